What follows belongs to an exercise in optimizing a design on an open flow for small area; a production flow would make more cautious choices.
RTL that was checked went through simulation tests only; none was proved equivalent to the original.
Order is by start time. A run may have started before the one above it ended, and the first run may already hold edits.
Not every run is shown, and edits may drop behaviour that the tests do not exercise.
For runs 7 to 11 and 30, only the layout was checked, not whether the RTL still works.
No activity file was given, so power comes from the tool's default toggle rates.

`design.v`:
```
package ex_stage_pkg;
    localparam int XLEN_DEF = 64;
endpackage
module ex_stage_add #(
    parameter int W = 64
) (
    input  logic [W-1:0] a,
    input  logic [W-1:0] b,
    input  logic         ci,
    output logic [W-1:0] s,
    output logic [W-1:0] p,
    output logic [W-1:0] g,
    output logic         co,
    output logic         c_msb
);
    logic [W-1:0] gg, pp;
    always_comb begin
        p  = a ^ b;
        g  = a & b;
        gg = g;
        pp = p;
        gg[0] = g[0] | (p[0] & ci);
        for (int l = 0; (1 << l) < W; l++) begin
            for (int j = (2 << l) - 1; j < W; j += (2 << l)) begin
                gg[j] = gg[j] | (pp[j] & gg[j - (1 << l)]);
                pp[j] = pp[j] & pp[j - (1 << l)];
            end
        end
        for (int l = $clog2(W) - 2; l >= 0; l--) begin
            for (int j = (3 << l) - 1; j < W; j += (2 << l)) begin
                gg[j] = gg[j] | (pp[j] & gg[j - (1 << l)]);
                pp[j] = pp[j] & pp[j - (1 << l)];
            end
        end
        s  = p ^ {gg[W-2:0], ci};
        co = gg[W-1];
        c_msb = gg[W-2];
    end
endmodule
module ex_stage
#(
    parameter int XLEN = ex_stage_pkg::XLEN_DEF
) (
    input  logic            clk,
    input  logic            reset,
    input  logic [XLEN-1:0] pc_ex,
    input  logic [XLEN-1:0] rdata1_ex,
    input  logic [XLEN-1:0] rdata2_ex,
    input  logic [XLEN-1:0] imm_ex,
    input  logic [4:0]      rs1_ex,
    input  logic [4:0]      rs2_ex,
    input  logic [4:0]      rd_ex,
    input  logic [3:0]      funct_ex,
    input  logic [1:0]      aluop_ex,
    input  logic            alusrc_ex,
    input  logic            mul_ex,
    input  logic            branch_ex,
    input  logic            memread_ex,
    input  logic            memtoreg_ex,
    input  logic            memwrite_ex,
    input  logic            regwrite_ex,
    input  logic [4:0]      memwb_rd,
    input  logic            memwb_regwrite,
    input  logic [XLEN-1:0] memwb_wdata,
    input  logic            ex_flush,
    output logic [XLEN-1:0] mem_branch_tgt,
    output logic [XLEN-1:0] mem_alu_result,
    output logic [XLEN-1:0] mem_store_data,
    output logic            mem_zero,
    output logic [4:0]      mem_rd,
    output logic            mem_branch,
    output logic            mem_memread,
    output logic            mem_memtoreg,
    output logic            mem_memwrite,
    output logic            mem_regwrite,
    output logic            ex_stall
);
    logic [XLEN-1:0] r_alu_result, r_store_data, r_branch_tgt;
    logic [4:0]      r_rd;
    logic [4:0]      r_ctrl;       
    logic [6:0]      r_cnt;
    logic            r_bk;         
    logic w_mul_go, w_setup, w_final, w_step, w_add, w_pass, w_stall;
    assign w_mul_go = mul_ex && !ex_flush;
    assign w_final  = r_cnt[6] && r_cnt[1] && r_cnt[0];              
    assign w_setup  = (r_cnt[6:2] == 5'd0) && !(r_cnt[1] && r_cnt[0]);  
    assign w_step   = !w_setup && !w_final;
    assign w_add    = w_mul_go && w_step && r_bk;
    assign w_pass   = w_mul_go && ((w_step && !r_bk) || w_final);
    assign w_stall  = w_mul_go && !w_final;
    assign ex_stall = w_stall && !reset;
    logic [6:0] w_cnt_inc;
    assign w_cnt_inc = r_cnt + 7'd1;
    always_ff @(posedge clk or posedge reset) begin
        if (reset) r_cnt <= '0;
        else       r_cnt <= w_stall ? w_cnt_inc : 7'd0;
    end
    logic [63:0] w_b_next;
    always_comb
        for (int i = 0; i < 64; i++) w_b_next[i] = rdata2_ex[(i + 1) % 64];
    always_ff @(posedge clk) r_bk <= w_b_next[r_cnt[5:0]];
    logic w_ex_ok, w_ex_a, w_ex_b, w_wb_a, w_wb_b;
    assign w_ex_ok = r_ctrl[0] && !r_ctrl[2] && (r_rd != 5'd0);
    assign w_ex_a  = (w_ex_ok && r_rd == rs1_ex) || w_pass;
    assign w_ex_b  = (w_ex_ok && r_rd == rs2_ex) || w_add;
    assign w_wb_a  = memwb_regwrite && (memwb_rd != 5'd0) && (memwb_rd == rs1_ex);
    assign w_wb_b  = memwb_regwrite && (memwb_rd != 5'd0) && (memwb_rd == rs2_ex);
    logic [XLEN-1:0] w_fwd_a, w_fwd_b;
    assign w_fwd_a = w_ex_a ? r_alu_result : (w_wb_a ? memwb_wdata : rdata1_ex);
    assign w_fwd_b = w_ex_b ? r_alu_result : (w_wb_b ? memwb_wdata : rdata2_ex);
    logic [3:0] w_f;
    logic d_add, d_sub, d_sll, d_slt, d_sltu, d_xor, d_srl, d_sra, d_or, d_and;
    always_comb begin
        if (aluop_ex == 2'b00)      w_f = 4'b0000;
        else if (aluop_ex == 2'b01) w_f = 4'b1000;
        else if (aluop_ex[0] && funct_ex[2:0] != 3'b101) w_f = {1'b0, funct_ex[2:0]};
        else                        w_f = funct_ex;
        d_sub  = (w_f == 4'b1000);
        d_sll  = (w_f == 4'b0001);
        d_slt  = (w_f == 4'b0010);
        d_sltu = (w_f == 4'b0011);
        d_xor  = (w_f == 4'b0100);
        d_srl  = (w_f == 4'b0101);
        d_sra  = (w_f == 4'b1101);
        d_or   = (w_f == 4'b0110);
        d_and  = (w_f == 4'b0111);
        d_add  = !(d_sub || d_sll || d_slt || d_sltu || d_xor || d_srl || d_sra || d_or || d_and);
    end
    logic u_shift, u_imm, u_b, u_sub, u_rev, u_sra;
    logic s_sum, s_p, s_g, s_slt, s_sltu, s_pr;
    assign u_shift = !mul_ex && (d_sll || d_srl || d_sra);
    assign u_imm   = !mul_ex && !u_shift && alusrc_ex;
    assign u_b     = (!mul_ex && !u_shift && !alusrc_ex) || w_add;
    assign u_sub   = !mul_ex && (d_sub || d_slt || d_sltu);
    assign u_rev   = !mul_ex && (d_srl || d_sra);
    assign u_sra   = !mul_ex && d_sra;
    assign s_sum   = mul_ex ? !w_setup : (d_add || d_sub);
    assign s_p     = !mul_ex && (d_xor || d_or || d_sll);
    assign s_pr    = u_rev;
    assign s_g     = !mul_ex && (d_and || d_or);
    assign s_slt   = !mul_ex && d_slt;
    assign s_sltu  = !mul_ex && d_sltu;
    logic [5:0]      w_shamt;
    logic [XLEN-1:0] w_x;
    logic            w_fill;
    assign w_shamt = u_shift ? (alusrc_ex ? imm_ex[5:0] : w_fwd_b[5:0]) :
                     (w_add ? r_cnt[5:0] : 6'd0);
    assign w_fill  = u_sra && w_fwd_a[XLEN-1];
    always_comb begin
        for (int i = 0; i < XLEN; i++) w_x[i] = u_rev ? w_fwd_a[XLEN-1-i] : w_fwd_a[i];
        for (int l = 0; l < 6; l++)
            if (w_shamt[l])
                for (int i = XLEN - 1; i >= 0; i--)
                    w_x[i] = (i >= (1 << l)) ? w_x[i - (1 << l)] : w_fill;
    end
    logic [XLEN-1:0] w_y, w_sum, w_p, w_g, w_res;
    logic            w_co, w_cm, w_ltu, w_lt;
    assign w_y = ({XLEN{u_imm}} & imm_ex) | ({XLEN{u_b}} & w_fwd_b);
    ex_stage_add #(.W(XLEN)) u_add (
        .a(w_x), .b(w_y ^ {XLEN{u_sub}}), .ci(u_sub),
        .s(w_sum), .p(w_p), .g(w_g), .co(w_co), .c_msb(w_cm)
    );
    assign w_ltu = !w_co;
    assign w_lt  = w_p[XLEN-1] ? w_ltu : w_x[XLEN-1];
    always_comb begin
        w_res = ({XLEN{s_sum}} & w_sum) | ({XLEN{s_p}} & w_p) | ({XLEN{s_g}} & w_g);
        for (int i = 0; i < XLEN; i++) w_res[i] = w_res[i] | (s_pr && w_p[XLEN-1-i]);
        w_res[0] = w_res[0] | (s_slt && w_lt) | (s_sltu && w_ltu);
    end
    logic [XLEN-1:0] w_tgt;
    logic            w_tgt_co, w_tgt_cm;
    logic [XLEN-2:0] w_tgt_p, w_tgt_g;
    ex_stage_add #(.W(XLEN-1)) u_tgt (
        .a(pc_ex[XLEN-1:1]), .b(imm_ex[XLEN-2:0]), .ci(1'b0),
        .s(w_tgt[XLEN-1:1]), .p(w_tgt_p), .g(w_tgt_g), .co(w_tgt_co), .c_msb(w_tgt_cm)
    );
    assign w_tgt[0] = pc_ex[0];
    always_ff @(posedge clk or posedge reset) begin
        if (reset)                    r_ctrl <= '0;
        else if (ex_flush || w_stall) r_ctrl <= '0;
        else r_ctrl <= {branch_ex, memread_ex, memtoreg_ex, memwrite_ex, regwrite_ex};
    end
    always_ff @(posedge clk) begin
        r_alu_result <= w_res;
        r_store_data <= w_fwd_b;
        r_branch_tgt <= w_tgt;
        r_rd         <= rd_ex;
    end
    assign mem_alu_result = r_alu_result;
    assign mem_store_data = r_store_data;
    assign mem_branch_tgt = r_branch_tgt;
    assign mem_zero       = (r_alu_result == '0);
    assign mem_rd         = r_rd;
    assign {mem_branch, mem_memread, mem_memtoreg, mem_memwrite, mem_regwrite} = r_ctrl;
endmodule
```
`run.sh`:
```
#!/bin/bash
# synth_recipe.tcl (not shown) runs the flow's synth.tcl, then flattens the netlist and writes it again
# the make line also repeats each setting of config.mk as NAME=value (left out here)
make -C /OpenROAD-flow-scripts/flow DESIGN_CONFIG=/design/flow/config.mk WORK_HOME=/design/flow/orfs CLKGATE_MAP_FILE= SYNTH_SCRIPT=/design/flow/synth_recipe.tcl finish
```
`config.mk`:
```
export PLATFORM = sky130hd
export DESIGN_NAME = ex_stage
export DESIGN_NICKNAME = ex_stage
export VERILOG_FILES = /design/flow/design.v
export SDC_FILE = /design/flow/constraint.sdc
export NUM_CORES = 4
export LEC_CHECK = 0
export CAP_MARGIN = 20
export CORE_MARGIN = 2
export CORE_UTILIZATION = 60
export SETUP_SLACK_MARGIN = 0.05
export SLEW_MARGIN = 20
```
`constraint.sdc`:
```
create_clock -name core_clock -period 9.0 [get_ports {clk}]
set_input_delay 1.8000 -clock core_clock [delete_from_list [all_inputs] [get_ports {clk}]]
set_output_delay 1.8000 -clock core_clock [all_outputs]
set_load 0.01 [all_outputs]
```
==> results of run 1 <==
stage by stage:
stage                     setup WS (ps)   util  instances
after floorplan                     877      -       2603
after global placement             28.1  0.837       3823
after detailed placement           -127  0.837       3823
after CTS                           354  0.858       3865
cell families after synthesis:
kind of cell,count (synthesis)
compound gates,865
xor+xnor,122
mux,394
flops,210
fa+ha+maj,189
simple gates,567
buf+inv,256
worst min-delay path by stage:
stage,from,endpoint,slack (ps)
2_1_floorplan,r_alu_result[18]$_DFF_P_,r_store_data[18]$_DFF_P_,540
3_5_place_dp,r_alu_result[6]$_DFF_P_,r_store_data[6]$_DFF_P_,560
3_3_place_gp,r_alu_result[8]$_DFF_P_,r_store_data[8]$_DFF_P_,570
4_1_cts,r_alu_result[6]$_DFF_P_,r_store_data[6]$_DFF_P_,560
cells in the mapped netlist, drive strengths merged (12+ instances only):
library cell / number / area [um^2]
a211oi: 18 / 148
a21o: 82 / 616
a21oi: 129 / 646
a221o: 19 / 190
a221oi: 17 / 168
a222oi: 47 / 470
a22oi: 73 / 553
and2: 13 / 81.3
and3: 13 / 81.3
buf: 82 / 453
clkbuf: 99 / 372
dfrtp: 12 / 300
dfxtp: 198 / 3960
fa: 63 / 1260
ha: 126 / 1580
inv: 75 / 282
mux2: 73 / 826
mux2i: 300 / 3020
mux4: 21 / 473
nand2: 182 / 686
nand3: 45 / 230
nand4: 33 / 206
nor2: 178 / 699
nor2b: 15 / 93.8
nor3: 29 / 145
nor4: 20 / 125
o211ai: 30 / 244
o21ai: 262 / 1310
o21bai: 14 / 105
o22ai: 68 / 425
xnor2: 86 / 753
xor2: 36 / 315
per-layer routing:
layer	GRT usage	overflow
met5	0.156	0
met3	0.477	1
met4	0.668	4
met2	0.880	3
met1	0.685	0
power by group through the flow:
stage,logic [mW],registers (mW),clock network [mW]
after global placement,2.16,1.35,0
after CTS,2.26,1.34,0.997
after floorplan,0.948,1.31,0
after detailed placement,2.23,1.36,0
==> results.sh, run 1 <==
export IMPL_ctsResizeCount=0
export IMPL_initial_utilization=0.606
export IMPL_synthArstFlopShare=0.0571
export IMPL_ctsLongestPathBuffers=3
export IMPL_avgSynthCellArea_um2=8.48
export IMPL_status="did not finish"
export IMPL_syn_cell_area_mm2=0.0221
export IMPL_placed_area_mm2=0.0305
export IMPL_clockRootBuffer="clkbuf_16"
export IMPL_ctsHoldBuffers=0
export IMPL_overflow=8
export IMPL_synthMuxAreaShare=0.196
export IMPL_stop_error="[ERROR GRT-0116] Global routing finished with congestion. Check the congestion regions in the DRC Viewer."
export IMPL_synth_edf_count=0
export IMPL_top_level_ports=561
export IMPL_routabilityCongestion=1.33
export IMPL_die_w_um=196
export IMPL_cts_sinks=210
export IMPL_grt_usage=0.677
export IMPL_failing_step="5_1_grt"
export IMPL_rows=70
export IMPL_ys_seq_area_frac=0.193
export IMPL_syn_inst=2603
export IMPL_grt_pass1_wl_mm=193
export IMPL_postCtsSetupBuffers=0
export IMPL_synth_comb_area_leader="compound AO/OA/AOI/OAI gates"
export IMPL_synth_xor_area_frac=0.0484
export IMPL_cts_buffers=25
export IMPL_htreeDepth=1
export IMPL_grt_max_degree=65
export IMPL_grt_pass1_vias=29600
export IMPL_synth_fp_nets=3149
export IMPL_yosysWarnings=3
export IMPL_ys_ff_latch=210
export IMPL_port_buffers=560
export IMPL_synth_distinct_cells=92
export IMPL_synthSimpleGateAreaFrac=0.120
export IMPL_dp_hpwl_mm=100
export IMPL_synth_fa_ha_area_frac=0.129
export IMPL_synth_compound_area_frac=0.264
export IMPL_die_h_um=196
export IMPL_synth_flop_cell="dfxtp_1"
==> inputs of run 2 (changes only) <==
==> flow/run.sh (new file) <==
#!/bin/bash
# The standard layout (standard.sh) with two changes:
#  - synthesis maps the logic with an area-oriented ABC script (flow/area.abc);
#  - every port still gets a buffer, made from the smallest buffer cell (buf_1).
set -euo pipefail
HERE=$(pwd)
cat flow/abc_override.tcl synth_recipe.tcl > my_synth.tcl
sed "s#SYNTH_SCRIPT=[^ ]*#SYNTH_SCRIPT=$HERE/my_synth.tcl#" standard.sh > my_standard.sh
export MY_ABC_SCRIPT=$HERE/flow/area.abc
export BUFFER_PORTS_ARGS="-buffer_cell sky130_fd_sc_hd__buf_1"
bash my_standard.sh > flow.log 2>&1
==> flow/abc_override.tcl (new file) <==
# Map with flow/area.abc instead of ORFS's ABC script; everything else is the standard flow's synthesis.
proc abc {args} {
  set i [lsearch $args -script]
  if {$i >= 0} { set args [lreplace $args [expr {$i+1}] [expr {$i+1}] $::env(MY_ABC_SCRIPT)] }
  yosys abc {*}$args
}
==> flow/area.abc (new file) <==
&get -n
&st
&dch
&nf -R 1000
&put
topo
stime -c
==> standard.sh (new file) <==
#!/bin/bash
# synth_recipe.tcl (not shown) runs the flow's synth.tcl, then flattens the netlist and writes it again
# the make line also repeats each setting of config.mk as NAME=value (left out here)
make -C /OpenROAD-flow-scripts/flow DESIGN_CONFIG=/design/flow/config.mk WORK_HOME=/design/flow/orfs CLKGATE_MAP_FILE= SYNTH_SCRIPT=/design/flow/synth_recipe.tcl "${@:-finish}"
--- a/config.mk
+++ b/config.mk
@@ -8,5 +8,5 @@
 export CAP_MARGIN = 20
 export CORE_MARGIN = 2
-export CORE_UTILIZATION = 60
+export CORE_UTILIZATION = 45
 export SETUP_SLACK_MARGIN = 0.05
 export SLEW_MARGIN = 20
removed: run.sh
==> run 2 against run 1 <==
The run now finishes clean. Area after synthesis decreased by 15%. Synthesized cell count shrank 7.5%.
==> results.sh, run 2 <==
export IMPL_status="complete, no violations"
export IMPL_maxSlewViolCount=0
export IMPL_rsz0062_at_grt="no"
export IMPL_synthArstFlopShare=0.0571
export IMPL_final_cells=3851
export IMPL_relSlewSlack=0.279
export IMPL_final_cell_mix="560 x buf_1, 469 x nand2_1, 291 x buf_4"
export IMPL_worstSkewPairLatency_ps=560
export IMPL_synth_area_top_cells="dfxtp_1 21%, nand2_1 9.4%, ha_1 8.4%"
export IMPL_ctsLongestPathBuffers=3
export IMPL_synth_flop_cell="dfxtp_1"
export IMPL_cts_sinks=210
export IMPL_hp_class="reg -> reg"
export IMPL_crit_path_start="memwb_rd[1]"
export IMPL_netlist_top_cells_count="469 x nand2_1, 251 x nor2_1, 247 x a21oi_1, 232 x o21ai_0, 198 x dfxtp_1"
export IMPL_synth_largest_area_cell="dfxtp_1"
export IMPL_grt_max_degree=82
export IMPL_r2r_start="r_rd[0]$_DFF_P_"
export IMPL_fin_setup_tns_ps=0
export IMPL_critPathMaxStageDelay_ps=700
export IMPL_slowest_stage="or4_2"
export IMPL_htreeDepth=1
export IMPL_syn_cell_area_mm2=0.0188
export IMPL_timing_final_hold_violations=0
export IMPL_cap_violations=0
export IMPL_rr_worst_depth=38
export IMPL_cp_endpoint="r_alu_result[62]$_DFF_P_"
export IMPL_worstSetupPathType="in -> reg"
export IMPL_cts_buffers=26
export IMPL_dp_hpwl_mm=73.0
export IMPL_tritoncts="done"
export IMPL_cts_clk_slew_worst_paths_ps=60
export IMPL_via_count=23400
export IMPL_dp_cells=3800
export IMPL_die_area_mm2=0.0435
export IMPL_wirelength_mm=89.6
export IMPL_wl_per_cell_um=23.3
export IMPL_drt_iter0_drc=2633
export IMPL_drc=0
export IMPL_ant_nets=0
export IMPL_drtPass1Iterations=8
export IMPL_overflow=0
export IMPL_layout_drive_gt1_share=0.127
export IMPL_min_period_ps=8610
export IMPL_worstReg2RegEnd="r_alu_result[62]$_DFF_P_"
export IMPL_die_w_um=208
export IMPL_design_area_mm2=0.0253
export IMPL_p_per_area_mw_per_mm2=175
export IMPL_initial_utilization=0.459
export IMPL_routabilityCongestion=1.06
export IMPL_crit_top_cell="nand2_1"
export IMPL_core_area_mm2=0.0410
export IMPL_fmax_mhz=116
export IMPL_finalCritPeriodShare=0.957
export IMPL_ys_ff_latch=210
export IMPL_power_mw=4.42
export IMPL_syn_inst=2407
export IMPL_avgSynthCellArea_um2=7.82
export IMPL_leakagePower_nw=10.3
export IMPL_critical_path_peak_fanout=7
export IMPL_startpoint_type="primary input"
export IMPL_synth_distinct_cells=52
export IMPL_ys_seq_area_frac=0.227
export IMPL_grt_pass1_vias=22800
export IMPL_vdd_drop_max_v=0.000139
export IMPL_synth_fp_nets=2953
export IMPL_nNetsFinal=3844
export IMPL_placed_area_mm2=0.0243
export IMPL_final_common_cell="buf_1"
export IMPL_synth_top_cell_area_share=0.211
export IMPL_grt_pass1_wl_mm=134
export IMPL_yosysWarnings=3
export IMPL_worstPathRequired_ps=9430
export IMPL_top_level_ports=561
export IMPL_die_h_um=208
export IMPL_r2r_slack_ps=880
export IMPL_reg_largest_list="r_alu_result (64), r_branch_tgt (64), r_store_data (64)"
export IMPL_yosysMostFrequentCell="nand2_1"
export IMPL_vias_per_cell=6.06
export IMPL_clockRootBuffer="clkbuf_16"
export IMPL_setup_violations=0
export IMPL_port_buffers=560
export IMPL_grt_usage=0.394
export IMPL_arrival_ps=9050
export IMPL_finalClockSkew_ps=15.7
export IMPL_cp_end_kind="flip-flop"
export IMPL_worst_pin_slew_ps=1080
export IMPL_area_delta_synth_final_pct=34.5
export IMPL_antenna_found_initial=1
export IMPL_rows=74
export IMPL_synth_edf_count=0
-- run 2: power by group --
group | switching (mW) | internal (mW) | total, mW
clock network | 0.448 | 0.744 | 1.19
logic | 1.16 | 0.810 | 1.97
registers | 0.150 | 1.10 | 1.25
-- run 2: per-stage QoR --
| step | hold slack, ps | utilization | setup slack, ps |
|---|---|---|---|
| after floorplan | 539 | - | -2480 |
| final | 544 | 0.617 | 387 |
| after global routing | 590 | 0.617 | 68.7 |
| after global placement | 528 | 0.591 | -174 |
| after detailed placement | 534 | 0.591 | -246 |
| after CTS | 541 | 0.615 | 284 |
-- run 2: timing repair --
item                                    4_1_cts  5_1_grt
endpoints found under the setup margin        0       14
resized for setup                             0       18
setup buffers                                 0        1
hold buffers                                  0        0
-- run 2: logic make-up after synthesis --
group / Yosys count / synth area share
adder cells (fa/ha/maj): 189 / 0.151
XOR/XNOR: 148 / 0.0689
AO/OA/AOI/OAI: 775 / 0.252
flip-flops: 210 / 0.227
AND/OR/NAND/NOR: 852 / 0.184
buffers and inverters: 62 / 0.0124
multiplexers: 171 / 0.106
-- run 2: worst max-delay path: cells and delay by family --
family                   cells  cell delay [ps]
AO/OA/AOI/OAI               22             3910
AND/OR/NAND/NOR             11             1840
adder cells (fa/ha/maj)      2              770
buffers and inverters        4              530
XOR/XNOR                     1              170
-- run 2: worst min-delay path by stage --
stage | cells past startpoint | start | slack, ps | endpoint
after detailed placement | 2 | r_alu_result[27]$_DFF_P_ | 530 | r_store_data[27]$_DFF_P_
after global placement | 2 | r_alu_result[9]$_DFF_P_ | 530 | r_store_data[9]$_DFF_P_
final | 2 | r_alu_result[27]$_DFF_P_ | 540 | r_store_data[27]$_DFF_P_
after global routing | 2 | r_alu_result[32]$_DFF_P_ | 590 | r_store_data[32]$_DFF_P_
after CTS | 2 | r_alu_result[27]$_DFF_P_ | 540 | r_store_data[27]$_DFF_P_
after floorplan | 2 | r_alu_result[55]$_DFF_P_ | 540 | r_store_data[55]$_DFF_P_
-- run 2: area by class of cell --
type                    instances  area (um^2)
well taps                     532          666
multi-input cells            2136        14700
clock inverters                14          228
clock buffers                  34          732
diodes                          1         2.50
flip-flops and latches        210         4260
inverters                      62          234
repair buffers                862         4510
fillers                      3834        15700
-- run 2: per-layer routing --
metal / wire length, um / GRT usage / vias up
li1: - / - / 10700
met1: 35400 / 0.489 / 11100
met2: 42100 / 0.674 / 1327
met3: 7950 / 0.0732 / 199
met4: 4100 / 0.157 / 2
met5: 17 / 0 / -
==> inputs of run 3 (changes only) <==
--- a/config.mk
+++ b/config.mk
@@ -8,5 +8,7 @@
 export CAP_MARGIN = 20
 export CORE_MARGIN = 2
-export CORE_UTILIZATION = 45
+export CORE_UTILIZATION = 50
+export CTS_BUF_LIST = sky130_fd_sc_hd__clkbuf_4
+export GPL_TIMING_DRIVEN = 1
 export SETUP_SLACK_MARGIN = 0.05
 export SLEW_MARGIN = 20
==> run 3 against run 2 <==
Final cell count increased by 1.4%. Via count increased by 2.2%. Die area decreased by 9.8%. First-iteration DRC count increased by 7.2%. Sequential share of layout area increased by 0.19 points. Synthesized cell count unchanged.
==> results.sh, run 3 <==
export IMPL_status="complete, no violations"
export IMPL_syn_cell_area_mm2=0.0188
export IMPL_yosysWarnings=3
export IMPL_tritoncts="done"
export IMPL_cts_sinks=210
export IMPL_die_h_um=198
export IMPL_worstSetupPathType="in -> reg"
export IMPL_drt_iter0_drc=2822
export IMPL_synth_area_top_cells="dfxtp_1 21%, nand2_1 9.4%, ha_1 8.4%"
export IMPL_worstPathBufferInverterCount=7
export IMPL_setup_violations=0
export IMPL_initial_utilization=0.503
export IMPL_final_cell_mix="560 x buf_1, 469 x nand2_1, 309 x buf_4"
export IMPL_grt_usage=0.424
export IMPL_synthArstFlopShare=0.0571
export IMPL_cts_buffers=58
export IMPL_vdd_drop_max_v=0.000113
export IMPL_routabilityCongestion=1.07
export IMPL_area_delta_synth_final_pct=33.0
export IMPL_die_area_mm2=0.0392
export IMPL_grt_pass1_wl_mm=128
export IMPL_rows=71
export IMPL_final_cells=3903
export IMPL_grt_max_degree=72
export IMPL_ys_ff_latch=210
export IMPL_place_ws_ps=-566
export IMPL_final_common_cell="buf_1"
export IMPL_finalCritPeriodShare=0.958
export IMPL_wirelength_mm=85.4
export IMPL_overflow=0
export IMPL_clockRootBuffer="clkbuf_4"
export IMPL_htreeDepth=2
export IMPL_worstPathRequired_ps=9660
export IMPL_min_period_ps=8620
export IMPL_rr_worst_depth=35
export IMPL_ant_nets=0
export IMPL_critPathMaxStageDelay_ps=550
export IMPL_netlist_top_cells_count="469 x nand2_1, 251 x nor2_1, 247 x a21oi_1, 232 x o21ai_0, 198 x dfxtp_1"
export IMPL_reg_largest_list="r_alu_result (64), r_branch_tgt (64), r_store_data (64)"
export IMPL_core_area_mm2=0.0374
export IMPL_timing_final_hold_violations=0
export IMPL_finalClockSkew_ps=30.6
export IMPL_whs_path_depth=2
export IMPL_crit_family="compound AO/OA/AOI/OAI gates"
export IMPL_vias_per_cell=6.12
export IMPL_ys_seq_area_frac=0.227
export IMPL_grt_pass1_vias=22800
export IMPL_fmax_mhz=116
export IMPL_min_to="r_store_data[52]$_DFF_P_"
export IMPL_dp_cells=3793
export IMPL_hp_class="reg -> reg"
export IMPL_arrival_ps=9280
export IMPL_synth_edf_count=0
export IMPL_leakagePower_nw=10.3
export IMPL_worstReg2RegEnd="r_alu_result[60]$_DFF_P_"
export IMPL_top_level_ports=561
export IMPL_wl_per_cell_um=21.9
export IMPL_relSlewSlack=0.264
export IMPL_r2r_start="r_rd[0]$_DFF_P_"
export IMPL_worst_pin_slew_ps=1100
export IMPL_synth_top_cell_area_share=0.211
export IMPL_synth_distinct_cells=52
export IMPL_synth_fp_nets=2953
export IMPL_port_buffers=560
export IMPL_hp_start="r_alu_result[52]$_DFF_P_"
export IMPL_antenna_found_initial=3
export IMPL_startpoint_type="primary input"
export IMPL_cts_clk_slew_worst_paths_ps=80
export IMPL_layout_drive_gt1_share=0.140
export IMPL_nNetsFinal=3889
export IMPL_synth_largest_area_cell="dfxtp_1"
export IMPL_syn_inst=2407
export IMPL_rsz0062_at_grt="no"
export IMPL_dp_hpwl_mm=68.9
export IMPL_r2r_slack_ps=710
export IMPL_p_per_area_mw_per_mm2=163
export IMPL_worstSkewPairLatency_ps=790
export IMPL_via_count=23900
export IMPL_design_area_mm2=0.0250
export IMPL_slowest_stage="or4_1"
export IMPL_drtPass1Iterations=10
export IMPL_synth_flop_cell="dfxtp_1"
export IMPL_fin_ws_ps=378
export IMPL_ctsHoldBuffers=0
export IMPL_placed_area_mm2=0.0243
export IMPL_die_w_um=198
export IMPL_ctsLongestPathBuffers=3
export IMPL_drc=0
export IMPL_cap_violations=0
export IMPL_yosysMostFrequentCell="nand2_1"
export IMPL_critical_path_peak_fanout=25
export IMPL_avgSynthCellArea_um2=7.82
export IMPL_maxSlewViolCount=0
export IMPL_cp_end_kind="flip-flop"
==> run 3: kinds of logic (layout without fill, tap and decap cells) <==
kind of cell,count (synthesis),after routing,share of synthesized area
compound gates,775,775,0.252
other cells,0,2,0
flops,210,210,0.227
fa+ha+maj,189,189,0.151
xor+xnor,148,148,0.0689
mux,171,171,0.106
simple gates,852,852,0.184
buf+inv,62,1045,0.0124
==> run 3: timing repair <==
action	CTS	global route
resized for setup	0	7
setup buffers	0	1
setup endpoints to repair	0	9
==> run 3: where the power goes <==
part | internal (mW) | leakage (nW) | switching, mW | total [mW]
Combinational | 0.807 | 8.05 | 1.15 | 1.96
Sequential | 1.10 | 1.82 | 0.144 | 1.24
Clock | 0.414 | 0.431 | 0.458 | 0.872
Total | 2.32 | 10.3 | 1.75 | 4.08
==> run 3: per-stage QoR <==
| step | TNS, ps | utilization | power, mW | hold WS, ps |
|---|---|---|---|---|
| CTS | 0 | 0.668 | 4.03 | 534 |
| global route | 0 | 0.669 | 4.30 | 568 |
| global placement | -1430 | 0.649 | 3.10 | 524 |
| finish | 0 | 0.669 | 4.08 | 535 |
| floorplan | -102110 | - | 2.25 | 539 |
| detailed placement | -6070 | 0.649 | 3.15 | 527 |
==> run 3: worst max-delay path by stage <==
| stage | start | end | slack, ps | depth (start not counted) |
|---|---|---|---|---|
| global route | memwb_rd[0] | r_alu_result[62]$_DFF_P_ | 80 | 43 |
| detailed placement | memwb_rd[0] | r_alu_result[62]$_DFF_P_ | -570 | 41 |
| CTS | memwb_rd[0] | r_alu_result[62]$_DFF_P_ | 210 | 41 |
| floorplan | memwb_rd[3] | r_alu_result[62]$_DFF_P_ | -2480 | 38 |
| finish | memwb_rd[0] | r_alu_result[60]$_DFF_P_ | 380 | 37 |
| global placement | memwb_rd[0] | r_alu_result[62]$_DFF_P_ | -320 | 41 |
==> run 3: layer usage <==
metal / global-route usage / part of all wire / vias up
met5: 0 / 0.00015 / -
met4: 0.226 / 0.056 / 2
met3: 0.0935 / 0.11 / 284
met2: 0.686 / 0.45 / 1582
met1: 0.527 / 0.38 / 11200
li1: - / - / 10900
==> run 3: final cells by class <==
| class | instances | area, um^2 |
|---|---|---|
| fill | 3320 | 12400 |
| clock buffer | 80 | 601 |
| sequential | 210 | 4260 |
| tap | 511 | 639 |
| clock inverter | 27 | 113 |
| antenna | 2 | 5.00 |
| inverter | 62 | 234 |
| timing repair buffer | 876 | 4550 |
| multi-input combinational | 2135 | 14600 |
==> run 3: worst reg2reg max path, delay by kind of cell (launching register included) <==
| family | cells | cell delay [ps] |
|---|---|---|
| and+or+nand+nor | 11 | 2150 |
| buffers and inverters | 6 | 1460 |
| adders and majority gates | 2 | 750 |
| AOI/OAI and AO/OA | 16 | 3460 |
| DFF | 1 | 360 |
==> inputs of run 4 (changes only) <==
--- a/config.mk
+++ b/config.mk
@@ -6,9 +6,9 @@
 export NUM_CORES = 4
 export LEC_CHECK = 0
-export CAP_MARGIN = 20
+export CAP_MARGIN = 10
 export CORE_MARGIN = 2
 export CORE_UTILIZATION = 50
 export CTS_BUF_LIST = sky130_fd_sc_hd__clkbuf_4
-export GPL_TIMING_DRIVEN = 1
-export SETUP_SLACK_MARGIN = 0.05
-export SLEW_MARGIN = 20
+export GPL_TIMING_DRIVEN = 0
+export SETUP_SLACK_MARGIN = 0.2
+export SLEW_MARGIN = 10
==> run 4 against run 3 <==
Still clean on timing, DRC and antenna. Via count fell by 2.8%. Power fell by 2.4%. Clock power rose by 5.4%. Routed wire length rose by 1.9%. Design area fell by 1.5%. Global-route usage fell by 1.1 points. First-iteration DRC count barely moved. Utilization fell by 0.98 points.
==> results.sh, run 4 <==
export IMPL_ctsLongestPathBuffers=3
export IMPL_wl_met3_mm=10.8
export IMPL_overflow=0
export IMPL_p_per_area_mw_per_mm2=161
export IMPL_ctsHoldBuffers=0
export IMPL_rsz0062_at_grt="no"
export IMPL_worstSetupPathType="in -> reg"
export IMPL_htreeDepth=2
export IMPL_wl_met2_mm=38.7
export IMPL_final_core_util=0.659
export IMPL_die_area_mm2=0.0392
export IMPL_clockRootBuffer="clkbuf_4"
export IMPL_synth_area_top_cells="dfxtp_1 21%, nand2_1 9.4%, ha_1 8.4%"
export IMPL_grt_pass1_vias=21500
export IMPL_setup_violations=0
export IMPL_wirelength_mm=87.0
export IMPL_cts_buffers=59
export IMPL_p_seq_frac=0.311
export IMPL_syn_cell_area_mm2=0.0188
export IMPL_critical_path_peak_fanout=17
export IMPL_worstPathRequired_ps=9710
export IMPL_antenna_found_initial=8
export IMPL_reg_largest_list="r_alu_result (64), r_branch_tgt (64), r_store_data (64)"
export IMPL_netlist_top_cells_count="469 x nand2_1, 251 x nor2_1, 247 x a21oi_1, 232 x o21ai_0, 198 x dfxtp_1"
export IMPL_rows=71
export IMPL_tritoncts="done"
export IMPL_grt_pass1_wl_mm=123
export IMPL_finalCritPeriodShare=0.974
export IMPL_vias_per_cell=6.24
export IMPL_top_layer="met5"
export IMPL_maxSlewViolCount=0
export IMPL_dp_hpwl_mm=62.7
export IMPL_slowest_stage="or4_4"
export IMPL_finalClockSkew_ps=53.4
export IMPL_ant_nets=0
export IMPL_worstReg2RegEnd="r_alu_result[62]$_DFF_P_"
export IMPL_top_level_ports=561
export IMPL_final_cell_mix="553 x buf_1, 460 x nand2_1, 240 x nor2_1"
export IMPL_dp_cells=3525
export IMPL_wl_met1_mm=32.1
export IMPL_initial_utilization=0.503
export IMPL_nNetsFinal=3697
export IMPL_hp_class="reg -> reg"
export IMPL_ys_ff_latch=210
export IMPL_syn_inst=2407
export IMPL_synth_distinct_cells=52
export IMPL_ys_seq_area_frac=0.227
export IMPL_yosysMostFrequentCell="nand2_1"
export IMPL_wl_per_cell_um=23.4
export IMPL_relSlewSlack=0.195
export IMPL_whs_path_depth=2
export IMPL_cts_sinks=210
export IMPL_yosysWarnings=3
export IMPL_avgSynthCellArea_um2=7.82
export IMPL_r2r_slack_ps=350
export IMPL_arrival_ps=9480
export IMPL_cap_violations=0
export IMPL_n_fill_cell=3345
export IMPL_min_period_ps=8770
export IMPL_drc=0
export IMPL_r2r_start="r_rd[0]$_DFF_P_"
export IMPL_startpoint_type="primary input"
export IMPL_intPower_mw=2.25
export IMPL_fin_setup_tns_ps=0
export IMPL_final_common_cell="buf_1"
export IMPL_pwr_share_comb=0.458
export IMPL_power_mw=3.98
export IMPL_die_h_um=198
export IMPL_area_delta_synth_final_pct=31.0
export IMPL_via_count=23200
export IMPL_status="complete, no violations"
export IMPL_swShare=0.435
export IMPL_fmax_mhz=114
export IMPL_grt_max_degree=65
export IMPL_synth_largest_area_cell="dfxtp_1"
export IMPL_synth_edf_count=0
export IMPL_rr_worst_depth=38
export IMPL_synth_fp_nets=2953
export IMPL_p_clk_frac=0.231
export IMPL_worstSkewPairLatency_ps=840
export IMPL_port_buffers=560
export IMPL_routabilityCongestion=0.997
export IMPL_core_area_mm2=0.0374
export IMPL_synth_top_cell_area_share=0.211
export IMPL_min_to="r_store_data[9]$_DFF_P_"
export IMPL_p_sw_mw=1.73
export IMPL_layout_drive_gt1_share=0.116
export IMPL_vdd_drop_max_v=0.0000978
export IMPL_worst_pin_slew_ps=1210
export IMPL_multi_input_area_mm2=0.0152
export IMPL_drt_iter0_drc=2820
export IMPL_hp_start="r_alu_result[9]$_DFF_P_"
export IMPL_leakagePower_nw=9.67
export IMPL_final_cells=3716
export IMPL_cts_clk_slew_worst_paths_ps=70
export IMPL_die_w_um=198
export IMPL_regArea_mm2=0.00427
export IMPL_synthArstFlopShare=0.0571
export IMPL_drtPass1Iterations=9
export IMPL_cp_end_kind="flip-flop"
export IMPL_grt_usage=0.413
export IMPL_timing_final_hold_violations=0
export IMPL_synth_flop_cell="dfxtp_1"
export IMPL_critPathMaxStageDelay_ps=550
run 4: cell count changes in the layout (fill, tap and decap cells not counted), sizes merged, moves of 2 or more:
cell / change
clkbuf: +10
diode: +5
inv: +2
clkinv: -7
or4: +2
nand3: +2
buf: -209
run 4: power by group through the flow:
stage | registers [mW] | logic, mW | clock network [mW]
2_1_floorplan | 1.29 | 0.959 | 0
3_3_place_gp | 1.25 | 1.59 | 0
3_5_place_dp | 1.25 | 1.65 | 0
4_1_cts | 1.24 | 1.72 | 0.929
5_1_grt | 1.25 | 1.96 | 0.979
6_report | 1.24 | 1.82 | 0.919
run 4: layer usage:
metal  up-vias  track usage
met3       327        0.110
met5         -            0
met4         8        0.241
met2      1559        0.651
met1     10800        0.507
li1      10500            -
run 4: what timing repair did:
item	in CTS	in global routing
setup endpoints to repair	50	20
setup buffers	37	27
pin swaps	27	51
gates cloned	7	5
resized for setup	52	94
run 4: critical path, delay by kind of cell:
family                     cells  cell delay [ps]
buffers and inverters          5              720
AOI/OAI and AO/OA             19             4130
and+or+nand+nor               11             2230
adders and majority gates      2              560
run 4: metrics by stage:
stage	area, um^2	hold WS [ps]	worst slack [ps]
floorplan	19000	539	-2480
CTS	24000	538	206
finish	24700	535	231
global route	24600	565	63.5
detailed placement	22700	530	-2630
global placement	21800	527	-6120
run 4: area by class of cell:
cell class | instances | share of cell area
clock buffers | 85 | 0.0259
diodes | 7 | 0.000711
clock inverters | 23 | 0.00492
well taps | 511 | 0.0259
multi-input cells | 2146 | 0.618
inverters | 62 | 0.00954
repair buffers | 672 | 0.142
flip-flops and latches | 210 | 0.173
run 4: kinds of logic after synthesis:
logic type | count (synthesis) | synth area share
DFF | 210 | 0.227
muxes | 171 | 0.106
and+or+nand+nor | 852 | 0.184
xor gates and xnor gates | 148 | 0.0689
adders and majority gates | 189 | 0.151
AOI/OAI and AO/OA | 775 | 0.252
buffers and inverters | 62 | 0.0124
run 4: worst max path at each step:
| stage | to | start | cells past startpoint | slack (ps) |
|---|---|---|---|---|
| after floorplan | r_alu_result[62]$_DFF_P_ | memwb_rd[3] | 38 | -2480 |
| final | r_alu_result[62]$_DFF_P_ | memwb_rd[0] | 37 | 230 |
| after detailed placement | r_alu_result[62]$_DFF_P_ | memwb_rd[0] | 38 | -2630 |
| after global placement | r_alu_result[62]$_DFF_P_ | memwb_rd[3] | 40 | -6120 |
| after CTS | r_alu_result[62]$_DFF_P_ | memwb_rd[0] | 34 | 210 |
| after global routing | r_alu_result[62]$_DFF_P_ | memwb_rd[0] | 41 | 60 |
==> inputs of run 5 (changes only) <==
--- a/design.v
+++ b/design.v
@@ -86,6 +86,6 @@
     assign w_setup  = (r_cnt[6:2] == 5'd0) && !(r_cnt[1] && r_cnt[0]);  
     assign w_step   = !w_setup && !w_final;
-    assign w_add    = w_mul_go && w_step && r_bk;
-    assign w_pass   = w_mul_go && ((w_step && !r_bk) || w_final);
+    assign w_add    = mul_ex && w_step && r_bk;
+    assign w_pass   = mul_ex && ((w_step && !r_bk) || w_final);
     assign w_stall  = w_mul_go && !w_final;
     assign ex_stall = w_stall && !reset;
==> flow/run.sh (replaced) <==
#!/bin/bash
# The standard layout (standard.sh) with these changes:
#  - synthesis maps the logic with an area-oriented ABC script (flow/area.abc);
#  - every port still gets a buffer, made from the smallest buffer cell (buf_1);
#  - clock tree synthesis adds no dummy loads.
set -euo pipefail
HERE=$(pwd)
cat flow/abc_override.tcl synth_recipe.tcl > my_synth.tcl
sed "s#SYNTH_SCRIPT=[^ ]*#SYNTH_SCRIPT=$HERE/my_synth.tcl#" standard.sh > my_standard.sh
export MY_ABC_SCRIPT=$HERE/flow/area.abc
export BUFFER_PORTS_ARGS="-buffer_cell sky130_fd_sc_hd__buf_1"
export CTS_ARGS="-sink_clustering_enable -repair_clock_nets -buf_list sky130_fd_sc_hd__clkbuf_4 -dont_use_dummy_load"
bash my_standard.sh > flow.log 2>&1
==> run 5 against run 4 <==
Clock power down 23%. Sequential cell count unchanged. Area after synthesis down 0.15%. Via count up 2.1%. Synthesized cell count up 1.8%. First-iteration DRC count up 7.1%. Worst setup slack better by 58 ps. Clock skew down 0.57 ps. Combinational power down 8%. Register-to-register slack better by 30 ps. Final cell count down 1.5%. Largest cell class unchanged.
==> results.sh, run 5 <==
export IMPL_htreeDepth=2
export IMPL_finalCritPeriodShare=0.968
export IMPL_place_ws_ps=-2650
export IMPL_cts_buffers=59
export IMPL_fmax_mhz=115
export IMPL_ys_ff_latch=210
export IMPL_ctsLongestPathBuffers=3
export IMPL_power_mw=3.61
export IMPL_syn_cell_area_mm2=0.0188
export IMPL_grt_usage=0.432
export IMPL_final_cells=3661
export IMPL_ant_nets=0
export IMPL_crit_top_cell="o21ai_0"
export IMPL_dp_cells=3509
export IMPL_rsz0062_at_grt="no"
export IMPL_intPower_mw=2.01
export IMPL_design_area_mm2=0.0242
export IMPL_pwr_share_comb=0.466
export IMPL_arrival_ps=9370
export IMPL_nNetsFinal=3734
export IMPL_p_sw_mw=1.60
export IMPL_critical_path_peak_fanout=33
export IMPL_wirelength_mm=91.4
export IMPL_synth_top_cell_area_share=0.211
export IMPL_clockRootBuffer="clkbuf_4"
export IMPL_synth_distinct_cells=53
export IMPL_leakagePower_nw=9.61
export IMPL_r2r_slack_ps=380
export IMPL_cp_end_kind="flip-flop"
export IMPL_hold_slack_ps=546
export IMPL_worstPathRequired_ps=9660
export IMPL_via_count=23700
export IMPL_synth_edf_count=0
export IMPL_rows=70
export IMPL_cts_clk_slew_worst_paths_ps=70
export IMPL_placed_area_mm2=0.0225
export IMPL_final_common_cell="buf_1"
export IMPL_status="complete, no violations"
export IMPL_worstSetupPathType="in -> reg"
export IMPL_die_h_um=198
export IMPL_port_buffers=560
export IMPL_yosysMostFrequentCell="nand2_1"
export IMPL_synthArstFlopShare=0.0571
export IMPL_drc=0
export IMPL_wl_met2_mm=39.9
export IMPL_grt_pass1_vias=21900
export IMPL_synth_largest_area_cell="dfxtp_1"
export IMPL_p_seq_frac=0.339
export IMPL_slowest_stage="or4_4"
export IMPL_final_cell_mix="555 x buf_1, 418 x nand2_1, 316 x nor2_1"
export IMPL_relSlewSlack=0.180
export IMPL_synth_area_top_cells="dfxtp_1 21%, nand2_1 8.5%, ha_1 8.4%"
export IMPL_avgSynthCellArea_um2=7.67
export IMPL_timing_final_hold_violations=0
export IMPL_layout_drive_gt1_share=0.0982
export IMPL_drtPass1Iterations=10
export IMPL_wl_per_cell_um=25.0
export IMPL_cap_violations=0
export IMPL_top_level_ports=561
export IMPL_hp_class="reg -> reg"
export IMPL_setup_violations=0
export IMPL_die_area_mm2=0.0391
export IMPL_syn_inst=2450
export IMPL_worst_pin_slew_ps=1230
export IMPL_swShare=0.443
export IMPL_vdd_drop_max_v=0.000114
export IMPL_netlist_top_cells_count="427 x nand2_1, 323 x nor2_1, 278 x o21ai_0, 247 x a21oi_1, 198 x dfxtp_1"
export IMPL_routabilityCongestion=0.967
export IMPL_maxSlewViolCount=0
export IMPL_critPathMaxStageDelay_ps=550
export IMPL_antenna_found_initial=5
export IMPL_dp_hpwl_mm=61.8
export IMPL_reg_largest_list="r_alu_result (64), r_branch_tgt (64), r_store_data (64)"
export IMPL_synth_fp_nets=2996
export IMPL_startpoint_type="primary input"
export IMPL_yosysWarnings=3
export IMPL_overflow=0
export IMPL_die_w_um=198
export IMPL_finalClockSkew_ps=52.8
export IMPL_ctsHoldBuffers=0
export IMPL_p_per_area_mw_per_mm2=149
export IMPL_vias_per_cell=6.47
export IMPL_worstSkewPairLatency_ps=820
export IMPL_wl_met1_mm=33.1
export IMPL_synth_flop_cell="dfxtp_1"
export IMPL_wl_met3_mm=11.5
export IMPL_area_delta_synth_final_pct=28.6
export IMPL_initial_utilization=0.511
export IMPL_drt_iter0_drc=3021
export IMPL_cts_sinks=210
export IMPL_ys_seq_area_frac=0.227
export IMPL_grt_max_degree=89
export IMPL_min_period_ps=8710
export IMPL_core_area_mm2=0.0368
export IMPL_top_layer="met5"
export IMPL_p_clk_frac=0.195
export IMPL_grt_pass1_wl_mm=128
export IMPL_fin_ws_ps=289
export IMPL_tritoncts="done"
==> run 5: cells by family (layout without fill, tap and decap cells) <==
kind of cell    after synthesis  after routing  share of synthesized area
mux                         140            140                     0.0890
simple gates                889            896                      0.192
flops                       210            210                      0.227
other cells                   0              7                          0
compound gates              807            825                      0.259
xor+xnor                    147            147                     0.0685
fa+ha+maj                   189            189                      0.151
buf+inv                      68            779                     0.0136
==> run 5: what timing repair did <==
| action | 4_1_cts | 5_1_grt |
|---|---|---|
| resized for setup | 57 | 55 |
| pin swaps | 22 | 37 |
| setup endpoints to repair | 49 | 19 |
| setup buffers | 33 | 26 |
| gates cloned | 18 | 9 |
==> run 5: cell type report <==
type,count,area (um^2)
diodes,7,17.5
clock buffers,59,443
fillers,3385,12600
inverters,68,284
multi-input cells,2197,15300
flip-flops and latches,210,4270
well taps,468,586
repair buffers,652,3260
==> run 5: per-layer routing <==
metal,vias to the layer above,GRT usage
met3,388,0.126
li1,10600,-
met1,11000,0.527
met4,2,0.264
met2,1673,0.674
met5,-,0
==> run 5: critical path, delay by kind of cell <==
family | cells | cell delay, ps
and+or+nand+nor | 10 | 1960
AOI/OAI and AO/OA | 19 | 4090
buffers and inverters | 4 | 560
adders and majority gates | 2 | 920
==> run 5: metrics by stage <==
stage | TNS, ps | utilization
4_1_cts | 0 | 0.642
6_report | 0 | 0.657
3_5_place_dp | -86630 | 0.611
2_1_floorplan | -21460 | -
3_3_place_gp | -200190 | 0.591
5_1_grt | 0 | 0.657
==> run 5: power groups by stage <==
stage | sequential (mW) | clock [mW] | combinational [mW]
floorplan | 1.28 | 0 | 0.878
global placement | 1.24 | 0 | 1.47
detailed placement | 1.24 | 0 | 1.52
CTS | 1.22 | 0.708 | 1.58
global route | 1.24 | 0.753 | 1.82
finish | 1.22 | 0.704 | 1.68
==> run 5: worst paths after layout <==
check	startpoint	endpoint	cells after the start
worst max-delay path	memwb_rd[2]	r_alu_result[46]$_DFF_P_	35
worst min-delay path	r_alu_result[53]$_DFF_P_	r_store_data[53]$_DFF_P_	2
worst max register to register	r_rd[1]$_DFF_P_	r_alu_result[46]$_DFF_P_	34
min in group asynchronous	reset	r_cnt[0]$_DFF_PP0_	2
worst min register to register	r_alu_result[53]$_DFF_P_	r_store_data[53]$_DFF_P_	2
max in group asynchronous	reset	r_cnt[1]$_DFF_PP0_	2
==> inputs of run 6 (changes only) <==
==> flow/area.abc (replaced) <==
&get -n
&st
&dch
&nf -R 30
&put
topo
stime -c
==> run 6 against run 5 <==
Clock power fell by 2%. Synthesized cell count fell by 6.0%. Register-to-register slack improved by 110 ps. Largest power group unchanged.
==> results.sh, run 6 <==
export IMPL_status="complete, no violations"
export IMPL_finalClockSkew_ps=44.5
export IMPL_p_sw_mw=1.59
export IMPL_hp_class="reg -> reg"
export IMPL_synth_top_cell_area_share=0.209
export IMPL_cts_buffers=59
export IMPL_finalCritPeriodShare=0.963
export IMPL_vdd_drop_max_v=0.000111
export IMPL_wl_per_cell_um=24.5
export IMPL_fin_setup_tns_ps=0
export IMPL_core_area_mm2=0.0376
export IMPL_cts_sinks=210
export IMPL_cap_violations=0
export IMPL_synth_xor_area_frac=0.0677
export IMPL_pwr_share_comb=0.465
export IMPL_final_common_cell="buf_1"
export IMPL_nNetsFinal=3569
export IMPL_drt_iter0_drc=2432
export IMPL_relSlewSlack=0.146
export IMPL_routabilityCongestion=0.952
export IMPL_grt_usage=0.414
export IMPL_htreeDepth=2
export IMPL_fmax_mhz=115
export IMPL_design_area_mm2=0.0242
export IMPL_place_ws_ps=-2620
export IMPL_rsz0062_at_grt="no"
export IMPL_min_period_ps=8660
export IMPL_yosysWarnings=3
export IMPL_critPathMaxStageDelay_ps=560
export IMPL_p_seq_frac=0.343
export IMPL_synth_flop_cell="dfxtp_1"
export IMPL_critical_path_peak_fanout=5
export IMPL_grt_pass1_vias=21200
export IMPL_p_clk_frac=0.192
export IMPL_overflow=0
export IMPL_synth_compound_area_frac=0.233
export IMPL_p_per_area_mw_per_mm2=149
export IMPL_syn_cell_area_mm2=0.0190
export IMPL_drc=0
export IMPL_die_area_mm2=0.0396
export IMPL_grt_max_degree=65
export IMPL_slowest_stage="or4_4"
export IMPL_rows=71
export IMPL_dp_cells=3414
export IMPL_wirelength_mm=86.7
export IMPL_worstSkewPairLatency_ps=830
export IMPL_grt_pass1_wl_mm=124
export IMPL_die_w_um=199
export IMPL_startpoint_type="primary input"
export IMPL_reg_largest_list="r_alu_result (64), r_branch_tgt (64), r_store_data (64)"
export IMPL_netlist_top_cells_count="345 x nand2_1, 254 x nor2_1, 205 x o21ai_0, 198 x dfxtp_1, 191 x a21oi_1"
export IMPL_via_count=22600
export IMPL_final_core_util=0.644
export IMPL_final_cells=3540
export IMPL_yosysMostFrequentCell="nand2_1"
export IMPL_worstSetupPathType="in -> reg"
export IMPL_final_cell_mix="558 x buf_1, 336 x nand2_1, 246 x nor2_1"
export IMPL_arrival_ps=9350
export IMPL_drtPass1Iterations=8
export IMPL_worst_pin_slew_ps=1280
export IMPL_die_h_um=199
export IMPL_area_delta_synth_final_pct=27.3
export IMPL_port_buffers=560
export IMPL_synth_fa_ha_area_frac=0.149
export IMPL_synthArstFlopShare=0.0571
export IMPL_avgSynthCellArea_um2=8.25
export IMPL_synth_distinct_cells=54
export IMPL_tritoncts="done"
export IMPL_maxSlewViolCount=0
export IMPL_dp_hpwl_mm=62.6
export IMPL_syn_inst=2303
export IMPL_synth_fp_nets=2849
export IMPL_swShare=0.439
export IMPL_ctsLongestPathBuffers=3
export IMPL_synth_edf_count=0
export IMPL_synth_largest_area_cell="dfxtp_1"
export IMPL_clockRootBuffer="clkbuf_4"
export IMPL_worstPathRequired_ps=9680
export IMPL_ys_ff_latch=210
export IMPL_initial_utilization=0.506
export IMPL_fin_ws_ps=336
export IMPL_leakagePower_nw=9.85
export IMPL_antenna_found_initial=6
export IMPL_cp_end_kind="flip-flop"
export IMPL_synthSimpleGateAreaFrac=0.158
export IMPL_intPower_mw=2.02
export IMPL_crit_top_cell="a21oi_2"
export IMPL_vias_per_cell=6.39
export IMPL_timing_final_hold_violations=0
export IMPL_placed_area_mm2=0.0228
export IMPL_cts_clk_slew_worst_paths_ps=60
export IMPL_synth_area_top_cells="dfxtp_1 21%, mux2i_1 10%, ha_1 8.3%"
export IMPL_ys_seq_area_frac=0.224
export IMPL_layout_drive_gt1_share=0.0970
export IMPL_top_level_ports=561
export IMPL_synth_comb_area_leader="compound AO/OA/AOI/OAI gates"
export IMPL_setup_violations=0
export IMPL_synthMuxAreaShare=0.157
export IMPL_ant_nets=0
==> run 6: cell types whose count changed after synthesis, moves of 4 or more <==
cell	before	now
a21o_1	15	23
mux2i_1	103	189
nand2_1	427	345
clkinv_1	68	59
o22ai_1	6	10
mux2_1	17	57
o21ai_0	278	205
nor3_1	43	39
nand3_1	27	20
nor2_1	323	254
a21oi_1	247	191
xor2_1	81	74
o21a_1	8	12
xnor2_1	66	73
==> run 6: worst paths after layout <==
| path | startpoint | endpoint | slack, ps | cells after the start |
|---|---|---|---|---|
| setup reg to reg | r_cnt[1]$_DFF_PP0_ | r_alu_result[62]$_DFF_P_ | 490 | 36 |
| hold reg to reg | r_alu_result[61]$_DFF_P_ | r_store_data[61]$_DFF_P_ | 550 | 2 |
| max in group asynchronous | reset | r_cnt[1]$_DFF_PP0_ | 7750 | 2 |
| min in group asynchronous | reset | r_cnt[2]$_DFF_PP0_ | 940 | 2 |
| hold / removal | r_alu_result[61]$_DFF_P_ | r_store_data[61]$_DFF_P_ | 550 | 2 |
| setup / recovery | memwb_rd[0] | r_alu_result[62]$_DFF_P_ | 340 | 38 |
==> run 6: cells by family after synthesis <==
kind of cell	after synthesis
compound gates	704
xor+xnor	147
fa+ha+maj	189
buf+inv	59
flops	210
mux	266
simple gates	728
==> run 6: area by class of cell <==
type                            count  area, um^2
Multi-Input combinational cell   2050       15400
Fill cell                        3423       13400
Sequential cell                   210        4270
Timing Repair Buffer              643        3160
Tap cell                          511         639
Clock buffer                       59         443
Inverter                           59         223
Antenna cell                        8        20.0
==> run 6: per-layer routing <==
layer  wire length (um)  GRT usage
met1              33200      0.518
met2              39000      0.656
met3               9430     0.0963
met4               5060      0.233
met5                  0          0
==> run 6: critical path, delay by kind of cell <==
kind,cells,cell delay [ps]
AOI/OAI and AO/OA,23,4390
adders and majority gates,2,730
buffers and inverters,4,640
muxes,2,520
and+or+nand+nor,7,1240
==> run 6: timing repair <==
action,CTS,global route
resized for setup,43,64
gates cloned,12,5
endpoints found under the setup margin,51,24
hold endpoints to repair,0,0
pin swaps,13,26
hold buffers,0,0
setup buffers,23,18
==> run 6: per-stage QoR <==
| stage | total power [mW] | hold slack (ps) |
|---|---|---|
| detailed placement | 2.79 | 528 |
| CTS | 3.53 | 536 |
| floorplan | 2.18 | 536 |
| finish | 3.61 | 547 |
| global placement | 2.74 | 522 |
| global route | 3.81 | 554 |
==> run 6: power groups by stage <==
| stage | registers [mW] | logic [mW] | clock network [mW] |
|---|---|---|---|
| 2_1_floorplan | 1.29 | 0.883 | 0 |
| 3_3_place_gp | 1.25 | 1.49 | 0 |
| 3_5_place_dp | 1.25 | 1.54 | 0 |
| 4_1_cts | 1.24 | 1.59 | 0.706 |
| 5_1_grt | 1.26 | 1.81 | 0.747 |
| 6_report | 1.24 | 1.68 | 0.692 |
==> inputs of run 7 (changes only) <==
--- a/design.v
+++ b/design.v
@@ -80,12 +80,10 @@
     logic [4:0]      r_ctrl;       
     logic [6:0]      r_cnt;
-    logic            r_bk;         
-    logic w_mul_go, w_setup, w_final, w_step, w_add, w_pass, w_stall;
+    logic            r_ak;         
+    logic w_mul_go, w_setup, w_final, w_step, w_stall;
     assign w_mul_go = mul_ex && !ex_flush;
-    assign w_final  = r_cnt[6] && r_cnt[1] && r_cnt[0];              
+    assign w_final  = r_cnt[6] && r_cnt[1];                             
     assign w_setup  = (r_cnt[6:2] == 5'd0) && !(r_cnt[1] && r_cnt[0]);  
-    assign w_step   = !w_setup && !w_final;
-    assign w_add    = mul_ex && w_step && r_bk;
-    assign w_pass   = mul_ex && ((w_step && !r_bk) || w_final);
+    assign w_step   = !w_setup && !w_final;                             
     assign w_stall  = w_mul_go && !w_final;
     assign ex_stall = w_stall && !reset;
@@ -96,12 +94,12 @@
         else       r_cnt <= w_stall ? w_cnt_inc : 7'd0;
     end
-    logic [63:0] w_b_next;
+    logic [63:0] w_a_next;
     always_comb
-        for (int i = 0; i < 64; i++) w_b_next[i] = rdata2_ex[(i + 1) % 64];
-    always_ff @(posedge clk) r_bk <= w_b_next[r_cnt[5:0]];
+        for (int i = 0; i < 64; i++) w_a_next[i] = rdata1_ex[(65 - i) % 64];
+    always_ff @(posedge clk) r_ak <= w_a_next[r_cnt[5:0]];
     logic w_ex_ok, w_ex_a, w_ex_b, w_wb_a, w_wb_b;
     assign w_ex_ok = r_ctrl[0] && !r_ctrl[2] && (r_rd != 5'd0);
-    assign w_ex_a  = (w_ex_ok && r_rd == rs1_ex) || w_pass;
-    assign w_ex_b  = (w_ex_ok && r_rd == rs2_ex) || w_add;
+    assign w_ex_a  = (w_ex_ok && r_rd == rs1_ex) || mul_ex;
+    assign w_ex_b  = (w_ex_ok && r_rd == rs2_ex);
     assign w_wb_a  = memwb_regwrite && (memwb_rd != 5'd0) && (memwb_rd == rs1_ex);
     assign w_wb_b  = memwb_regwrite && (memwb_rd != 5'd0) && (memwb_rd == rs2_ex);
@@ -127,30 +125,26 @@
         d_add  = !(d_sub || d_sll || d_slt || d_sltu || d_xor || d_srl || d_sra || d_or || d_and);
     end
-    logic u_shift, u_imm, u_b, u_sub, u_rev, u_sra;
-    logic s_sum, s_p, s_g, s_slt, s_sltu, s_pr;
-    assign u_shift = !mul_ex && (d_sll || d_srl || d_sra);
-    assign u_imm   = !mul_ex && !u_shift && alusrc_ex;
-    assign u_b     = (!mul_ex && !u_shift && !alusrc_ex) || w_add;
-    assign u_sub   = !mul_ex && (d_sub || d_slt || d_sltu);
-    assign u_rev   = !mul_ex && (d_srl || d_sra);
-    assign u_sra   = !mul_ex && d_sra;
-    assign s_sum   = mul_ex ? !w_setup : (d_add || d_sub);
-    assign s_p     = !mul_ex && (d_xor || d_or || d_sll);
-    assign s_pr    = u_rev;
-    assign s_g     = !mul_ex && (d_and || d_or);
-    assign s_slt   = !mul_ex && d_slt;
-    assign s_sltu  = !mul_ex && d_sltu;
-    logic [5:0]      w_shamt;
-    logic [XLEN-1:0] w_x;
-    logic            w_fill;
-    assign w_shamt = u_shift ? (alusrc_ex ? imm_ex[5:0] : w_fwd_b[5:0]) :
-                     (w_add ? r_cnt[5:0] : 6'd0);
-    assign w_fill  = u_sra && w_fwd_a[XLEN-1];
+    logic u_imm, u_b, u_sub;
+    logic s_sum, s_dbl, s_p, s_g, s_sh, s_shr, s_slt, s_sltu;
+    assign u_imm  = !mul_ex && alusrc_ex;
+    assign u_b    = mul_ex ? r_ak : !alusrc_ex;
+    assign u_sub  = !mul_ex && (d_sub || d_slt || d_sltu);
+    assign s_sum  = mul_ex ? w_final : (d_add || d_sub);
+    assign s_dbl  = mul_ex && w_step;
+    assign s_p    = !mul_ex && (d_xor || d_or);
+    assign s_g    = !mul_ex && (d_and || d_or);
+    assign s_sh   = !mul_ex && d_sll;
+    assign s_shr  = !mul_ex && (d_srl || d_sra);
+    assign s_slt  = !mul_ex && d_slt;
+    assign s_sltu = !mul_ex && d_sltu;
+    logic [XLEN-1:0] w_op_b;
+    assign w_op_b = alusrc_ex ? imm_ex : w_fwd_b;
+    logic [XLEN-1:0] w_sh;
     always_comb begin
-        for (int i = 0; i < XLEN; i++) w_x[i] = u_rev ? w_fwd_a[XLEN-1-i] : w_fwd_a[i];
+        for (int i = 0; i < XLEN; i++) w_sh[i] = s_shr ? w_fwd_a[XLEN-1-i] : w_fwd_a[i];
         for (int l = 0; l < 6; l++)
-            if (w_shamt[l])
+            if (w_op_b[l])
                 for (int i = XLEN - 1; i >= 0; i--)
-                    w_x[i] = (i >= (1 << l)) ? w_x[i - (1 << l)] : w_fill;
+                    w_sh[i] = (i >= (1 << l)) ? w_sh[i - (1 << l)] : (d_sra && w_fwd_a[XLEN-1]);
     end
     logic [XLEN-1:0] w_y, w_sum, w_p, w_g, w_res;
@@ -158,12 +152,13 @@
     assign w_y = ({XLEN{u_imm}} & imm_ex) | ({XLEN{u_b}} & w_fwd_b);
     ex_stage_add #(.W(XLEN)) u_add (
-        .a(w_x), .b(w_y ^ {XLEN{u_sub}}), .ci(u_sub),
+        .a(w_fwd_a), .b(w_y ^ {XLEN{u_sub}}), .ci(u_sub),
         .s(w_sum), .p(w_p), .g(w_g), .co(w_co), .c_msb(w_cm)
     );
     assign w_ltu = !w_co;
-    assign w_lt  = w_p[XLEN-1] ? w_ltu : w_x[XLEN-1];
+    assign w_lt  = w_p[XLEN-1] ? w_ltu : w_fwd_a[XLEN-1];
     always_comb begin
-        w_res = ({XLEN{s_sum}} & w_sum) | ({XLEN{s_p}} & w_p) | ({XLEN{s_g}} & w_g);
-        for (int i = 0; i < XLEN; i++) w_res[i] = w_res[i] | (s_pr && w_p[XLEN-1-i]);
+        w_res = ({XLEN{s_sum}} & w_sum) | ({XLEN{s_dbl}} & {w_sum[XLEN-2:0], 1'b0}) |
+                ({XLEN{s_p}} & w_p) | ({XLEN{s_g}} & w_g) | ({XLEN{s_sh}} & w_sh);
+        for (int i = 0; i < XLEN; i++) w_res[i] = w_res[i] | (s_shr && w_sh[XLEN-1-i]);
         w_res[0] = w_res[0] | (s_slt && w_lt) | (s_sltu && w_ltu);
     end
==> flow/area.abc (replaced) <==
&get -n
&st
&dch
&nf -R 1000
&put
topo
stime -c
==> run 7 against run 6 <==
Still clean. Sequential share of layout area about the same. Area after synthesis up 2.2%. Via count up 4.2%. Worst hold slack worse by 20 ps. Sequential power up 6%. Maximum frequency up 0.82%. Combinational power up 51%. Largest power group unchanged. Highest routed layer unchanged.
==> results.sh, run 7 <==
export IMPL_hp_class="reg -> reg"
export IMPL_syn_cell_area_mm2=0.0194
export IMPL_cp_end_kind="flip-flop"
export IMPL_layout_drive_gt1_share=0.0678
export IMPL_rows=72
export IMPL_worstSetupPathType="in -> reg"
export IMPL_relSlewSlack=0.184
export IMPL_vias_per_cell=6.30
export IMPL_cts_sinks=210
export IMPL_antenna_found_initial=3
export IMPL_drtPass1Iterations=9
export IMPL_grt_pass1_vias=22500
export IMPL_r2r_slack_ps=900
export IMPL_worst_pin_slew_ps=1220
export IMPL_place_ws_ps=-1410
export IMPL_synth_distinct_cells=48
export IMPL_cap_violations=0
export IMPL_netlist_top_cells_count="480 x nor2_1, 344 x nand2_1, 229 x o21ai_0, 198 x dfxtp_1, 188 x a21oi_1"
export IMPL_setup_violations=0
export IMPL_synth_area_top_cells="dfxtp_1 20%, nor2_1 9.3%, ha_1 8.1%"
export IMPL_die_area_mm2=0.0404
export IMPL_ctsHoldBuffers=0
export IMPL_synth_largest_area_cell="dfxtp_1"
export IMPL_p_per_area_mw_per_mm2=187
export IMPL_syn_inst=2515
export IMPL_hold_slack_ps=526
export IMPL_synth_flop_cell="dfxtp_1"
export IMPL_htreeDepth=2
export IMPL_whs_path_depth=2
export IMPL_synth_edf_count=0
export IMPL_r2r_start="r_rd[2]$_DFF_P_"
export IMPL_grt_max_degree=67
export IMPL_wl_per_cell_um=23.3
export IMPL_via_count=23600
export IMPL_final_cell_mix="557 x buf_1, 479 x nor2_1, 341 x nand2_1"
export IMPL_critical_path_peak_fanout=14
export IMPL_finalClockSkew_ps=89.8
export IMPL_yosysWarnings=3
export IMPL_clockRootBuffer="clkbuf_4"
export IMPL_rsz0062_at_grt="no"
export IMPL_avgSynthCellArea_um2=7.72
export IMPL_hp_start="r_alu_result[8]$_DFF_P_"
export IMPL_ctsLongestPathBuffers=3
export IMPL_initial_utilization=0.505
export IMPL_worstReg2RegEnd="r_alu_result[62]$_DFF_P_"
export IMPL_vdd_drop_max_v=0.000113
export IMPL_nNetsFinal=3762
export IMPL_worstPathRequired_ps=9640
export IMPL_yosysMostFrequentCell="nor2_1"
export IMPL_final_cells=3737
export IMPL_fin_setup_tns_ps=0
export IMPL_synth_fp_nets=3061
export IMPL_arrival_ps=9230
export IMPL_final_common_cell="buf_1"
export IMPL_ys_ff_latch=210
export IMPL_crit_family="compound AO/OA/AOI/OAI gates"
export IMPL_critPathMaxStageDelay_ps=590
export IMPL_core_area_mm2=0.0385
export IMPL_worstPathBufferInverterCount=7
export IMPL_dp_cells=3644
export IMPL_ys_seq_area_frac=0.220
export IMPL_cts_buffers=59
export IMPL_design_area_mm2=0.0242
export IMPL_area_delta_synth_final_pct=24.6
export IMPL_fin_ws_ps=406
export IMPL_timing_final_hold_violations=0
export IMPL_dp_hpwl_mm=65.7
export IMPL_maxSlewViolCount=0
export IMPL_top_level_ports=561
export IMPL_finalCritPeriodShare=0.955
export IMPL_synthArstFlopShare=0.0571
export IMPL_port_buffers=560
export IMPL_fmax_mhz=116
export IMPL_routabilityCongestion=0.965
export IMPL_cts_clk_slew_worst_paths_ps=60
export IMPL_drt_iter0_drc=2629
export IMPL_slowest_stage="or4_1"
export IMPL_grt_usage=0.406
export IMPL_die_h_um=201
export IMPL_wirelength_mm=87.1
export IMPL_tritoncts="done"
export IMPL_placed_area_mm2=0.0234
export IMPL_die_w_um=201
export IMPL_grt_pass1_wl_mm=129
export IMPL_ant_nets=0
export IMPL_reg_largest_list="r_alu_result (64), r_branch_tgt (64), r_store_data (64)"
export IMPL_overflow=0
export IMPL_worstSkewPairLatency_ps=830
export IMPL_rr_worst_depth=34
export IMPL_min_to="r_store_data[8]$_DFF_P_"
export IMPL_status="complete, no violations"
export IMPL_startpoint_type="primary input"
export IMPL_leakagePower_nw=10.1
export IMPL_drc=0
export IMPL_min_period_ps=8590
export IMPL_synth_top_cell_area_share=0.204
-- run 7: cell count changes after synthesis, sizes merged, moves of 14 or more --
cell / before / now
a211o: 1 / 43
a22o: 18 / 0
a22oi: 48 / 65
mux2: 57 / 22
mux2i: 189 / 126
nor2: 254 / 480
nor3: 39 / 25
o21ai: 205 / 229
o22ai: 10 / 24
o31ai: 4 / 50
xnor2: 73 / 88
-- run 7: layer usage --
| layer | share of wire | track usage | vias to the layer above |
|---|---|---|---|
| li1 | - | - | 10800 |
| met1 | 0.40 | 0.532 | 11200 |
| met2 | 0.45 | 0.640 | 1380 |
| met3 | 0.11 | 0.0918 | 207 |
| met4 | 0.044 | 0.177 | 0 |
| met5 | 0 | 0 | - |
-- run 7: through the flow --
step	util	power [mW]
2_1_floorplan	-	2.83
3_3_place_gp	0.580	3.64
3_5_place_dp	0.608	3.72
4_1_cts	0.622	4.44
5_1_grt	0.629	4.81
6_report	0.629	4.54
-- run 7: worst min-delay path, cell delays in order (launching register included) --
cell and delay, ps:
dfxtp_1 350, nor2_1 120, a31oi_1 60
-- run 7: layout make-up --
| class | count | area (um^2) |
|---|---|---|
| clock buffers | 59 | 443 |
| fillers | 3651 | 14300 |
| flip-flops and latches | 210 | 4270 |
| diodes | 5 | 12.5 |
| repair buffers | 634 | 3230 |
| inverters | 46 | 175 |
| well taps | 518 | 648 |
| multi-input cells | 2265 | 15400 |
-- run 7: worst max path at each step --
| stage | endpoint | slack (ps) | startpoint | depth (start not counted) |
|---|---|---|---|---|
| 2_1_floorplan | r_alu_result[62]$_DFF_P_ | 120 | memwb_rd[2] | 30 |
| 3_3_place_gp | r_alu_result[63]$_DFF_P_ | -3370 | mul_ex | 29 |
| 3_5_place_dp | r_alu_result[62]$_DFF_P_ | -1410 | memwb_rd[0] | 32 |
| 4_1_cts | r_alu_result[62]$_DFF_P_ | 220 | memwb_rd[2] | 35 |
| 5_1_grt | r_alu_result[62]$_DFF_P_ | 180 | memwb_rd[0] | 36 |
| 6_report | r_alu_result[62]$_DFF_P_ | 410 | memwb_rd[0] | 36 |
-- run 7: cell families after synthesis --
kind of cell / synth area share
AOI/OAI and AO/OA: 0.264
xor gates and xnor gates: 0.0672
adders and majority gates: 0.146
buffers and inverters: 0.00889
DFF: 0.220
muxes: 0.0962
and+or+nand+nor: 0.198
-- run 7: what timing repair did --
item,in CTS,in global routing
gates cloned,3,3
endpoints found under the setup margin,25,18
resized for setup,9,20
pin swaps,5,9
setup buffers,6,17
-- run 7: power breakdown --
group	total, mW	leakage, nW	switching (mW)	internal (mW)
Sequential	1.32	1.82	0.186	1.13
Clock	0.698	0.271	0.405	0.293
Combinational	2.53	7.98	1.60	0.929
==> inputs of run 8 (changes only) <==
--- a/flow/run.sh
+++ b/flow/run.sh
@@ -10,4 +10,4 @@
 export MY_ABC_SCRIPT=$HERE/flow/area.abc
 export BUFFER_PORTS_ARGS="-buffer_cell sky130_fd_sc_hd__buf_1"
-export CTS_ARGS="-sink_clustering_enable -repair_clock_nets -buf_list sky130_fd_sc_hd__clkbuf_4 -dont_use_dummy_load"
+export CTS_ARGS="-sink_clustering_enable -repair_clock_nets -buf_list sky130_fd_sc_hd__clkbuf_8 -dont_use_dummy_load -sink_clustering_size 16 -sink_clustering_max_diameter 80"
 bash my_standard.sh > flow.log 2>&1
==> run 8 against run 7 <==
Clock skew decreased by 39 ps. Worst setup slack got worse by 30 ps. Worst hold slack got worse by 12 ps. Still clean on timing, DRC and antenna. Largest cell class unchanged. Design area decreased by 0.40%. Utilization decreased by 0.25 points.
==> results.sh, run 8 <==
export IMPL_antenna_found_initial=2
export IMPL_synth_fp_nets=3061
export IMPL_synthMuxAreaShare=0.0962
export IMPL_synth_edf_count=0
export IMPL_synthArstFlopShare=0.0571
export IMPL_dp_hpwl_mm=65.7
export IMPL_htreeDepth=1
export IMPL_die_w_um=201
export IMPL_fmax_mhz=116
export IMPL_synth_largest_area_cell="dfxtp_1"
export IMPL_synth_distinct_cells=48
export IMPL_status="complete, no violations"
export IMPL_nNetsFinal=3723
export IMPL_synth_comb_area_leader="compound AO/OA/AOI/OAI gates"
export IMPL_synth_fa_ha_area_frac=0.146
export IMPL_top_level_ports=561
export IMPL_synth_flop_cell="dfxtp_1"
export IMPL_synth_compound_area_frac=0.264
export IMPL_ctsLongestPathBuffers=3
export IMPL_area_delta_synth_final_pct=24.1
export IMPL_critPathMaxStageDelay_ps=590
export IMPL_ys_ff_latch=210
export IMPL_cap_violations=0
export IMPL_rsz0062_at_grt="no"
export IMPL_regArea_mm2=0.00427
export IMPL_final_common_cell="buf_1"
export IMPL_vdd_drop_max_v=0.000110
export IMPL_yosysWarnings=3
export IMPL_min_period_ps=8620
export IMPL_clockRootBuffer="clkbuf_8"
export IMPL_ant_nets=0
export IMPL_finalClockSkew_ps=50.7
export IMPL_die_area_mm2=0.0404
export IMPL_hp_class="reg -> reg"
export IMPL_worstSetupPathType="in -> reg"
export IMPL_fin_ws_ps=376
export IMPL_ys_seq_area_frac=0.220
export IMPL_slowest_stage="or4_1"
export IMPL_relSlewSlack=0.177
export IMPL_setup_violations=0
export IMPL_worstSkewPairLatency_ps=600
export IMPL_tritoncts="done"
export IMPL_finalCritPeriodShare=0.958
export IMPL_rows=72
export IMPL_drtPass1Iterations=7
export IMPL_die_h_um=201
export IMPL_cts_buffers=21
export IMPL_critical_path_peak_fanout=14
export IMPL_timing_final_hold_violations=0
export IMPL_fin_setup_tns_ps=0
export IMPL_drc=0
export IMPL_synth_xor_area_frac=0.0672
export IMPL_cp_end_kind="flip-flop"
export IMPL_p_per_area_mw_per_mm2=183
export IMPL_n_fill_cell=3642
export IMPL_initial_utilization=0.505
export IMPL_wirelength_mm=87.1
export IMPL_synthSimpleGateAreaFrac=0.198
export IMPL_vias_per_cell=6.34
export IMPL_grt_max_degree=67
export IMPL_syn_inst=2515
export IMPL_core_area_mm2=0.0385
export IMPL_via_count=23400
export IMPL_cts_clk_slew_worst_paths_ps=110
export IMPL_syn_cell_area_mm2=0.0194
export IMPL_leakagePower_nw=9.96
export IMPL_yosysMostFrequentCell="nor2_1"
export IMPL_final_cell_mix="558 x buf_1, 479 x nor2_1, 339 x nand2_1"
export IMPL_synth_top_cell_area_share=0.204
export IMPL_power_mw=4.42
export IMPL_overflow=0
export IMPL_layout_drive_gt1_share=0.0576
export IMPL_startpoint_type="primary input"
export IMPL_worst_pin_slew_ps=1230
export IMPL_maxSlewViolCount=0
export IMPL_grt_pass1_wl_mm=129
export IMPL_routabilityCongestion=0.965
export IMPL_multi_input_area_mm2=0.0155
export IMPL_netlist_top_cells_count="480 x nor2_1, 344 x nand2_1, 229 x o21ai_0, 198 x dfxtp_1, 188 x a21oi_1"
export IMPL_wl_per_cell_um=23.6
export IMPL_grt_pass1_vias=22300
export IMPL_avgSynthCellArea_um2=7.72
export IMPL_reg_largest_list="r_alu_result (64), r_branch_tgt (64), r_store_data (64)"
export IMPL_arrival_ps=9120
export IMPL_place_ws_ps=-1410
export IMPL_synth_area_top_cells="dfxtp_1 20%, nor2_1 9.3%, ha_1 8.1%"
export IMPL_port_buffers=560
export IMPL_worstPathRequired_ps=9500
export IMPL_grt_usage=0.404
export IMPL_cts_sinks=210
export IMPL_drt_iter0_drc=2758
## run 8: logic make-up after synthesis
kind of cell | after synthesis
AND/OR/NAND/NOR | 952
AO/OA/AOI/OAI | 805
flip-flops | 210
adder cells (fa/ha/maj) | 189
multiplexers | 164
XOR/XNOR | 149
buffers and inverters | 46
## run 8: repair_timing
action,in CTS,in global routing
gates cloned,4,2
hold buffers,0,0
resized for setup,14,24
setup buffers,12,10
pin swaps,7,6
setup endpoints to repair,30,17
## run 8: report_power, final
part	leakage, nW	total, mW	switching, mW	internal (mW)
clock	0.151	0.561	0.353	0.209
combinational	7.98	2.54	1.60	0.936
sequential	1.82	1.31	0.186	1.13
## run 8: layer usage
metal | up-vias | routed length, um | track usage
met2 | 1398 | 39400 | 0.650
met5 | - | 0 | 0
met4 | 0 | 3820 | 0.160
li1 | 10700 | - | -
met1 | 11100 | 34500 | 0.536
met3 | 201 | 9370 | 0.0768
## run 8: area by class of cell
type | count | share of cell area
Multi-Input combinational cell | 2265 | 0.642
Sequential cell | 210 | 0.177
Timing Repair Buffer | 633 | 0.134
Tap cell | 518 | 0.0269
Clock buffer | 21 | 0.0120
Inverter | 46 | 0.00726
Antenna cell | 1 | 0.000104
## run 8: final timing paths
check	from	endpoint	slack [ps]	depth (start not counted)
worst max-delay path	memwb_rd[0]	r_alu_result[62]$_DFF_P_	380	35
worst min-delay path	r_alu_result[41]$_DFF_P_	r_store_data[41]$_DFF_P_	510	2
worst min register to register	r_alu_result[41]$_DFF_P_	r_store_data[41]$_DFF_P_	510	2
min in group asynchronous	reset	r_cnt[2]$_DFF_PP0_	1160	2
worst max register to register	r_rd[2]$_DFF_P_	r_alu_result[62]$_DFF_P_	1050	33
max in group asynchronous	reset	r_cnt[0]$_DFF_PP0_	7580	2
## run 8: critical path, delay by kind of cell
kind,cells,cell delay [ps]
AO/OA/AOI/OAI,18,3600
AND/OR/NAND/NOR,8,1460
buffers and inverters,6,950
adder cells (fa/ha/maj),2,910
multiplexers,1,390
## run 8: per-stage QoR
step                      hold WS, ps  instance area (um^2)  utilization  std cells
after floorplan                   532                 19600            -       2515
after global routing              541                 24100        0.627       3693
after CTS                         505                 23900        0.620       3681
final                             514                 24100        0.627       3694
after global placement            531                 22300        0.580       3593
after detailed placement          534                 23400        0.608       3644
==> inputs of run 9 (changes only) <==
--- a/flow/run.sh
+++ b/flow/run.sh
@@ -10,4 +10,4 @@
 export MY_ABC_SCRIPT=$HERE/flow/area.abc
 export BUFFER_PORTS_ARGS="-buffer_cell sky130_fd_sc_hd__buf_1"
-export CTS_ARGS="-sink_clustering_enable -repair_clock_nets -buf_list sky130_fd_sc_hd__clkbuf_8 -dont_use_dummy_load -sink_clustering_size 16 -sink_clustering_max_diameter 80"
+export CTS_ARGS="-sink_clustering_enable -repair_clock_nets -buf_list sky130_fd_sc_hd__clkbuf_4 -dont_use_dummy_load"
 bash my_standard.sh > flow.log 2>&1
==> flow/area.abc (replaced) <==
&get -n
&st
&dch
&nf -R 30
&put
topo
stime -c
--- a/config.mk
+++ b/config.mk
@@ -6,9 +6,9 @@
 export NUM_CORES = 4
 export LEC_CHECK = 0
-export CAP_MARGIN = 10
+export CAP_MARGIN = 5
 export CORE_MARGIN = 2
 export CORE_UTILIZATION = 50
 export CTS_BUF_LIST = sky130_fd_sc_hd__clkbuf_4
 export GPL_TIMING_DRIVEN = 0
-export SETUP_SLACK_MARGIN = 0.2
-export SLEW_MARGIN = 10
+export SETUP_SLACK_MARGIN = 0.1
+export SLEW_MARGIN = 5
==> run 9 against run 8 <==
Die area up 0.90%. Synthesized cell count down 1.9%. Non-clock buffer count down 16. Maximum frequency about the same. Global-route usage up 0.44 points. Register-to-register slack worse by 440 ps. Highest routed layer unchanged.
==> results.sh, run 9 <==
export IMPL_ctsLongestPathBuffers=3
export IMPL_yosysMostFrequentCell="nor2_1"
export IMPL_drt_iter0_drc=2263
export IMPL_ctsHoldBuffers=0
export IMPL_vdd_drop_max_v=0.000115
export IMPL_port_buffers=560
export IMPL_antenna_found_initial=1
export IMPL_fin_ws_ps=384
export IMPL_worstPathRequired_ps=9690
export IMPL_die_w_um=202
export IMPL_synth_fp_nets=3013
export IMPL_wl_per_cell_um=23.5
export IMPL_vias_per_cell=6.32
export IMPL_startpoint_type="primary input"
export IMPL_die_area_mm2=0.0408
export IMPL_leakagePower_nw=10.0
export IMPL_syn_inst=2467
export IMPL_netlist_top_cells_count="474 x nor2_1, 313 x nand2_1, 198 x dfxtp_1, 180 x o21ai_0, 172 x a21oi_1"
export IMPL_core_area_mm2=0.0386
export IMPL_timing_final_hold_violations=0
export IMPL_synthArstFlopShare=0.0571
export IMPL_hp_start="r_alu_result[44]$_DFF_P_"
export IMPL_wl_met1_mm=33.6
export IMPL_top_level_ports=561
export IMPL_tritoncts="done"
export IMPL_drtPass1Iterations=10
export IMPL_min_period_ps=8620
export IMPL_rsz0062_at_grt="no"
export IMPL_cap_violations=0
export IMPL_hold_slack_ps=537
export IMPL_slowest_stage="or4_4"
export IMPL_grt_pass1_wl_mm=130
export IMPL_cts_buffers=59
export IMPL_dp_hpwl_mm=65.3
export IMPL_status="complete, no violations"
export IMPL_initial_utilization=0.507
export IMPL_routabilityCongestion=0.966
export IMPL_synth_top_cell_area_share=0.202
export IMPL_maxSlewViolCount=0
export IMPL_overflow=0
export IMPL_ys_ff_latch=210
export IMPL_ys_seq_area_frac=0.218
export IMPL_r2r_slack_ps=610
export IMPL_cp_end_kind="flip-flop"
export IMPL_grt_pass1_vias=22800
export IMPL_layout_drive_gt1_share=0.0572
export IMPL_top_layer="met4"
export IMPL_place_ws_ps=-1970
export IMPL_grt_max_degree=73
export IMPL_setup_violations=0
export IMPL_whs_path_depth=2
export IMPL_wl_met2_mm=39.8
export IMPL_relSlewSlack=0.0762
export IMPL_worstSetupPathType="in -> reg"
export IMPL_worst_pin_slew_ps=1370
export IMPL_critPathMaxStageDelay_ps=670
export IMPL_fmax_mhz=116
export IMPL_final_cells=3668
export IMPL_placed_area_mm2=0.0234
export IMPL_synth_area_top_cells="dfxtp_1 20%, nor2_1 9.1%, mux2i_1 8.1%"
export IMPL_reg_largest_list="r_alu_result (64), r_branch_tgt (64), r_store_data (64)"
export IMPL_final_cell_mix="558 x buf_1, 473 x nor2_1, 313 x nand2_1"
export IMPL_via_count=23200
export IMPL_yosysWarnings=3
export IMPL_drc=0
export IMPL_finalCritPeriodShare=0.957
export IMPL_die_h_um=202
export IMPL_synth_largest_area_cell="dfxtp_1"
export IMPL_worstPathBufferInverterCount=4
export IMPL_p_per_area_mw_per_mm2=189
export IMPL_finalClockSkew_ps=52.1
export IMPL_grt_usage=0.409
export IMPL_min_to="r_store_data[44]$_DFF_P_"
export IMPL_wirelength_mm=86.3
export IMPL_rows=72
export IMPL_rr_worst_depth=27
export IMPL_cts_clk_slew_worst_paths_ps=60
export IMPL_r2r_start="r_rd[4]$_DFF_P_"
export IMPL_arrival_ps=9310
export IMPL_worstSkewPairLatency_ps=820
export IMPL_ant_nets=0
export IMPL_hp_class="reg -> reg"
export IMPL_synth_distinct_cells=52
export IMPL_cts_sinks=210
export IMPL_design_area_mm2=0.0241
export IMPL_dp_cells=3591
export IMPL_area_delta_synth_final_pct=22.9
export IMPL_critical_path_peak_fanout=5
export IMPL_worstReg2RegEnd="r_alu_result[62]$_DFF_P_"
export IMPL_final_common_cell="buf_1"
export IMPL_nNetsFinal=3697
export IMPL_synth_edf_count=0
export IMPL_htreeDepth=2
export IMPL_crit_family="compound AO/OA/AOI/OAI gates"
export IMPL_clockRootBuffer="clkbuf_4"
export IMPL_syn_cell_area_mm2=0.0196
export IMPL_avgSynthCellArea_um2=7.95
export IMPL_synth_flop_cell="dfxtp_1"
export IMPL_wl_met3_mm=8.28
==> run 9: cell count changes in the layout (fill, tap and decap cells not counted), moves of 11 or more <==
cell | before | now
mux2i_1 | 125 | 156
a21oi_1 | 174 | 163
clkbuf_4 | 0 | 59
o21ai_0 | 222 | 175
mux2_1 | 21 | 54
nand2_1 | 339 | 313
clkbuf_8 | 21 | 0
==> run 9: what timing repair did <==
| action | in CTS | in global routing |
|---|---|---|
| gates cloned | 6 | 0 |
| setup buffers | 3 | 8 |
| resized for setup | 13 | 5 |
| endpoints found under the hold margin | 0 | 0 |
| pin swaps | 5 | 6 |
| endpoints found under the setup margin | 30 | 12 |
==> run 9: layout make-up <==
| cell class | count | area (um^2) |
|---|---|---|
| fill | 3581 | 14600 |
| multi-input combinational | 2223 | 15500 |
| antenna | 1 | 2.50 |
| clock buffer | 59 | 443 |
| timing repair buffer | 617 | 3040 |
| sequential | 210 | 4270 |
| inverter | 40 | 150 |
| tap | 518 | 648 |
==> run 9: worst reg2reg max path, stage by stage (launching register included) <==
cell and delay (ps):
dfxtp_1 420, nor3_1 70, a21oi_1 970, a41o_4 780, nor3_1 160, a21oi_1 400, clkinv_1 130, ha_1 310
a21o_1 130, a21oi_2 90, o21ai_2 270, a31oi_2 180, o21ai_2 300, a21boi_2 160, o31ai_4 320, a21oi_2 160
o31a_1 300, buf_4 170, o31ai_4 390, a21o_1 390, nand3_1 130, nand2_1 290, a21oi_1 170, o21ai_0 320
fa_1 530, a222oi_1 380, o211ai_1 140, a31o_1 210
==> run 9: worst max path at each step <==
| stage | start | to | cells past startpoint |
|---|---|---|---|
| 6_report | memwb_rd[2] | r_alu_result[62]$_DFF_P_ | 30 |
| 5_1_grt | memwb_rd[3] | r_alu_result[63]$_DFF_P_ | 30 |
| 4_1_cts | memwb_rd[0] | r_alu_result[63]$_DFF_P_ | 29 |
| 3_5_place_dp | memwb_rd[0] | r_alu_result[63]$_DFF_P_ | 26 |
| 3_3_place_gp | mul_ex | r_alu_result[63]$_DFF_P_ | 25 |
| 2_1_floorplan | memwb_rd[3] | r_alu_result[63]$_DFF_P_ | 27 |
==> run 9: cells by family after synthesis <==
family / synth area share
AND/OR/NAND/NOR: 0.187
buffers and inverters: 0.00766
adder cells (fa/ha/maj): 0.145
AO/OA/AOI/OAI: 0.246
flip-flops: 0.218
XOR/XNOR: 0.0666
multiplexers: 0.131
==> run 9: metal layers <==
layer  vias up  GRT usage
met5         -          0
met4         0      0.202
met3       238     0.0851
met2      1366      0.677
met1     10900      0.504
li1      10600          -
==> run 9: where the power goes <==
group,switching (mW),internal [mW],leakage (nW),total (mW)
clock network,0.407,0.294,0.271,0.701
registers,0.185,1.13,1.82,1.32
logic,1.61,0.935,7.94,2.54
total,2.20,2.36,10.0,4.56
==> run 9: through the flow <==
step / TNS [ps] / utilization / total power, mW
after detailed placement: -45170 / 0.606 / 3.77
after CTS: 0 / 0.621 / 4.49
after global placement: -175870 / 0.581 / 3.69
final: 0 / 0.623 / 4.56
after floorplan: 0 / - / 2.85
after global routing: 0 / 0.623 / 4.82
==> inputs of run 10 (changes only) <==
==> flow/area.abc (replaced) <==
strash
dch
amap
topo
stime -c
==> run 10 against run 9 <==
The layout now fails its checks (capacitance limit, slew limit). Die area shrank 3.2%. Via count grew 7.0%. Worst setup slack worse by 110 ps. Maximum frequency down 1.2%. Critical path type unchanged. Critical endpoint is now r_alu_result[59]$_DFF_P_. Largest cell class unchanged.
==> results.sh, run 10 <==
export IMPL_placed_area_mm2=0.0229
export IMPL_fin_ws_ps=275
export IMPL_grt_pass1_wl_mm=132
export IMPL_grt_usage=0.432
export IMPL_layout_drive_gt1_share=0.0876
export IMPL_dp_hpwl_mm=67.9
export IMPL_core_area_mm2=0.0375
export IMPL_startpoint_type="primary input"
export IMPL_nNetsFinal=3607
export IMPL_cts_clk_slew_worst_paths_ps=60
export IMPL_grt_max_degree=129
export IMPL_netlist_top_cells_count="274 x o22a_1, 260 x nor2_1, 238 x o22ai_1, 208 x clkinv_1, 198 x dfxtp_1"
export IMPL_place_ws_ps=-2400
export IMPL_design_area_mm2=0.0241
export IMPL_drc=0
export IMPL_area_delta_synth_final_pct=27.0
export IMPL_synth_fp_nets=2893
export IMPL_r2r_start="r_rd[2]$_DFF_P_"
export IMPL_cp_end_kind="flip-flop"
export IMPL_final_common_cell="buf_1"
export IMPL_hp_class="reg -> reg"
export IMPL_die_w_um=199
export IMPL_arrival_ps=9330
export IMPL_avgSynthCellArea_um2=8.08
export IMPL_synth_flop_cell="dfxtp_1"
export IMPL_cts_buffers=60
export IMPL_syn_inst=2347
export IMPL_final_cell_mix="556 x buf_1, 274 x o22a_1, 259 x nor2_1"
export IMPL_ys_ff_latch=210
export IMPL_syn_cell_area_mm2=0.0190
export IMPL_setup_violations=0
export IMPL_synthArstFlopShare=0.0571
export IMPL_maxSlewViolCount=21
export IMPL_synth_largest_area_cell="dfxtp_1"
export IMPL_synth_edf_count=0
export IMPL_wl_met3_mm=10.3
export IMPL_worst_pin_slew_ps=1520
export IMPL_whs_path_depth=2
export IMPL_die_h_um=199
export IMPL_wl_met2_mm=40.2
export IMPL_synth_area_top_cells="dfxtp_1 21%, o22a_1 13%, ha_1 8.3%"
export IMPL_overflow=0
export IMPL_wl_per_cell_um=25.3
export IMPL_crit_path_start="mul_ex"
export IMPL_via_count=24800
export IMPL_hold_slack_ps=495
export IMPL_finalClockSkew_ps=94.7
export IMPL_relSlewSlack=-0.0140
export IMPL_worstSetupPathType="in -> reg"
export IMPL_worstPathRequired_ps=9600
export IMPL_top_level_ports=561
export IMPL_port_buffers=560
export IMPL_critPathMaxStageDelay_ps=560
export IMPL_vias_per_cell=6.95
export IMPL_hp_start="r_alu_result[7]$_DFF_P_"
export IMPL_top_layer="met4"
export IMPL_rr_worst_depth=40
export IMPL_status="complete, but fails checks"
export IMPL_check_failures="capacitance limit, slew limit"
export IMPL_slowest_stage="o21a_4"
export IMPL_ys_seq_area_frac=0.225
export IMPL_critical_path_peak_fanout=40
export IMPL_leakagePower_nw=8.46
export IMPL_rsz0062_at_grt="yes"
export IMPL_htreeDepth=2
export IMPL_synth_distinct_cells=44
export IMPL_fmax_mhz=115
export IMPL_cap_violations=1
export IMPL_cts_sinks=210
export IMPL_min_period_ps=8730
export IMPL_timing_final_hold_violations=0
export IMPL_ctsHoldBuffers=0
export IMPL_antenna_found_initial=3
export IMPL_yosysMostFrequentCell="o22a_1"
export IMPL_synth_top_cell_area_share=0.209
export IMPL_yosysWarnings=3
export IMPL_grt_pass1_vias=23000
export IMPL_die_area_mm2=0.0395
export IMPL_tritoncts="done"
export IMPL_n_fill_cell=3428
export IMPL_fin_setup_tns_ps=0
export IMPL_drt_iter0_drc=2993
export IMPL_initial_utilization=0.506
export IMPL_ant_nets=0
export IMPL_drtPass1Iterations=7
export IMPL_routabilityCongestion=0.966
export IMPL_p_per_area_mw_per_mm2=187
export IMPL_rows=71
export IMPL_finalCritPeriodShare=0.969
export IMPL_reg_largest_list="r_alu_result (64), r_branch_tgt (64), r_store_data (64)"
export IMPL_worstSkewPairLatency_ps=860
export IMPL_ctsLongestPathBuffers=3
export IMPL_vdd_drop_max_v=0.000106
export IMPL_wirelength_mm=90.3
export IMPL_wl_met1_mm=34.5
export IMPL_clockRootBuffer="clkbuf_4"
## run 10: layout make-up
type | instances | area (um^2) | area share
inverter | 208 | 911 | 0.0378
clock buffer | 60 | 450 | 0.0187
tap | 511 | 639 | 0.0266
multi-input combinational | 1930 | 14600 | 0.606
antenna | 3 | 7.51 | 0.000312
sequential | 210 | 4270 | 0.177
timing repair inverter | 2 | 10.0 | 0.000416
timing repair buffer | 649 | 3210 | 0.133
## run 10: what timing repair did
item | CTS | global route
pin swaps | 10 | 17
setup buffers | 13 | 17
setup endpoints to repair | 42 | 29
gates resized for setup | 42 | 24
endpoints found under the hold margin | 0 | 0
gates cloned | 3 | 4
## run 10: through the flow
stage / utilization / instances / power, mW
global placement: 0.590 / 3418 / 3.56
CTS: 0.634 / 3549 / 4.40
floorplan: - / 2347 / 2.81
detailed placement: 0.612 / 3473 / 3.63
finish: 0.642 / 3573 / 4.51
global route: 0.642 / 3572 / 4.76
## run 10: where the power goes
| group | total, mW | switching (mW) | internal (mW) |
|---|---|---|---|
| registers | 1.26 | 0.151 | 1.11 |
| logic | 2.56 | 1.59 | 0.966 |
| clock network | 0.701 | 0.403 | 0.298 |
| total | 4.51 | 2.14 | 2.37 |
## run 10: path summary, 6_finish.rpt
check / to / slack (ps)
setup / recovery: r_alu_result[59]$_DFF_P_ / 270
hold / removal: r_store_data[7]$_DFF_P_ / 490
setup reg to reg: r_alu_result[59]$_DFF_P_ / 770
hold reg to reg: r_store_data[7]$_DFF_P_ / 490
max in group asynchronous: r_cnt[0]$_DFF_PP0_ / 7830
min in group asynchronous: r_cnt[1]$_DFF_PP0_ / 890
## run 10: cells by family (layout without fill, tap and decap cells)
family	after synthesis	count (layout)	share of synthesized area
other	0	3	0
AOI/OAI and AO/OA	1248	1249	0.475
DFF	210	210	0.225
and+or+nand+nor	492	492	0.109
buffers and inverters	208	919	0.0412
adders and majority gates	189	189	0.150
## run 10: routing by layer
layer	vias to the layer above	global-route usage
met5	-	0
met4	0	0.225
met3	358	0.0970
met2	1701	0.683
met1	11600	0.550
li1	11100	-
## run 10: worst max-delay path: cells and delay by family
kind	cells	cell delay, ps
AO/OA/AOI/OAI	17	3560
buffers and inverters	8	1880
AND/OR/NAND/NOR	8	1260
adder cells (fa/ha/maj)	2	790
==> inputs of run 11 (changes only) <==
--- a/design.v
+++ b/design.v
@@ -36,4 +36,19 @@
         co = gg[W-1];
         c_msb = gg[W-2];
+    end
+endmodule
+module ex_stage_shl (
+    input  logic [63:0] a,
+    input  logic [5:0]  sh,
+    input  logic        rev,
+    input  logic        fill,
+    output logic [63:0] y
+);
+    always_comb begin
+        for (int i = 0; i < 64; i++) y[i] = rev ? a[63-i] : a[i];
+        for (int l = 0; l < 6; l++)
+            if (sh[l])
+                for (int i = 63; i >= 0; i--)
+                    y[i] = (i >= (1 << l)) ? y[i - (1 << l)] : fill;
     end
 endmodule
@@ -141,11 +156,7 @@
     assign w_op_b = alusrc_ex ? imm_ex : w_fwd_b;
     logic [XLEN-1:0] w_sh;
-    always_comb begin
-        for (int i = 0; i < XLEN; i++) w_sh[i] = s_shr ? w_fwd_a[XLEN-1-i] : w_fwd_a[i];
-        for (int l = 0; l < 6; l++)
-            if (w_op_b[l])
-                for (int i = XLEN - 1; i >= 0; i--)
-                    w_sh[i] = (i >= (1 << l)) ? w_sh[i - (1 << l)] : (d_sra && w_fwd_a[XLEN-1]);
-    end
+    ex_stage_shl u_shl (
+        .a(w_fwd_a), .sh(w_op_b[5:0]), .rev(s_shr), .fill(d_sra && w_fwd_a[XLEN-1]), .y(w_sh)
+    );
     logic [XLEN-1:0] w_y, w_sum, w_p, w_g, w_res;
     logic            w_co, w_cm, w_ltu, w_lt;
==> flow/run.sh (replaced) <==
#!/bin/bash
# The standard layout (standard.sh) with these changes:
#  - synthesis maps the logic with an area-oriented ABC script (flow/area.abc); the shifter
#    module ex_stage_shl is kept apart until after mapping and mapped with flow/shifter.abc
#    (ABC's amap), then flattened like the rest;
#  - every port still gets a buffer, made from the smallest buffer cell (buf_1);
#  - clock tree synthesis adds no dummy loads.
set -euo pipefail
HERE=$(pwd)
cat flow/abc_override.tcl synth_recipe.tcl > my_synth.tcl
sed "s#SYNTH_SCRIPT=[^ ]*#SYNTH_SCRIPT=$HERE/my_synth.tcl#" standard.sh > my_standard.sh
export MY_ABC_SCRIPT=$HERE/flow/area.abc
export MY_ABC_SHL_SCRIPT=$HERE/flow/shifter.abc
export SYNTH_KEEP_MODULES=ex_stage_shl
export BUFFER_PORTS_ARGS="-buffer_cell sky130_fd_sc_hd__buf_1"
export CTS_ARGS="-sink_clustering_enable -repair_clock_nets -buf_list sky130_fd_sc_hd__clkbuf_4 -dont_use_dummy_load"
bash my_standard.sh > flow.log 2>&1
==> flow/abc_override.tcl (replaced) <==
# Map with flow/area.abc instead of ORFS's ABC script; the shifter module (ex_stage_shl) is
# mapped on its own with flow/shifter.abc. Everything else is the standard flow's synthesis.
proc abc {args} {
  set i [lsearch $args -script]
  set main_args [lreplace $args [expr {$i+1}] [expr {$i+1}] $::env(MY_ABC_SCRIPT)]
  set shl_args [lreplace $args [expr {$i+1}] [expr {$i+1}] $::env(MY_ABC_SHL_SCRIPT)]
  yosys abc {*}$shl_args *ex_stage_shl*
  yosys abc {*}$main_args *ex_stage_shl* %n
}
==> flow/area.abc (replaced) <==
&get -n
&st
&dch
&nf -R 30
&put
topo
stime -c
==> flow/shifter.abc (new file) <==
strash
dch
amap
topo
stime -c
==> run 11 against run 10 <==
Now clean on timing, DRC and antenna. Power down 1.8%. Critical path depth down 6. Routed wire length down 1.2%. Non-clock buffer count down 31. Global-route usage up 0.090 points. Sequential cell count unchanged. Maximum frequency down 0.36%. Clock-buffer cell count up 1.
==> results.sh, run 11 <==
export IMPL_startpoint_type="primary input"
export IMPL_ctsLongestPathBuffers=3
export IMPL_initial_utilization=0.507
export IMPL_crit_top_cell="a31oi_1"
export IMPL_finalCritPeriodShare=0.973
export IMPL_vdd_drop_max_v=0.000130
export IMPL_top_level_ports=561
export IMPL_arrival_ps=9440
export IMPL_ctsHoldBuffers=0
export IMPL_dp_hpwl_mm=68.3
export IMPL_fmax_mhz=114
export IMPL_clockRootBuffer="clkbuf_4"
export IMPL_layout_drive_gt1_share=0.0591
export IMPL_cp_endpoint="r_alu_result[63]$_DFF_P_"
export IMPL_yosysWarnings=4
export IMPL_crit_path_start="memwb_rd[2]"
export IMPL_overflow=0
export IMPL_drt_iter0_drc=2969
export IMPL_cts_clk_slew_worst_paths_ps=70
export IMPL_via_count=24000
export IMPL_design_area_mm2=0.0235
export IMPL_htreeDepth=2
export IMPL_rows=71
export IMPL_r2r_slack_ps=700
export IMPL_synthArstFlopShare=0.0571
export IMPL_critical_path_peak_fanout=15
export IMPL_port_buffers=560
export IMPL_worstPathRequired_ps=9680
export IMPL_worst_pin_slew_ps=1390
export IMPL_timing_final_hold_violations=0
export IMPL_reg_largest_list="r_alu_result (64), r_branch_tgt (64), r_store_data (64)"
export IMPL_synth_fa_ha_area_frac=0.148
export IMPL_antenna_found_initial=12
export IMPL_status="complete, no violations"
export IMPL_relSlewSlack=0.0637
export IMPL_synth_compound_area_frac=0.360
export IMPL_cap_violations=0
export IMPL_die_area_mm2=0.0398
export IMPL_wl_per_cell_um=25.0
export IMPL_syn_inst=2363
export IMPL_worstSetupPathType="in -> reg"
export IMPL_final_common_cell="buf_1"
export IMPL_synthMuxAreaShare=0.0234
export IMPL_yosysMostFrequentCell="nand2_1"
export IMPL_area_delta_synth_final_pct=22.7
export IMPL_synth_distinct_cells=51
export IMPL_tritoncts="done"
export IMPL_core_area_mm2=0.0377
export IMPL_p_per_area_mw_per_mm2=189
export IMPL_nNetsFinal=3593
export IMPL_worstReg2RegEnd="r_alu_result[63]$_DFF_P_"
export IMPL_routabilityCongestion=0.977
export IMPL_final_cell_mix="559 x buf_1, 438 x nand2_1, 198 x dfxtp_1"
export IMPL_setup_violations=0
export IMPL_synth_largest_area_cell="dfxtp_1"
export IMPL_rr_worst_depth=27
export IMPL_die_w_um=200
export IMPL_placed_area_mm2=0.0228
export IMPL_synth_edf_count=0
export IMPL_die_h_um=200
export IMPL_cts_sinks=210
export IMPL_rsz0062_at_grt="yes"
export IMPL_grt_max_degree=71
export IMPL_leakagePower_nw=8.91
export IMPL_slowest_stage="o31a_1"
export IMPL_syn_cell_area_mm2=0.0191
export IMPL_synth_area_top_cells="dfxtp_1 21%, o22a_1 9.0%, nand2_1 8.6%"
export IMPL_synth_fp_nets=2909
export IMPL_drtPass1Iterations=9
export IMPL_avgSynthCellArea_um2=8.09
export IMPL_hp_class="reg -> reg"
export IMPL_n_fill_cell=3531
export IMPL_synth_xor_area_frac=0.0678
export IMPL_vias_per_cell=6.73
export IMPL_min_period_ps=8760
export IMPL_ys_seq_area_frac=0.223
export IMPL_cp_end_kind="flip-flop"
export IMPL_drc=0
export IMPL_ys_ff_latch=210
export IMPL_synthSimpleGateAreaFrac=0.162
export IMPL_synth_top_cell_area_share=0.207
export IMPL_finalClockSkew_ps=56.8
export IMPL_grt_usage=0.433
export IMPL_maxSlewViolCount=0
export IMPL_cts_buffers=61
export IMPL_netlist_top_cells_count="439 x nand2_1, 198 x dfxtp_1, 197 x o22a_1, 181 x nor2_1, 135 x o21ai_0"
export IMPL_fin_setup_tns_ps=0
export IMPL_r2r_start="r_rd[2]$_DFF_P_"
export IMPL_worstSkewPairLatency_ps=840
export IMPL_synth_flop_cell="dfxtp_1"
export IMPL_critPathMaxStageDelay_ps=490
export IMPL_synth_comb_area_leader="compound AO/OA/AOI/OAI gates"
export IMPL_ant_nets=0
export IMPL_wirelength_mm=89.1
export IMPL_grt_pass1_wl_mm=131
export IMPL_grt_pass1_vias=22400
## run 11: changes by cell type in the layout (fill, tap and decap cells not counted), sizes merged, moves of 79 or more
cell,before,now
nand2,129,439
a31oi,9,124
nor2,260,181
o22ai,238,108
xnor2,0,97
clkinv,207,76
## run 11: logic make-up after synthesis
logic type	count (synthesis)
XOR/XNOR	148
adder cells (fa/ha/maj)	189
multiplexers	24
AO/OA/AOI/OAI	964
AND/OR/NAND/NOR	753
flip-flops	210
buffers and inverters	75
## run 11: per-layer routing
| layer | global-route usage | vias up | part of all wire |
|---|---|---|---|
| met2 | 0.662 | 1706 | 0.44 |
| met3 | 0.132 | 242 | 0.13 |
| met1 | 0.563 | 11400 | 0.38 |
| li1 | - | 10600 | - |
| met4 | 0.186 | 0 | 0.040 |
| met5 | 0 | - | 0 |
## run 11: what timing repair did
item,4_1_cts,5_1_grt
pin swaps,2,5
gates resized for setup,18,7
hold endpoints to repair,0,0
setup buffers,1,4
gates cloned,3,0
endpoints found under the setup margin,27,15
## run 11: worst min-delay path by stage
stage	start	endpoint	slack [ps]	cells past startpoint
after floorplan	r_alu_result[12]$_DFF_P_	r_store_data[12]$_DFF_P_	540	2
after global placement	r_alu_result[37]$_DFF_P_	r_store_data[37]$_DFF_P_	530	2
after detailed placement	r_alu_result[33]$_DFF_P_	r_store_data[33]$_DFF_P_	530	2
after CTS	r_alu_result[59]$_DFF_P_	r_store_data[59]$_DFF_P_	530	2
after global routing	r_alu_result[8]$_DFF_P_	r_store_data[8]$_DFF_P_	570	2
final	r_alu_result[59]$_DFF_P_	r_store_data[59]$_DFF_P_	530	2
## run 11: where the power goes
part	switching, mW	internal, mW
logic	1.52	0.909
registers	0.177	1.12
clock network	0.409	0.302
## run 11: critical path, delay by kind of cell
family	cells	cell delay [ps]
buffers and inverters	5	1090
AND/OR/NAND/NOR	3	750
XOR/XNOR	3	720
AO/OA/AOI/OAI	16	4190
adder cells (fa/ha/maj)	2	840
## run 11: layout make-up
type	instances	area (um^2)	share of cell area
flip-flops and latches	210	4270	0.182
inverters	75	302	0.0129
diodes	15	37.5	0.00160
well taps	511	639	0.0273
repair inverters	1	8.76	0.000373
repair buffers	618	2900	0.124
clock buffers	61	458	0.0195
multi-input cells	2080	14800	0.633
## run 11: per-stage QoR
stage,hold slack [ps],total power [mW],utilization,std cells,setup slack (ps)
after floorplan,541,2.75,-,2363,-589
after global placement,531,3.53,0.583,3434,-4800
after detailed placement,532,3.60,0.605,3487,-2380
final,531,4.43,0.623,3571,243
after CTS,530,4.33,0.620,3552,206
after global routing,571,4.68,0.623,3567,73.8
## run 11: modules after synthesis, one instance, submodules excluded
module / cells inside / cell area, um^2 / flops+latches / times used
ex_stage: 1868 / 15600 / 210 / 1
ex_stage_shl: 495 / 3470 / 0 / 1
==> inputs of run 12 (changes only) <==
--- a/design.v
+++ b/design.v
@@ -37,4 +37,21 @@
         c_msb = gg[W-2];
     end
+endmodule
+module ex_stage_fwd (
+    input  logic [4:0]  rs,
+    input  logic        ex_ok,
+    input  logic [4:0]  ex_rd,
+    input  logic [63:0] ex_data,
+    input  logic        force_ex,
+    input  logic        wb_we,
+    input  logic [4:0]  wb_rd,
+    input  logic [63:0] wb_data,
+    input  logic [63:0] rf_data,
+    output logic [63:0] y
+);
+    logic ex_hit, wb_hit;
+    assign ex_hit = (ex_ok && ex_rd == rs) || force_ex;
+    assign wb_hit = wb_we && (wb_rd != 5'd0) && (wb_rd == rs);
+    assign y = ex_hit ? ex_data : (wb_hit ? wb_data : rf_data);
 endmodule
 module ex_stage_shl (
@@ -113,13 +130,17 @@
         for (int i = 0; i < 64; i++) w_a_next[i] = rdata1_ex[(65 - i) % 64];
     always_ff @(posedge clk) r_ak <= w_a_next[r_cnt[5:0]];
-    logic w_ex_ok, w_ex_a, w_ex_b, w_wb_a, w_wb_b;
+    logic w_ex_ok;
     assign w_ex_ok = r_ctrl[0] && !r_ctrl[2] && (r_rd != 5'd0);
-    assign w_ex_a  = (w_ex_ok && r_rd == rs1_ex) || mul_ex;
-    assign w_ex_b  = (w_ex_ok && r_rd == rs2_ex);
-    assign w_wb_a  = memwb_regwrite && (memwb_rd != 5'd0) && (memwb_rd == rs1_ex);
-    assign w_wb_b  = memwb_regwrite && (memwb_rd != 5'd0) && (memwb_rd == rs2_ex);
     logic [XLEN-1:0] w_fwd_a, w_fwd_b;
-    assign w_fwd_a = w_ex_a ? r_alu_result : (w_wb_a ? memwb_wdata : rdata1_ex);
-    assign w_fwd_b = w_ex_b ? r_alu_result : (w_wb_b ? memwb_wdata : rdata2_ex);
+    ex_stage_fwd u_fwd_a (
+        .rs(rs1_ex), .ex_ok(w_ex_ok), .ex_rd(r_rd), .ex_data(r_alu_result), .force_ex(mul_ex),
+        .wb_we(memwb_regwrite), .wb_rd(memwb_rd), .wb_data(memwb_wdata), .rf_data(rdata1_ex),
+        .y(w_fwd_a)
+    );
+    ex_stage_fwd u_fwd_b (
+        .rs(rs2_ex), .ex_ok(w_ex_ok), .ex_rd(r_rd), .ex_data(r_alu_result), .force_ex(1'b0),
+        .wb_we(memwb_regwrite), .wb_rd(memwb_rd), .wb_data(memwb_wdata), .rf_data(rdata2_ex),
+        .y(w_fwd_b)
+    );
     logic [3:0] w_f;
     logic d_add, d_sub, d_sll, d_slt, d_sltu, d_xor, d_srl, d_sra, d_or, d_and;
==> flow/run.sh (replaced) <==
#!/bin/bash
# The standard layout (standard.sh) with these changes:
#  - synthesis maps the logic with an area-oriented ABC script (flow/area.abc); the shifter
#    (ex_stage_shl) and forwarding (ex_stage_fwd) modules are kept apart until after mapping
#    and mapped with flow/shifter.abc (ABC's amap), then flattened like the rest;
#  - every port still gets a buffer, made from the smallest buffer cell (buf_1);
#  - clock tree synthesis adds no dummy loads.
set -euo pipefail
HERE=$(pwd)
cat flow/abc_override.tcl synth_recipe.tcl > my_synth.tcl
sed "s#SYNTH_SCRIPT=[^ ]*#SYNTH_SCRIPT=$HERE/my_synth.tcl#" standard.sh > my_standard.sh
export MY_ABC_SCRIPT=$HERE/flow/area.abc
export MY_ABC_SHL_SCRIPT=$HERE/flow/shifter.abc
export MY_AMAP_MODULES="ex_stage_shl ex_stage_fwd"
export SYNTH_KEEP_MODULES="ex_stage_shl ex_stage_fwd"
export BUFFER_PORTS_ARGS="-buffer_cell sky130_fd_sc_hd__buf_1"
export CTS_ARGS="-sink_clustering_enable -repair_clock_nets -buf_list sky130_fd_sc_hd__clkbuf_4 -dont_use_dummy_load"
bash my_standard.sh > flow.log 2>&1
==> flow/abc_override.tcl (replaced) <==
# Map with flow/area.abc instead of ORFS's ABC script; the modules named in MY_AMAP_MODULES
# (kept apart until after mapping) are mapped on their own with flow/shifter.abc (ABC's amap).
# Everything else is the standard flow's synthesis.
proc abc {args} {
  set i [lsearch $args -script]
  set main_args [lreplace $args [expr {$i+1}] [expr {$i+1}] $::env(MY_ABC_SCRIPT)]
  set amap_args [lreplace $args [expr {$i+1}] [expr {$i+1}] $::env(MY_ABC_SHL_SCRIPT)]
  set sel {}
  foreach m $::env(MY_AMAP_MODULES) { lappend sel "*$m*" }
  yosys abc {*}$amap_args {*}$sel
  yosys abc {*}$main_args {*}$sel %n
}
==> run 12 against run 11 <==
Clock-buffer cell count did not move. Clock skew up 23 ps. Worst setup slack worse by 42 ps. Sequential power hardly changed. Synthesized cell count is 6.0% lower. Sequential cell count unchanged. Global-route usage decreased by 1.7 points. Worst hold slack gained 9.0 ps. Non-clock buffer count down 3. Power rose by 4.0%. Design area shrank 0.67%. Highest routed layer unchanged.
==> results.sh, run 12 <==
export IMPL_cp_end_kind="flip-flop"
export IMPL_status="complete, no violations"
export IMPL_wirelength_mm=85.2
export IMPL_rsz0062_at_grt="no"
export IMPL_worstPathBufferInverterCount=7
export IMPL_synthArstFlopShare=0.0571
export IMPL_syn_inst=2221
export IMPL_area_delta_synth_final_pct=23.5
export IMPL_rows=71
export IMPL_synth_distinct_cells=55
export IMPL_critPathMaxStageDelay_ps=580
export IMPL_reg_largest_list="r_alu_result (64), r_branch_tgt (64), r_store_data (64)"
export IMPL_synthMuxAreaShare=0.0226
export IMPL_antenna_found_initial=12
export IMPL_crit_family="compound AO/OA/AOI/OAI gates"
export IMPL_port_buffers=560
export IMPL_cap_violations=0
export IMPL_fin_ws_ps=201
export IMPL_core_area_mm2=0.0374
export IMPL_p_per_area_mw_per_mm2=198
export IMPL_htreeDepth=2
export IMPL_worstSkewPairLatency_ps=820
export IMPL_setup_violations=0
export IMPL_ctsLongestPathBuffers=3
export IMPL_grt_usage=0.416
export IMPL_syn_cell_area_mm2=0.0189
export IMPL_synth_area_top_cells="dfxtp_1 21%, o22a_1 9.1%, ha_1 8.4%"
export IMPL_synth_compound_area_frac=0.415
export IMPL_synth_top_cell_area_share=0.210
export IMPL_drc=0
export IMPL_layout_drive_gt1_share=0.0666
export IMPL_grt_pass1_vias=21700
export IMPL_overflow=0
export IMPL_netlist_top_cells_count="276 x nand2_1, 243 x o21ai_0, 202 x a22oi_1, 198 x dfxtp_1, 197 x o22a_1"
export IMPL_synthSimpleGateAreaFrac=0.108
export IMPL_worst_pin_slew_ps=1090
export IMPL_vdd_drop_max_v=0.000108
export IMPL_yosysWarnings=4
export IMPL_synth_comb_area_leader="compound AO/OA/AOI/OAI gates"
export IMPL_finalClockSkew_ps=80.0
export IMPL_grt_pass1_wl_mm=126
export IMPL_routabilityCongestion=0.985
export IMPL_nNetsFinal=3445
export IMPL_synth_fp_nets=2767
export IMPL_n_fill_cell=3426
export IMPL_cts_clk_slew_worst_paths_ps=60
export IMPL_grt_max_degree=65
export IMPL_fmax_mhz=114
export IMPL_arrival_ps=9490
export IMPL_ctsHoldBuffers=0
export IMPL_cts_sinks=210
export IMPL_startpoint_type="primary input"
export IMPL_ant_nets=0
export IMPL_synth_fa_ha_area_frac=0.150
export IMPL_ys_seq_area_frac=0.226
export IMPL_synth_xor_area_frac=0.0599
export IMPL_cts_buffers=61
export IMPL_tritoncts="done"
export IMPL_hold_slack_ps=540
export IMPL_synth_flop_cell="dfxtp_1"
export IMPL_worstPathRequired_ps=9690
export IMPL_die_h_um=198
export IMPL_regArea_mm2=0.00427
export IMPL_synth_edf_count=0
export IMPL_die_w_um=198
export IMPL_place_ws_ps=-1130
export IMPL_vias_per_cell=6.79
export IMPL_timing_final_hold_violations=0
export IMPL_relSlewSlack=0.268
export IMPL_crit_top_cell="o21ai_2"
export IMPL_clockRootBuffer="clkbuf_4"
export IMPL_avgSynthCellArea_um2=8.50
export IMPL_hp_class="reg -> reg"
export IMPL_maxSlewViolCount=0
export IMPL_final_common_cell="buf_1"
export IMPL_ys_ff_latch=210
export IMPL_synth_largest_area_cell="dfxtp_1"
export IMPL_drt_iter0_drc=3015
export IMPL_min_period_ps=8800
export IMPL_die_area_mm2=0.0393
export IMPL_dp_hpwl_mm=67.7
export IMPL_wl_per_cell_um=24.9
export IMPL_drtPass1Iterations=9
export IMPL_final_cell_mix="558 x buf_1, 275 x nand2_1, 211 x o21ai_0"
export IMPL_initial_utilization=0.505
export IMPL_multi_input_area_mm2=0.0146
export IMPL_yosysMostFrequentCell="nand2_1"
export IMPL_top_level_ports=561
export IMPL_finalCritPeriodShare=0.978
export IMPL_leakagePower_nw=8.45
export IMPL_worstSetupPathType="in -> reg"
export IMPL_critical_path_peak_fanout=33
export IMPL_slowest_stage="fa_2"
export IMPL_via_count=23200
==> run 12: worst reg2reg max path: cells and delay by family (launching register included) <==
kind | cells | cell delay (ps)
buffers and inverters | 4 | 860
xor gates and xnor gates | 1 | 280
adders and majority gates | 2 | 1010
and+or+nand+nor | 5 | 870
AOI/OAI and AO/OA | 18 | 4800
DFF | 1 | 520
==> run 12: cell families (layout without fill, tap and decap cells) <==
kind of cell               count (synthesis)  after routing
buffers and inverters                     89            765
other                                      1             15
AOI/OAI and AO/OA                       1098           1098
and+or+nand+nor                          483            483
xor gates and xnor gates                 129            129
adders and majority gates                189            189
DFF                                      210            210
muxes                                     22             22
==> run 12: metal layers <==
layer  global-route usage  up-vias  wire length (um)
li1                     -    10400                 -
met1                0.538    11100             33000
met2                0.652     1519             38400
met3               0.0976      252              9680
met4                0.203        0              4140
met5                    0        -                 0
==> run 12: through the flow <==
stage               instance area [um^2]   util  total power, mW  instances  setup TNS (ps)
floorplan                          19100      -             2.90       2221          -22020
global placement                   21900  0.585             3.73       3292         -324330
detailed placement                 22700  0.608             3.81       3342          -22780
CTS                                23200  0.621             4.53       3403               0
global route                       23300  0.623             4.86       3420               0
finish                             23300  0.623             4.61       3422               0
==> run 12: area by class of cell <==
| cell class | count | area share |
|---|---|---|
| diodes | 14 | 0.00150 |
| flip-flops and latches | 210 | 0.183 |
| well taps | 511 | 0.0274 |
| multi-input cells | 1922 | 0.626 |
| inverters | 89 | 0.0167 |
| clock buffers | 61 | 0.0197 |
| repair buffers | 615 | 0.126 |
==> run 12: worst paths after layout <==
kind,from,to,slack (ps),cells after the start
setup / recovery,rs2_ex[3],r_alu_result[63]$_DFF_P_,200,30
hold / removal,r_alu_result[12]$_DFF_P_,r_store_data[12]$_DFF_P_,540,2
setup reg to reg,r_rd[1]$_DFF_P_,r_alu_result[63]$_DFF_P_,580,30
hold reg to reg,r_alu_result[12]$_DFF_P_,r_store_data[12]$_DFF_P_,540,2
max in group asynchronous,reset,r_cnt[0]$_DFF_PP0_,7770,2
min in group asynchronous,reset,r_ctrl[1]$_DFF_PP0_,940,2
==> run 12: report_power, final <==
group          switching (mW)  internal [mW]  total, mW
logic                    1.64          0.965       2.61
registers               0.161           1.14       1.30
clock network           0.401          0.303      0.704
total                    2.20           2.41       4.61
==> run 12: what timing repair did <==
| action | CTS | global route |
|---|---|---|
| gates resized for setup | 5 | 8 |
| pin swaps | 1 | 2 |
| endpoints found under the setup margin | 17 | 9 |
| gates cloned | 0 | 0 |
| setup buffers | 0 | 5 |
==> run 12: modules after synthesis, one instance, submodules excluded <==
| module | cell area (um^2) | times used | cells inside | flops+latches |
|---|---|---|---|---|
| ex_stage | 13000 | 1 | 1288 | 210 |
| ex_stage_fwd | 1190 | 2 | 219 | 0 |
| ex_stage_shl | 3470 | 1 | 495 | 0 |
==> inputs of run 13 (changes only) <==
--- a/config.mk
+++ b/config.mk
@@ -11,4 +11,4 @@
 export CTS_BUF_LIST = sky130_fd_sc_hd__clkbuf_4
 export GPL_TIMING_DRIVEN = 0
-export SETUP_SLACK_MARGIN = 0.1
+export SETUP_SLACK_MARGIN = 0.2
 export SLEW_MARGIN = 5
==> run 13 against run 12 <==
Critical path type unchanged. Sequential cell count unchanged. Largest power group unchanged. Register-to-register slack better by 480 ps. Global-route usage did not move.
==> results.sh, run 13 <==
export IMPL_status="complete, no violations"
export IMPL_layout_drive_gt1_share=0.0686
export IMPL_synth_flop_cell="dfxtp_1"
export IMPL_place_ws_ps=-1130
export IMPL_fin_ws_ps=276
export IMPL_ant_nets=0
export IMPL_crit_top_cell="o21ai_2"
export IMPL_cts_buffers=61
export IMPL_critPathMaxStageDelay_ps=580
export IMPL_leakagePower_nw=8.47
export IMPL_worstSkewPairLatency_ps=830
export IMPL_final_common_cell="buf_1"
export IMPL_finalCritPeriodShare=0.969
export IMPL_core_area_mm2=0.0374
export IMPL_antenna_found_initial=12
export IMPL_overflow=0
export IMPL_yosysWarnings=4
export IMPL_die_area_mm2=0.0393
export IMPL_grt_usage=0.416
export IMPL_setup_violations=0
export IMPL_finalClockSkew_ps=89.4
export IMPL_htreeDepth=2
export IMPL_cts_sinks=210
export IMPL_synth_fp_nets=2767
export IMPL_grt_max_degree=65
export IMPL_synthSimpleGateAreaFrac=0.108
export IMPL_rows=71
export IMPL_ys_ff_latch=210
export IMPL_slowest_stage="fa_2"
export IMPL_synth_distinct_cells=55
export IMPL_design_area_mm2=0.0233
export IMPL_reg_largest_list="r_alu_result (64), r_branch_tgt (64), r_store_data (64)"
export IMPL_die_h_um=198
export IMPL_rsz0062_at_grt="no"
export IMPL_cap_violations=0
export IMPL_placed_area_mm2=0.0227
export IMPL_synth_top_cell_area_share=0.210
export IMPL_cts_clk_slew_worst_paths_ps=60
export IMPL_startpoint_type="primary input"
export IMPL_relSlewSlack=0.226
export IMPL_nNetsFinal=3450
export IMPL_regArea_mm2=0.00427
export IMPL_hp_class="reg -> reg"
export IMPL_synth_largest_area_cell="dfxtp_1"
export IMPL_vias_per_cell=6.78
export IMPL_synth_xor_area_frac=0.0599
export IMPL_final_cell_mix="558 x buf_1, 275 x nand2_1, 211 x o21ai_0"
export IMPL_via_count=23200
export IMPL_initial_utilization=0.505
export IMPL_worstSetupPathType="in -> reg"
export IMPL_syn_cell_area_mm2=0.0189
export IMPL_top_level_ports=561
export IMPL_wirelength_mm=85.3
export IMPL_synth_compound_area_frac=0.415
export IMPL_drt_iter0_drc=2953
export IMPL_dp_hpwl_mm=67.7
export IMPL_timing_final_hold_violations=0
export IMPL_worstPathRequired_ps=9710
export IMPL_critical_path_peak_fanout=33
export IMPL_synth_comb_area_leader="compound AO/OA/AOI/OAI gates"
export IMPL_fmax_mhz=115
export IMPL_min_period_ps=8720
export IMPL_grt_pass1_vias=21700
export IMPL_yosysMostFrequentCell="nand2_1"
export IMPL_tritoncts="done"
export IMPL_multi_input_area_mm2=0.0146
export IMPL_netlist_top_cells_count="276 x nand2_1, 243 x o21ai_0, 202 x a22oi_1, 198 x dfxtp_1, 197 x o22a_1"
export IMPL_p_per_area_mw_per_mm2=197
export IMPL_grt_pass1_wl_mm=126
export IMPL_die_w_um=198
export IMPL_synthMuxAreaShare=0.0226
export IMPL_clockRootBuffer="clkbuf_4"
export IMPL_vdd_drop_max_v=0.000109
export IMPL_drtPass1Iterations=9
export IMPL_area_delta_synth_final_pct=23.7
export IMPL_arrival_ps=9430
export IMPL_wl_per_cell_um=24.9
export IMPL_maxSlewViolCount=0
export IMPL_synthArstFlopShare=0.0571
export IMPL_port_buffers=560
export IMPL_drc=0
export IMPL_worstPathBufferInverterCount=7
export IMPL_cp_end_kind="flip-flop"
export IMPL_synth_fa_ha_area_frac=0.150
export IMPL_worst_pin_slew_ps=1160
export IMPL_crit_family="compound AO/OA/AOI/OAI gates"
export IMPL_syn_inst=2221
export IMPL_ctsLongestPathBuffers=3
export IMPL_ys_seq_area_frac=0.226
export IMPL_avgSynthCellArea_um2=8.50
export IMPL_synth_edf_count=0
export IMPL_routabilityCongestion=0.985
export IMPL_synth_area_top_cells="dfxtp_1 21%, o22a_1 9.1%, ha_1 8.4%"
export IMPL_n_fill_cell=3427
-- run 13: cell types whose count changed in the layout (fill, tap and decap cells not counted) --
cell | before | now
buf_4 | 11 | 16
clkinv_4 | 1 | 0
inv_4 | 1 | 0
inv_6 | 0 | 1
inv_8 | 0 | 1
o31a_1 | 2 | 1
o31a_2 | 0 | 1
-- run 13: final timing paths --
path,startpoint,endpoint,slack (ps),cells after the start
worst max-delay path,rs2_ex[3],r_alu_result[63]$_DFF_P_,280,30
worst min-delay path,r_alu_result[12]$_DFF_P_,r_store_data[12]$_DFF_P_,540,2
worst max register to register,r_rd[1]$_DFF_P_,r_alu_result[63]$_DFF_P_,1060,31
worst min register to register,r_alu_result[12]$_DFF_P_,r_store_data[12]$_DFF_P_,540,2
max in group asynchronous,reset,r_cnt[0]$_DFF_PP0_,7770,2
min in group asynchronous,reset,r_ctrl[2]$_DFF_PP0_,950,2
-- run 13: what timing repair did --
item                       in CTS  in global routing
setup buffers                   0                 10
pin swaps                       1                  3
setup endpoints to repair      20                 15
gates resized for setup         5                 11
hold buffers                    0                  0
-- run 13: power breakdown --
group	switching [mW]	internal [mW]
Clock	0.401	0.303
Combinational	1.64	0.967
Sequential	0.161	1.14
Total	2.20	2.41
-- run 13: area by class of cell --
| cell class | instances | area share |
|---|---|---|
| inverters | 89 | 0.0169 |
| repair buffers | 620 | 0.127 |
| multi-input cells | 1922 | 0.625 |
| flip-flops and latches | 210 | 0.183 |
| well taps | 511 | 0.0274 |
| clock buffers | 61 | 0.0196 |
| diodes | 14 | 0.00150 |
-- run 13: metal layers --
layer,GRT usage,part of all wire,wire (um)
met1,0.538,0.39,33100
met2,0.652,0.45,38300
met3,0.0976,0.11,9610
met4,0.203,0.050,4250
met5,0,0,0
-- run 13: worst min-delay path, cell delays in order (launching register included) --
cell	delay [ps]
dfxtp_1	330
nand2_1	60
o21ai_0	90
-- run 13: cells by family (layout without fill, tap and decap cells) --
group	after synthesis	after routing
xor gates and xnor gates	129	129
other	1	15
AOI/OAI and AO/OA	1098	1098
buffers and inverters	89	770
muxes	22	22
adders and majority gates	189	189
and+or+nand+nor	483	483
DFF	210	210
-- run 13: Yosys stat by module (local to each module, per instance) --
| module | cells inside | times used | area (um^2) |
|---|---|---|---|
| ex_stage | 1288 | 1 | 13000 |
| ex_stage_fwd | 219 | 2 | 1190 |
| ex_stage_shl | 495 | 1 | 3470 |
-- run 13: metrics by stage --
step / util / cells / setup TNS, ps / power, mW / hold slack, ps
floorplan: - / 2221 / -22020 / 2.90 / 533
global placement: 0.585 / 3292 / -324330 / 3.73 / 520
detailed placement: 0.608 / 3342 / -22780 / 3.81 / 527
CTS: 0.621 / 3403 / 0 / 4.53 / 534
global route: 0.624 / 3425 / 0 / 4.87 / 559
finish: 0.624 / 3427 / 0 / 4.61 / 542
==> inputs of run 14 (changes only) <==
--- a/flow/run.sh
+++ b/flow/run.sh
@@ -5,5 +5,5 @@
 #    and mapped with flow/shifter.abc (ABC's amap), then flattened like the rest;
 #  - every port still gets a buffer, made from the smallest buffer cell (buf_1);
-#  - clock tree synthesis adds no dummy loads.
+#  - clock tree synthesis uses clkbuf_8 with clusters of up to 12 sinks and adds no dummy loads.
 set -euo pipefail
 HERE=$(pwd)
@@ -15,4 +15,4 @@
 export SYNTH_KEEP_MODULES="ex_stage_shl ex_stage_fwd"
 export BUFFER_PORTS_ARGS="-buffer_cell sky130_fd_sc_hd__buf_1"
-export CTS_ARGS="-sink_clustering_enable -repair_clock_nets -buf_list sky130_fd_sc_hd__clkbuf_4 -dont_use_dummy_load"
+export CTS_ARGS="-sink_clustering_enable -repair_clock_nets -buf_list sky130_fd_sc_hd__clkbuf_8 -dont_use_dummy_load -sink_clustering_size 12 -sink_clustering_max_diameter 60"
 bash my_standard.sh > flow.log 2>&1
--- a/config.mk
+++ b/config.mk
@@ -9,5 +9,5 @@
 export CORE_MARGIN = 2
 export CORE_UTILIZATION = 50
-export CTS_BUF_LIST = sky130_fd_sc_hd__clkbuf_4
+export CTS_BUF_LIST = sky130_fd_sc_hd__clkbuf_8
 export GPL_TIMING_DRIVEN = 0
 export SETUP_SLACK_MARGIN = 0.2
==> run 14 against run 13 <==
Still clean on timing, DRC and antenna. Utilization is 0.25 points lower. Maximum frequency is 1.3% higher. Clock-buffer cell count is 36 lower. Clock power is 13% lower. First-iteration DRC count is 4.7% lower. Sequential share of layout area is 0.075 points higher. Area after synthesis stayed put. Worst setup slack better by 110 ps. Register-to-register slack better by 70 ps. Critical path depth stayed put. Sequential power hardly changed. Final cell count is 1.1% lower. Largest power group unchanged.
==> results.sh, run 14 <==
export IMPL_critPathMaxStageDelay_ps=570
export IMPL_yosysWarnings=4
export IMPL_dp_cells=3342
export IMPL_timing_final_hold_violations=0
export IMPL_die_h_um=198
export IMPL_layout_drive_gt1_share=0.0579
export IMPL_critical_path_peak_fanout=33
export IMPL_hp_class="reg -> reg"
export IMPL_leakagePower_nw=8.38
export IMPL_setup_violations=0
export IMPL_antenna_found_initial=11
export IMPL_final_common_cell="buf_1"
export IMPL_synth_flop_cell="dfxtp_1"
export IMPL_drtPass1Iterations=8
export IMPL_slowest_stage="fa_2"
export IMPL_vdd_drop_max_v=0.000137
export IMPL_synth_top_cell_area_share=0.210
export IMPL_synth_largest_area_cell="dfxtp_1"
export IMPL_port_buffers=560
export IMPL_relSlewSlack=0.233
export IMPL_maxSlewViolCount=0
export IMPL_syn_inst=2221
export IMPL_whs_path_depth=2
export IMPL_die_area_mm2=0.0393
export IMPL_ctsLongestPathBuffers=3
export IMPL_synthArstFlopShare=0.0571
export IMPL_netlist_top_cells_count="276 x nand2_1, 243 x o21ai_0, 202 x a22oi_1, 198 x dfxtp_1, 197 x o22a_1"
export IMPL_final_cells=3388
export IMPL_final_cell_mix="557 x buf_1, 275 x nand2_1, 211 x o21ai_0"
export IMPL_multi_input_area_mm2=0.0146
export IMPL_wl_per_cell_um=25.0
export IMPL_drt_iter0_drc=2814
export IMPL_top_level_ports=561
export IMPL_p_per_area_mw_per_mm2=194
export IMPL_grt_max_degree=65
export IMPL_power_mw=4.51
export IMPL_arrival_ps=9110
export IMPL_crit_top_cell="o21ai_2"
export IMPL_nNetsFinal=3414
export IMPL_n_fill_cell=3423
export IMPL_ant_nets=0
export IMPL_rsz0062_at_grt="no"
export IMPL_fin_setup_tns_ps=0
export IMPL_cts_buffers=25
export IMPL_yosysMostFrequentCell="nand2_1"
export IMPL_reg_largest_list="r_alu_result (64), r_branch_tgt (64), r_store_data (64)"
export IMPL_tritoncts="done"
export IMPL_cts_clk_slew_worst_paths_ps=100
export IMPL_avgSynthCellArea_um2=8.50
export IMPL_finalCritPeriodShare=0.957
export IMPL_synth_area_top_cells="dfxtp_1 21%, o22a_1 9.1%, ha_1 8.4%"
export IMPL_status="complete, no violations"
export IMPL_ctsHoldBuffers=0
export IMPL_synth_edf_count=0
export IMPL_cap_violations=0
export IMPL_finalClockSkew_ps=101
export IMPL_drc=0
export IMPL_via_count=23000
export IMPL_worstSetupPathType="in -> reg"
export IMPL_cp_end_kind="flip-flop"
export IMPL_ys_ff_latch=210
export IMPL_ys_seq_area_frac=0.226
export IMPL_rows=71
export IMPL_place_ws_ps=-1130
export IMPL_routabilityCongestion=0.985
export IMPL_grt_pass1_wl_mm=126
export IMPL_dp_hpwl_mm=67.7
export IMPL_fin_ws_ps=385
export IMPL_grt_pass1_vias=21500
export IMPL_min_period_ps=8610
export IMPL_initial_utilization=0.505
export IMPL_startpoint_type="primary input"
export IMPL_fmax_mhz=116
export IMPL_area_delta_synth_final_pct=23.2
export IMPL_regArea_mm2=0.00427
export IMPL_clockRootBuffer="clkbuf_8"
export IMPL_worst_pin_slew_ps=1150
export IMPL_synth_fp_nets=2767
export IMPL_vias_per_cell=6.79
export IMPL_htreeDepth=1
export IMPL_hold_slack_ps=520
export IMPL_cts_sinks=210
export IMPL_core_area_mm2=0.0374
export IMPL_worstPathRequired_ps=9500
export IMPL_synth_distinct_cells=55
export IMPL_die_w_um=198
export IMPL_wirelength_mm=84.7
export IMPL_rr_worst_depth=31
export IMPL_grt_usage=0.413
export IMPL_syn_cell_area_mm2=0.0189
export IMPL_worstSkewPairLatency_ps=640
export IMPL_overflow=0
==> run 14: cell counts after synthesis <==
Identical to the previous run, type by type.
==> run 14: logic make-up after synthesis <==
logic type | after synthesis | share of synthesized area
AOI/OAI and AO/OA | 1098 | 0.415
xor gates and xnor gates | 129 | 0.0599
adders and majority gates | 189 | 0.150
buffers and inverters | 89 | 0.0177
DFF | 210 | 0.226
muxes | 22 | 0.0226
other | 1 | 0.000199
and+or+nand+nor | 483 | 0.108
==> run 14: what timing repair did <==
action	in CTS	in global routing
setup buffers	2	8
setup endpoints to repair	25	14
pin swaps	2	3
resized for setup	7	12
==> run 14: per-layer routing <==
metal	routed length [um]	track usage	vias up	share of wire
li1	-	-	10300	-
met1	33300	0.537	11000	0.39
met2	37800	0.649	1474	0.45
met3	9180	0.0899	264	0.11
met4	4390	0.197	0	0.052
met5	0	0	-	0
==> run 14: path summary, 6_finish.rpt <==
check,from,end,slack (ps)
worst max-delay path,rs2_ex[3],r_alu_result[62]$_DFF_P_,390
worst min-delay path,r_alu_result[44]$_DFF_P_,r_store_data[44]$_DFF_P_,520
worst max register to register,r_rd[1]$_DFF_P_,r_alu_result[62]$_DFF_P_,1130
worst min register to register,r_alu_result[44]$_DFF_P_,r_store_data[44]$_DFF_P_,520
max in group asynchronous,reset,r_cnt[0]$_DFF_PP0_,7590
min in group asynchronous,reset,r_ctrl[2]$_DFF_PP0_,1100
==> run 14: Yosys stat by module, one instance, submodules excluded <==
module | copies in the design | flip-flops and latches | area (um^2) | cells
ex_stage_fwd | 2 | 0 | 1190 | 219
ex_stage_shl | 1 | 0 | 3470 | 495
ex_stage | 1 | 210 | 13000 | 1288
==> run 14: report_power, final <==
| group | internal, mW | total [mW] | switching [mW] | leakage [nW] |
|---|---|---|---|---|
| combinational | 0.971 | 2.60 | 1.63 | 6.38 |
| sequential | 1.14 | 1.30 | 0.160 | 1.82 |
| clock | 0.245 | 0.613 | 0.368 | 0.180 |
==> run 14: stage by stage <==
stage	instance area, um^2	utilization
floorplan	19100	-
global placement	21900	0.585
detailed placement	22700	0.608
CTS	23100	0.618
global route	23300	0.622
finish	23300	0.622
==> run 14: area by class of cell <==
cell class                      count  share of cell area
Clock buffer                       25              0.0148
Tap cell                          511              0.0275
Timing Repair Buffer              620               0.128
Multi-Input combinational cell   1922               0.628
Inverter                           89              0.0170
Sequential cell                   210               0.183
Antenna cell                       11             0.00118
==> run 14: critical path, delay by kind of cell <==
kind,cells,cell delay [ps]
compound gates,19,4360
fa+ha+maj,2,1000
buf+inv,7,1380
simple gates,1,200
xor+xnor,1,300
==> inputs of run 15 (changes only) <==
--- a/config.mk
+++ b/config.mk
@@ -8,5 +8,5 @@
 export CAP_MARGIN = 5
 export CORE_MARGIN = 2
-export CORE_UTILIZATION = 50
+export CORE_UTILIZATION = 56
 export CTS_BUF_LIST = sky130_fd_sc_hd__clkbuf_8
 export GPL_TIMING_DRIVEN = 0
==> run 15 against run 14 <==
Still clean. Sequential cell count is the same. Critical path type unchanged. Worst hold slack better by 11 ps. Highest routed layer unchanged. Final cell count fell by 1.9%. Via count increased by 1.6%. Sequential share of layout area about the same. Worst setup slack better by 84 ps.
==> results.sh, run 15 <==
export IMPL_synth_flop_cell="dfxtp_1"
export IMPL_p_clk_frac=0.132
export IMPL_tritoncts="done"
export IMPL_final_cell_mix="558 x buf_1, 275 x nand2_1, 214 x o21ai_0"
export IMPL_syn_cell_area_mm2=0.0189
export IMPL_maxSlewViolCount=0
export IMPL_worstPathBufferInverterCount=6
export IMPL_syn_inst=2221
export IMPL_pwr_share_comb=0.581
export IMPL_leakagePower_nw=8.38
export IMPL_reg_largest_list="r_alu_result (64), r_branch_tgt (64), r_store_data (64)"
export IMPL_overflow=0
export IMPL_final_core_util=0.696
export IMPL_drc=0
export IMPL_crit_path_start="memwb_rd[1]"
export IMPL_wl_per_cell_um=25.2
export IMPL_fmax_mhz=117
export IMPL_worst_pin_slew_ps=1360
export IMPL_yosysWarnings=4
export IMPL_ant_nets=0
export IMPL_cap_violations=0
export IMPL_grt_pass1_wl_mm=126
export IMPL_crit_top_cell="o21ai_2"
export IMPL_yosysMostFrequentCell="nand2_1"
export IMPL_worstPathRequired_ps=9470
export IMPL_setup_violations=0
export IMPL_min_period_ps=8530
export IMPL_layout_drive_gt1_share=0.0576
export IMPL_synthArstFlopShare=0.0571
export IMPL_status="complete, no violations"
export IMPL_die_h_um=188
export IMPL_cp_end_kind="flip-flop"
export IMPL_cts_buffers=24
export IMPL_die_w_um=188
export IMPL_avgSynthCellArea_um2=8.50
export IMPL_synth_top_cell_area_share=0.210
export IMPL_finalClockSkew_ps=36.2
export IMPL_finalCritPeriodShare=0.948
export IMPL_initial_utilization=0.566
export IMPL_ys_seq_area_frac=0.226
export IMPL_whs_path_depth=2
export IMPL_top_level_ports=561
export IMPL_slowest_stage="o31a_2"
export IMPL_startpoint_type="primary input"
export IMPL_synth_area_top_cells="dfxtp_1 21%, o22a_1 9.1%, ha_1 8.4%"
export IMPL_worst_path_stages=30
export IMPL_dp_hpwl_mm=65.3
export IMPL_rr_worst_depth=32
export IMPL_die_area_mm2=0.0352
export IMPL_grt_usage=0.453
export IMPL_swShare=0.478
export IMPL_via_count=23400
export IMPL_arrival_ps=9000
export IMPL_crit_family="compound AO/OA/AOI/OAI gates"
export IMPL_rows=67
export IMPL_synth_largest_area_cell="dfxtp_1"
export IMPL_hp_start="r_alu_result[26]$_DFF_P_"
export IMPL_nNetsFinal=3414
export IMPL_hp_class="reg -> reg"
export IMPL_worstSetupPathType="in -> reg"
export IMPL_area_delta_synth_final_pct=23.0
export IMPL_final_cells=3322
export IMPL_critical_path_peak_fanout=28
export IMPL_port_buffers=560
export IMPL_final_common_cell="buf_1"
export IMPL_ys_ff_latch=210
export IMPL_routabilityCongestion=1.00
export IMPL_relSlewSlack=0.0844
export IMPL_r2r_start="r_rd[1]$_DFF_P_"
export IMPL_grt_pass1_vias=22100
export IMPL_rsz0062_at_grt="no"
export IMPL_htreeDepth=1
export IMPL_clockRootBuffer="clkbuf_8"
export IMPL_p_seq_frac=0.287
export IMPL_p_sw_mw=2.15
export IMPL_drt_iter0_drc=3328
export IMPL_cts_sinks=210
export IMPL_synth_fp_nets=2767
export IMPL_p_per_area_mw_per_mm2=194
export IMPL_vias_per_cell=7.04
export IMPL_wirelength_mm=83.7
export IMPL_drtPass1Iterations=12
export IMPL_ctsLongestPathBuffers=3
export IMPL_worstSkewPairLatency_ps=600
export IMPL_vdd_drop_max_v=0.000130
export IMPL_antenna_found_initial=7
export IMPL_timing_final_hold_violations=0
export IMPL_cts_clk_slew_worst_paths_ps=80
export IMPL_synth_distinct_cells=55
export IMPL_critPathMaxStageDelay_ps=430
export IMPL_netlist_top_cells_count="276 x nand2_1, 243 x o21ai_0, 202 x a22oi_1, 198 x dfxtp_1, 197 x o22a_1"
export IMPL_grt_max_degree=65
export IMPL_intPower_mw=2.35
export IMPL_dp_cells=3282
export IMPL_core_area_mm2=0.0334
export IMPL_synth_edf_count=0
-- run 15: final timing paths --
kind                                       endpoint  slack [ps]
max                        r_alu_result[63]$_DFF_P_         470
min                        r_store_data[26]$_DFF_P_         530
max reg2reg                r_alu_result[63]$_DFF_P_        1210
min reg2reg                r_store_data[26]$_DFF_P_         530
max in group asynchronous        r_cnt[3]$_DFF_PP0_        7580
min in group asynchronous       r_ctrl[4]$_DFF_PP0_        1140
-- run 15: logic make-up (layout without fill, tap and decap cells) --
kind of cell | Yosys count | after routing | synth area share
muxes | 22 | 22 | 0.0226
AOI/OAI and AO/OA | 1098 | 1099 | 0.415
other | 1 | 9 | 0.000199
and+or+nand+nor | 483 | 483 | 0.108
xor gates and xnor gates | 129 | 129 | 0.0599
adders and majority gates | 189 | 189 | 0.150
buffers and inverters | 89 | 733 | 0.0177
DFF | 210 | 210 | 0.226
-- run 15: timing repair --
| item | in CTS | in global routing |
|---|---|---|
| setup buffers | 4 | 3 |
| setup endpoints to repair | 21 | 13 |
| gates resized for setup | 6 | 11 |
| hold endpoints to repair | 0 | 0 |
| hold buffers | 0 | 0 |
| gates cloned | 1 | 0 |
| pin swaps | 3 | 3 |
-- run 15: power by group through the flow --
stage          registers (mW)  clock network, mW  logic [mW]
6_report                 1.29              0.594        2.61
5_1_grt                  1.31              0.622        2.79
4_1_cts                  1.28              0.596        2.51
3_5_place_dp             1.30                  0        2.49
3_3_place_gp             1.30                  0        2.39
2_1_floorplan            1.37                  0        1.53
-- run 15: area by class of cell --
class                      instances  area [um^2]
antenna                            8         20.0
clock buffer                      24          330
fill                            2755        10200
inverter                          89          394
multi-input combinational       1923        14600
sequential                       210         4270
tap                              448          561
timing repair buffer             620         3000
-- run 15: modules after synthesis, one instance, submodules excluded --
module,area [um^2],cells
ex_stage_shl,3470,495
ex_stage,13000,1288
ex_stage_fwd,1190,219
-- run 15: worst register-to-register path, delay by kind of cell (launching register included) --
kind | cells | cell delay [ps]
AO/OA/AOI/OAI | 18 | 4130
XOR/XNOR | 2 | 430
adder cells (fa/ha/maj) | 2 | 800
buffers and inverters | 5 | 1030
flip-flops | 1 | 480
AND/OR/NAND/NOR | 5 | 800
-- run 15: metal layers --
metal	vias to the layer above	track usage	part of all wire
met4	0	0.257	0.068
met3	365	0.106	0.12
met2	1764	0.720	0.44
li1	10300	-	-
met1	11000	0.566	0.37
met5	-	0	0
-- run 15: per-stage QoR --
stage / setup TNS, ps / area (um^2) / setup WS [ps] / power [mW] / hold WS, ps
floorplan: -22020 / 19100 / -728 / 2.90 / 533
global placement: -301730 / 21800 / -5880 / 3.69 / 524
detailed placement: -16560 / 22700 / -947 / 3.80 / 535
CTS: 0 / 23100 / 217 / 4.40 / 530
global route: 0 / 23200 / 175 / 4.72 / 557
finish: 0 / 23200 / 469 / 4.50 / 532
==> inputs of run 16 (changes only) <==
--- a/design.v
+++ b/design.v
@@ -195,10 +195,19 @@
         w_res[0] = w_res[0] | (s_slt && w_lt) | (s_sltu && w_ltu);
     end
+    localparam int TGT_RC = 8;
     logic [XLEN-1:0] w_tgt;
+    logic            w_tgt_c;
+    always_comb begin
+        w_tgt_c = 1'b0;
+        for (int i = 1; i <= TGT_RC; i++) begin
+            w_tgt[i] = pc_ex[i] ^ imm_ex[i-1] ^ w_tgt_c;
+            w_tgt_c  = (pc_ex[i] & imm_ex[i-1]) | (pc_ex[i] & w_tgt_c) | (imm_ex[i-1] & w_tgt_c);
+        end
+    end
     logic            w_tgt_co, w_tgt_cm;
-    logic [XLEN-2:0] w_tgt_p, w_tgt_g;
-    ex_stage_add #(.W(XLEN-1)) u_tgt (
-        .a(pc_ex[XLEN-1:1]), .b(imm_ex[XLEN-2:0]), .ci(1'b0),
-        .s(w_tgt[XLEN-1:1]), .p(w_tgt_p), .g(w_tgt_g), .co(w_tgt_co), .c_msb(w_tgt_cm)
+    logic [XLEN-2-TGT_RC:0] w_tgt_p, w_tgt_g;
+    ex_stage_add #(.W(XLEN-1-TGT_RC)) u_tgt (
+        .a(pc_ex[XLEN-1:TGT_RC+1]), .b(imm_ex[XLEN-2:TGT_RC]), .ci(w_tgt_c),
+        .s(w_tgt[XLEN-1:TGT_RC+1]), .p(w_tgt_p), .g(w_tgt_g), .co(w_tgt_co), .c_msb(w_tgt_cm)
     );
     assign w_tgt[0] = pc_ex[0];
--- a/config.mk
+++ b/config.mk
@@ -8,5 +8,5 @@
 export CAP_MARGIN = 5
 export CORE_MARGIN = 2
-export CORE_UTILIZATION = 56
+export CORE_UTILIZATION = 50
 export CTS_BUF_LIST = sky130_fd_sc_hd__clkbuf_8
 export GPL_TIMING_DRIVEN = 0
==> run 16 against run 15 <==
Still clean on timing, DRC and antenna. Combinational power about the same. Final cell count rose by 0.21%. Clock power rose by 3%. Worst setup slack improved by 13 ps. Synthesized cell count decreased by 0.41%. Power increased by 0.36%. Die area up 11%. Sequential power hardly changed. Critical path depth is 2 lower. Via count is 3.3% lower. Non-clock buffer count down 5.
==> results.sh, run 16 <==
export IMPL_p_per_area_mw_per_mm2=196
export IMPL_dp_hpwl_mm=66.0
export IMPL_vias_per_cell=6.79
export IMPL_synth_edf_count=0
export IMPL_area_delta_synth_final_pct=22.8
export IMPL_final_common_cell="buf_1"
export IMPL_synth_distinct_cells=55
export IMPL_placed_area_mm2=0.0226
export IMPL_cts_sinks=210
export IMPL_vdd_drop_max_v=0.000123
export IMPL_design_area_mm2=0.0231
export IMPL_synthArstFlopShare=0.0571
export IMPL_slowest_stage="o41a_2"
export IMPL_cp_end_kind="flip-flop"
export IMPL_setup_violations=0
export IMPL_netlist_top_cells_count="291 x nand2_1, 231 x a22oi_1, 227 x o21ai_0, 198 x dfxtp_1, 197 x o22a_1"
export IMPL_rows=71
export IMPL_top_layer="met4"
export IMPL_finalClockSkew_ps=47.1
export IMPL_worstPathRequired_ps=9480
export IMPL_reg_largest_list="r_alu_result (64), r_branch_tgt (64), r_store_data (64)"
export IMPL_cap_violations=0
export IMPL_ctsLongestPathBuffers=3
export IMPL_overflow=0
export IMPL_synth_largest_area_cell="dfxtp_1"
export IMPL_htreeDepth=1
export IMPL_startpoint_type="primary input"
export IMPL_wl_per_cell_um=24.9
export IMPL_yosysWarnings=5
export IMPL_cts_clk_slew_worst_paths_ps=90
export IMPL_routabilityCongestion=1.00
export IMPL_layout_drive_gt1_share=0.0547
export IMPL_wl_met2_mm=37.6
export IMPL_synth_area_top_cells="dfxtp_1 21%, a22oi_1 9.2%, o22a_1 9.2%"
export IMPL_die_h_um=198
export IMPL_power_mw=4.52
export IMPL_wl_met1_mm=33.2
export IMPL_crit_top_cell="buf_12"
export IMPL_dp_cells=3298
export IMPL_ctsHoldBuffers=0
export IMPL_synth_fa_ha_area_frac=0.150
export IMPL_tritoncts="done"
export IMPL_synth_flop_cell="dfxtp_1"
export IMPL_top_level_ports=561
export IMPL_port_buffers=560
export IMPL_cts_buffers=25
export IMPL_antenna_found_initial=3
export IMPL_status="complete, no violations"
export IMPL_fmax_mhz=117
export IMPL_synth_xor_area_frac=0.0578
export IMPL_die_w_um=198
export IMPL_hold_slack_ps=522
export IMPL_final_cells=3329
export IMPL_ys_seq_area_frac=0.227
export IMPL_rsz0062_at_grt="yes"
export IMPL_relSlewSlack=0.0942
export IMPL_grt_pass1_vias=21600
export IMPL_synthSimpleGateAreaFrac=0.113
export IMPL_syn_inst=2212
export IMPL_hp_class="reg -> reg"
export IMPL_place_ws_ps=-1200
export IMPL_ant_nets=0
export IMPL_syn_cell_area_mm2=0.0188
export IMPL_yosysMostFrequentCell="nand2_1"
export IMPL_die_area_mm2=0.0392
export IMPL_synth_fp_nets=2754
export IMPL_fin_setup_tns_ps=0
export IMPL_grt_usage=0.408
export IMPL_clockRootBuffer="clkbuf_8"
export IMPL_min_period_ps=8520
export IMPL_leakagePower_nw=8.36
export IMPL_wl_met3_mm=7.73
export IMPL_finalCritPeriodShare=0.946
export IMPL_synthMuxAreaShare=0.0254
export IMPL_initial_utilization=0.504
export IMPL_worst_pin_slew_ps=1360
export IMPL_worstSkewPairLatency_ps=630
export IMPL_wirelength_mm=82.9
export IMPL_synth_compound_area_frac=0.411
export IMPL_core_area_mm2=0.0373
export IMPL_n_fill_cell=3389
export IMPL_drc=0
export IMPL_avgSynthCellArea_um2=8.50
export IMPL_synth_top_cell_area_share=0.211
export IMPL_worstPathBufferInverterCount=7
export IMPL_final_cell_mix="559 x buf_1, 290 x nand2_1, 231 x a22oi_1"
export IMPL_critPathMaxStageDelay_ps=590
export IMPL_final_core_util=0.618
export IMPL_crit_family="compound AO/OA/AOI/OAI gates"
export IMPL_arrival_ps=8990
export IMPL_synth_comb_area_leader="compound AO/OA/AOI/OAI gates"
export IMPL_critical_path_peak_fanout=33
export IMPL_drtPass1Iterations=6
export IMPL_grt_pass1_wl_mm=124
export IMPL_via_count=22600
export IMPL_grt_max_degree=65
export IMPL_ys_ff_latch=210
export IMPL_drt_iter0_drc=2364
export IMPL_nNetsFinal=3396
export IMPL_worstSetupPathType="in -> reg"
export IMPL_maxSlewViolCount=0
export IMPL_fin_ws_ps=482
export IMPL_timing_final_hold_violations=0
## run 16: worst paths after layout
| path | start | endpoint | slack (ps) | depth (start not counted) |
|---|---|---|---|---|
| hold / removal | r_alu_result[7]$_DFF_P_ | r_store_data[7]$_DFF_P_ | 520 | 2 |
| hold reg to reg | r_alu_result[7]$_DFF_P_ | r_store_data[7]$_DFF_P_ | 520 | 2 |
| min in group asynchronous | reset | r_ctrl[3]$_DFF_PP0_ | 1140 | 2 |
| max in group asynchronous | reset | r_cnt[0]$_DFF_PP0_ | 7600 | 2 |
| setup / recovery | memwb_rd[1] | r_alu_result[63]$_DFF_P_ | 480 | 28 |
| setup reg to reg | r_rd[1]$_DFF_P_ | r_alu_result[63]$_DFF_P_ | 1360 | 28 |
## run 16: repair_timing
item                                    CTS  global route
pin swaps                                 0             2
endpoints found under the setup margin   30            21
setup buffers                             0             2
gates resized for setup                  12            11
## run 16: worst register-to-register path: cells and delay by family, from the launching register on
kind | cells | cell delay [ps]
simple gates | 4 | 570
xor+xnor | 1 | 230
fa+ha+maj | 2 | 1030
compound gates | 17 | 4470
flops | 1 | 450
buf+inv | 4 | 770
## run 16: cell type report
cell class / count / area (um^2) / area share
Multi-Input combinational cell: 1925 / 14600 / 0.631
Sequential cell: 210 / 4270 / 0.185
Timing Repair Buffer: 615 / 2950 / 0.128
Tap cell: 474 / 593 / 0.0257
Clock buffer: 25 / 344 / 0.0149
Inverter: 77 / 344 / 0.0149
Antenna cell: 3 / 7.51 / 0.000325
## run 16: where the power goes
| part | total, mW | leakage, nW | switching [mW] | internal [mW] |
|---|---|---|---|---|
| registers | 1.30 | 1.82 | 0.158 | 1.14 |
| clock network | 0.612 | 0.180 | 0.366 | 0.246 |
| logic | 2.61 | 6.36 | 1.64 | 0.964 |
## run 16: logic make-up after synthesis
family                   Yosys count
XOR/XNOR                         124
buffers and inverters             77
flip-flops                       210
multiplexers                      27
AO/OA/AOI/OAI                   1090
AND/OR/NAND/NOR                  498
adder cells (fa/ha/maj)          185
other                              1
## run 16: Yosys stat by module, one instance, submodules excluded
module,times used,cells inside
ex_stage,1,1279
ex_stage_fwd,2,219
ex_stage_shl,1,495
## run 16: per-layer routing
layer / up-vias / GRT usage
met3: 245 / 0.0744
li1: 10200 / -
met1: 10800 / 0.528
met2: 1318 / 0.651
met4: 0 / 0.207
met5: - / 0
==> inputs of run 17 (changes only) <==
--- a/config.mk
+++ b/config.mk
@@ -11,4 +11,4 @@
 export CTS_BUF_LIST = sky130_fd_sc_hd__clkbuf_8
 export GPL_TIMING_DRIVEN = 0
-export SETUP_SLACK_MARGIN = 0.2
+export SETUP_SLACK_MARGIN = 0.12
 export SLEW_MARGIN = 5
==> run 17 against run 16 <==
Clock-buffer cell count did not move. Synthesized cell count is the same. Sequential power is essentially flat. Register-to-register slack got worse by 70 ps. Combinational power is essentially flat. Sequential cell count unchanged. Sequential share of layout area hardly changed. Critical endpoint is now r_branch_tgt[56]$_DFF_P_. Largest cell class unchanged.
==> results.sh, run 17 <==
export IMPL_status="complete, no violations"
export IMPL_relSlewSlack=0.101
export IMPL_synth_comb_area_leader="compound AO/OA/AOI/OAI gates"
export IMPL_synth_area_top_cells="dfxtp_1 21%, a22oi_1 9.2%, o22a_1 9.2%"
export IMPL_crit_top_cell="fa_1"
export IMPL_slowest_stage="fa_1"
export IMPL_die_w_um=198
export IMPL_via_count=22700
export IMPL_ctsLongestPathBuffers=3
export IMPL_worst_pin_slew_ps=1350
export IMPL_die_h_um=198
export IMPL_antenna_found_initial=3
export IMPL_worstPathBufferInverterCount=1
export IMPL_grt_max_degree=65
export IMPL_ys_seq_area_frac=0.227
export IMPL_synth_xor_area_frac=0.0578
export IMPL_cap_violations=0
export IMPL_final_cell_mix="559 x buf_1, 290 x nand2_1, 231 x a22oi_1"
export IMPL_worstPathRequired_ps=9490
export IMPL_regArea_mm2=0.00427
export IMPL_design_area_mm2=0.0231
export IMPL_reg_largest_list="r_alu_result (64), r_branch_tgt (64), r_store_data (64)"
export IMPL_cp_cell_sequence="buf_1 -> ha_1 -> fa_1 -> fa_1 -> fa_1 -> fa_1 -> fa_1 -> fa_1 -> fa_1 -> fa_1 -> fa_1 -> a211oi_1 -> o31ai_1 -> a31o_1 -> a21o_1 -> a41o_1 -> a31oi_4 -> o41a_4 -> o31ai_1 -> a21o_1 -> nand3_1 -> nand2_1 -> fa_1 -> xor2_1"
export IMPL_crit_path_start="imm_ex[0]"
export IMPL_cts_clk_slew_worst_paths_ps=90
export IMPL_final_core_util=0.618
export IMPL_min_period_ps=8610
export IMPL_port_buffers=560
export IMPL_worstSkewPairLatency_ps=630
export IMPL_syn_cell_area_mm2=0.0188
export IMPL_syn_inst=2212
export IMPL_tritoncts="done"
export IMPL_final_cells=3329
export IMPL_setup_violations=0
export IMPL_critical_path_peak_fanout=5
export IMPL_vdd_drop_max_v=0.000123
export IMPL_arrival_ps=9100
export IMPL_grt_pass1_vias=21600
export IMPL_synthSimpleGateAreaFrac=0.113
export IMPL_routabilityCongestion=1.00
export IMPL_rr_worst_depth=28
export IMPL_drc=0
export IMPL_critPathMaxStageDelay_ps=440
export IMPL_yosysWarnings=5
export IMPL_r2r_start="r_rd[1]$_DFF_P_"
export IMPL_synthMuxAreaShare=0.0254
export IMPL_rsz0062_at_grt="no"
export IMPL_yosysMostFrequentCell="nand2_1"
export IMPL_cts_buffers=25
export IMPL_fin_ws_ps=395
export IMPL_area_delta_synth_final_pct=22.7
export IMPL_dp_cells=3298
export IMPL_dp_hpwl_mm=66.0
export IMPL_worstSetupPathType="in -> reg"
export IMPL_maxSlewViolCount=0
export IMPL_timing_final_hold_violations=0
export IMPL_initial_utilization=0.504
export IMPL_top_level_ports=561
export IMPL_core_area_mm2=0.0373
export IMPL_layout_drive_gt1_share=0.0540
export IMPL_ys_ff_latch=210
export IMPL_rows=71
export IMPL_fmax_mhz=116
export IMPL_drt_iter0_drc=2438
export IMPL_overflow=0
export IMPL_wirelength_mm=82.9
export IMPL_whs_path_depth=2
export IMPL_hp_class="reg -> reg"
export IMPL_grt_pass1_wl_mm=124
export IMPL_r2r_slack_ps=1290
export IMPL_synth_largest_area_cell="dfxtp_1"
export IMPL_leakagePower_nw=8.36
export IMPL_vias_per_cell=6.81
export IMPL_placed_area_mm2=0.0226
export IMPL_crit_family="adder cells"
export IMPL_n_fill_cell=3389
export IMPL_synth_fa_ha_area_frac=0.150
export IMPL_min_to="r_store_data[7]$_DFF_P_"
export IMPL_synth_distinct_cells=55
export IMPL_drtPass1Iterations=7
export IMPL_clockRootBuffer="clkbuf_8"
export IMPL_wl_per_cell_um=24.9
export IMPL_startpoint_type="primary input"
export IMPL_multi_input_area_mm2=0.0146
export IMPL_place_ws_ps=-1200
export IMPL_nNetsFinal=3396
export IMPL_ctsHoldBuffers=0
export IMPL_die_area_mm2=0.0392
export IMPL_grt_usage=0.408
export IMPL_finalCritPeriodShare=0.956
export IMPL_cp_end_kind="flip-flop"
export IMPL_finalClockSkew_ps=51.0
export IMPL_final_common_cell="buf_1"
export IMPL_avgSynthCellArea_um2=8.50
export IMPL_synth_fp_nets=2754
export IMPL_synth_flop_cell="dfxtp_1"
export IMPL_cts_sinks=210
export IMPL_netlist_top_cells_count="291 x nand2_1, 231 x a22oi_1, 227 x o21ai_0, 198 x dfxtp_1, 197 x o22a_1"
export IMPL_p_per_area_mw_per_mm2=196
export IMPL_synth_compound_area_frac=0.411
export IMPL_hp_start="r_alu_result[7]$_DFF_P_"
export IMPL_synthArstFlopShare=0.0571
export IMPL_worstReg2RegEnd="r_alu_result[63]$_DFF_P_"
export IMPL_htreeDepth=1
export IMPL_synth_top_cell_area_share=0.211
export IMPL_hold_slack_ps=527
export IMPL_synth_edf_count=0
export IMPL_ant_nets=0
## run 17: cell count changes in the layout (fill, tap and decap cells not counted)
cell,previous run,this run
clkbuf_2,1,2
o41a_2,1,0
a211oi_1,7,8
buf_2,1,0
a211oi_2,1,0
o41a_1,0,1
## run 17: worst max path at each step
| stage | endpoint | slack, ps | depth (start not counted) |
|---|---|---|---|
| 2_1_floorplan | r_alu_result[63]$_DFF_P_ | -650 | 23 |
| 3_3_place_gp | r_alu_result[63]$_DFF_P_ | -5920 | 20 |
| 3_5_place_dp | r_alu_result[63]$_DFF_P_ | -1200 | 27 |
| 4_1_cts | r_alu_result[63]$_DFF_P_ | 50 | 27 |
| 5_1_grt | r_alu_result[63]$_DFF_P_ | 140 | 29 |
| 6_report | r_branch_tgt[56]$_DFF_P_ | 390 | 24 |
## run 17: area by class of cell
| class | count | share of cell area |
|---|---|---|
| multi-input combinational | 1925 | 0.631 |
| clock buffer | 25 | 0.0149 |
| sequential | 210 | 0.185 |
| antenna | 3 | 0.000325 |
| inverter | 77 | 0.0149 |
| timing repair buffer | 615 | 0.128 |
| tap | 474 | 0.0257 |
## run 17: per-module statistics from Yosys, one instance, submodules excluded
module        copies in the design  cell area [um^2]  flip-flops and latches
ex_stage                         1             12900                     210
ex_stage_fwd                     2              1190                       0
ex_stage_shl                     1              3470                       0
## run 17: repair_timing
item | CTS | global route
pin swaps | 0 | 2
endpoints found under the setup margin | 25 | 19
gates resized for setup | 11 | 10
setup buffers | 0 | 2
## run 17: cell families (layout without fill, tap and decap cells)
family	count (synthesis)	in the layout
xor+xnor	124	124
flops	210	210
buf+inv	77	717
simple gates	498	498
mux	27	27
fa+ha+maj	185	185
compound gates	1090	1090
other cells	1	4
## run 17: power by group
group | switching (mW) | total [mW] | internal [mW]
Clock | 0.366 | 0.612 | 0.246
Sequential | 0.158 | 1.30 | 1.14
Combinational | 1.64 | 2.61 | 0.964
Total | 2.17 | 4.52 | 2.35
## run 17: routing by layer
layer | vias up | part of all wire | global-route usage
met3 | 241 | 0.096 | 0.0744
met2 | 1359 | 0.45 | 0.651
li1 | 10200 | - | -
met4 | 0 | 0.052 | 0.207
met5 | - | 0 | 0
met1 | 10900 | 0.40 | 0.528
## run 17: metrics by stage
stage / TNS, ps / power (mW)
final: 0 / 4.52
after global routing: 0 / 4.78
after CTS: 0 / 4.43
after detailed placement: -24600 / 3.82
after global placement: -306680 / 3.74
after floorplan: -23850 / 2.89
## run 17: worst reg2reg max path, delay by kind of cell (launching register included)
family / cells / cell delay, ps
AO/OA/AOI/OAI: 17 / 4540
XOR/XNOR: 1 / 230
adder cells (fa/ha/maj): 2 / 1030
buffers and inverters: 4 / 770
flip-flops: 1 / 450
AND/OR/NAND/NOR: 4 / 570
==> inputs of run 18 (changes only) <==
--- a/flow/run.sh
+++ b/flow/run.sh
@@ -4,4 +4,5 @@
 #    (ex_stage_shl) and forwarding (ex_stage_fwd) modules are kept apart until after mapping
 #    and mapped with flow/shifter.abc (ABC's amap), then flattened like the rest;
+#  - the resize step's repair_design also uses gain-based buffering (flow/resize_hook.tcl);
 #  - every port still gets a buffer, made from the smallest buffer cell (buf_1);
 #  - clock tree synthesis uses clkbuf_8 with clusters of up to 12 sinks and adds no dummy loads.
@@ -16,3 +17,5 @@
 export BUFFER_PORTS_ARGS="-buffer_cell sky130_fd_sc_hd__buf_1"
 export CTS_ARGS="-sink_clustering_enable -repair_clock_nets -buf_list sky130_fd_sc_hd__clkbuf_8 -dont_use_dummy_load -sink_clustering_size 12 -sink_clustering_max_diameter 60"
+export PRE_RESIZE_TCL=$HERE/flow/resize_hook.tcl
+export MY_BUFFER_GAIN=4
 bash my_standard.sh > flow.log 2>&1
==> flow/resize_hook.tcl (new file) <==
# Sourced before ORFS's resize step: its repair_design also uses gain-based buffering.
proc repair_design_helper { } {
  puts "Perform buffer insertion and gate resizing..."
  set additional_args "-verbose"
  append_env_var additional_args CAP_MARGIN -cap_margin 1
  append_env_var additional_args SLEW_MARGIN -slew_margin 1
  append_env_var additional_args MATCH_CELL_FOOTPRINT -match_cell_footprint 0
  lappend additional_args -buffer_gain $::env(MY_BUFFER_GAIN)
  log_cmd repair_design {*}$additional_args
}
--- a/config.mk
+++ b/config.mk
@@ -11,4 +11,4 @@
 export CTS_BUF_LIST = sky130_fd_sc_hd__clkbuf_8
 export GPL_TIMING_DRIVEN = 0
-export SETUP_SLACK_MARGIN = 0.12
+export SETUP_SLACK_MARGIN = 0.2
 export SLEW_MARGIN = 5
==> run 18 against run 17 <==
The flow now stops in 3_4_place_resized. Synthesized cell count unchanged. Area after synthesis unchanged.
==> results.sh, run 18 <==
export IMPL_die_w_um=198
export IMPL_status="did not finish"
export IMPL_synth_fp_nets=2754
export IMPL_ys_seq_area_frac=0.227
export IMPL_ys_ff_latch=210
export IMPL_synth_edf_count=0
export IMPL_yosysWarnings=5
export IMPL_syn_inst=2212
export IMPL_synth_distinct_cells=55
export IMPL_port_buffers=560
export IMPL_synth_area_top_cells="dfxtp_1 21%, a22oi_1 9.2%, o22a_1 9.2%"
export IMPL_synth_largest_area_cell="dfxtp_1"
export IMPL_synthArstFlopShare=0.0571
export IMPL_die_h_um=198
export IMPL_syn_cell_area_mm2=0.0188
export IMPL_rows=71
export IMPL_synth_top_cell_area_share=0.211
export IMPL_netlist_top_cells_count="291 x nand2_1, 231 x a22oi_1, 227 x o21ai_0, 198 x dfxtp_1, 197 x o22a_1"
export IMPL_synth_flop_cell="dfxtp_1"
export IMPL_routabilityCongestion=1.00
export IMPL_failing_step="3_4_place_resized"
export IMPL_yosysMostFrequentCell="nand2_1"
export IMPL_avgSynthCellArea_um2=8.50
export IMPL_initial_utilization=0.504
export IMPL_top_level_ports=561
export IMPL_stop_error="[ERROR EST-0104] inconsistent parasitics state"
run 18: per-stage QoR:
step	hold slack [ps]	cell area, um^2	cells	worst slack [ps]
floorplan	529	19000	2212	-648
global placement	519	21700	3246	-5920
run 18: cell families after synthesis:
logic type	Yosys count	share of synthesized area
flops	210	0.227
simple gates	498	0.113
fa+ha+maj	185	0.150
buf+inv	77	0.0154
mux	27	0.0254
xor+xnor	124	0.0578
compound gates	1090	0.411
other cells	1	0.000200
run 18: how the worst min path moves through the flow:
stage,start,endpoint,slack (ps),cells past startpoint
global placement,r_alu_result[25]$_DFF_P_,r_store_data[25]$_DFF_P_,520,2
floorplan,r_cnt[5]$_DFF_PP0_,r_ak$_DFF_P_,530,1
run 18: modules after synthesis, one instance, submodules excluded:
module,cells,flops+latches,area (um^2),copies in the design
ex_stage,1279,210,12900,1
ex_stage_shl,495,0,3470,1
ex_stage_fwd,219,0,1190,2
run 18: power by group through the flow:
stage | sequential, mW | clock, mW | combinational (mW)
2_1_floorplan | 1.37 | 0 | 1.52
3_3_place_gp | 1.31 | 0 | 2.43
==> inputs of run 19 (changes only) <==
--- a/flow/run.sh
+++ b/flow/run.sh
@@ -4,5 +4,4 @@
 #    (ex_stage_shl) and forwarding (ex_stage_fwd) modules are kept apart until after mapping
 #    and mapped with flow/shifter.abc (ABC's amap), then flattened like the rest;
-#  - the resize step's repair_design also uses gain-based buffering (flow/resize_hook.tcl);
 #  - every port still gets a buffer, made from the smallest buffer cell (buf_1);
 #  - clock tree synthesis uses clkbuf_8 with clusters of up to 12 sinks and adds no dummy loads.
@@ -17,5 +16,3 @@
 export BUFFER_PORTS_ARGS="-buffer_cell sky130_fd_sc_hd__buf_1"
 export CTS_ARGS="-sink_clustering_enable -repair_clock_nets -buf_list sky130_fd_sc_hd__clkbuf_8 -dont_use_dummy_load -sink_clustering_size 12 -sink_clustering_max_diameter 60"
-export PRE_RESIZE_TCL=$HERE/flow/resize_hook.tcl
-export MY_BUFFER_GAIN=4
 bash my_standard.sh > flow.log 2>&1
==> flow/area.abc (replaced) <==
&get -n
&st
&dch
&nf -R 1000
&put
topo
stime -c
removed: flow/resize_hook.tcl
==> run 19 against run 18 <==
The run now finishes clean. Synthesized cell count is 0.63% lower. Area after synthesis is 0.43% lower.
==> results.sh, run 19 <==
export IMPL_synthSimpleGateAreaFrac=0.110
export IMPL_power_mw=4.54
export IMPL_startpoint_type="primary input"
export IMPL_cts_clk_slew_worst_paths_ps=80
export IMPL_worstSetupPathType="in -> reg"
export IMPL_vias_per_cell=6.82
export IMPL_fin_setup_tns_ps=0
export IMPL_final_cell_mix="553 x buf_1, 285 x nand2_1, 231 x a22oi_1"
export IMPL_synthArstFlopShare=0.0571
export IMPL_yosysMostFrequentCell="nand2_1"
export IMPL_final_common_cell="buf_1"
export IMPL_wirelength_mm=85.7
export IMPL_yosysWarnings=5
export IMPL_synth_edf_count=0
export IMPL_leakagePower_nw=8.38
export IMPL_nNetsFinal=3391
export IMPL_wl_per_cell_um=25.7
export IMPL_ys_ff_latch=210
export IMPL_syn_cell_area_mm2=0.0187
export IMPL_place_ws_ps=-1500
export IMPL_grt_max_degree=65
export IMPL_crit_top_cell="o21ai_2"
export IMPL_min_period_ps=8550
export IMPL_synth_xor_area_frac=0.0580
export IMPL_grt_pass1_wl_mm=126
export IMPL_rows=70
export IMPL_avgSynthCellArea_um2=8.51
export IMPL_reg_largest_list="r_alu_result (64), r_branch_tgt (64), r_store_data (64)"
export IMPL_timing_final_hold_violations=0
export IMPL_syn_inst=2198
export IMPL_synth_largest_area_cell="dfxtp_1"
export IMPL_grt_pass1_vias=21500
export IMPL_ctsHoldBuffers=0
export IMPL_drc=0
export IMPL_die_w_um=197
export IMPL_top_level_ports=561
export IMPL_fmax_mhz=117
export IMPL_setup_violations=0
export IMPL_initial_utilization=0.510
export IMPL_maxSlewViolCount=0
export IMPL_drt_iter0_drc=2403
export IMPL_finalClockSkew_ps=68.9
export IMPL_critical_path_peak_fanout=33
export IMPL_drtPass1Iterations=6
export IMPL_ys_seq_area_frac=0.228
export IMPL_synth_compound_area_frac=0.412
export IMPL_worst_pin_slew_ps=1250
export IMPL_relSlewSlack=0.167
export IMPL_n_fill_cell=3280
export IMPL_tritoncts="done"
export IMPL_routabilityCongestion=1.01
export IMPL_core_area_mm2=0.0367
export IMPL_synth_top_cell_area_share=0.212
export IMPL_critPathMaxStageDelay_ps=790
export IMPL_ant_nets=0
export IMPL_synth_area_top_cells="dfxtp_1 21%, a22oi_1 9.3%, o22a_1 9.2%"
export IMPL_netlist_top_cells_count="287 x nand2_1, 231 x a22oi_1, 230 x o21ai_0, 198 x dfxtp_1, 197 x o22a_1"
export IMPL_arrival_ps=9040
export IMPL_dp_cells=3276
export IMPL_dp_hpwl_mm=68.7
export IMPL_htreeDepth=1
export IMPL_final_cells=3330
export IMPL_worstPathRequired_ps=9490
export IMPL_synth_fa_ha_area_frac=0.151
export IMPL_via_count=22700
export IMPL_cap_violations=0
export IMPL_finalCritPeriodShare=0.950
export IMPL_status="complete, no violations"
export IMPL_synthMuxAreaShare=0.0255
export IMPL_vdd_drop_max_v=0.000126
export IMPL_clockRootBuffer="clkbuf_8"
export IMPL_cts_buffers=27
export IMPL_final_core_util=0.632
export IMPL_p_per_area_mw_per_mm2=196
export IMPL_worstSkewPairLatency_ps=630
export IMPL_synth_distinct_cells=50
export IMPL_hp_class="reg -> reg"
export IMPL_cp_end_kind="flip-flop"
export IMPL_synth_fp_nets=2740
export IMPL_synth_comb_area_leader="compound AO/OA/AOI/OAI gates"
export IMPL_slowest_stage="o21ai_0"
export IMPL_layout_drive_gt1_share=0.0646
export IMPL_ctsLongestPathBuffers=3
export IMPL_overflow=0
export IMPL_synth_flop_cell="dfxtp_1"
export IMPL_die_area_mm2=0.0390
export IMPL_cts_sinks=210
export IMPL_grt_usage=0.416
export IMPL_die_h_um=197
export IMPL_antenna_found_initial=15
export IMPL_area_delta_synth_final_pct=24.0
export IMPL_port_buffers=560
export IMPL_fin_ws_ps=454
export IMPL_rsz0062_at_grt="no"
## run 19: critical path, delay by kind of cell
kind                       cells  cell delay, ps
adders and majority gates      2             860
and+or+nand+nor                5             910
buffers and inverters          6            1010
AOI/OAI and AO/OA             17            4380
## run 19: kinds of logic (layout without fill, tap and decap cells)
kind of cell,count (synthesis),after routing
adders and majority gates,185,185
and+or+nand+nor,485,486
AOI/OAI and AO/OA,1089,1089
other,1,16
buffers and inverters,77,725
xor gates and xnor gates,124,124
DFF,210,210
muxes,27,27
## run 19: final cells by class
cell class | count | area [um^2] | area share
sequential | 210 | 4270 | 0.184
clock buffer | 27 | 372 | 0.0160
antenna | 15 | 37.5 | 0.00162
tap | 468 | 586 | 0.0252
timing repair buffer | 621 | 3010 | 0.129
inverter | 77 | 369 | 0.0159
multi-input combinational | 1912 | 14600 | 0.628
## run 19: metal layers
layer | share of wire | global-route usage | up-vias | wire length (um)
met5 | 0.000093 | 0 | - | 8
met3 | 0.12 | 0.0992 | 246 | 10700
li1 | - | - | 10200 | -
met4 | 0.055 | 0.214 | 2 | 4680
met2 | 0.44 | 0.648 | 1501 | 37600
met1 | 0.38 | 0.538 | 10800 | 32700
## run 19: what timing repair did
item | in CTS | in global routing
cloned | 0 | 2
setup endpoints to repair | 40 | 23
pin swaps | 3 | 9
gates resized for setup | 15 | 26
setup buffers | 3 | 7
## run 19: Yosys stat by module, one instance, submodules excluded
| module | flip-flops and latches | area (um^2) | copies in the design |
|---|---|---|---|
| ex_stage_shl | 0 | 3470 | 1 |
| ex_stage_fwd | 0 | 1190 | 2 |
| ex_stage | 210 | 12900 | 1 |
## run 19: metrics by stage
stage                     area [um^2]  hold WS, ps
after global routing            23200          538
after global placement          21700          520
after detailed placement        22500          526
final                           23200          524
after CTS                       23000          516
after floorplan                 19000          529
## run 19: path summary, 6_finish.rpt
check	end	startpoint	slack, ps	cells past startpoint
setup / recovery	r_alu_result[63]$_DFF_P_	rs1_ex[3]	450	30
hold / removal	r_store_data[53]$_DFF_P_	r_alu_result[53]$_DFF_P_	520	2
setup reg to reg	r_alu_result[63]$_DFF_P_	r_rd[1]$_DFF_P_	1110	33
hold reg to reg	r_store_data[53]$_DFF_P_	r_alu_result[53]$_DFF_P_	520	2
max in group asynchronous	r_cnt[5]$_DFF_PP0_	reset	7590	2
min in group asynchronous	r_cnt[3]$_DFF_PP0_	reset	1110	2
## run 19: report_power, final
| group | total, mW | switching [mW] | internal (mW) |
|---|---|---|---|
| Clock | 0.622 | 0.358 | 0.264 |
| Combinational | 2.62 | 1.65 | 0.970 |
| Sequential | 1.29 | 0.154 | 1.14 |
==> inputs of run 20 (changes only) <==
--- a/design.v
+++ b/design.v
@@ -58,14 +58,17 @@
     input  logic [63:0] a,
     input  logic [5:0]  sh,
-    input  logic        rev,
+    input  logic        sll,
+    input  logic        sr,
     input  logic        fill,
     output logic [63:0] y
 );
-    always_comb begin
-        for (int i = 0; i < 64; i++) y[i] = rev ? a[63-i] : a[i];
+    logic [63:0] x;
+    always_comb begin
+        for (int i = 0; i < 64; i++) x[i] = sr ? a[63-i] : a[i];
         for (int l = 0; l < 6; l++)
             if (sh[l])
                 for (int i = 63; i >= 0; i--)
-                    y[i] = (i >= (1 << l)) ? y[i - (1 << l)] : fill;
+                    x[i] = (i >= (1 << l)) ? x[i - (1 << l)] : fill;
+        for (int i = 0; i < 64; i++) y[i] = (sll && x[i]) || (sr && x[63-i]);
     end
 endmodule
@@ -178,5 +181,5 @@
     logic [XLEN-1:0] w_sh;
     ex_stage_shl u_shl (
-        .a(w_fwd_a), .sh(w_op_b[5:0]), .rev(s_shr), .fill(d_sra && w_fwd_a[XLEN-1]), .y(w_sh)
+        .a(w_fwd_a), .sh(w_op_b[5:0]), .sll(s_sh), .sr(s_shr), .fill(d_sra && w_fwd_a[XLEN-1]), .y(w_sh)
     );
     logic [XLEN-1:0] w_y, w_sum, w_p, w_g, w_res;
@@ -191,6 +194,5 @@
     always_comb begin
         w_res = ({XLEN{s_sum}} & w_sum) | ({XLEN{s_dbl}} & {w_sum[XLEN-2:0], 1'b0}) |
-                ({XLEN{s_p}} & w_p) | ({XLEN{s_g}} & w_g) | ({XLEN{s_sh}} & w_sh);
-        for (int i = 0; i < XLEN; i++) w_res[i] = w_res[i] | (s_shr && w_sh[XLEN-1-i]);
+                ({XLEN{s_p}} & w_p) | ({XLEN{s_g}} & w_g) | w_sh;
         w_res[0] = w_res[0] | (s_slt && w_lt) | (s_sltu && w_ltu);
     end
--- a/flow/run.sh
+++ b/flow/run.sh
@@ -5,5 +5,5 @@
 #    and mapped with flow/shifter.abc (ABC's amap), then flattened like the rest;
 #  - every port still gets a buffer, made from the smallest buffer cell (buf_1);
-#  - clock tree synthesis uses clkbuf_8 with clusters of up to 12 sinks and adds no dummy loads.
+#  - clock tree synthesis uses clkbuf_8 with clusters of up to 14 sinks and adds no dummy loads.
 set -euo pipefail
 HERE=$(pwd)
@@ -15,4 +15,4 @@
 export SYNTH_KEEP_MODULES="ex_stage_shl ex_stage_fwd"
 export BUFFER_PORTS_ARGS="-buffer_cell sky130_fd_sc_hd__buf_1"
-export CTS_ARGS="-sink_clustering_enable -repair_clock_nets -buf_list sky130_fd_sc_hd__clkbuf_8 -dont_use_dummy_load -sink_clustering_size 12 -sink_clustering_max_diameter 60"
+export CTS_ARGS="-sink_clustering_enable -repair_clock_nets -buf_list sky130_fd_sc_hd__clkbuf_8 -dont_use_dummy_load -sink_clustering_size 14 -sink_clustering_max_diameter 70"
 bash my_standard.sh > flow.log 2>&1
==> flow/area.abc (replaced) <==
&get -n
&st
&dch
&nf -R 30
&put
topo
stime -c
==> run 20 against run 19 <==
Still clean. Die area increased by 0.38%. Via count decreased by 1.7%. Clock-buffer cell count decreased by 6. Worst setup slack got worse by 37 ps. Clock skew decreased by 9.7 ps. Final cell count decreased by 0.48%. Sequential cell count unchanged. Power decreased by 1.9%. Sequential share of layout area increased by 0.13 points. Critical path type unchanged. Largest power group unchanged. Highest routed layer is now met4.
==> results.sh, run 20 <==
export IMPL_met2_usage=0.658
export IMPL_worst_pin_slew_ps=1290
export IMPL_arrival_ps=9070
export IMPL_drc=0
export IMPL_design_area_mm2=0.0231
export IMPL_placed_area_mm2=0.0226
export IMPL_syn_inst=2198
export IMPL_ys_seq_area_frac=0.227
export IMPL_rsz0062_at_grt="yes"
export IMPL_timing_final_hold_violations=0
export IMPL_port_buffers=560
export IMPL_syn_cell_area_mm2=0.0188
export IMPL_drt_iter0_drc=2424
export IMPL_r2r_slack_ps=1280
export IMPL_hp_start="r_alu_result[9]$_DFF_P_"
export IMPL_n_fill_cell=3409
export IMPL_rr_worst_depth=28
export IMPL_reg_largest_list="r_alu_result (64), r_branch_tgt (64), r_store_data (64)"
export IMPL_cp_end_kind="flip-flop"
export IMPL_final_common_cell="buf_1"
export IMPL_setup_violations=0
export IMPL_synth_area_top_cells="dfxtp_1 21%, o22a_1 9.5%, a22oi_1 9.1%"
export IMPL_vdd_drop_max_v=0.000121
export IMPL_synth_edf_count=0
export IMPL_min_period_ps=8580
export IMPL_htreeDepth=1
export IMPL_ctsLongestPathBuffers=3
export IMPL_synth_distinct_cells=53
export IMPL_layout_drive_gt1_share=0.0610
export IMPL_netlist_top_cells_count="244 x nand2_1, 227 x a22oi_1, 211 x o21ai_0, 203 x o22a_1, 198 x dfxtp_1"
export IMPL_r2r_start="r_rd[1]$_DFF_P_"
export IMPL_hp_class="reg -> reg"
export IMPL_grt_pass1_vias=20900
export IMPL_ant_nets=0
export IMPL_place_ws_ps=-1410
export IMPL_top_level_ports=561
export IMPL_finalClockSkew_ps=59.2
export IMPL_cts_sinks=210
export IMPL_routabilityCongestion=0.951
export IMPL_cap_violations=0
export IMPL_core_area_mm2=0.0373
export IMPL_status="complete, no violations"
export IMPL_worstSetupPathType="in -> reg"
export IMPL_die_h_um=198
export IMPL_min_to="r_store_data[9]$_DFF_P_"
export IMPL_whs_path_depth=2
export IMPL_maxSlewViolCount=0
export IMPL_drtPass1Iterations=8
export IMPL_finalCritPeriodShare=0.954
export IMPL_antenna_found_initial=3
export IMPL_power_mw=4.45
export IMPL_area_delta_synth_final_pct=22.7
export IMPL_fin_ws_ps=418
export IMPL_synth_flop_cell="dfxtp_1"
export IMPL_p_per_area_mw_per_mm2=193
export IMPL_grt_use_met3=0.0613
export IMPL_worstPathRequired_ps=9490
export IMPL_cts_buffers=21
export IMPL_ctsHoldBuffers=0
export IMPL_tritoncts="done"
export IMPL_yosysWarnings=5
export IMPL_synth_largest_area_cell="dfxtp_1"
export IMPL_fin_setup_tns_ps=0
export IMPL_grt_busiest_layer="met2"
export IMPL_synth_fp_nets=2740
export IMPL_grt_max_degree=129
export IMPL_leakagePower_nw=8.01
export IMPL_wl_per_cell_um=24.8
export IMPL_cts_clk_slew_worst_paths_ps=90
export IMPL_synthArstFlopShare=0.0571
export IMPL_rows=71
export IMPL_die_area_mm2=0.0391
export IMPL_nNetsFinal=3382
export IMPL_relSlewSlack=0.137
export IMPL_wirelength_mm=82.3
export IMPL_ys_ff_latch=210
export IMPL_startpoint_type="primary input"
export IMPL_met1_usage=0.531
export IMPL_grt_pass1_wl_mm=122
export IMPL_synth_top_cell_area_share=0.211
export IMPL_yosysMostFrequentCell="nand2_1"
export IMPL_die_w_um=198
export IMPL_critical_path_peak_fanout=5
export IMPL_avgSynthCellArea_um2=8.55
export IMPL_final_cell_mix="559 x buf_1, 244 x nand2_1, 227 x a22oi_1"
export IMPL_initial_utilization=0.504
export IMPL_final_core_util=0.618
export IMPL_grt_usage=0.401
export IMPL_fmax_mhz=117
export IMPL_worstReg2RegEnd="r_alu_result[63]$_DFF_P_"
export IMPL_overflow=0
export IMPL_via_count=22300
export IMPL_vias_per_cell=6.74
export IMPL_worstSkewPairLatency_ps=600
export IMPL_clockRootBuffer="clkbuf_8"
export IMPL_dp_hpwl_mm=65.2
[run 20: changes by cell type after synthesis, sizes merged, moves of 16 or more]
| cell | previous run | this run |
|---|---|---|
| o21ai | 230 | 211 |
| nand2 | 287 | 244 |
| a222oi | 29 | 0 |
| nor2 | 80 | 100 |
| o22ai | 114 | 177 |
| nand3 | 34 | 14 |
| o32ai | 4 | 20 |
[run 20: per-module statistics from Yosys (local to each module, per instance)]
module | cells | area, um^2 | flip-flops and latches | times used
ex_stage_fwd | 219 | 1190 | 0 | 2
ex_stage_shl | 562 | 3940 | 0 | 1
ex_stage | 1198 | 12500 | 210 | 1
[run 20: cell type report]
cell class	count	area (um^2)	share of cell area
tap	474	593	0.0257
clock buffer	21	289	0.0125
timing repair buffer	619	2940	0.127
multi-input combinational	1899	14600	0.632
inverter	89	395	0.0172
sequential	210	4270	0.185
antenna	2	5.00	0.000217
[run 20: critical path: stages]
cell and delay [ps]:
buf_1 100, ha_1 210, fa_2 420, fa_2 410
fa_2 410, fa_2 450, fa_2 440, fa_2 430
fa_1 470, fa_1 470, fa_2 420, a211oi_4 320
o31ai_4 140, a31o_2 310, a21o_4 250, a21o_4 270
a31oi_4 250, o41a_4 280, o31ai_2 120, a21o_1 270
nand3_1 90, nand2_1 90, fa_1 450, xor2_1 170
[run 20: worst max-delay path by stage]
stage | startpoint | to | depth (start not counted)
final | imm_ex[0] | r_branch_tgt[56]$_DFF_P_ | 24
after global routing | memwb_rd[3] | r_alu_result[63]$_DFF_P_ | 26
after CTS | imm_ex[0] | r_branch_tgt[56]$_DFF_P_ | 24
after detailed placement | imm_ex[0] | r_branch_tgt[62]$_DFF_P_ | 22
after global placement | mul_ex | r_alu_result[63]$_DFF_P_ | 21
after floorplan | rs2_ex[1] | r_alu_result[63]$_DFF_P_ | 24
[run 20: cell families after synthesis]
logic type / after synthesis / share of synthesized area
AO/OA/AOI/OAI: 1126 / 0.421
XOR/XNOR: 125 / 0.0583
adder cells (fa/ha/maj): 185 / 0.150
buffers and inverters: 89 / 0.0178
flip-flops: 210 / 0.227
multiplexers: 28 / 0.0287
other: 1 / 0.000200
AND/OR/NAND/NOR: 434 / 0.0974
[run 20: repair_timing]
action | CTS | global route
gates resized for setup | 17 | 14
setup buffers | 3 | 5
endpoints found under the setup margin | 35 | 23
pin swaps | 5 | 7
[run 20: per-layer routing]
metal  vias to the layer above  share of wire
met3                       191          0.096
met4                         0          0.040
met1                     10600           0.40
met2                      1319           0.46
li1                      10200              -
met5                         -              0
[run 20: report_power, final]
group / switching, mW / total (mW) / internal (mW)
Combinational: 1.62 / 2.59 / 0.971
Clock: 0.352 / 0.560 / 0.209
Sequential: 0.162 / 1.30 / 1.14
[run 20: metrics by stage]
stage / cells / hold WS [ps]
finish: 3314 / 542
CTS: 3307 / 521
detailed placement: 3283 / 534
floorplan: 2198 / 537
global placement: 3232 / 524
global route: 3314 / 570
==> inputs of run 21 (changes only) <==
==> flow/area.abc (replaced) <==
&get -n
&st
&dch
&nf -R 30
&put
buffer -c
topo
stime -c
upsize -c
dnsize -c
==> run 21 against run 20 <==
Clock-buffer cell count decreased by 1. Global-route usage increased by 4.8 points. Critical path depth unchanged. Register-to-register slack improved by 180 ps. Design area decreased by 0.67%. Final cell count increased by 2.5%. First-iteration DRC count increased by 20%. Sequential share of layout area increased by 0.11 points. Clock power decreased by 3%. Die area increased by 1.3%. Critical path type unchanged. Largest cell class unchanged. Largest power group unchanged.
==> results.sh, run 21 <==
export IMPL_final_common_cell="buf_1"
export IMPL_routabilityCongestion=1.05
export IMPL_port_buffers=559
export IMPL_synth_top_cell_area_share=0.208
export IMPL_setup_violations=0
export IMPL_fmax_mhz=117
export IMPL_yosysMostFrequentCell="nand2_1"
export IMPL_layout_drive_gt1_share=0.0537
export IMPL_wirelength_mm=93.1
export IMPL_relSlewSlack=0.124
export IMPL_overflow=0
export IMPL_synth_flop_cell="dfxtp_1"
export IMPL_p_seq_frac=0.292
export IMPL_core_area_mm2=0.0376
export IMPL_design_area_mm2=0.0229
export IMPL_worst_path_stages=24
export IMPL_fin_ws_ps=435
export IMPL_synthSimpleGateAreaFrac=0.0961
export IMPL_crit_top_cell="fa_2"
export IMPL_rows=71
export IMPL_die_w_um=199
export IMPL_clockRootBuffer="clkbuf_8"
export IMPL_grt_usage=0.449
export IMPL_synth_fp_nets=2793
export IMPL_tritoncts="done"
export IMPL_synth_area_top_cells="dfxtp_1 21%, o22a_1 9.3%, a22oi_1 9.0%"
export IMPL_hp_class="reg -> reg"
export IMPL_worst_pin_slew_ps=1310
export IMPL_finalCritPeriodShare=0.952
export IMPL_nNetsFinal=3412
export IMPL_ant_nets=0
export IMPL_worstPathRequired_ps=9480
export IMPL_wl_per_cell_um=27.4
export IMPL_yosysWarnings=5
export IMPL_synthMuxAreaShare=0.0283
export IMPL_startpoint_type="primary input"
export IMPL_worstPathBufferInverterCount=1
export IMPL_grt_pass1_vias=21700
export IMPL_finalClockSkew_ps=56.7
export IMPL_drc=0
export IMPL_final_cell_mix="561 x buf_1, 244 x nand2_1, 227 x a22oi_1"
export IMPL_ys_ff_latch=210
export IMPL_p_clk_frac=0.123
export IMPL_initial_utilization=0.507
export IMPL_netlist_top_cells_count="244 x nand2_1, 227 x a22oi_1, 209 x o21ai_0, 203 x o22a_1, 198 x dfxtp_1"
export IMPL_cp_endpoint="r_branch_tgt[56]$_DFF_P_"
export IMPL_area_delta_synth_final_pct=20.3
export IMPL_die_h_um=199
export IMPL_synthArstFlopShare=0.0571
export IMPL_worstSetupPathType="in -> reg"
export IMPL_leakagePower_nw=8.08
export IMPL_p_sw_mw=2.13
export IMPL_synth_edf_count=0
export IMPL_top_level_ports=561
export IMPL_intPower_mw=2.29
export IMPL_min_period_ps=8570
export IMPL_status="complete, no violations"
export IMPL_p_per_area_mw_per_mm2=193
export IMPL_crit_family="adder cells"
export IMPL_grt_pass1_wl_mm=133
export IMPL_cts_buffers=20
export IMPL_r2r_start="r_rd[1]$_DFF_P_"
export IMPL_htreeDepth=1
export IMPL_slowest_stage="fa_1"
export IMPL_critical_path_peak_fanout=5
export IMPL_antenna_found_initial=16
export IMPL_reg_largest_list="r_alu_result (64), r_branch_tgt (64), r_store_data (64)"
export IMPL_final_core_util=0.609
export IMPL_drtPass1Iterations=7
export IMPL_maxSlewViolCount=0
export IMPL_avgSynthCellArea_um2=8.46
export IMPL_synth_distinct_cells=65
export IMPL_grt_max_degree=129
export IMPL_swShare=0.482
export IMPL_rr_worst_depth=28
export IMPL_r2r_slack_ps=1460
export IMPL_cp_end_kind="flip-flop"
export IMPL_synth_comb_area_leader="compound AO/OA/AOI/OAI gates"
export IMPL_timing_final_hold_violations=0
export IMPL_synth_largest_area_cell="dfxtp_1"
export IMPL_vias_per_cell=6.91
export IMPL_dp_hpwl_mm=74.3
export IMPL_cp_cell_sequence="clkbuf_2 -> ha_2 -> fa_1 -> fa_2 -> fa_1 -> fa_2 -> fa_2 -> fa_2 -> fa_2 -> fa_1 -> fa_2 -> a211oi_4 -> o31ai_4 -> a31o_4 -> a21o_1 -> a21o_4 -> a31oi_4 -> o41a_4 -> o31ai_2 -> a21o_1 -> nand3_1 -> nand2_1 -> fa_1 -> xor2_1"
export IMPL_critPathMaxStageDelay_ps=460
export IMPL_synth_compound_area_frac=0.418
export IMPL_synth_fa_ha_area_frac=0.148
export IMPL_ctsLongestPathBuffers=3
export IMPL_crit_path_start="imm_ex[0]"
export IMPL_via_count=23500
export IMPL_worstSkewPairLatency_ps=600
export IMPL_syn_inst=2251
export IMPL_synth_xor_area_frac=0.0575
export IMPL_arrival_ps=9040
export IMPL_ys_seq_area_frac=0.224
export IMPL_fin_setup_tns_ps=0
export IMPL_rsz0062_at_grt="no"
export IMPL_placed_area_mm2=0.0224
export IMPL_syn_cell_area_mm2=0.0190
export IMPL_pwr_share_comb=0.585
export IMPL_cap_violations=0
export IMPL_cts_sinks=210
export IMPL_worstReg2RegEnd="r_alu_result[63]$_DFF_P_"
export IMPL_place_ws_ps=-1130
export IMPL_drt_iter0_drc=2919
export IMPL_cts_clk_slew_worst_paths_ps=100
export IMPL_vdd_drop_max_v=0.000162
export IMPL_die_area_mm2=0.0397
## run 21: cell count changes in the layout (fill, tap and decap cells not counted), sizes merged
cell / delta
buf: -15
clkbuf: +45
clkinv: -65
diode: +16
inv: +65
## run 21: cells by family after synthesis
kind of cell	count (synthesis)
flip-flops	210
XOR/XNOR	125
AND/OR/NAND/NOR	434
adder cells (fa/ha/maj)	185
multiplexers	28
AO/OA/AOI/OAI	1126
buffers and inverters	142
other	1
## run 21: Yosys stat by module (local to each module, per instance)
module / cell area (um^2) / cells
ex_stage: 12700 / 1251
ex_stage_shl: 3940 / 562
ex_stage_fwd: 1190 / 219
## run 21: worst min-delay path by stage
stage | from | endpoint | slack, ps | cells past startpoint
global route | r_alu_result[7]$_DFF_P_ | r_store_data[7]$_DFF_P_ | 560 | 2
finish | r_alu_result[7]$_DFF_P_ | r_store_data[7]$_DFF_P_ | 530 | 2
floorplan | r_cnt[5]$_DFF_PP0_ | r_ak$_DFF_P_ | 540 | 1
detailed placement | r_alu_result[53]$_DFF_P_ | r_store_data[53]$_DFF_P_ | 530 | 2
CTS | r_alu_result[7]$_DFF_P_ | r_store_data[7]$_DFF_P_ | 520 | 2
global placement | r_alu_result[22]$_DFF_P_ | r_store_data[22]$_DFF_P_ | 530 | 2
## run 21: layout make-up
cell class / count / area [um^2]
Timing Repair Buffer: 597 / 2560
Buffer: 53 / 205
Inverter: 89 / 393
Fill cell: 3522 / 14700
Clock buffer: 20 / 275
Antenna cell: 18 / 45.0
Sequential cell: 210 / 4260
Tap cell: 511 / 639
Multi-Input combinational cell: 1899 / 14500
## run 21: routing by layer
metal	global-route usage	wire length (um)
met1	0.569	34700
met4	0.248	5800
met5	0	0
met3	0.142	12200
met2	0.676	40300
## run 21: what timing repair did
action,4_1_cts,5_1_grt
pin swaps,8,9
hold buffers,0,0
resized for setup,14,10
setup buffers,4,9
setup endpoints to repair,37,32
## run 21: stage by stage
stage	total power, mW	hold slack, ps	instances
final	4.42	527	3397
after global placement	3.71	527	3321
after detailed placement	3.77	530	3345
after floorplan	2.91	537	2251
after global routing	4.65	565	3394
after CTS	4.31	522	3369
## run 21: tightest hold or removal path, cell delays in order (launching register included)
cell and delay (ps):
dfxtp_1 350, nand2_1 70, o21ai_0 90
## run 21: power groups by stage
stage / Sequential [mW] / Clock (mW) / Combinational, mW
global placement: 1.30 / 0 / 2.41
finish: 1.29 / 0.541 / 2.58
floorplan: 1.36 / 0 / 1.55
detailed placement: 1.30 / 0 / 2.46
global route: 1.31 / 0.577 / 2.77
CTS: 1.28 / 0.537 / 2.49
==> inputs of run 22 (changes only) <==
==> flow/area.abc (replaced) <==
&get -n
&st
&dch
&nf -R 30
&put
buffer -c -N 16
topo
stime -c
upsize -c
dnsize -c
==> run 22 against run 21 <==
Still clean on timing, DRC and antenna. Register-to-register slack worse by 200 ps. Clock-buffer cell count is 1 higher. Maximum frequency hardly changed. Clock skew is 15 ps lower. Sequential cell count stayed put. Non-clock buffer count is 22 lower. Combinational power hardly changed. Die area is 0.32% lower.
==> results.sh, run 22 <==
export IMPL_status="complete, no violations"
export IMPL_swShare=0.484
export IMPL_die_h_um=199
export IMPL_drt_iter0_drc=2895
export IMPL_cts_buffers=21
export IMPL_wirelength_mm=92.8
export IMPL_yosysWarnings=5
export IMPL_fmax_mhz=117
export IMPL_startpoint_type="primary input"
export IMPL_port_buffers=559
export IMPL_synthMuxAreaShare=0.0284
export IMPL_ant_nets=0
export IMPL_final_core_util=0.608
export IMPL_top_layer="met5"
export IMPL_place_ws_ps=-1350
export IMPL_fin_ws_ps=437
export IMPL_dp_hpwl_mm=72.5
export IMPL_nNetsFinal=3391
export IMPL_relSlewSlack=0.0576
export IMPL_wl_met1_mm=34.9
export IMPL_die_w_um=199
export IMPL_synth_flop_cell="dfxtp_1"
export IMPL_synth_xor_area_frac=0.0577
export IMPL_initial_utilization=0.506
export IMPL_area_delta_synth_final_pct=20.1
export IMPL_grt_max_degree=129
export IMPL_synth_edf_count=0
export IMPL_p_sw_mw=2.15
export IMPL_synthArstFlopShare=0.0571
export IMPL_synth_fa_ha_area_frac=0.148
export IMPL_intPower_mw=2.29
export IMPL_overflow=0
export IMPL_via_count=23200
export IMPL_worstSkewPairLatency_ps=590
export IMPL_routabilityCongestion=1.00
export IMPL_finalCritPeriodShare=0.951
export IMPL_htreeDepth=1
export IMPL_synth_distinct_cells=63
export IMPL_synth_top_cell_area_share=0.209
export IMPL_yosysMostFrequentCell="nand2_1"
export IMPL_synth_area_top_cells="dfxtp_1 21%, o22a_1 9.4%, a22oi_1 9.0%"
export IMPL_cp_end_kind="flip-flop"
export IMPL_power_mw=4.44
export IMPL_critical_path_peak_fanout=16
export IMPL_worstSetupPathType="in -> reg"
export IMPL_reg_largest_list="r_alu_result (64), r_branch_tgt (64), r_store_data (64)"
export IMPL_tritoncts="done"
export IMPL_setup_violations=0
export IMPL_synth_compound_area_frac=0.419
export IMPL_wl_met2_mm=40.2
export IMPL_ys_seq_area_frac=0.225
export IMPL_avgSynthCellArea_um2=8.49
export IMPL_final_common_cell="buf_1"
export IMPL_top_level_ports=561
export IMPL_pwr_share_comb=0.581
export IMPL_leakagePower_nw=8.03
export IMPL_clockRootBuffer="clkbuf_8"
export IMPL_p_clk_frac=0.126
export IMPL_worstPathRequired_ps=9500
export IMPL_rows=71
export IMPL_p_per_area_mw_per_mm2=195
export IMPL_vias_per_cell=6.88
export IMPL_synthSimpleGateAreaFrac=0.0965
export IMPL_drtPass1Iterations=6
export IMPL_p_seq_frac=0.293
export IMPL_syn_inst=2236
export IMPL_wl_met3_mm=11.6
export IMPL_layout_drive_gt1_share=0.0516
export IMPL_ctsLongestPathBuffers=3
export IMPL_syn_cell_area_mm2=0.0190
export IMPL_cts_sinks=210
export IMPL_grt_pass1_vias=21800
export IMPL_min_period_ps=8560
export IMPL_timing_final_hold_violations=0
export IMPL_wl_per_cell_um=27.5
export IMPL_maxSlewViolCount=0
export IMPL_rsz0062_at_grt="yes"
export IMPL_antenna_found_initial=15
export IMPL_vdd_drop_max_v=0.000137
export IMPL_hp_class="reg -> reg"
export IMPL_synth_largest_area_cell="dfxtp_1"
export IMPL_synth_fp_nets=2778
export IMPL_ctsHoldBuffers=0
export IMPL_core_area_mm2=0.0375
export IMPL_synth_comb_area_leader="compound AO/OA/AOI/OAI gates"
export IMPL_die_area_mm2=0.0395
export IMPL_netlist_top_cells_count="244 x nand2_1, 227 x a22oi_1, 209 x o21ai_0, 203 x o22a_1, 198 x dfxtp_1"
export IMPL_arrival_ps=9070
export IMPL_cap_violations=0
export IMPL_ys_ff_latch=210
export IMPL_finalClockSkew_ps=41.9
export IMPL_drc=0
export IMPL_worst_pin_slew_ps=1410
export IMPL_final_cell_mix="566 x buf_1, 244 x nand2_1, 227 x a22oi_1"
export IMPL_grt_usage=0.452
export IMPL_grt_pass1_wl_mm=134
export IMPL_cts_clk_slew_worst_paths_ps=100
-- run 22: cell count changes in the layout (fill, tap and decap cells not counted), sizes merged --
cell / change
clkinv: -1
diode: +1
clkbuf: -21
clkdlybuf4s15: +1
inv: +1
buf: -1
-- run 22: layout make-up --
| class | instances | area, um^2 |
|---|---|---|
| fill | 3559 | 14700 |
| antenna | 19 | 47.5 |
| multi-input combinational | 1899 | 14500 |
| tap | 511 | 639 |
| inverter | 89 | 397 |
| sequential | 210 | 4260 |
| clock buffer | 21 | 289 |
| timing repair buffer | 590 | 2500 |
| buffer | 38 | 168 |
-- run 22: timing repair --
item / CTS / global route
resized for setup: 18 / 17
pin swaps: 8 / 6
endpoints found under the setup margin: 60 / 52
endpoints found under the hold margin: 0 / 0
setup buffers: 4 / 4
-- run 22: power by group through the flow --
stage,Combinational (mW),Clock [mW],Sequential [mW]
2_1_floorplan,1.54,0,1.36
3_3_place_gp,2.41,0,1.31
3_5_place_dp,2.46,0,1.31
4_1_cts,2.49,0.554,1.29
5_1_grt,2.77,0.591,1.32
6_report,2.58,0.560,1.30
-- run 22: routing by layer --
metal  vias to the layer above  track usage
li1                      10200            -
met1                     11100        0.579
met2                      1628        0.681
met3                       311        0.119
met4                         2        0.275
met5                         -            0
-- run 22: worst paths after layout --
check / startpoint / to / slack, ps / cells past startpoint
min reg2reg: r_alu_result[51]$_DFF_P_ / r_store_data[51]$_DFF_P_ / 530 / 2
min: r_alu_result[51]$_DFF_P_ / r_store_data[51]$_DFF_P_ / 530 / 2
max: mul_ex / r_alu_result[63]$_DFF_P_ / 440 / 25
min in group asynchronous: reset / r_cnt[4]$_DFF_PP0_ / 1210 / 2
max reg2reg: r_rd[1]$_DFF_P_ / r_alu_result[63]$_DFF_P_ / 1260 / 26
max in group asynchronous: reset / r_ctrl[4]$_DFF_PP0_ / 7440 / 2
-- run 22: per-module statistics from Yosys (local to each module, per instance) --
module        times used  cells inside  flip-flops and latches  cell area [um^2]
ex_stage_fwd           2           219                       0              1190
ex_stage_shl           1           562                       0              3940
ex_stage               1          1236                     210             12700
-- run 22: kinds of logic (layout without fill, tap and decap cells) --
logic type	after synthesis	after routing
and+or+nand+nor	434	434
muxes	28	28
buffers and inverters	127	738
adders and majority gates	185	185
DFF	210	210
xor gates and xnor gates	125	125
AOI/OAI and AO/OA	1126	1126
other	1	20
-- run 22: worst max-delay path, stage by stage --
cell,delay [ps]
buf_1,130
clkbuf_2,410
nor2b_1,90
clkbuf_1,240
a21oi_2,360
clkbuf_4,480
clkdlybuf4s15_2,620
a22oi_1,190
xnor2_1,220
fa_2,420
a21o_1,200
a21oi_2,210
o31a_1,270
o31a_1,320
o31ai_4,130
a21oi_2,430
o31a_1,470
o221ai_2,250
a221oi_4,540
o21ai_1,140
a31oi_1,310
fa_1,460
o21ai_1,140
a211oi_1,70
o21ai_1,130
-- run 22: metrics by stage --
stage	hold WS [ps]	cells	setup TNS, ps	area, um^2
6_report	533	3377	0	22800
5_1_grt	570	3371	0	22800
4_1_cts	521	3354	0	22700
3_5_place_dp	535	3329	-50010	22300
3_3_place_gp	533	3306	-207180	21900
2_1_floorplan	537	2236	-1800	19200
==> inputs of run 23 (changes only) <==
==> flow/area.abc (replaced) <==
&get -n
&st
&dch
&nf -R 30
&put
buffer -c
topo
stime -c
upsize -c
dnsize -c
==> flow/shifter.abc (replaced) <==
strash
dch
amap
buffer -c
topo
stime -c
upsize -c
dnsize -c
==> run 23 against run 22 <==
Still clean on timing, DRC and antenna. Power up 5.8%. Critical path depth down 1. Clock skew increased by 57 ps. Largest cell class unchanged. Largest power group unchanged. Highest routed layer unchanged.
==> results.sh, run 23 <==
export IMPL_status="complete, no violations"
export IMPL_nNetsFinal=3545
export IMPL_top_level_ports=561
export IMPL_r2r_slack_ps=1480
export IMPL_grt_usage=0.521
export IMPL_die_area_mm2=0.0415
export IMPL_worstSetupPathType="in -> reg"
export IMPL_drc=0
export IMPL_crit_family="adder cells"
export IMPL_netlist_top_cells_count="244 x nand2_1, 227 x a22oi_1, 203 x o22a_1, 198 x dfxtp_1, 176 x o22ai_1"
export IMPL_worstPathBufferInverterCount=1
export IMPL_fin_setup_tns_ps=0
export IMPL_synth_distinct_cells=71
export IMPL_die_h_um=204
export IMPL_cap_violations=0
export IMPL_grt_pass1_vias=24200
export IMPL_arrival_ps=9160
export IMPL_vdd_drop_max_v=0.000173
export IMPL_cts_sinks=210
export IMPL_finalClockSkew_ps=98.9
export IMPL_core_area_mm2=0.0395
export IMPL_worstSkewPairLatency_ps=630
export IMPL_via_count=25800
export IMPL_synth_flop_cell="dfxtp_1"
export IMPL_slowest_stage="fa_1"
export IMPL_leakagePower_nw=8.29
export IMPL_hp_class="reg -> reg"
export IMPL_synth_area_top_cells="dfxtp_1 20%, o22a_1 8.9%, a22oi_1 8.5%"
export IMPL_dp_hpwl_mm=94.2
export IMPL_final_cells=3546
export IMPL_dp_cells=3498
export IMPL_crit_top_cell="fa_1"
export IMPL_synth_edf_count=0
export IMPL_ctsHoldBuffers=0
export IMPL_overflow=0
export IMPL_yosysWarnings=5
export IMPL_area_delta_synth_final_pct=16.4
export IMPL_synthArstFlopShare=0.0571
export IMPL_tritoncts="done"
export IMPL_synth_largest_area_cell="dfxtp_1"
export IMPL_timing_final_hold_violations=0
export IMPL_setup_violations=0
export IMPL_worstPathRequired_ps=9500
export IMPL_initial_utilization=0.504
export IMPL_fmax_mhz=116
export IMPL_startpoint_type="primary input"
export IMPL_routabilityCongestion=1.18
export IMPL_finalCritPeriodShare=0.962
export IMPL_relSlewSlack=0.109
export IMPL_ant_nets=0
export IMPL_worst_pin_slew_ps=1340
export IMPL_final_cell_mix="563 x buf_1, 244 x nand2_1, 227 x a22oi_1"
export IMPL_final_common_cell="buf_1"
export IMPL_critPathMaxStageDelay_ps=480
export IMPL_ys_ff_latch=210
export IMPL_grt_max_degree=15
export IMPL_cp_cell_sequence="clkbuf_2 -> ha_2 -> fa_1 -> fa_1 -> fa_1 -> fa_1 -> fa_2 -> fa_2 -> fa_2 -> fa_1 -> fa_2 -> a211oi_4 -> o31ai_4 -> a31o_4 -> a21o_4 -> a21o_4 -> a31oi_4 -> o41a_4 -> o31ai_2 -> a21o_1 -> nand3_1 -> nand2_1 -> fa_1 -> xor2_1"
export IMPL_rr_worst_depth=26
export IMPL_yosysMostFrequentCell="nand2_1"
export IMPL_min_period_ps=8660
export IMPL_layout_drive_gt1_share=0.0550
export IMPL_ctsLongestPathBuffers=3
export IMPL_design_area_mm2=0.0232
export IMPL_cp_end_kind="flip-flop"
export IMPL_grt_pass1_wl_mm=159
export IMPL_wirelength_mm=114
export IMPL_syn_cell_area_mm2=0.0199
export IMPL_worst_path_stages=24
export IMPL_p_per_area_mw_per_mm2=202
export IMPL_maxSlewViolCount=0
export IMPL_port_buffers=559
export IMPL_cts_buffers=22
export IMPL_wl_per_cell_um=32.1
export IMPL_ys_seq_area_frac=0.214
export IMPL_reg_largest_list="r_alu_result (64), r_branch_tgt (64), r_store_data (64)"
export IMPL_placed_area_mm2=0.0227
export IMPL_synth_top_cell_area_share=0.199
export IMPL_drt_iter0_drc=4279
export IMPL_vias_per_cell=7.28
export IMPL_antenna_found_initial=22
export IMPL_syn_inst=2413
export IMPL_drtPass1Iterations=12
export IMPL_critical_path_peak_fanout=5
export IMPL_avgSynthCellArea_um2=8.26
export IMPL_die_w_um=204
export IMPL_r2r_start="r_rd[0]$_DFF_P_"
export IMPL_synth_fp_nets=2955
export IMPL_htreeDepth=1
export IMPL_clockRootBuffer="clkbuf_8"
export IMPL_cp_endpoint="r_branch_tgt[56]$_DFF_P_"
export IMPL_rows=73
export IMPL_cts_clk_slew_worst_paths_ps=90
export IMPL_worstReg2RegEnd="r_alu_result[63]$_DFF_P_"
export IMPL_crit_path_start="imm_ex[0]"
export IMPL_rsz0062_at_grt="yes"
## run 23: changes by cell type after synthesis, sizes merged
cell	delta
clkinv	-22
buf	+59
inv	+22
clkbuf	+118
## run 23: area by class of cell
type                       instances  area [um^2]
tap                              525          657
sequential                       210         4260
buffer                           215         1070
timing repair buffer             566         2160
antenna                           20         50.0
fill                            3632        16300
multi-input combinational       1899        14400
clock buffer                      22          303
inverter                          89          334
## run 23: worst min path at each step
stage / start / slack [ps] / cells after the start / endpoint
2_1_floorplan: r_alu_result[46]$_DFF_P_ / 520 / 2 / r_store_data[46]$_DFF_P_
4_1_cts: r_alu_result[51]$_DFF_P_ / 500 / 2 / r_store_data[51]$_DFF_P_
3_3_place_gp: r_alu_result[51]$_DFF_P_ / 500 / 2 / r_store_data[51]$_DFF_P_
5_1_grt: r_alu_result[51]$_DFF_P_ / 500 / 2 / r_store_data[51]$_DFF_P_
6_report: r_alu_result[44]$_DFF_P_ / 520 / 2 / r_store_data[44]$_DFF_P_
3_5_place_dp: r_alu_result[51]$_DFF_P_ / 500 / 2 / r_store_data[51]$_DFF_P_
## run 23: modules after synthesis, one instance, submodules excluded
| module | flip-flops and latches | times used | area [um^2] | cells inside |
|---|---|---|---|---|
| ex_stage | 210 | 1 | 12700 | 1251 |
| ex_stage_shl | 0 | 1 | 4410 | 670 |
| ex_stage_fwd | 0 | 2 | 1400 | 246 |
## run 23: routing by layer
metal  vias to the layer above  global-route usage  share of wire
met1                     12100               0.601           0.33
met3                       752               0.194           0.15
li1                      10500                   -              -
met5                         -              0.0440         0.0013
met4                         8               0.419           0.10
met2                      2466               0.769           0.41
## run 23: logic make-up (layout without fill, tap and decap cells)
group                    after synthesis  count (layout)  share of synthesized area
AO/OA/AOI/OAI                       1126            1126                      0.400
XOR/XNOR                             125             125                     0.0549
adder cells (fa/ha/maj)              185             185                      0.141
buffers and inverters                304             892                     0.0705
flip-flops                           210             210                      0.214
multiplexers                          28              28                     0.0270
other                                  1              21                   0.000188
AND/OR/NAND/NOR                      434             434                     0.0918
## run 23: stage by stage
step	hold WS, ps	worst slack [ps]	util	power (mW)
after CTS	497	220	0.585	4.51
after detailed placement	500	-947	0.575	3.95
after global placement	495	-792	0.574	3.90
after global routing	505	163	0.586	4.84
after floorplan	515	222	-	2.94
final	516	342	0.587	4.70
## run 23: report_power, final
group | leakage, nW | switching (mW) | internal [mW]
logic | 6.31 | 1.84 | 0.965
registers | 1.82 | 0.186 | 1.14
clock network | 0.158 | 0.357 | 0.217
total | 8.29 | 2.38 | 2.32
## run 23: timing repair
| action | CTS | global route |
|---|---|---|
| gates resized for setup | 11 | 6 |
| pin swaps | 4 | 4 |
| endpoints found under the setup margin | 24 | 15 |
| setup buffers | 3 | 3 |
## run 23: worst reg2reg max path: stages (launching register included)
cell and delay [ps]:
dfxtp_1 450, or4_1 160, nor2_1 40, nor3b_1 320
o211ai_1 220, o41ai_2 340, buf_4 340, buf_6 230
o21ai_0 180, a22oi_1 300, mux2_2 410, fa_1 450
a21o_1 200, a21oi_2 230, o31a_1 310, o31a_1 380
o31ai_4 130, a21oi_2 340, o31a_1 380, o221ai_2 230
a221oi_2 520, o21ai_1 180, a31oi_1 270, fa_1 470
o21ai_0 180, a211oi_1 70, o21ai_0 110
==> inputs of run 24 (changes only) <==
==> flow/area.abc (replaced) <==
&get -n
&st
&dch
&nf -R 30
&put
buffer -c -N 32
topo
stime -c
upsize -c
dnsize -c
==> flow/shifter.abc (replaced) <==
strash
dch
amap
topo
stime -c
==> run 24 against run 23 <==
Sequential share of layout area increased by 0.38 points. First-iteration DRC count decreased by 33%. Critical path depth unchanged. Non-clock buffer count decreased by 169. Via count decreased by 12%. Clock power increased by 0.7%. Global-route usage decreased by 11 points. Worst hold slack got worse by 17 ps. Power decreased by 5.4%. Design area decreased by 2.0%. Critical endpoint unchanged. Highest routed layer is now met4.
==> results.sh, run 24 <==
export IMPL_wl_per_cell_um=25.4
export IMPL_fmax_mhz=117
export IMPL_port_buffers=559
export IMPL_fin_setup_tns_ps=0
export IMPL_leakagePower_nw=8.04
export IMPL_synth_flop_cell="dfxtp_1"
export IMPL_worst_pin_slew_ps=1350
export IMPL_syn_cell_area_mm2=0.0189
export IMPL_yosysMostFrequentCell="nand2_1"
export IMPL_synth_largest_area_cell="dfxtp_1"
export IMPL_tritoncts="done"
export IMPL_die_w_um=199
export IMPL_setup_violations=0
export IMPL_ctsHoldBuffers=0
export IMPL_synth_top_cell_area_share=0.209
export IMPL_p_per_area_mw_per_mm2=196
export IMPL_hp_class="reg -> reg"
export IMPL_die_h_um=199
export IMPL_cts_clk_slew_worst_paths_ps=90
export IMPL_crit_top_cell="fa_2"
export IMPL_via_count=22800
export IMPL_nNetsFinal=3376
export IMPL_cts_buffers=22
export IMPL_ys_seq_area_frac=0.225
export IMPL_final_common_cell="buf_1"
export IMPL_grt_pass1_wl_mm=126
export IMPL_synthArstFlopShare=0.0571
export IMPL_avgSynthCellArea_um2=8.53
export IMPL_die_area_mm2=0.0394
export IMPL_rr_worst_depth=28
export IMPL_timing_final_hold_violations=0
export IMPL_whs_path_depth=2
export IMPL_reg_largest_list="r_alu_result (64), r_branch_tgt (64), r_store_data (64)"
export IMPL_worstSetupPathType="in -> reg"
export IMPL_cp_end_kind="flip-flop"
export IMPL_rows=71
export IMPL_ant_nets=0
export IMPL_wirelength_mm=85.0
export IMPL_ys_ff_latch=210
export IMPL_hold_slack_ps=499
export IMPL_layout_drive_gt1_share=0.0544
export IMPL_cp_cell_sequence="buf_1 -> ha_1 -> fa_1 -> fa_2 -> fa_2 -> fa_2 -> fa_2 -> fa_2 -> fa_2 -> fa_1 -> fa_2 -> a211oi_4 -> o31ai_4 -> a31o_4 -> a21o_4 -> a21o_4 -> a31oi_4 -> o41a_4 -> o31ai_2 -> a21o_1 -> nand3_1 -> nand2_1 -> fa_1 -> xor2_1"
export IMPL_hp_start="r_alu_result[6]$_DFF_P_"
export IMPL_worstReg2RegEnd="r_alu_result[62]$_DFF_P_"
export IMPL_grt_usage=0.412
export IMPL_worstPathRequired_ps=9490
export IMPL_maxSlewViolCount=0
export IMPL_crit_family="adder cells"
export IMPL_critPathMaxStageDelay_ps=480
export IMPL_n_fill_cell=3485
export IMPL_synth_fp_nets=2763
export IMPL_dp_hpwl_mm=63.8
export IMPL_overflow=0
export IMPL_synth_area_top_cells="dfxtp_1 21%, o22a_1 9.4%, a22oi_1 9.0%"
export IMPL_final_cell_mix="559 x buf_1, 244 x nand2_1, 227 x a22oi_1"
export IMPL_initial_utilization=0.505
export IMPL_netlist_top_cells_count="244 x nand2_1, 227 x a22oi_1, 209 x o21ai_0, 203 x o22a_1, 198 x dfxtp_1"
export IMPL_slowest_stage="fa_2"
export IMPL_critical_path_peak_fanout=5
export IMPL_grt_pass1_vias=21600
export IMPL_r2r_slack_ps=1420
export IMPL_worstPathBufferInverterCount=1
export IMPL_drc=0
export IMPL_r2r_start="r_rd[1]$_DFF_P_"
export IMPL_area_delta_synth_final_pct=20.0
export IMPL_antenna_found_initial=2
export IMPL_rsz0062_at_grt="no"
export IMPL_vias_per_cell=6.81
export IMPL_min_period_ps=8580
export IMPL_grt_max_degree=129
export IMPL_arrival_ps=9070
export IMPL_relSlewSlack=0.0982
export IMPL_ctsLongestPathBuffers=3
export IMPL_finalClockSkew_ps=53.7
export IMPL_min_to="r_store_data[6]$_DFF_P_"
export IMPL_synth_edf_count=0
export IMPL_top_level_ports=561
export IMPL_syn_inst=2221
export IMPL_routabilityCongestion=0.934
export IMPL_status="complete, no violations"
export IMPL_clockRootBuffer="clkbuf_8"
export IMPL_yosysWarnings=5
export IMPL_cts_sinks=210
export IMPL_worstSkewPairLatency_ps=610
export IMPL_finalCritPeriodShare=0.953
export IMPL_synth_distinct_cells=64
export IMPL_drt_iter0_drc=2865
export IMPL_core_area_mm2=0.0375
export IMPL_startpoint_type="primary input"
export IMPL_htreeDepth=1
export IMPL_cap_violations=0
export IMPL_vdd_drop_max_v=0.000153
export IMPL_drtPass1Iterations=6
==> run 24: cell types whose count changed in the layout (fill, tap and decap cells not counted), moves of 8 or more <==
cell	delta
fa_1	-9
fa_2	+9
clkinv_1	+8
diode_2	-19
o21ai_0	+118
buf_6	-8
clkbuf_1	-136
buf_4	-12
buf_2	-22
inv_2	-8
o21ai_1	-119
inv_1	-14
clkinv_2	+8
==> run 24: logic make-up after synthesis <==
family | after synthesis | synth area share
DFF | 210 | 0.225
AOI/OAI and AO/OA | 1126 | 0.420
buffers and inverters | 112 | 0.0233
adders and majority gates | 185 | 0.149
other | 1 | 0.000198
and+or+nand+nor | 434 | 0.0967
xor gates and xnor gates | 125 | 0.0578
muxes | 28 | 0.0285
==> run 24: worst reg2reg max path, delay by kind of cell, from the launching register on <==
family | cells | cell delay, ps
simple gates | 4 | 600
compound gates | 16 | 4500
fa+ha+maj | 2 | 640
flops | 1 | 470
buf+inv | 4 | 800
xor+xnor | 1 | 160
mux | 1 | 230
==> run 24: worst max-delay path by stage <==
stage                      from                  endpoint  slack, ps  cells past startpoint
floorplan             rs2_ex[1]  r_alu_result[63]$_DFF_P_       -280                     24
global placement      rs2_ex[1]  r_alu_result[62]$_DFF_P_      -3950                     25
detailed placement    imm_ex[0]  r_branch_tgt[62]$_DFF_P_      -1190                     22
CTS                   imm_ex[0]  r_branch_tgt[56]$_DFF_P_        240                     24
global route        memwb_rd[1]  r_alu_result[62]$_DFF_P_        210                     28
finish                imm_ex[0]  r_branch_tgt[56]$_DFF_P_        420                     24
==> run 24: area by class of cell <==
type / instances / area, um^2 / share of cell area
timing repair buffer: 589 / 2490 / 0.110
clock buffer: 22 / 303 / 0.0133
multi-input combinational: 1899 / 14500 / 0.638
sequential: 210 / 4260 / 0.188
inverter: 89 / 398 / 0.0175
buffer: 23 / 134 / 0.00589
tap: 511 / 639 / 0.0281
antenna: 1 / 2.50 / 0.000110
==> run 24: where the power goes <==
part	switching, mW	internal (mW)	total, mW
Sequential	0.149	1.14	1.29
Clock	0.361	0.217	0.578
Combinational	1.63	0.946	2.58
==> run 24: through the flow <==
step,util,std cells,power [mW],cell area [um^2],worst slack [ps]
after floorplan,-,2221,2.90,19100,-283
after global placement,0.583,3291,3.71,21800,-3950
after detailed placement,0.593,3314,3.77,22200,-1190
after CTS,0.604,3337,4.35,22600,244
after global routing,0.606,3344,4.69,22700,207
final,0.606,3344,4.44,22700,424
==> run 24: timing repair <==
action                                  in CTS  in global routing
resized for setup                           21                 18
pin swaps                                    7                  7
setup buffers                                1                  6
endpoints found under the setup margin      33                 29
==> run 24: routing by layer <==
layer,wire [um],global-route usage,part of all wire,vias up
met5,0,0,0,-
met2,38400,0.662,0.45,1479
met3,9380,0.0787,0.11,209
li1,-,-,-,10200
met4,3600,0.169,0.042,0
met1,33600,0.544,0.39,10900
==> run 24: modules after synthesis (local to each module, per instance) <==
module | cells | flip-flops and latches | times used | area, um^2
ex_stage | 1221 | 210 | 1 | 12600
ex_stage_shl | 562 | 0 | 1 | 3940
ex_stage_fwd | 219 | 0 | 2 | 1190
==> inputs of run 25 (changes only) <==
==> flow/area.abc (replaced) <==
&get -n
&st
&dch
&nf -R 30
&put
buffer -c -N 32 -S 300
topo
stime -c
upsize -c
dnsize -c
==> run 25 against run 24 <==
Power is essentially flat. Largest power group unchanged. Routed wire length rose by 0.97%. Sequential power about the same. Critical path type unchanged. Still clean. Global-route usage rose by 0.29 points.
==> results.sh, run 25 <==
export IMPL_finalCritPeriodShare=0.963
export IMPL_grt_pass1_vias=21500
export IMPL_final_cells=3349
export IMPL_layout_drive_gt1_share=0.0553
export IMPL_synth_edf_count=0
export IMPL_core_area_mm2=0.0375
export IMPL_fmax_mhz=115
export IMPL_synthArstFlopShare=0.0571
export IMPL_finalClockSkew_ps=75.2
export IMPL_syn_inst=2221
export IMPL_drt_iter0_drc=2561
export IMPL_synth_fp_nets=2763
export IMPL_ant_nets=0
export IMPL_nNetsFinal=3381
export IMPL_status="complete, no violations"
export IMPL_ys_ff_latch=210
export IMPL_p_clk_frac=0.126
export IMPL_final_core_util=0.609
export IMPL_worstSetupPathType="in -> reg"
export IMPL_maxSlewViolCount=0
export IMPL_synth_flop_cell="dfxtp_1"
export IMPL_cap_violations=0
export IMPL_reg_largest_list="r_alu_result (64), r_branch_tgt (64), r_store_data (64)"
export IMPL_leakagePower_nw=8.10
export IMPL_synth_top_cell_area_share=0.209
export IMPL_tritoncts="done"
export IMPL_syn_cell_area_mm2=0.0189
export IMPL_ys_seq_area_frac=0.225
export IMPL_die_area_mm2=0.0394
export IMPL_worstSkewPairLatency_ps=600
export IMPL_netlist_top_cells_count="244 x nand2_1, 227 x a22oi_1, 209 x o21ai_0, 203 x o22a_1, 198 x dfxtp_1"
export IMPL_dp_hpwl_mm=64.9
export IMPL_timing_final_hold_violations=0
export IMPL_grt_usage=0.415
export IMPL_port_buffers=559
export IMPL_final_cell_mix="559 x buf_1, 244 x nand2_1, 227 x a22oi_1"
export IMPL_cts_buffers=21
export IMPL_synth_distinct_cells=64
export IMPL_drc=0
export IMPL_vias_per_cell=6.86
export IMPL_top_level_ports=561
export IMPL_min_period_ps=8660
export IMPL_grt_pass1_wl_mm=126
export IMPL_fin_ws_ps=336
export IMPL_die_h_um=199
export IMPL_relSlewSlack=0.0543
export IMPL_p_sw_mw=2.15
export IMPL_die_w_um=199
export IMPL_worst_pin_slew_ps=1420
export IMPL_p_seq_frac=0.290
export IMPL_arrival_ps=9150
export IMPL_synth_area_top_cells="dfxtp_1 21%, o22a_1 9.4%, a22oi_1 9.0%"
export IMPL_drtPass1Iterations=9
export IMPL_grt_max_degree=129
export IMPL_yosysMostFrequentCell="nand2_1"
export IMPL_p_per_area_mw_per_mm2=195
export IMPL_cts_sinks=210
export IMPL_critical_path_peak_fanout=32
export IMPL_routabilityCongestion=0.970
export IMPL_hp_class="reg -> reg"
export IMPL_place_ws_ps=-1210
export IMPL_setup_violations=0
export IMPL_swShare=0.483
export IMPL_intPower_mw=2.30
export IMPL_fin_setup_tns_ps=0
export IMPL_rows=71
export IMPL_initial_utilization=0.505
export IMPL_wirelength_mm=85.8
export IMPL_ctsLongestPathBuffers=3
export IMPL_vdd_drop_max_v=0.000135
export IMPL_synth_largest_area_cell="dfxtp_1"
export IMPL_rsz0062_at_grt="no"
export IMPL_avgSynthCellArea_um2=8.52
export IMPL_area_delta_synth_final_pct=20.7
export IMPL_cp_end_kind="flip-flop"
export IMPL_worstPathRequired_ps=9480
export IMPL_antenna_found_initial=3
export IMPL_yosysWarnings=5
export IMPL_pwr_share_comb=0.585
export IMPL_overflow=0
export IMPL_via_count=23000
export IMPL_htreeDepth=1
export IMPL_final_common_cell="buf_1"
export IMPL_ctsHoldBuffers=0
export IMPL_wl_per_cell_um=25.6
export IMPL_clockRootBuffer="clkbuf_8"
export IMPL_n_fill_cell=3451
export IMPL_cts_clk_slew_worst_paths_ps=90
export IMPL_dp_cells=3318
export IMPL_startpoint_type="primary input"
[run 25: modules after synthesis (local to each module, per instance)]
module        cells  flip-flops and latches  cell area [um^2]  copies in the design
ex_stage       1221                     210             12600                     1
ex_stage_shl    562                       0              3940                     1
ex_stage_fwd    219                       0              1190                     2
[run 25: kinds of logic (layout without fill, tap and decap cells)]
kind of cell	after synthesis	in the layout	synth area share
buffers and inverters	112	728	0.0231
and+or+nand+nor	434	434	0.0967
DFF	210	210	0.225
adders and majority gates	185	185	0.149
other	1	2	0.000198
muxes	28	28	0.0285
AOI/OAI and AO/OA	1126	1126	0.420
xor gates and xnor gates	125	125	0.0578
[run 25: metrics by stage]
step,hold slack [ps],power (mW),instance area [um^2]
2_1_floorplan,537,2.90,19100
3_3_place_gp,525,3.71,21800
3_5_place_dp,529,3.78,22300
4_1_cts,487,4.35,22700
5_1_grt,530,4.69,22800
6_report,481,4.45,22800
[run 25: what timing repair did]
| action | 4_1_cts | 5_1_grt |
|---|---|---|
| pin swaps | 6 | 7 |
| gates resized for setup | 17 | 10 |
| endpoints found under the setup margin | 34 | 14 |
| setup buffers | 3 | 5 |
[run 25: metal layers]
layer  routed length [um]  GRT usage  vias to the layer above
met5                    0          0                        -
met4                 3870      0.187                        0
met3                 9900     0.0773                      231
met2                38600      0.659                     1531
met1                33400      0.550                    11000
li1                     -          -                    10200
[run 25: critical path, cell delays in order]
cell	delay (ps)
buf_1	170
nor2b_1	180
a2111oi_1	480
o2111ai_4	350
buf_12	260
clkinv_2	430
a22oi_1	170
o21ai_0	480
mux2_4	270
fa_2	240
a21o_1	150
a21oi_2	90
o31a_1	340
o31a_1	400
o31ai_4	340
a21oi_2	220
o31a_2	450
o221ai_2	420
nor2b_1	200
nor2_1	80
o21a_1	250
fa_2	360
xnor2_1	540
a221o_1	250
a21oi_1	40
o21ai_0	120
[run 25: cell type report]
cell class	count	area, um^2	area share
Antenna cell	1	2.50	0.000110
Buffer	23	123	0.00537
Clock buffer	21	289	0.0127
Inverter	89	395	0.0173
Multi-Input combinational cell	1899	14500	0.634
Sequential cell	210	4260	0.187
Tap cell	511	639	0.0280
Timing Repair Buffer	595	2650	0.116
[run 25: worst paths after layout]
check	from	to	slack, ps	cells past startpoint
setup / recovery	memwb_rd[4]	r_alu_result[56]$_DFF_P_	340	26
hold / removal	r_alu_result[6]$_DFF_P_	r_store_data[6]$_DFF_P_	480	2
max in group asynchronous	reset	r_ctrl[2]$_DFF_PP0_	7440	2
hold reg to reg	r_alu_result[6]$_DFF_P_	r_store_data[6]$_DFF_P_	480	2
min in group asynchronous	reset	r_cnt[3]$_DFF_PP0_	1220	2
setup reg to reg	r_rd[1]$_DFF_P_	r_alu_result[62]$_DFF_P_	1370	28
[run 25: power by group through the flow]
stage / Sequential [mW] / Combinational [mW] / Clock [mW]
final: 1.29 / 2.60 / 0.559
after global placement: 1.30 / 2.41 / 0
after CTS: 1.28 / 2.51 / 0.559
after detailed placement: 1.30 / 2.48 / 0
after floorplan: 1.36 / 1.53 / 0
after global routing: 1.31 / 2.79 / 0.585
==> inputs of run 26 (changes only) <==
==> flow/area.abc (replaced) <==
&get -n
&st
&dch
&nf -R 30
&put
buffer -c -N 32
topo
stime -c
==> run 26 against run 25 <==
Combinational power barely moved. Clock power rose by 3%. Synthesized cell count did not move. First-iteration DRC count rose by 0.82%. Global-route usage fell by 1.1 points. Routed wire length fell by 0.41%. Area after synthesis rose by 2.5%. Sequential power barely moved. Largest power group unchanged.
==> results.sh, run 26 <==
export IMPL_status="complete, no violations"
export IMPL_synth_flop_cell="dfxtp_1"
export IMPL_cp_cell_sequence="buf_1 -> ha_1 -> fa_1 -> fa_2 -> fa_2 -> fa_1 -> fa_2 -> fa_2 -> fa_1 -> fa_2 -> fa_2 -> a211oi_4 -> o31ai_4 -> a31o_4 -> a21o_2 -> a21o_4 -> a31oi_4 -> o41a_4 -> o21ai_1 -> buf_4 -> a41o_2 -> fa_1 -> xor2_1"
export IMPL_vias_per_cell=6.78
export IMPL_setup_violations=0
export IMPL_final_core_util=0.605
export IMPL_worstSkewPairLatency_ps=620
export IMPL_syn_cell_area_mm2=0.0194
export IMPL_rsz0062_at_grt="no"
export IMPL_synth_top_cell_area_share=0.204
export IMPL_htreeDepth=1
export IMPL_layout_drive_gt1_share=0.0727
export IMPL_r2r_start="r_rd[1]$_DFF_P_"
export IMPL_grt_pass1_wl_mm=128
export IMPL_port_buffers=559
export IMPL_die_w_um=201
export IMPL_rr_worst_depth=28
export IMPL_swShare=0.480
export IMPL_die_h_um=201
export IMPL_relSlewSlack=0.109
export IMPL_vdd_drop_max_v=0.000152
export IMPL_worstSetupPathType="in -> reg"
export IMPL_fmax_mhz=115
export IMPL_p_per_area_mw_per_mm2=192
export IMPL_ctsHoldBuffers=0
export IMPL_design_area_mm2=0.0233
export IMPL_crit_top_cell="fa_2"
export IMPL_top_level_ports=561
export IMPL_intPower_mw=2.33
export IMPL_yosysWarnings=5
export IMPL_cap_violations=0
export IMPL_fin_ws_ps=335
export IMPL_worstReg2RegEnd="r_alu_result[56]$_DFF_P_"
export IMPL_regArea_mm2=0.00426
export IMPL_core_area_mm2=0.0385
export IMPL_hp_class="reg -> reg"
export IMPL_finalClockSkew_ps=73.4
export IMPL_n_fill_cell=3570
export IMPL_cts_sinks=210
export IMPL_drtPass1Iterations=7
export IMPL_crit_path_start="imm_ex[0]"
export IMPL_ys_seq_area_frac=0.220
export IMPL_syn_inst=2221
export IMPL_die_area_mm2=0.0404
export IMPL_p_seq_frac=0.287
export IMPL_netlist_top_cells_count="244 x nand2_1, 227 x a22oi_1, 211 x o21ai_0, 203 x o22a_1, 198 x dfxtp_1"
export IMPL_arrival_ps=9180
export IMPL_synth_distinct_cells=61
export IMPL_synth_area_top_cells="dfxtp_1 20%, o22a_1 9.2%, a22oi_1 8.8%"
export IMPL_multi_input_area_mm2=0.0147
export IMPL_avgSynthCellArea_um2=8.74
export IMPL_synth_fp_nets=2763
export IMPL_final_cell_mix="558 x buf_1, 244 x nand2_1, 227 x a22oi_1"
export IMPL_clockRootBuffer="clkbuf_8"
export IMPL_dp_hpwl_mm=64.6
export IMPL_timing_final_hold_violations=0
export IMPL_hold_slack_ps=505
export IMPL_critical_path_peak_fanout=4
export IMPL_placed_area_mm2=0.0228
export IMPL_cts_clk_slew_worst_paths_ps=90
export IMPL_synth_largest_area_cell="dfxtp_1"
export IMPL_drt_iter0_drc=2582
export IMPL_dp_cells=3322
export IMPL_synth_edf_count=0
export IMPL_p_sw_mw=2.15
export IMPL_wirelength_mm=85.4
export IMPL_final_cells=3354
export IMPL_rows=72
export IMPL_area_delta_synth_final_pct=19.8
export IMPL_pwr_share_comb=0.584
export IMPL_overflow=0
export IMPL_startpoint_type="primary input"
export IMPL_synthArstFlopShare=0.0571
export IMPL_ctsLongestPathBuffers=3
export IMPL_yosysMostFrequentCell="nand2_1"
export IMPL_place_ws_ps=-1020
export IMPL_routabilityCongestion=0.941
export IMPL_finalCritPeriodShare=0.963
export IMPL_grt_pass1_vias=21800
export IMPL_worstPathRequired_ps=9510
export IMPL_tritoncts="done"
export IMPL_wl_per_cell_um=25.5
export IMPL_final_common_cell="buf_1"
export IMPL_min_period_ps=8670
export IMPL_slowest_stage="fa_1"
export IMPL_ant_nets=0
export IMPL_r2r_slack_ps=1220
export IMPL_cp_endpoint="r_branch_tgt[62]$_DFF_P_"
export IMPL_cts_buffers=22
export IMPL_critPathMaxStageDelay_ps=480
export IMPL_grt_max_degree=129
export IMPL_grt_usage=0.405
export IMPL_nNetsFinal=3379
export IMPL_ys_ff_latch=210
export IMPL_via_count=22700
export IMPL_reg_largest_list="r_alu_result (64), r_branch_tgt (64), r_store_data (64)"
export IMPL_maxSlewViolCount=0
export IMPL_antenna_found_initial=3
export IMPL_p_clk_frac=0.129
export IMPL_leakagePower_nw=8.28
export IMPL_drc=0
export IMPL_worst_pin_slew_ps=1340
export IMPL_cp_end_kind="flip-flop"
export IMPL_initial_utilization=0.505
run 26: stage by stage:
stage          power (mW)  setup TNS, ps
2_1_floorplan        2.93          -2070
5_1_grt              4.71              0
6_report             4.48              0
3_3_place_gp         3.74        -239050
4_1_cts              4.38              0
3_5_place_dp         3.80         -42210
run 26: how the worst min path moves through the flow:
| stage | from | end | slack [ps] | cells past startpoint |
|---|---|---|---|---|
| after CTS | r_alu_result[30]$_DFF_P_ | r_store_data[30]$_DFF_P_ | 510 | 2 |
| after global placement | r_alu_result[54]$_DFF_P_ | r_store_data[54]$_DFF_P_ | 520 | 2 |
| after floorplan | r_cnt[5]$_DFF_PP0_ | r_ak$_DFF_P_ | 540 | 1 |
| after global routing | r_alu_result[30]$_DFF_P_ | r_store_data[30]$_DFF_P_ | 520 | 2 |
| final | r_alu_result[30]$_DFF_P_ | r_store_data[30]$_DFF_P_ | 510 | 2 |
| after detailed placement | r_alu_result[33]$_DFF_P_ | r_store_data[33]$_DFF_P_ | 540 | 2 |
run 26: cell type report:
class                   instances  area share
diodes                          1    0.000108
plain buffers                  23      0.0198
clock buffers                  22      0.0130
inverters                      89      0.0172
multi-input cells            1899       0.630
flip-flops and latches        210       0.183
well taps                     518      0.0279
repair buffers                592       0.109
run 26: power by group through the flow:
stage	combinational (mW)	clock [mW]	sequential [mW]
floorplan	1.56	0	1.36
global placement	2.44	0	1.30
detailed placement	2.50	0	1.30
CTS	2.53	0.573	1.28
global route	2.80	0.607	1.31
finish	2.61	0.576	1.29
run 26: cells by family (layout without fill, tap and decap cells):
group,count (synthesis),in the layout,share of synthesized area
mux,28,28,0.0316
buf+inv,112,726,0.0409
simple gates,434,434,0.0958
compound gates,1126,1126,0.410
xor+xnor,125,125,0.0564
fa+ha+maj,185,185,0.145
flops,210,210,0.220
other cells,1,2,0.000193
run 26: timing repair:
| action | in CTS | in global routing |
|---|---|---|
| setup buffers | 2 | 6 |
| gates resized for setup | 13 | 7 |
| endpoints found under the setup margin | 46 | 22 |
| pin swaps | 7 | 6 |
run 26: metal layers:
layer  track usage  vias up  wire length, um
li1              -    10200                -
met1         0.543    10800            34600
met2         0.653     1500            39000
met3        0.0711      193             8780
met4         0.148        0             3000
met5             0        -                0
run 26: critical path: cells and delay by family:
family,cells,cell delay [ps]
AOI/OAI and AO/OA,9,2240
xor gates and xnor gates,1,170
buffers and inverters,2,310
adders and majority gates,11,4630
run 26: per-module statistics from Yosys (local to each module, per instance):
module        times used  cells inside
ex_stage               1          1221
ex_stage_shl           1           562
ex_stage_fwd           2           219
==> inputs of run 27 (changes only) <==
--- a/flow/run.sh
+++ b/flow/run.sh
@@ -1,5 +1,6 @@
 #!/bin/bash
 # The standard layout (standard.sh) with these changes:
-#  - synthesis maps the logic with an area-oriented ABC script (flow/area.abc); the shifter
+#  - synthesis maps the logic with an area-oriented ABC script that then buffers high-fanout
+#    nets and sizes gates itself (flow/area.abc); the shifter
 #    (ex_stage_shl) and forwarding (ex_stage_fwd) modules are kept apart until after mapping
 #    and mapped with flow/shifter.abc (ABC's amap), then flattened like the rest;
==> flow/area.abc (replaced) <==
&get -n
&st
&dch
&nf -R 30
&put
buffer -c -N 32
topo
stime -c
upsize -c
dnsize -c
==> run 27 against run 26 <==
Register-to-register slack better by 200 ps. Critical path type unchanged. Global-route usage up 0.77 points. Sequential cell count unchanged. Routed wire length down 0.55%. Power down 0.69%. First-iteration DRC count up 11%. Largest cell class unchanged. Clock skew down 20 ps. Final cell count down 0.30%. Largest power group unchanged.
==> results.sh, run 27 <==
export IMPL_ant_nets=0
export IMPL_timing_final_hold_violations=0
export IMPL_nNetsFinal=3376
export IMPL_port_buffers=559
export IMPL_top_level_ports=561
export IMPL_multi_input_area_mm2=0.0145
export IMPL_vias_per_cell=6.81
export IMPL_syn_inst=2221
export IMPL_cp_end_kind="flip-flop"
export IMPL_synth_distinct_cells=64
export IMPL_synth_edf_count=0
export IMPL_status="complete, no violations"
export IMPL_grt_max_degree=129
export IMPL_finalClockSkew_ps=53.7
export IMPL_cp_cell_sequence="buf_1 -> ha_1 -> fa_1 -> fa_2 -> fa_2 -> fa_2 -> fa_2 -> fa_2 -> fa_2 -> fa_1 -> fa_2 -> a211oi_4 -> o31ai_4 -> a31o_4 -> a21o_4 -> a21o_4 -> a31oi_4 -> o41a_4 -> o31ai_2 -> a21o_1 -> nand3_1 -> nand2_1 -> fa_1 -> xor2_1"
export IMPL_netlist_top_cells_count="244 x nand2_1, 227 x a22oi_1, 209 x o21ai_0, 203 x o22a_1, 198 x dfxtp_1"
export IMPL_avgSynthCellArea_um2=8.53
export IMPL_ys_seq_area_frac=0.225
export IMPL_layout_drive_gt1_share=0.0544
export IMPL_final_cells=3344
export IMPL_grt_pass1_vias=21600
export IMPL_crit_top_cell="fa_2"
export IMPL_p_per_area_mw_per_mm2=196
export IMPL_worstSkewPairLatency_ps=610
export IMPL_area_delta_synth_final_pct=20.0
export IMPL_r2r_slack_ps=1420
export IMPL_slowest_stage="fa_2"
export IMPL_htreeDepth=1
export IMPL_maxSlewViolCount=0
export IMPL_drt_iter0_drc=2865
export IMPL_hp_class="reg -> reg"
export IMPL_drtPass1Iterations=6
export IMPL_min_period_ps=8580
export IMPL_ctsHoldBuffers=0
export IMPL_reg_largest_list="r_alu_result (64), r_branch_tgt (64), r_store_data (64)"
export IMPL_crit_path_start="imm_ex[0]"
export IMPL_yosysMostFrequentCell="nand2_1"
export IMPL_worstReg2RegEnd="r_alu_result[62]$_DFF_P_"
export IMPL_fin_setup_tns_ps=0
export IMPL_worstSetupPathType="in -> reg"
export IMPL_worstPathRequired_ps=9490
export IMPL_overflow=0
export IMPL_startpoint_type="primary input"
export IMPL_n_fill_cell=3485
export IMPL_setup_violations=0
export IMPL_r2r_start="r_rd[1]$_DFF_P_"
export IMPL_synth_area_top_cells="dfxtp_1 21%, o22a_1 9.4%, a22oi_1 9.0%"
export IMPL_ctsLongestPathBuffers=3
export IMPL_leakagePower_nw=8.04
export IMPL_die_area_mm2=0.0394
export IMPL_regArea_mm2=0.00426
export IMPL_synth_largest_area_cell="dfxtp_1"
export IMPL_synth_flop_cell="dfxtp_1"
export IMPL_antenna_found_initial=2
export IMPL_syn_cell_area_mm2=0.0189
export IMPL_cts_sinks=210
export IMPL_tritoncts="done"
export IMPL_arrival_ps=9070
export IMPL_wl_per_cell_um=25.4
export IMPL_drc=0
export IMPL_fmax_mhz=117
export IMPL_min_to="r_store_data[6]$_DFF_P_"
export IMPL_synth_top_cell_area_share=0.209
export IMPL_cts_clk_slew_worst_paths_ps=90
export IMPL_grt_pass1_wl_mm=126
export IMPL_wirelength_mm=85.0
export IMPL_rr_worst_depth=28
export IMPL_dp_hpwl_mm=63.8
export IMPL_synth_fp_nets=2763
export IMPL_synthArstFlopShare=0.0571
export IMPL_ys_ff_latch=210
export IMPL_yosysWarnings=5
export IMPL_cts_buffers=22
export IMPL_routabilityCongestion=0.934
export IMPL_final_cell_mix="559 x buf_1, 244 x nand2_1, 227 x a22oi_1"
export IMPL_cap_violations=0
export IMPL_die_w_um=199
export IMPL_clockRootBuffer="clkbuf_8"
export IMPL_via_count=22800
export IMPL_whs_path_depth=2
export IMPL_relSlewSlack=0.0982
export IMPL_worst_pin_slew_ps=1350
export IMPL_core_area_mm2=0.0375
export IMPL_rsz0062_at_grt="no"
export IMPL_grt_usage=0.412
export IMPL_critPathMaxStageDelay_ps=480
export IMPL_dp_cells=3314
export IMPL_final_common_cell="buf_1"
export IMPL_finalCritPeriodShare=0.953
export IMPL_rows=71
export IMPL_critical_path_peak_fanout=5
export IMPL_initial_utilization=0.505
export IMPL_vdd_drop_max_v=0.000153
export IMPL_die_h_um=199
export IMPL_hp_start="r_alu_result[6]$_DFF_P_"
[run 27: cell count changes after synthesis, moves of 6 or more]
cell      change
a21o_2       -10
and2_2       -10
mux4_2       +20
a221o_2      -31
buf_12        -9
buf_2        +11
buf_16        -6
a21o_1       +10
and2_1       +10
clkbuf_1      +6
a221o_1      +31
mux4_1       -20
[run 27: cell type report]
| type | instances | area share |
|---|---|---|
| multi-input cells | 1899 | 0.638 |
| flip-flops and latches | 210 | 0.188 |
| repair buffers | 589 | 0.110 |
| well taps | 511 | 0.0281 |
| inverters | 89 | 0.0175 |
| clock buffers | 22 | 0.0133 |
| plain buffers | 23 | 0.00589 |
| diodes | 1 | 0.000110 |
[run 27: worst max path at each step]
stage | slack [ps] | endpoint
after global routing | 210 | r_alu_result[62]$_DFF_P_
after CTS | 240 | r_branch_tgt[56]$_DFF_P_
after global placement | -3950 | r_alu_result[62]$_DFF_P_
after floorplan | -280 | r_alu_result[63]$_DFF_P_
final | 420 | r_branch_tgt[56]$_DFF_P_
after detailed placement | -1190 | r_branch_tgt[62]$_DFF_P_
[run 27: cell families (layout without fill, tap and decap cells)]
kind of cell    count (synthesis)  in the layout  synth area share
mux                            28             28            0.0285
xor+xnor                      125            125            0.0578
simple gates                  434            434            0.0967
buf+inv                       112            723            0.0233
fa+ha+maj                     185            185             0.149
other cells                     1              2          0.000198
flops                         210            210             0.225
compound gates               1126           1126             0.420
[run 27: Yosys stat by module, one instance, submodules excluded]
module,copies in the design,flip-flops and latches,cells inside
ex_stage,1,210,1221
ex_stage_fwd,2,0,219
ex_stage_shl,1,0,562
[run 27: metal layers]
metal	track usage	share of wire	vias to the layer above
li1	-	-	10200
met1	0.544	0.39	10900
met2	0.662	0.45	1479
met3	0.0787	0.11	209
met4	0.169	0.042	0
met5	0	0	-
[run 27: what timing repair did]
item | in CTS | in global routing
hold endpoints to repair | 0 | 0
gates resized for setup | 21 | 18
setup buffers | 1 | 6
pin swaps | 7 | 7
endpoints found under the setup margin | 33 | 29
[run 27: report_power, final]
group | total, mW | switching (mW) | internal, mW
sequential | 1.29 | 0.149 | 1.14
clock | 0.578 | 0.361 | 0.217
combinational | 2.58 | 1.63 | 0.946
[run 27: critical path, delay by kind of cell]
family	cells	cell delay, ps
buffers and inverters	1	110
xor gates and xnor gates	1	170
adders and majority gates	11	4600
and+or+nand+nor	2	190
AOI/OAI and AO/OA	9	2190
[run 27: through the flow]
stage | area [um^2] | util | hold WS (ps) | power (mW) | worst slack, ps
2_1_floorplan | 19100 | - | 537 | 2.90 | -283
3_3_place_gp | 21800 | 0.583 | 521 | 3.71 | -3950
3_5_place_dp | 22200 | 0.593 | 531 | 3.77 | -1190
4_1_cts | 22600 | 0.604 | 481 | 4.35 | 244
5_1_grt | 22700 | 0.606 | 544 | 4.69 | 207
6_report | 22700 | 0.606 | 499 | 4.44 | 424
==> inputs of run 28 (changes only) <==
==> flow/area.abc (replaced) <==
&get -n
&st
&dch
&nf -R 1000
&put
buffer -c -N 32
topo
stime -c
upsize -c
dnsize -c
==> run 28 against run 27 <==
Final cell count up 0.18%. Critical path depth is 3 higher. Largest power group unchanged. Still clean on timing, DRC and antenna. Critical path type unchanged. Critical endpoint is now r_branch_tgt[62]$_DFF_P_. Routed wire length rose by 1.6%.
==> results.sh, run 28 <==
export IMPL_synth_flop_cell="dfxtp_1"
export IMPL_drt_iter0_drc=2598
export IMPL_syn_inst=2216
export IMPL_avgSynthCellArea_um2=8.59
export IMPL_grt_pass1_wl_mm=128
export IMPL_place_ws_ps=-1280
export IMPL_grt_pass1_vias=21800
export IMPL_drtPass1Iterations=6
export IMPL_die_area_mm2=0.0396
export IMPL_die_w_um=199
export IMPL_htreeDepth=1
export IMPL_synth_edf_count=0
export IMPL_maxSlewViolCount=0
export IMPL_top_level_ports=561
export IMPL_ctsLongestPathBuffers=3
export IMPL_vias_per_cell=6.85
export IMPL_cts_clk_slew_worst_paths_ps=100
export IMPL_fin_ws_ps=385
export IMPL_via_count=22900
export IMPL_dp_hpwl_mm=64.9
export IMPL_ys_seq_area_frac=0.224
export IMPL_finalCritPeriodShare=0.957
export IMPL_ant_nets=0
export IMPL_min_period_ps=8620
export IMPL_nNetsFinal=3381
export IMPL_crit_top_cell="fa_2"
export IMPL_startpoint_type="primary input"
export IMPL_p_per_area_mw_per_mm2=199
export IMPL_setup_violations=0
export IMPL_final_cell_mix="559 x buf_1, 241 x nand2_1, 227 x a22oi_1"
export IMPL_final_common_cell="buf_1"
export IMPL_overflow=0
export IMPL_r2r_start="r_rd[1]$_DFF_P_"
export IMPL_netlist_top_cells_count="243 x nand2_1, 227 x a22oi_1, 210 x o21ai_0, 203 x o22a_1, 198 x dfxtp_1"
export IMPL_rsz0062_at_grt="yes"
export IMPL_r2r_slack_ps=1720
export IMPL_whs_path_depth=2
export IMPL_yosysWarnings=5
export IMPL_hold_slack_ps=513
export IMPL_final_cells=3350
export IMPL_vdd_drop_max_v=0.000136
export IMPL_power_mw=4.57
export IMPL_worstPathRequired_ps=9500
export IMPL_critPathMaxStageDelay_ps=460
export IMPL_die_h_um=199
export IMPL_wirelength_mm=86.3
export IMPL_antenna_found_initial=6
export IMPL_hp_class="reg -> reg"
export IMPL_ys_ff_latch=210
export IMPL_synthArstFlopShare=0.0571
export IMPL_fin_setup_tns_ps=0
export IMPL_wl_per_cell_um=25.8
export IMPL_leakagePower_nw=8.16
export IMPL_port_buffers=559
export IMPL_worst_pin_slew_ps=1340
export IMPL_fmax_mhz=116
export IMPL_relSlewSlack=0.105
export IMPL_cap_violations=0
export IMPL_rr_worst_depth=36
export IMPL_critical_path_peak_fanout=4
export IMPL_placed_area_mm2=0.0223
export IMPL_synth_distinct_cells=75
export IMPL_rows=71
export IMPL_n_fill_cell=3424
export IMPL_worstReg2RegEnd="r_alu_result[63]$_DFF_P_"
export IMPL_drc=0
export IMPL_grt_max_degree=129
export IMPL_yosysMostFrequentCell="nand2_1"
export IMPL_synth_fp_nets=2758
export IMPL_timing_final_hold_violations=0
export IMPL_min_to="r_store_data[9]$_DFF_P_"
export IMPL_cts_sinks=210
export IMPL_tritoncts="done"
export IMPL_design_area_mm2=0.0229
export IMPL_hp_start="r_alu_result[9]$_DFF_P_"
export IMPL_routabilityCongestion=0.937
export IMPL_synth_area_top_cells="dfxtp_1 21%, o22a_1 9.3%, a22oi_1 9.0%"
export IMPL_synth_top_cell_area_share=0.208
export IMPL_clockRootBuffer="clkbuf_8"
export IMPL_final_core_util=0.610
export IMPL_grt_usage=0.421
export IMPL_worstSetupPathType="in -> reg"
export IMPL_status="complete, no violations"
export IMPL_synth_largest_area_cell="dfxtp_1"
export IMPL_initial_utilization=0.507
export IMPL_slowest_stage="fa_2"
export IMPL_cp_end_kind="flip-flop"
export IMPL_cts_buffers=22
export IMPL_dp_cells=3309
export IMPL_core_area_mm2=0.0376
export IMPL_reg_largest_list="r_alu_result (64), r_branch_tgt (64), r_store_data (64)"
export IMPL_arrival_ps=9120
export IMPL_finalClockSkew_ps=62.3
export IMPL_ctsHoldBuffers=0
export IMPL_worstSkewPairLatency_ps=610
export IMPL_area_delta_synth_final_pct=20.4
export IMPL_syn_cell_area_mm2=0.0190
export IMPL_layout_drive_gt1_share=0.0617
==> run 28: worst max path at each step <==
stage | from | endpoint | slack (ps) | depth (start not counted)
CTS | rs2_ex[3] | r_alu_result[63]$_DFF_P_ | 210 | 35
floorplan | rs2_ex[1] | r_alu_result[63]$_DFF_P_ | -750 | 31
finish | imm_ex[0] | r_branch_tgt[62]$_DFF_P_ | 380 | 27
detailed placement | imm_ex[0] | r_branch_tgt[62]$_DFF_P_ | -1280 | 26
global placement | rs2_ex[1] | r_alu_result[62]$_DFF_P_ | -3930 | 30
global route | rs2_ex[3] | r_alu_result[63]$_DFF_P_ | 170 | 36
==> run 28: critical path, delay by kind of cell <==
| family | cells | cell delay (ps) |
|---|---|---|
| AO/OA/AOI/OAI | 8 | 1880 |
| XOR/XNOR | 1 | 170 |
| adder cells (fa/ha/maj) | 11 | 4500 |
| buffers and inverters | 3 | 350 |
| AND/OR/NAND/NOR | 4 | 400 |
==> run 28: layout make-up <==
type	count	area (um^2)	share of cell area
Multi-Input combinational cell	1893	14500	0.634
Sequential cell	210	4260	0.186
Inverter	90	400	0.0175
Antenna cell	2	5.00	0.000218
Timing Repair Buffer	599	2650	0.116
Tap cell	511	639	0.0279
Buffer	23	123	0.00535
Clock buffer	22	303	0.0132
==> run 28: per-module statistics from Yosys (local to each module, per instance) <==
module,cells inside,times used
ex_stage,1216,1
ex_stage_fwd,219,2
ex_stage_shl,562,1
==> run 28: cell families (layout without fill, tap and decap cells) <==
logic type,after synthesis,in the layout,synth area share
buf+inv,113,734,0.0230
mux,28,28,0.0283
flops,210,210,0.224
compound gates,1124,1124,0.422
other cells,1,3,0.000197
fa+ha+maj,185,185,0.148
xor+xnor,125,125,0.0575
simple gates,430,430,0.0972
==> run 28: routing by layer <==
layer | up-vias | GRT usage | share of wire
li1 | 10200 | - | -
met1 | 11000 | 0.549 | 0.39
met2 | 1522 | 0.665 | 0.45
met3 | 255 | 0.0916 | 0.11
met4 | 0 | 0.198 | 0.047
met5 | - | 0 | 0
==> run 28: power breakdown <==
group / internal (mW) / switching (mW)
Sequential: 1.14 / 0.161
Combinational: 0.991 / 1.69
Clock: 0.218 / 0.362
Total: 2.35 / 2.21
==> run 28: timing repair <==
action | in CTS | in global routing
setup buffers | 6 | 10
pin swaps | 10 | 10
gates resized for setup | 18 | 15
setup endpoints to repair | 38 | 39
==> inputs of run 29 (changes only) <==
==> flow/area.abc (replaced) <==
&get -n
&st
&dch
&nf -R 30
&put
buffer -c -N 64
topo
stime -c
upsize -c
dnsize -c
==> run 29 against run 28 <==
Global-route usage is 0.99 points lower. Largest cell class unchanged. Highest routed layer unchanged. Worst setup slack lost 45 ps. Non-clock buffer count shrank 9. Die area fell by 0.53%. Sequential power is essentially flat. Largest power group unchanged. Still clean on timing, DRC and antenna. Via count shrank 1.4%. Sequential share of layout area increased by 0.093 points.
==> results.sh, run 29 <==
export IMPL_initial_utilization=0.505
export IMPL_worstPathBufferInverterCount=1
export IMPL_synth_edf_count=0
export IMPL_status="complete, no violations"
export IMPL_cts_buffers=22
export IMPL_p_per_area_mw_per_mm2=195
export IMPL_drt_iter0_drc=2323
export IMPL_yosysMostFrequentCell="nand2_1"
export IMPL_slowest_stage="fa_1"
export IMPL_vdd_drop_max_v=0.000155
export IMPL_dp_hpwl_mm=63.6
export IMPL_area_delta_synth_final_pct=20.5
export IMPL_fin_ws_ps=340
export IMPL_top_level_ports=561
export IMPL_final_common_cell="buf_1"
export IMPL_overflow=0
export IMPL_synth_top_cell_area_share=0.209
export IMPL_relSlewSlack=0.101
export IMPL_clockRootBuffer="clkbuf_8"
export IMPL_antenna_found_initial=4
export IMPL_core_area_mm2=0.0375
export IMPL_via_count=22600
export IMPL_rsz0062_at_grt="no"
export IMPL_vias_per_cell=6.76
export IMPL_cap_violations=0
export IMPL_worst_pin_slew_ps=1350
export IMPL_arrival_ps=9140
export IMPL_wirelength_mm=84.9
export IMPL_cts_clk_slew_worst_paths_ps=100
export IMPL_crit_family="adder cells"
export IMPL_synthArstFlopShare=0.0571
export IMPL_timing_final_hold_violations=0
export IMPL_cp_end_kind="flip-flop"
export IMPL_drc=0
export IMPL_synth_flop_cell="dfxtp_1"
export IMPL_die_w_um=199
export IMPL_hold_slack_ps=536
export IMPL_synth_fp_nets=2762
export IMPL_netlist_top_cells_count="244 x nand2_1, 227 x a22oi_1, 209 x o21ai_0, 203 x o22a_1, 198 x dfxtp_1"
export IMPL_critPathMaxStageDelay_ps=480
export IMPL_min_period_ps=8660
export IMPL_n_fill_cell=3507
export IMPL_die_h_um=199
export IMPL_ys_seq_area_frac=0.225
export IMPL_setup_violations=0
export IMPL_grt_usage=0.411
export IMPL_grt_pass1_vias=21500
export IMPL_hp_class="reg -> reg"
export IMPL_finalClockSkew_ps=56.3
export IMPL_htreeDepth=1
export IMPL_cts_sinks=210
export IMPL_wl_per_cell_um=25.4
export IMPL_final_cell_mix="561 x buf_1, 244 x nand2_1, 227 x a22oi_1"
export IMPL_syn_cell_area_mm2=0.0189
export IMPL_drtPass1Iterations=6
export IMPL_reg_largest_list="r_alu_result (64), r_branch_tgt (64), r_store_data (64)"
export IMPL_finalCritPeriodShare=0.962
export IMPL_syn_inst=2220
export IMPL_worstPathRequired_ps=9480
export IMPL_routabilityCongestion=0.954
export IMPL_grt_max_degree=129
export IMPL_startpoint_type="primary input"
export IMPL_cp_cell_sequence="buf_1 -> ha_1 -> fa_1 -> fa_1 -> fa_1 -> fa_2 -> fa_2 -> fa_2 -> fa_1 -> fa_2 -> fa_2 -> a211oi_4 -> o31ai_4 -> a31o_4 -> a21o_4 -> a21o_4 -> a31oi_4 -> o41a_4 -> o21ai_2 -> a41o_1 -> fa_1 -> xor2_1"
export IMPL_synth_largest_area_cell="dfxtp_1"
export IMPL_rows=71
export IMPL_nNetsFinal=3377
export IMPL_maxSlewViolCount=0
export IMPL_place_ws_ps=-1210
export IMPL_ant_nets=0
export IMPL_tritoncts="done"
export IMPL_avgSynthCellArea_um2=8.53
export IMPL_fmax_mhz=115
export IMPL_worstSkewPairLatency_ps=600
export IMPL_yosysWarnings=5
export IMPL_critical_path_peak_fanout=4
export IMPL_leakagePower_nw=8.07
export IMPL_synth_distinct_cells=64
export IMPL_layout_drive_gt1_share=0.0547
export IMPL_ctsLongestPathBuffers=3
export IMPL_worstSetupPathType="in -> reg"
export IMPL_synth_area_top_cells="dfxtp_1 21%, o22a_1 9.4%, a22oi_1 9.0%"
export IMPL_ys_ff_latch=210
export IMPL_port_buffers=559
export IMPL_grt_pass1_wl_mm=125
export IMPL_die_area_mm2=0.0394
==> run 29: changes by cell type in the layout (fill, tap and decap cells not counted), moves of 4 or more <==
cell,delta
buf_2,-5
buf_4,-7
nor3_1,+5
o21ai_0,-4
o21ai_1,+4
==> run 29: logic make-up (layout without fill, tap and decap cells) <==
| group | Yosys count | in the layout | share of synthesized area |
|---|---|---|---|
| fa+ha+maj | 185 | 185 | 0.149 |
| other cells | 1 | 5 | 0.000198 |
| xor+xnor | 125 | 125 | 0.0578 |
| flops | 210 | 210 | 0.225 |
| mux | 28 | 28 | 0.0285 |
| compound gates | 1126 | 1126 | 0.420 |
| buf+inv | 111 | 724 | 0.0232 |
| simple gates | 434 | 434 | 0.0967 |
==> run 29: cell type report <==
| cell class | instances | area [um^2] | share of cell area |
|---|---|---|---|
| clock buffer | 22 | 303 | 0.0133 |
| inverter | 89 | 397 | 0.0174 |
| timing repair buffer | 591 | 2550 | 0.112 |
| tap | 511 | 639 | 0.0280 |
| multi-input combinational | 1899 | 14500 | 0.636 |
| sequential | 210 | 4260 | 0.187 |
| antenna | 4 | 10.0 | 0.000439 |
| buffer | 22 | 131 | 0.00576 |
==> run 29: metal layers <==
layer,GRT usage,share of wire,vias up
met2,0.640,0.45,1457
met4,0.205,0.049,0
met1,0.536,0.39,10800
met5,0,0,-
li1,-,-,10200
met3,0.0943,0.11,219
==> run 29: worst reg2reg max path, delay by kind of cell (launching register included) <==
family                   cells  cell delay [ps]
AO/OA/AOI/OAI               15             4190
AND/OR/NAND/NOR              6              790
buffers and inverters        3              680
adder cells (fa/ha/maj)      2              580
flip-flops                   1              460
XOR/XNOR                     1              240
multiplexers                 1              230
==> run 29: timing repair <==
| action | 4_1_cts | 5_1_grt |
|---|---|---|
| pin swaps | 6 | 7 |
| gates resized for setup | 18 | 24 |
| setup endpoints to repair | 33 | 26 |
| hold buffers | 0 | 0 |
| setup buffers | 3 | 4 |
==> run 29: stage by stage <==
step                instances   util  total power, mW  TNS, ps  area (um^2)
global placement         3290  0.583             3.71  -244470        21800
floorplan                2220      -             2.90    -1930        19100
global route             3348  0.608             4.70        0        22800
finish                   3348  0.608             4.45        0        22800
CTS                      3338  0.604             4.36        0        22700
detailed placement       3313  0.593             3.78   -30660        22200
==> run 29: per-module statistics from Yosys (local to each module, per instance) <==
module	cell area [um^2]	cells inside
ex_stage	12600	1220
ex_stage_shl	3940	562
ex_stage_fwd	1190	219
==> run 29: final timing paths <==
check / from / to / slack (ps) / depth (start not counted)
worst max register to register: r_rd[1]$_DFF_P_ / r_alu_result[56]$_DFF_P_ / 1640 / 28
worst max-delay path: imm_ex[0] / r_branch_tgt[62]$_DFF_P_ / 340 / 22
worst min register to register: r_alu_result[23]$_DFF_P_ / r_store_data[23]$_DFF_P_ / 540 / 2
max in group asynchronous: reset / r_cnt[5]$_DFF_PP0_ / 7450 / 2
min in group asynchronous: reset / r_ctrl[1]$_DFF_PP0_ / 1210 / 2
worst min-delay path: r_alu_result[23]$_DFF_P_ / r_store_data[23]$_DFF_P_ / 540 / 2
==> run 29: report_power, final <==
part | total [mW] | internal, mW | switching, mW
sequential | 1.29 | 1.14 | 0.155
clock | 0.567 | 0.218 | 0.349
combinational | 2.59 | 0.951 | 1.64
total | 4.45 | 2.31 | 2.14
==> inputs of run 30 (changes only) <==
--- a/design.v
+++ b/design.v
@@ -197,5 +197,5 @@
         w_res[0] = w_res[0] | (s_slt && w_lt) | (s_sltu && w_ltu);
     end
-    localparam int TGT_RC = 8;
+    localparam int TGT_RC = 12;
     logic [XLEN-1:0] w_tgt;
     logic            w_tgt_c;
==> flow/area.abc (replaced) <==
&get -n
&st
&dch
&nf -R 30
&put
buffer -c -N 32
topo
stime -c
upsize -c
dnsize -c
==> run 30 against run 29 <==
Now fails the layout checks on setup timing. Largest cell class unchanged. First-iteration DRC count grew 19%. Register-to-register slack lost 100 ps. Maximum frequency shrank 4.0%. Sequential cell count is the same. Non-clock buffer count grew 21. Power grew 0.61%. Final cell count grew 0.69%. Sequential share of layout area shrank 0.23 points.
==> results.sh, run 30 <==
export IMPL_status="complete, but fails checks"
export IMPL_check_failures="setup timing"
export IMPL_fmax_mhz=111
export IMPL_tritoncts="done"
export IMPL_relSlewSlack=0.102
export IMPL_yosysMostFrequentCell="nand2_1"
export IMPL_wl_per_cell_um=25.5
export IMPL_clockRootBuffer="clkbuf_8"
export IMPL_synth_area_top_cells="dfxtp_1 21%, o22a_1 9.4%, a22oi_1 9.0%"
export IMPL_slowest_stage="fa_2"
export IMPL_worst_pin_slew_ps=1350
export IMPL_top_level_ports=561
export IMPL_vdd_drop_max_v=0.000173
export IMPL_ys_seq_area_frac=0.226
export IMPL_syn_cell_area_mm2=0.0189
export IMPL_grt_busiest_layer="met2"
export IMPL_dp_hpwl_mm=65.4
export IMPL_avgSynthCellArea_um2=8.48
export IMPL_htreeDepth=1
export IMPL_initial_utilization=0.504
export IMPL_rsz0062_at_grt="yes"
export IMPL_synth_flop_cell="dfxtp_1"
export IMPL_nNetsFinal=3399
export IMPL_synth_distinct_cells=61
export IMPL_overflow=0
export IMPL_synth_fp_nets=2764
export IMPL_netlist_top_cells_count="258 x nand2_1, 226 x a22oi_1, 215 x o21ai_0, 203 x o22a_1, 198 x dfxtp_1"
export IMPL_yosysWarnings=5
export IMPL_ctsLongestPathBuffers=3
export IMPL_layout_drive_gt1_share=0.0732
export IMPL_area_delta_synth_final_pct=22.4
export IMPL_port_buffers=559
export IMPL_worstPathRequired_ps=9490
export IMPL_placed_area_mm2=0.0223
export IMPL_grt_pass1_vias=21600
export IMPL_p_sw_mw=2.15
export IMPL_worstSkewPairLatency_ps=610
export IMPL_critical_path_peak_fanout=4
export IMPL_intPower_mw=2.32
export IMPL_final_core_util=0.617
export IMPL_vias_per_cell=6.76
export IMPL_timing_final_hold_violations=0
export IMPL_design_area_mm2=0.0231
export IMPL_ctsHoldBuffers=0
export IMPL_synth_edf_count=0
export IMPL_core_area_mm2=0.0374
export IMPL_hp_class="reg -> reg"
export IMPL_synth_top_cell_area_share=0.210
export IMPL_startpoint_type="primary input"
export IMPL_drtPass1Iterations=6
export IMPL_reg_largest_list="r_alu_result (64), r_branch_tgt (64), r_store_data (64)"
export IMPL_p_clk_frac=0.129
export IMPL_cts_buffers=22
export IMPL_cts_sinks=210
export IMPL_critPathMaxStageDelay_ps=430
export IMPL_synth_largest_area_cell="dfxtp_1"
export IMPL_grt_usage=0.417
export IMPL_setup_violations=2
export IMPL_drt_iter0_drc=2766
export IMPL_swShare=0.481
export IMPL_cp_end_kind="flip-flop"
export IMPL_met1_usage=0.532
export IMPL_cap_violations=0
export IMPL_die_h_um=198
export IMPL_final_cells=3371
export IMPL_finalClockSkew_ps=62.8
export IMPL_min_period_ps=9020
export IMPL_fin_ws_ps=-24.3
export IMPL_grt_max_degree=129
export IMPL_routabilityCongestion=0.972
export IMPL_power_mw=4.48
export IMPL_rows=71
export IMPL_grt_use_met3=0.117
export IMPL_arrival_ps=9520
export IMPL_grt_pass1_wl_mm=126
export IMPL_crit_top_cell="fa_2"
export IMPL_dp_cells=3320
export IMPL_ys_ff_latch=210
export IMPL_leakagePower_nw=8.33
export IMPL_wirelength_mm=85.9
export IMPL_p_per_area_mw_per_mm2=194
export IMPL_die_w_um=198
export IMPL_p_seq_frac=0.289
export IMPL_final_cell_mix="556 x buf_1, 255 x nand2_1, 226 x a22oi_1"
export IMPL_worstSetupPathType="in -> reg"
export IMPL_pwr_share_comb=0.581
export IMPL_cts_clk_slew_worst_paths_ps=100
export IMPL_die_area_mm2=0.0393
export IMPL_finalCritPeriodShare=1.00
export IMPL_maxSlewViolCount=0
export IMPL_synthArstFlopShare=0.0571
export IMPL_ant_nets=0
export IMPL_syn_inst=2224
export IMPL_via_count=22800
export IMPL_antenna_found_initial=3
export IMPL_met2_usage=0.652
export IMPL_final_common_cell="buf_1"
export IMPL_drc=0
==> run 30: cell count changes after synthesis, sizes merged, moves of 3 or more <==
cell	previous run	this run
a211o	2	9
nand4	17	14
xor2	37	33
a221oi	36	18
inv	65	68
a21o	10	7
a221o	31	42
a211oi	11	21
ha	118	114
nor2	100	104
o21ai	211	216
nand2	244	258
o211ai	26	13
==> run 30: path summary, 6_finish.rpt <==
check / start / end / slack, ps / depth (start not counted)
worst min-delay path: r_alu_result[9]$_DFF_P_ / r_store_data[9]$_DFF_P_ / 500 / 2
worst max-delay path: imm_ex[0] / r_branch_tgt[62]$_DFF_P_ / -20 / 28
worst max register to register: r_rd[1]$_DFF_P_ / r_alu_result[62]$_DFF_P_ / 1540 / 27
max in group asynchronous: reset / r_cnt[0]$_DFF_PP0_ / 7520 / 2
worst min register to register: r_alu_result[9]$_DFF_P_ / r_store_data[9]$_DFF_P_ / 500 / 2
min in group asynchronous: reset / r_ctrl[2]$_DFF_PP0_ / 1170 / 2
==> run 30: timing repair <==
action | CTS | global route
setup buffers | 12 | 14
pin swaps | 36 | 30
resized for setup | 33 | 34
setup endpoints to repair | 37 | 75
==> run 30: per-module statistics from Yosys, one instance, submodules excluded <==
module        cells  copies in the design  cell area, um^2
ex_stage       1224                     1            12600
ex_stage_fwd    219                     2             1190
ex_stage_shl    562                     1             3940
==> run 30: cell type report <==
class | count | area (um^2)
antenna | 3 | 7.51
buffer | 23 | 130
clock buffer | 22 | 303
fill | 3377 | 14300
inverter | 92 | 410
multi-input combinational | 1899 | 14600
sequential | 210 | 4260
tap | 511 | 639
timing repair buffer | 611 | 2760
==> run 30: per-stage QoR <==
step	setup TNS [ps]	hold slack (ps)	worst slack (ps)
final	-36.3	499	-24.3
after global routing	-214	522	-71.3
after floorplan	-2910	537	-332
after CTS	-307	501	-94.1
after detailed placement	-34840	534	-1150
after global placement	-244920	523	-3910
==> run 30: cells by family after synthesis <==
group                    after synthesis  share of synthesized area
buffers and inverters                115                     0.0235
other                                  1                   0.000199
multiplexers                          28                     0.0286
AO/OA/AOI/OAI                       1119                      0.417
adder cells (fa/ha/maj)              183                      0.149
flip-flops                           210                      0.226
AND/OR/NAND/NOR                      445                     0.0985
XOR/XNOR                             123                     0.0571
==> run 30: critical path, delay by kind of cell <==
kind            cells  cell delay (ps)
buf+inv             3              490
fa+ha+maj          15             5450
compound gates      7             1440
simple gates        2              180
xor+xnor            1              140
==> run 30: power by group through the flow <==
| stage | combinational, mW | sequential, mW | clock [mW] |
|---|---|---|---|
| finish | 2.60 | 1.30 | 0.578 |
| global route | 2.80 | 1.31 | 0.609 |
| CTS | 2.51 | 1.29 | 0.578 |
| detailed placement | 2.47 | 1.31 | 0 |
| global placement | 2.41 | 1.30 | 0 |
| floorplan | 1.54 | 1.36 | 0 |
==> run 30: layer usage <==
metal / up-vias / part of all wire / wire length (um)
met1: 10900 / 0.38 / 32900
met3: 233 / 0.12 / 10600
met5: - / 0.000082 / 7
li1: 10200 / - / -
met2: 1468 / 0.45 / 38300
met4: 2 / 0.048 / 4120

afterwards: timing with drivers on the ports:
Ports are ideal in the flow. The routed layouts listed here were re-timed in OpenROAD.
Step 1: set_driving_cell puts a clkbuf_16 on clk and a buf_2 on each other input, an assumption about the parent block.
Step 2 times the ports against the registers' clock, not the clock port: input delays grow and output delays shrink by t, the midpoint of the rising clock arrivals with the driver on.
Three values: ideal ports, drivers, drivers and shift; two values: the first two.
| run | t (ns) | setup WS [ns] | worst hold slack (ns) | worst setup path at the end | worst data-port slew with drivers (ns) |
|---|---|---|---|---|---|
| run 2 | 0.614 | 0.387 / 0.426 / -0.188 | 0.544 / 0.544 / 0.544 | input to register | 0.08 |
| run 3 | 0.831 | 0.378 / 0.409 / -0.422 | 0.535 / 0.535 / 0.535 | input to register | 0.07 |
| run 4 | 0.869 | 0.231 / 0.265 / -0.604 | 0.535 / 0.535 / 0.535 | input to register | 0.07 |
| run 5 | 0.851 | 0.289 / 0.312 / -0.539 | 0.546 / 0.546 / 0.546 | input to register | 0.09 |
| run 6 | 0.861 | 0.336 / 0.369 / -0.491 | 0.547 / 0.547 / 0.547 | input to register | 0.09 |
| run 7 | 0.843 | 0.406 / 0.442 / -0.401 | 0.526 / 0.526 / 0.526 | input to register | 0.10 |
| run 8 | 0.630 | 0.376 / 0.410 / -0.220 | 0.514 / 0.514 / 0.514 | input to register | 0.10 |
| run 9 | 0.840 | 0.384 / 0.398 / -0.442 | 0.537 / 0.537 / 0.537 | input to register | 0.09 |
| run 10 | 0.869 | 0.275 / 0.303 / -0.566 | 0.495 / 0.495 / 0.495 | input to register | 0.11 |
| run 11 | 0.868 | 0.243 / 0.254 / -0.614 | 0.531 / 0.531 / 0.531 | input to register | 0.15 |
| run 12 | 0.837 | 0.201 / 0.230 / -0.607 | 0.540 / 0.540 / 0.540 | input to register | 0.14 |
| run 13 | 0.841 | 0.276 / 0.306 / -0.535 | 0.542 / 0.542 / 0.542 | input to register | 0.14 |
| run 14 | 0.652 | 0.385 / 0.417 / -0.235 | 0.520 / 0.520 / 0.520 | input to register | 0.12 |
| run 15 | 0.636 | 0.469 / 0.501 / -0.135 | 0.532 / 0.532 / 0.532 | input to register | 0.13 |
| run 16 | 0.657 | 0.482 / 0.507 / -0.151 | 0.522 / 0.522 / 0.522 | input to register | 0.13 |
| run 17 | 0.657 | 0.395 / 0.411 / -0.246 | 0.527 / 0.527 / 0.527 | input to register | 0.13 |
| run 19 | 0.649 | 0.454 / 0.482 / -0.167 | 0.524 / 0.524 / 0.524 | input to register | 0.11 |
| run 20 | 0.621 | 0.418 / 0.443 / -0.178 | 0.542 / 0.542 / 0.542 | input to register | 0.10 |
| run 21 | 0.623 | 0.435 / 0.450 / -0.173 | 0.527 / 0.527 / 0.527 | input to register | 0.23 |
| run 22 | 0.626 | 0.437 / 0.467 / -0.159 | 0.533 / 0.533 / 0.533 | input to register | 0.16 |
| run 23 | 0.627 | 0.342 / 0.372 / -0.255 | 0.516 / 0.516 / 0.516 | input to register | 0.28 |
| run 24 | 0.637 | 0.424 / 0.459 / -0.178 | 0.499 / 0.499 / 0.499 | input to register | 0.11 |
| run 25 | 0.613 | 0.336 / 0.370 / -0.243 | 0.481 / 0.481 / 0.481 | input to register | 0.13 |
| run 26 | 0.639 | 0.335 / 0.372 / -0.267 | 0.505 / 0.505 / 0.505 | input to register | 0.08 |
| run 27 | 0.637 | 0.424 / 0.459 / -0.178 | 0.499 / 0.499 / 0.499 | input to register | 0.11 |
| run 28 | 0.631 | 0.385 / 0.418 / -0.214 | 0.513 / 0.513 / 0.513 | input to register | 0.12 |
| run 29 | 0.622 | 0.340 / 0.374 / -0.248 | 0.536 / 0.536 / 0.536 | input to register | 0.10 |
| run 30 | 0.637 | -0.024 / -0.009 / -0.646 | 0.499 / 0.499 / 0.499 | input to register | 0.09 |
The setup slack of run 11, which loses most, moves by +0.011 ns with the drivers and by -0.857 ns with both steps.
